Background: an optimization exercise with open tools, aiming at small area. Do not read the settings as production practice.
In this exercise RTL edits were held to simulation tests only and were not proved equivalent to the original.
Runs are listed by start time; runs that overlapped did not see each other's results, and the first one shown may already differ from the original design.
The series may have gaps, and a smaller design here may also do less where the tests do not look.
Power figures rest on the tool's default switching activity, not on a simulated workload.

==> flow/design.v <==
package gsim_sched_pkg;
  localparam int VEC_LEN        = 16;
  localparam int IDX_W          = $clog2(VEC_LEN);
  localparam int FRAC_W         = 16;
  localparam int WORD_W         = 32;
  localparam int N_ITER_DEFAULT = 64;
  typedef enum logic [2:0] {
    S_IDLE,
    S_LOAD,
    S_ITER,
    S_DRAIN,
    S_OUT
  } state_t;
endpackage
import gsim_sched_pkg::*;
module gsim_sched #(
  parameter int N_ITER = N_ITER_DEFAULT
) (
  input  logic                clk,
  input  logic                reset,
  input  logic                in_en,
  input  logic [15:0]         b_in,
  output logic [WORD_W-1:0]   cu_b,
  output logic [WORD_W-1:0]   cu_x0,
  output logic [WORD_W-1:0]   cu_x1,
  output logic [WORD_W-1:0]   cu_x2,
  output logic [WORD_W-1:0]   cu_x3,
  output logic [WORD_W-1:0]   cu_x4,
  output logic [WORD_W-1:0]   cu_x5,
  input  logic [WORD_W-1:0]   cu_x_new,
  output logic                out_valid,
  output logic [WORD_W-1:0]   x_out
);
  localparam int                 SWEEP_W    = (N_ITER > 1) ? $clog2(N_ITER) : 1;
  localparam logic [SWEEP_W-1:0] LAST_SWEEP = SWEEP_W'(N_ITER - 1);
  localparam logic [IDX_W-1:0]   LAST_IDX   = IDX_W'(VEC_LEN - 1);
  logic               iter;      
  logic               wb_valid;  
  logic [IDX_W-1:0]   cnt;       
  logic [SWEEP_W-1:0] sweep;
  logic [15:0]        bs [VEC_LEN];
  logic [WORD_W-1:0]  xs [VEC_LEN];
  logic idle, drain, last_cnt, b_shift;
  assign drain    = wb_valid & ~iter;
  assign idle     = ~iter & ~wb_valid & ~out_valid;
  assign last_cnt = (cnt == LAST_IDX);
  assign b_shift  = iter | (idle & in_en);
  always_ff @(posedge clk) begin
    if (reset) begin
      iter      <= 1'b0;
      wb_valid  <= 1'b0;
      out_valid <= 1'b0;
      cnt       <= '0;
      sweep     <= '0;
    end else begin
      wb_valid <= iter;
      if (b_shift | out_valid) cnt <= cnt + 1'b1;
      if (idle & in_en & last_cnt) iter <= 1'b1;
      if (iter & last_cnt) begin
        sweep <= sweep + 1'b1;
        if (sweep == LAST_SWEEP) iter <= 1'b0;
      end
      if (drain) out_valid <= 1'b1;
      if (out_valid & last_cnt) out_valid <= 1'b0;
    end
  end
  always_ff @(posedge clk) begin
    if (b_shift) begin
      bs[0] <= iter ? bs[VEC_LEN-1] : b_in;
      for (int i = 1; i < VEC_LEN; i++) bs[i] <= bs[i-1];
    end
  end
  always_ff @(posedge clk) begin
    xs[0] <= wb_valid ? cu_x_new : '0;
    for (int i = 1; i < VEC_LEN; i++) xs[i] <= xs[i-1];
  end
  always_comb begin
    cu_b  = '0;
    cu_x0 = '0;
    cu_x1 = '0;
    cu_x2 = '0;
    cu_x3 = '0;
    cu_x4 = '0;
    cu_x5 = '0;
    if (iter) begin
      cu_b  = {bs[VEC_LEN-1], {FRAC_W{1'b0}}};
      if (cnt != '0)                  cu_x0 = cu_x_new;
      if (cnt <= IDX_W'(VEC_LEN - 2)) cu_x1 = xs[13];
      if (cnt >= IDX_W'(2))           cu_x2 = xs[0];
      if (cnt <= IDX_W'(VEC_LEN - 3)) cu_x3 = xs[12];
      if (cnt >= IDX_W'(3))           cu_x4 = xs[1];
      if (cnt <= IDX_W'(VEC_LEN - 4)) cu_x5 = xs[11];
    end
  end
  assign x_out = out_valid ? xs[VEC_LEN-1] : '0;
endmodule
==> flow/run.sh <==
#!/bin/bash
# synth_recipe.tcl (not shown) runs the flow's synth.tcl, then flattens the netlist and writes it again
# the make line also repeats each setting of config.mk as NAME=value (left out here)
make -C /OpenROAD-flow-scripts/flow DESIGN_CONFIG=/design/flow/config.mk WORK_HOME=/design/flow/orfs CLKGATE_MAP_FILE= SYNTH_SCRIPT=/design/flow/synth_recipe.tcl finish
==> flow/config.mk <==
export PLATFORM = sky130hd
export DESIGN_NAME = gsim_sched
export DESIGN_NICKNAME = gsim_sched
export VERILOG_FILES = /design/flow/design.v
export SDC_FILE = /design/flow/constraint.sdc
export NUM_CORES = 4
export LEC_CHECK = 0
export CAP_MARGIN = 20
export CORE_MARGIN = 2
export CORE_UTILIZATION = 40
export SLEW_MARGIN = 20
==> flow/constraint.sdc <==
create_clock -name core_clock -period 7.0 [get_ports {clk}]
set_input_delay 1.4000 -clock core_clock [delete_from_list [all_inputs] [get_ports {clk}]]
set_output_delay 1.4000 -clock core_clock [all_outputs]
set_load 0.01 [all_outputs]
==> results of run 1 <==
[registers in the layout, summed over array words and instances, names as in the netlist]
register   flops
wb_valid       1
cnt            4
bs           256
sweep          6
out_valid      1
iter           1
xs           512
[metrics by stage]
stage | power, mW | util, % | hold WS, ns | cells | worst slack (ns)
finish | 9.05 | 52.6 | 0.317 | 2266 | 2.16
global route | 9.38 | 52.6 | 0.324 | 2265 | 1.88
CTS | 9.19 | 52.6 | 0.317 | 2265 | 2.04
detailed placement | 4.98 | 47.5 | 0.312 | 2128 | 2.69
global placement | 4.98 | 47.5 | 0.310 | 2127 | 2.88
floorplan | 4.94 | - | 0.310 | 1201 | 1.14
[cell families (layout without fill, tap and decap cells)]
group	after synthesis	count (layout)	share of synthesized area, %
AND/OR/NAND/NOR	307	307	9.01
other	1	17	0.0180
XOR/XNOR	6	6	0.252
adder cells (fa/ha/maj)	6	6	0.361
buffers and inverters	54	438	1.53
flip-flops	781	781	87.4
multiplexers	16	16	0.865
AO/OA/AOI/OAI	15	15	0.547
[layer usage]
metal,vias up,GRT usage (%)
met5,-,0
met4,0,5.95
met3,90,3.90
met2,258,17.9
met1,4226,17.5
li1,4615,-
[worst paths after layout]
| kind | slack, ns | cells after the start | from | endpoint |
|---|---|---|---|---|
| max | 2.16 | 4 | iter | cu_x5[7] |
| min | 0.32 | 0 | xs[6][15] | xs[7][15] |
| max reg2reg | 4.22 | 3 | iter | bs[6][7] |
| min reg2reg | 0.32 | 0 | xs[6][15] | xs[7][15] |
[layout make-up]
type	instances	area (um^2)	area share (%)
diodes	1	2.50	0.00926
clock buffers	101	2060	7.61
clock inverters	36	556	2.06
inverters	2	7.51	0.0278
multi-input cells	366	2370	8.76
flip-flops and latches	781	18200	67.3
well taps	680	851	3.15
repair buffers	299	2990	11.1
[worst register-to-register path, cell delays in order, from the launching register on]
cell and delay (ns):
dfxtp_2 0.67, buf_4 0.50, o21bai_4 0.39, buf_12 0.62
[power by group through the flow]
stage	Clock (mW)	Sequential [mW]	Combinational [mW]
after detailed placement	0	4.90	0.0820
after global placement	0	4.90	0.0805
after CTS	4.30	4.80	0.0824
final	4.17	4.80	0.0814
after floorplan	0	4.90	0.0434
after global routing	4.48	4.81	0.0898
[cell usage in the layout, fill, tap and decap left out, types with 3 or more instances in the layout]
cell type and count:
clkbuf_8 8, nand3_1 5, clkinv_1 6, xnor2_1 5
clkbuf_16 75, mux2_2 16, clkinvlp_2 3, nor3_1 4
buf_4 6, and2_1 240, dfxtp_1 522, bufinv_16 12
dfxtp_2 3, clkdlybuf4s50_1 291, ha_1 6, a21oi_1 5
inv_6 4, edfxtp_1 256, clkinv_2 6, conb_1 16
nand2_1 7, nor2_1 11, clkbuf_1 16, and3_1 32
==> results by group, run 1 <==
Detailed routing
  • Vias: 9,189
  • DRC: 0
  • Wire length on met2: 14.5 mm
  • Avg WL per Cell: 14.9 um
  • M1 wire length: 16.2 mm
  • DRT Pass-1 Iters: 4
  • Vias per cell: 4.06
  • Final antenna-violating net count: 0
  • Routed met3 length: 1.95 mm
  • Top layer in use: met4
  • Iter 0 DRT Violations: 537
  • Routed WL: 33.9 mm

Logic synthesis
  • Yosys top cell area share: 50.5%
  • Synth cell types: 35
  • Most used flip-flop cell after synthesis: dfxtp_1
  • Ys async rst share: 0%
  • Number of flops mapped to enable cells by yosys: 256
  • Top-count cell post-synth: dfxtp_1
  • Synth area leader: dfxtp_1
  • Synth area leaders: dfxtp_1 50%, edfxtp_1 37%, and2_1 7.2%, and3_1 0.96%, mux2_2 0.87%
  • Seq cells post-synth: 781
  • Synth warn: 3
  • Post-Syn Instances: 1,186
  • Synth top cells by count: 525 x dfxtp_1, 256 x edfxtp_1, 240 x and2_1
  • Sequential element share of the synthesized area: 87.4%
  • Area of the mapped netlist: 20,800 um^2
  • Syn Area/Cell: 17.6 um^2

Worst setup path
  • Worst Setup Path Type: reg -> out
  • Required @ worst endpoint: 5.60 ns
  • Crit path cell chain: buf_4 > o21a_1 > and2_1 > clkdlybuf4s50_1
  • Largest stage delay, worst path: 0.86 ns
  • Buffers & Inverters on Critical Path: 2
  • CP delay by family, top: buffers and inverters
  • Slowest cell on crit path: o21a_1
  • Crit Path Max Fanout: 43
  • Critical Path Start Type: flip-flop
  • CP Capture Type: output port
  • CP arrival: 3.44 ns

CTS
  • Max Buffers Root-to-Sink: 3
  • Clock Latency Late Sink: 0.60 ns
  • Root Driver: clkbuf_16
  • Hold_buf cts: 0
  • Inserted Clock Buffers: 75
  • Num Clock Sinks: 781
  • Register clock-pin slew on the reported worst setup and hold paths: 0.06 ns
  • Post-CTS setup buffer count: 0
  • Post-CTS sizing: 0
  • CTS tree: built
  • CTS H-tree depth: 3

Timing
  • Max Slew Vio Count: 0
  • Final Hold Fails: 0
  • Worst Skew: 0.0134 ns
  • Final setup viols: 0
  • Achievable frequency: 207 MHz
  • Max transition margin: 33.1%
  • Period utilization: 69.2%
  • RSZ-0062 raised after global routing: false
  • Setup TNS: 0 ns
  • Worst Max-Slew Pin Slew: 1.00 ns
  • Min Clock Period, post-route: 4.84 ns

Power
  • Combinational share of power: 0.9%
  • Pleak: 10.2 nW
  • Clk pwr share: 46.1%
  • Worst IR Drop VDD: 0.223 mV
  • NetSw: 1.72 mW
  • Sw Share: 19.0%
  • Internal cell power: 7.34 mW
  • Reg power frac: 53.0%
  • Pwr dens: 335 nW/um^2

Placed design
  • Area post-placement: 24,400 um^2
  • Final Wtd Congestion: 0.824
  • Final HPWL DP: 21.6 mm
  • Port bufs: 291

Floorplan
  • Die Span Y: 232 um
  • Initial core utilization: 40.5%
  • I/O Pins: 308
  • Core area: 51,400 um^2
  • Die footprint: 53,900 um^2
  • Num rows: 83
  • Die W: 232 um

Finish
  • Layout fillers: 4,182
  • Design area: 27,000 um^2
  • Nets: 1,582
  • Share of cells above drive strength 1: 9.27%
  • Synthesis-to-finish area growth: 29.9%

Flow run
  • Max Cap Violations: 0

Status
  • Run status: no timing/DRC/antenna violations

Global route
  • Pin count of the biggest net entering global routing: 175
  • GR Overflow Total: 0
  • Vias in the first global route: 9,203
  • Initial antenna violation count: 1
  • First-pass GRT wire length: 51.7 mm
  • Total GRT Usage: 12.6%

Min path
  • Min-Delay Path Class: reg -> reg
==> run 2: changes to the inputs <==
--- a/flow/design.v
+++ b/flow/design.v
@@ -70,27 +70,27 @@
       for (int i = 1; i < VEC_LEN; i++) bs[i] <= bs[i-1];
     end
   end
+  logic [WORD_W-1:0] x_new_n;
+  assign x_new_n = ~(cu_x_new & {WORD_W{wb_valid}});
   always_ff @(posedge clk) begin
-    xs[0] <= wb_valid ? cu_x_new : '0;
+    xs[0] <= x_new_n;
     for (int i = 1; i < VEC_LEN; i++) xs[i] <= xs[i-1];
   end
-  always_comb begin
-    cu_b  = '0;
-    cu_x0 = '0;
-    cu_x1 = '0;
-    cu_x2 = '0;
-    cu_x3 = '0;
-    cu_x4 = '0;
-    cu_x5 = '0;
-    if (iter) begin
-      cu_b  = {bs[VEC_LEN-1], {FRAC_W{1'b0}}};
-      if (cnt != '0)                  cu_x0 = cu_x_new;
-      if (cnt <= IDX_W'(VEC_LEN - 2)) cu_x1 = xs[13];
-      if (cnt >= IDX_W'(2))           cu_x2 = xs[0];
-      if (cnt <= IDX_W'(VEC_LEN - 3)) cu_x3 = xs[12];
-      if (cnt >= IDX_W'(3))           cu_x4 = xs[1];
-      if (cnt <= IDX_W'(VEC_LEN - 4)) cu_x5 = xs[11];
-    end
-  end
-  assign x_out = out_valid ? xs[VEC_LEN-1] : '0;
+  logic off_b, off_0, off_1, off_2, off_3, off_4, off_5, off_o;
+  assign off_b = ~iter;
+  assign off_0 = ~(iter & (cnt != '0));
+  assign off_1 = ~(iter & (cnt <= IDX_W'(VEC_LEN - 2)));
+  assign off_2 = ~(iter & (cnt >= IDX_W'(2)));
+  assign off_3 = ~(iter & (cnt <= IDX_W'(VEC_LEN - 3)));
+  assign off_4 = ~(iter & (cnt >= IDX_W'(3)));
+  assign off_5 = ~(iter & (cnt <= IDX_W'(VEC_LEN - 4)));
+  assign off_o = ~out_valid;
+  assign cu_b  = {bs[VEC_LEN-1] & {16{~off_b}}, {FRAC_W{1'b0}}};
+  assign cu_x0 = ~(x_new_n | {WORD_W{off_0}});
+  assign cu_x1 = ~(xs[13]  | {WORD_W{off_1}});
+  assign cu_x2 = ~(xs[0]   | {WORD_W{off_2}});
+  assign cu_x3 = ~(xs[12]  | {WORD_W{off_3}});
+  assign cu_x4 = ~(xs[1]   | {WORD_W{off_4}});
+  assign cu_x5 = ~(xs[11]  | {WORD_W{off_5}});
+  assign x_out = ~(xs[VEC_LEN-1] | {WORD_W{off_o}});
 endmodule
==> results by group, run 2 <==
Status
  • Run status: no timing/DRC/antenna violations

Finish
  • Largest regs: xs: 512 flops, bs: 256 flops, sweep: 6 flops
  • Flip-flop and latch area: 18,200 um^2 (about the same)
  • ANT cells: 0 (-1)
  • Layout fillers: 4,111 (-1.7%)
  • Commonest cells after routing, fill and taps aside: 523 x dfxtp_1, 291 x clkdlybuf4s50_1, 256 x edfxtp_1, 205 x nor2_1, 80 x clkbuf_16
  • Max reg flops: 512 (unchanged)
  • Synthesis-to-finish area growth: 31.3%
  • Most common cell after layout, fill and taps aside: dfxtp_1
  • Area of the multi-input gates: 1820 um^2 (-23%)
  • Nets: 1,584 (+0.13%)
  • Share of cells above drive strength 1: 9.96% (+0.69 points)
  • Largest Register: xs

Power
  • Worst IR Drop VDD: 0.178 mV (-20%)
  • Pwr dens: 343 nW/um^2 (+2.3%)
  • Pleak: 9.46 nW (-7.2%)

Floorplan
  • Die W: 229 um (-1.5%)
  • Initial core utilization: 40.4% (-0.10 points)
  • I/O Pins: 308 (unchanged)
  • Core area: 50,000 um^2 (-2.8%)
  • Die footprint: 52,300 um^2 (-3.0%)
  • Die Span Y: 229 um (-1.5%)
  • Num rows: 82 (-1.2%)

Min path
  • Min-Delay Path Class: reg -> reg
  • Hold path cells: 0 (unchanged)

Worst setup path
  • Critical Path Start Type: flip-flop
  • Crit Path Max Fanout: 44 (+2.3%)
  • Required @ worst endpoint: 5.60 ns (about the same)
  • Worst Setup Path Type: reg -> out
  • CP Capture Type: output port
  • CP arrival: 3.05 ns (-0.39 ns)
  • Cells on worst reg2reg path: 2 (-1)

Logic synthesis
  • Seq cells post-synth: 781 (unchanged)
  • Syn Area/Cell: 17.1 um^2 (-2.8%)
  • Sequential element share of the synthesized area: 90.2% (+2.7 points)
  • Synth top cells by count: 525 x dfxtp_1, 256 x edfxtp_1, 205 x nor2_1
  • Synth cell types: 30 (-14%)
  • Top-count cell post-synth: dfxtp_1
  • Synth area leaders: dfxtp_1 52%, edfxtp_1 38%, nor2_1 3.8%, nor2b_1 1.0%, mux2_2 0.89%
  • Synth area leader: dfxtp_1
  • Post-Syn Instances: 1,183 (-0.25%)
  • Synth warn: 3 (unchanged)
  • Most used flip-flop cell after synthesis: dfxtp_1
  • Area of the mapped netlist: 20,200 um^2 (-3.0%)
  • Yosys top cell area share: 52.1% (+1.6 points)
  • Ys async rst share: 0% (unchanged)
  • Number of flops mapped to enable cells by yosys: 256 (unchanged)

Timing
  • Period utilization: 63.6% (-5.6 points)
  • Worst Max-Slew Pin Slew: 0.942 ns (-0.0624 ns)
  • Max transition margin: 37.2% (+4.2 points)
  • Max Slew Vio Count: 0 (unchanged)
  • Worst Skew: 0.0188 ns (+0.00538 ns)
  • Final setup viols: 0 (unchanged)
  • Min Clock Period, post-route: 4.45 ns (-0.389 ns)
  • Final Hold Fails: 0 (unchanged)
  • Min Hold Slack: 0.317 ns (-0.000298 ns)
  • Setup TNS: 0 ns (unchanged)
  • RSZ-0062 raised after global routing: false
  • Achievable frequency: 225 MHz (+8.7%)

Detailed routing
  • Vias per cell: 4.04 (-0.49%)
  • Routed WL: 32.3 mm (-4.7%)
  • Vias: 9,112 (-0.84%)
  • DRC: 0 (unchanged)
  • DRT Pass-1 Iters: 4 (unchanged)
  • Avg WL per Cell: 14.3 um (-4.4%)
  • Iter 0 DRT Violations: 533 (-0.74%)
  • Final antenna-violating net count: 0 (unchanged)

CTS
  • Post-CTS setup buffer count: 0 (unchanged)
  • CTS H-tree depth: 3 (unchanged)
  • Register clock-pin slew on the reported worst setup and hold paths: 0.06 ns (about the same)
  • Clock Latency Late Sink: 0.60 ns (about the same)
  • CTS tree: built
  • Max Buffers Root-to-Sink: 3 (unchanged)
  • Inserted Clock Buffers: 77 (+2.7%)
  • Root Driver: clkbuf_16
  • Post-CTS sizing: 0 (unchanged)
  • Hold_buf cts: 0 (unchanged)
  • Num Clock Sinks: 781 (unchanged)

Placed design
  • Final HPWL DP: 20.2 mm (-6.4%)
  • Final Wtd Congestion: 0.842 (+2.1%)
  • Port bufs: 291 (unchanged)

Global route
  • Total GRT Usage: 12.3% (-0.31 points)
  • Pin count of the biggest net entering global routing: 175 (unchanged)
  • GR Overflow Total: 0 (unchanged)
  • Initial antenna violation count: 1 (unchanged)
  • Vias in the first global route: 9,099 (-1.1%)
  • First-pass GRT wire length: 50.1 mm (-3.1%)

Flow run
  • Max Cap Violations: 0 (unchanged)
run 2: changes by cell type after synthesis, moves of 2 or more:
cell	before	now
a21boi_2	2	0
and2_1	240	17
o31ai_2	0	2
nor2_1	11	205
buf_6	3	0
buf_2	5	18
nor2b_1	1	33
nand2_1	7	40
clkbuf_2	10	0
a21oi_1	5	3
o31ai_1	0	2
buf_4	20	16
and3_1	32	0
run 2: per-layer routing:
layer	global-route usage [%]	vias up	routed length, um
met2	17.7	253	14000
met5	0	-	0
met1	17.0	4213	15600
met4	6.17	0	817
met3	3.44	65	1890
li1	-	4581	-
run 2: critical path, cell delays in order (launching register included):
cell             delay (ns)
dfxtp_2                0.94
nand2_2                0.64
nor2_1                 0.27
clkdlybuf4s50_1        0.58
run 2: stage by stage:
| step | instance area (um^2) | util (%) | power (mW) | setup slack, ns | instances |
|---|---|---|---|---|---|
| after global routing | 26500 | 53.0 | 9.39 | 2.34 | 2258 |
| after global placement | 23900 | 47.7 | 4.98 | 2.87 | 2121 |
| final | 26500 | 53.0 | 9.07 | 2.55 | 2258 |
| after detailed placement | 23900 | 47.7 | 4.98 | 2.79 | 2121 |
| after CTS | 26500 | 53.0 | 9.21 | 2.14 | 2258 |
| after floorplan | 20200 | - | 4.94 | 1.77 | 1198 |
run 2: final cells by class:
cell class	count	area share, %
clock buffers	96	8.08
clock inverters	41	1.87
inverters	3	0.0425
multi-input cells	366	6.88
flip-flops and latches	781	68.7
well taps	672	3.17
repair buffers	299	11.3
run 2: worst paths after layout:
kind / from / end / slack, ns
setup / recovery: iter / cu_x0[20] / 2.55
hold / removal: xs[14][7] / xs[15][7] / 0.32
setup reg to reg: iter / bs[9][9] / 4.36
hold reg to reg: xs[14][7] / xs[15][7] / 0.32
run 2: cells by family (layout without fill, tap and decap cells):
logic type      after synthesis  after routing  synth area share [%]
fa+ha+maj                     5              5                 0.310
mux                          17             17                 0.942
simple gates                309            309                  6.48
flops                       781            781                  90.2
buf+inv                      51            439                  1.36
compound gates               12             12                 0.428
xor+xnor                      7              7                 0.304
other cells                   1             16                0.0186
run 2: power breakdown:
group	total, mW	internal, mW	leakage, nW	switching [mW]
logic	0.0779	0.0330	1.42	0.0449
clock network	4.19	2.55	1.28	1.65
registers	4.80	4.78	6.76	0.0270
total	9.07	7.35	9.46	1.72
==> run 3: changes to the inputs <==
==> flow/flow/run.sh (new file) <==
#!/bin/bash
# Standard ORFS flow (standard.sh) with the settings in flow/extra.mk
# appended to the standard flow's config.mk: smaller port buffers and a leaner clock tree.
set -e
cat flow/extra.mk >> config.mk
bash standard.sh > standard.log 2>&1
==> flow/flow/extra.mk (new file) <==
export BUFFER_PORTS_ARGS = -buffer_cell sky130_fd_sc_hd__buf_1
export CTS_ARGS = -sink_clustering_enable -repair_clock_nets -dont_use_dummy_load -buf_list {sky130_fd_sc_hd__clkbuf_8} -sink_clustering_size 20 -sink_clustering_max_diameter 60
==> flow/standard.sh (new file) <==
#!/bin/bash
# synth_recipe.tcl (not shown) runs the flow's synth.tcl, then flattens the netlist and writes it again
# the make line also repeats each setting of config.mk as NAME=value (left out here)
make -C /OpenROAD-flow-scripts/flow DESIGN_CONFIG=/design/flow/config.mk WORK_HOME=/design/flow/orfs CLKGATE_MAP_FILE= SYNTH_SCRIPT=/design/flow/synth_recipe.tcl "${@:-finish}"
--- a/flow/config.mk
+++ b/flow/config.mk
@@ -9,3 +9,5 @@
 export CORE_MARGIN = 2
 export CORE_UTILIZATION = 40
 export SLEW_MARGIN = 20
+export BUFFER_PORTS_ARGS = -buffer_cell sky130_fd_sc_hd__buf_1
+export CTS_ARGS = -sink_clustering_enable -repair_clock_nets -dont_use_dummy_load -buf_list {sky130_fd_sc_hd__clkbuf_8} -sink_clustering_size 20 -sink_clustering_max_diameter 60
removed: flow/run.sh
==> results by group, run 3 <==
Status
  • Run status: no timing/DRC/antenna violations

Logic synthesis
  • Yosys top cell area share: 52.1% (unchanged)
  • Seq cells post-synth: 781 (unchanged)
  • Area of the mapped netlist: 20,200 um^2 (unchanged)
  • Sequential element share of the synthesized area: 90.2% (unchanged)
  • Synth cell types: 30 (unchanged)
  • Synth warn: 3 (unchanged)
  • Number of flops mapped to enable cells by yosys: 256 (unchanged)
  • Ys async rst share: 0% (unchanged)
  • Top-count cell post-synth: dfxtp_1
  • Synth area leader: dfxtp_1
  • Synth area leaders: dfxtp_1 52%, edfxtp_1 38%, nor2_1 3.8%, nor2b_1 1.0%, mux2_2 0.89%
  • Synth top cells by count: 525 x dfxtp_1, 256 x edfxtp_1, 205 x nor2_1
  • Post-Syn Instances: 1,183 (unchanged)
  • Most used flip-flop cell after synthesis: dfxtp_1
  • Syn Area/Cell: 17.1 um^2 (unchanged)

Placed design
  • Final Wtd Congestion: 0.875 (+3.9%)
  • Final HPWL DP: 19.8 mm (-2.0%)
  • Area post-placement: 22,000 um^2 (-7.7%)
  • Port bufs: 291 (unchanged)

CTS
  • Root Driver: clkbuf_8
  • Hold_buf cts: 0 (unchanged)
  • Post-CTS sizing: 0 (unchanged)
  • CTS H-tree depth: 2 (-1)
  • Max Buffers Root-to-Sink: 3 (unchanged)
  • Clock Latency Late Sink: 0.65 ns (+0.05 ns)
  • CTS tree: built
  • Register clock-pin slew on the reported worst setup and hold paths: 0.09 ns (+0.03 ns)
  • Num Clock Sinks: 781 (unchanged)
  • Post-CTS setup buffer count: 0 (unchanged)
  • Inserted Clock Buffers: 51 (-34%)

Timing
  • Max transition margin: 28.9% (-8.3 points)
  • Worst Skew: 0.0690 ns (+0.0502 ns)
  • Min Clock Period, post-route: 4.01 ns (-0.443 ns)
  • Achievable frequency: 249 MHz (+11%)
  • Worst Max-Slew Pin Slew: 1.07 ns (+0.125 ns)
  • Final Hold Fails: 0 (unchanged)
  • Period utilization: 57.3% (-6.3 points)
  • RSZ-0062 raised after global routing: false
  • Max Slew Vio Count: 0 (unchanged)
  • Final setup viols: 0 (unchanged)
  • Setup TNS: 0 ns (unchanged)

Worst setup path
  • CP Depth: 3 (unchanged)
  • Critical Path Start Type: flip-flop
  • R2R Setup Slk: 4.04 ns (-0.32 ns)
  • Slowest cell on crit path: dfxtp_2
  • Required @ worst endpoint: 5.60 ns (about the same)
  • Worst setup path start: iter
  • CP delay by family, top: flip-flops
  • Critical path capture point: cu_x0[18]
  • RR Endpoint: bs[13][9]
  • Worst Setup Path Type: reg -> out
  • CP Capture Type: output port
  • CP arrival: 2.61 ns (-0.44 ns)
  • Largest stage delay, worst path: 0.92 ns (-0.02 ns)
  • Reg-to-reg critical path startpoint: iter
  • Crit path cell chain: nand2_2 > nor2_1 > buf_1
  • Buffers & Inverters on Critical Path: 1 (unchanged)
  • Crit Path Max Fanout: 44 (unchanged)
  • Cells on worst reg2reg path: 2 (unchanged)

Global route
  • Initial antenna violation count: 1 (unchanged)
  • Pin count of the biggest net entering global routing: 205 (+17%)
  • Vias in the first global route: 8,818 (-3.1%)
  • First-pass GRT wire length: 47.7 mm (-4.8%)
  • GR Overflow Total: 0 (unchanged)
  • Total GRT Usage: 11.6% (-0.69 points)

Detailed routing
  • Iter 0 DRT Violations: 614 (+15%)
  • Final antenna-violating net count: 0 (unchanged)
  • Routed WL: 31.0 mm (-3.8%)
  • Avg WL per Cell: 14.3 um (about the same)
  • Vias per cell: 4.07 (+0.75%)
  • DRC: 0 (unchanged)
  • DRT Pass-1 Iters: 4 (unchanged)
  • Vias: 8,831 (-3.1%)

Floorplan
  • Core area: 50,000 um^2 (unchanged)
  • Die W: 229 um (unchanged)
  • Num rows: 82 (unchanged)
  • Die footprint: 52,300 um^2 (unchanged)
  • I/O Pins: 308 (unchanged)
  • Initial core utilization: 40.4% (unchanged)
  • Die Span Y: 229 um (unchanged)

Power
  • Sw Share: 19.5% (+0.54 points)
  • Pleak: 7.87 nW (-17%)
  • Combinational share of power: 0.9% (about the same)
  • Internal cell power: 5.44 mW (-26%)
  • Pwr dens: 297 nW/um^2 (-13%)
  • Clk pwr share: 28.1% (-18 points)
  • Reg power frac: 71.0% (+18 points)
  • Worst IR Drop VDD: 0.145 mV (-19%)
  • NetSw: 1.32 mW (-23%)

Min path
  • Hold path cells: 0 (unchanged)
  • Min-Delay Path Class: reg -> reg

Finish
  • Synthesis-to-finish area growth: 12.6%
  • Largest Register: xs
  • Nets: 1,557 (-1.7%)
  • Largest regs: xs: 512 flops, bs: 256 flops, sweep: 6 flops
  • Share of cells above drive strength 1: 5.54% (-4.4 points)
  • Design area: 22,700 um^2 (-14%)
  • Most common cell after layout, fill and taps aside: dfxtp_1
  • Commonest cells after routing, fill and taps aside: 523 x dfxtp_1, 291 x buf_1, 256 x edfxtp_1, 205 x nor2_1, 51 x clkbuf_8
  • Max reg flops: 512 (unchanged)

Flow run
  • Max Cap Violations: 0 (unchanged)
-- run 3: cell counts after synthesis --
No cell type changed its count.
-- run 3: cell type report --
cell class	count	area [um^2]
Clock buffer	51	702
Multi-Input combinational cell	366	1820
Timing Repair Buffer	298	1160
Tap cell	672	841
Inverter	3	11.3
Sequential cell	781	18200
Fill cell	4379	27200
Antenna cell	1	2.50
-- run 3: stage by stage --
stage | std cells | worst slack (ns) | utilization, % | total power [mW] | hold slack (ns)
after CTS | 2171 | 2.54 | 45.5 | 6.88 | 0.283
after detailed placement | 2120 | 3.23 | 44.1 | 4.96 | 0.312
final | 2172 | 2.99 | 45.5 | 6.76 | 0.290
after global routing | 2172 | 2.67 | 45.5 | 7.05 | 0.273
after global placement | 2120 | 3.31 | 44.1 | 4.96 | 0.310
after floorplan | 1198 | 1.77 | - | 4.94 | 0.310
-- run 3: worst min-delay path by stage --
stage | start | endpoint
after global placement | xs[14][0] | xs[15][0]
after CTS | xs[3][8] | xs[4][8]
after global routing | xs[14][11] | xs[15][11]
after detailed placement | xs[9][27] | xs[10][27]
after floorplan | xs[9][0] | xs[10][0]
final | xs[3][8] | xs[4][8]
-- run 3: layer usage --
metal / share of wire [%] / track usage, % / vias up
met3: 6.1 / 3.37 / 46
met1: 49 / 16.4 / 4100
met2: 42 / 17.1 / 240
met5: 0 / 0 / -
li1: - / - / 4445
met4: 2.2 / 3.88 / 0
-- run 3: power groups by stage --
| stage | registers [mW] | clock network, mW | logic (mW) |
|---|---|---|---|
| after floorplan | 4.89 | 0 | 0.0425 |
| after global placement | 4.90 | 0 | 0.0581 |
| after detailed placement | 4.90 | 0 | 0.0605 |
| after CTS | 4.80 | 2.02 | 0.0605 |
| after global routing | 4.81 | 2.17 | 0.0674 |
| final | 4.80 | 1.90 | 0.0595 |
-- run 3: logic make-up after synthesis --
group	synth area share (%)
flops	90.2
buf+inv	1.36
compound gates	0.428
simple gates	6.48
xor+xnor	0.304
fa+ha+maj	0.310
mux	0.942
other cells	0.0186
-- run 3: worst reg2reg max path: stages (launching register included) --
cell and delay (ns):
dfxtp_2 0.92, or2_4 0.71, buf_12 0.77
==> run 4: changes to the inputs <==
--- a/flow/config.mk
+++ b/flow/config.mk
@@ -5,6 +5,7 @@
 export SDC_FILE = /design/flow/constraint.sdc
 export NUM_CORES = 4
 export LEC_CHECK = 0
+export ABC_AREA = 1
 export CAP_MARGIN = 20
 export CORE_MARGIN = 2
 export CORE_UTILIZATION = 40
==> results by group, run 4 <==
Timing
  • Worst Max-Slew Pin Slew: 0.784 ns (-0.283 ns)
  • Achievable frequency: 263 MHz (+5.5%)
  • Post-route worst setup slack: 3.20 ns (+0.210 ns)
  • Period utilization: 54.3% (-3.0 points)
  • Setup TNS: 0 ns (unchanged)
  • Final Hold Fails: 0 (unchanged)
  • Worst Skew: 0.0552 ns (-0.0138 ns)
  • Max transition margin: 47.7% (+19 points)
  • Max Slew Vio Count: 0 (unchanged)
  • RSZ-0062 raised after global routing: false
  • Final setup viols: 0 (unchanged)
  • Min Clock Period, post-route: 3.80 ns (-0.210 ns)

Logic synthesis
  • Most used flip-flop cell after synthesis: dfxtp_1
  • Synth cell types: 21 (-30%)
  • Synth top cells by count: 525 x dfxtp_1, 256 x edfxtp_1, 238 x nor2_1
  • Synth warn: 3 (unchanged)
  • Synth area leaders: dfxtp_1 52%, edfxtp_1 38%, nor2_1 4.4%, nand2_1 1.9%, buf_4 0.86%
  • Number of flops mapped to enable cells by yosys: 256 (unchanged)
  • Ys async rst share: 0% (unchanged)
  • Synth area leader: dfxtp_1
  • Post-Syn Instances: 1,239 (+4.7%)
  • Syn Area/Cell: 16.3 um^2 (-4.6%)
  • Top-count cell post-synth: dfxtp_1
  • Seq cells post-synth: 781 (unchanged)
  • Sequential element share of the synthesized area: 90.2% (about the same)
  • Yosys top cell area share: 52.1% (about the same)
  • Area of the mapped netlist: 20,200 um^2 (about the same)

Placed design
  • Final Wtd Congestion: 0.872 (-0.33%)
  • Port bufs: 291 (unchanged)
  • Area post-placement: 22,000 um^2 (-0.23%)
  • Cells after DPL: 2,178 (+2.7%)
  • Dpl ws: 3.57 ns (+0.345 ns)
  • Final HPWL DP: 20.2 mm (+1.9%)

Detailed routing
  • Vias: 9,129 (+3.4%)
  • Vias per cell: 4.10 (+0.73%)
  • DRT Pass-1 Iters: 4 (unchanged)
  • Iter 0 DRT Violations: 529 (-14%)
  • Routed WL: 31.5 mm (+1.7%)
  • DRC: 0 (unchanged)
  • Final antenna-violating net count: 0 (unchanged)
  • Avg WL per Cell: 14.2 um (-0.93%)

Global route
  • First-pass GRT wire length: 48.3 mm (+1.3%)
  • Met2 Resource Use GR: 16.9% (-0.19 points)
  • Total GRT Usage: 11.8% (+0.20 points)
  • GR Overflow Total: 0 (unchanged)
  • Pin count of the biggest net entering global routing: 234 (+14%)
  • Initial antenna violation count: 1 (unchanged)
  • GR Util met1: 17.0% (+0.62 points)
  • Top Usage Layer GRT: met1
  • M3 GR Usage: 3.42% (+0.050 points)
  • Vias in the first global route: 8,936 (+1.3%)

CTS
  • CTS H-tree depth: 2 (unchanged)
  • Inserted Clock Buffers: 49 (-3.9%)
  • Max Buffers Root-to-Sink: 3 (unchanged)
  • Post-CTS setup buffer count: 0 (unchanged)
  • Clock Latency Late Sink: 0.65 ns (about the same)
  • Root Driver: clkbuf_8
  • Num Clock Sinks: 781 (unchanged)
  • Post-CTS sizing: 0 (unchanged)
  • Register clock-pin slew on the reported worst setup and hold paths: 0.11 ns (+0.02 ns)
  • Hold_buf cts: 0 (unchanged)
  • CTS tree: built

Power
  • Pwr dens: 296 nW/um^2 (-0.33%)
  • Pleak: 8.13 nW (+3.3%)
  • Final total power: 6.72 mW (-0.56%)
  • Worst IR Drop VDD: 0.169 mV (+17%)

Floorplan
  • Die Span Y: 229 um (about the same)
  • Core area: 50,000 um^2 (unchanged)
  • Initial core utilization: 40.4% (about the same)
  • I/O Pins: 308 (unchanged)
  • Die W: 229 um (about the same)
  • Num rows: 82 (unchanged)
  • Die footprint: 52,300 um^2 (about the same)

Worst setup path
  • CP arrival: 2.40 ns (-0.21 ns)
  • Crit Path Max Fanout: 32 (-27%)
  • RR Endpoint: bs[13][11]
  • CP Capture Type: output port
  • Cells on worst reg2reg path: 4 (+2)
  • Reg-to-reg critical path startpoint: iter
  • R2R Setup Slk: 4.10 ns (+0.06 ns)
  • Critical Path Start Type: flip-flop
  • Worst Setup Path Type: reg -> out
  • Required @ worst endpoint: 5.60 ns (about the same)

Finish
  • Max reg flops: 512 (unchanged)
  • Synthesis-to-finish area growth: 12.4%
  • Share of cells above drive strength 1: 4.43% (-1.1 points)
  • Most common cell after layout, fill and taps aside: dfxtp_1
  • Commonest cells after routing, fill and taps aside: 524 x dfxtp_1, 291 x buf_1, 256 x edfxtp_1, 238 x nor2_1, 100 x nand2_1
  • Fin cells: 2,229 (+2.6%)
  • Design area: 22,700 um^2 (-0.23%)
  • Nets: 1,614 (+3.7%)
  • Largest Register: xs
  • Largest regs: xs: 512 flops, bs: 256 flops, sweep: 6 flops

Min path
  • Hold path cells: 0 (unchanged)
  • HP Start: xs[5][3]
  • Worst hold endpoint: xs[6][3]
  • Min-Delay Path Class: reg -> reg

Status
  • Run status: no timing/DRC/antenna violations

Flow run
  • Max Cap Violations: 0 (unchanged)
run 4: cell types whose count changed after synthesis, sizes merged, moves of 16 or more:
| cell | change |
|---|---|
| nor2b | -33 |
| and2 | -17 |
| mux2 | -16 |
| inv | +26 |
| nor2 | +34 |
| nand2 | +61 |
run 4: how the worst max path moves through the flow:
stage / start / to / depth (start not counted)
final: cnt[1] / cu_x3[14] / 6
after global routing: cnt[1] / cu_x3[13] / 6
after floorplan: in_en / bs[0][0] / 2
after global placement: in_en / bs[14][8] / 4
after CTS: iter / cu_x4[13] / 4
after detailed placement: in_en / bs[15][8] / 4
run 4: critical path: stages, from the launching register on:
cell     delay (ns)
dfxtp_1        0.48
inv_1          0.15
ha_1           0.25
o31ai_4        0.26
buf_4          0.37
nor2_1         0.10
buf_1          0.14
run 4: where the power goes:
| part | switching (mW) | leakage (nW) | internal, mW | total (mW) |
|---|---|---|---|---|
| Sequential | 0.0248 | 6.76 | 4.77 | 4.79 |
| Combinational | 0.0462 | 1.02 | 0.0139 | 0.0601 |
| Clock | 1.24 | 0.352 | 0.631 | 1.87 |
run 4: area by class of cell:
class | count | area [um^2]
Fill cell | 4488 | 27300
Sequential cell | 781 | 18200
Multi-Input combinational cell | 396 | 1660
Timing Repair Buffer | 301 | 1200
Tap cell | 672 | 841
Clock buffer | 49 | 674
Inverter | 29 | 109
Antenna cell | 1 | 2.50
run 4: metal layers:
metal,vias to the layer above,share of wire (%)
met5,-,0
met3,66,6.9
met2,258,42
met4,0,2.6
met1,4219,49
li1,4586,-
run 4: metrics by stage:
step | hold WS [ns] | util (%)
2_1_floorplan | 0.310 | -
3_3_place_gp | 0.310 | 44.0
3_5_place_dp | 0.312 | 44.0
4_1_cts | 0.295 | 45.3
5_1_grt | 0.299 | 45.4
6_report | 0.295 | 45.4
run 4: cells by family after synthesis:
kind of cell,Yosys count,share of synthesized area [%]
DFF,781,90.2
and+or+nand+nor,356,6.78
buffers and inverters,77,1.95
AOI/OAI and AO/OA,17,0.657
adders and majority gates,5,0.310
xor gates and xnor gates,2,0.0868
other,1,0.0186
==> run 5: changes to the inputs <==
--- a/flow/config.mk
+++ b/flow/config.mk
@@ -6,9 +6,9 @@
 export NUM_CORES = 4
 export LEC_CHECK = 0
 export ABC_AREA = 1
-export CAP_MARGIN = 20
+export CAP_MARGIN = 0
 export CORE_MARGIN = 2
 export CORE_UTILIZATION = 40
-export SLEW_MARGIN = 20
+export SLEW_MARGIN = 0
 export BUFFER_PORTS_ARGS = -buffer_cell sky130_fd_sc_hd__buf_1
 export CTS_ARGS = -sink_clustering_enable -repair_clock_nets -dont_use_dummy_load -buf_list {sky130_fd_sc_hd__clkbuf_8} -sink_clustering_size 20 -sink_clustering_max_diameter 60
==> results by group, run 5 <==
Min path
  • Min-Delay Path Class: reg -> reg
  • Hold path cells: 0 (unchanged)
  • HP Start: xs[5][3]
  • Worst hold endpoint: xs[6][3]

Timing
  • Final Hold Fails: 0 (unchanged)
  • Max Slew Vio Count: 0 (unchanged)
  • RSZ-0062 raised after global routing: false
  • Period utilization: 57.0% (+2.7 points)
  • Max transition margin: 18.0% (-30 points)
  • Setup TNS: 0 ns (unchanged)
  • Min Clock Period, post-route: 3.99 ns (+0.188 ns)
  • Worst Max-Slew Pin Slew: 1.23 ns (+0.446 ns)
  • Final setup viols: 0 (unchanged)
  • Worst Skew: 0.0531 ns (-0.00215 ns)
  • Achievable frequency: 251 MHz (-4.7%)

Detailed routing
  • Vias per cell: 4.09 (-0.14%)
  • DRC: 0 (unchanged)
  • Routed WL: 31.6 mm (+0.14%)
  • Avg WL per Cell: 14.2 um (+0.18%)
  • Vias: 9,112 (-0.19%)
  • Iter 0 DRT Violations: 490 (-7.4%)
  • DRT Pass-1 Iters: 4 (unchanged)
  • Final antenna-violating net count: 0 (unchanged)

Logic synthesis
  • Sequential element share of the synthesized area: 90.2% (unchanged)
  • Post-synthesis compound-gate area fraction: 0.657% (unchanged)
  • Ys async rst share: 0% (unchanged)
  • Most used flip-flop cell after synthesis: dfxtp_1
  • Syn Area/Cell: 16.3 um^2 (unchanged)
  • Main combinational cell family by area after synthesis: simple AND/OR/NAND/NOR gates
  • Simple-Gate Fraction of Synth Area: 6.78% (unchanged)
  • Mux cell area share after synthesis: 0% (unchanged)
  • Synth area leader: dfxtp_1
  • Area of the mapped netlist: 20,200 um^2 (unchanged)
  • Synth area leaders: dfxtp_1 52%, edfxtp_1 38%, nor2_1 4.4%, nand2_1 1.9%, buf_4 0.86%
  • Seq cells post-synth: 781 (unchanged)
  • Synth top cells by count: 525 x dfxtp_1, 256 x edfxtp_1, 238 x nor2_1
  • Number of flops mapped to enable cells by yosys: 256 (unchanged)
  • Adder-cell share of the synthesized area: 0.310% (unchanged)
  • Top-count cell post-synth: dfxtp_1
  • XOR/XNOR Fraction of Synth Area: 0.0868% (unchanged)
  • Synth cell types: 21 (unchanged)
  • Post-Syn Instances: 1,239 (unchanged)
  • Synth warn: 3 (unchanged)
  • Yosys top cell area share: 52.1% (unchanged)

Global route
  • Initial antenna violation count: 1 (unchanged)
  • GR Overflow Total: 0 (unchanged)
  • Pin count of the biggest net entering global routing: 234 (unchanged)
  • Vias in the first global route: 8,936 (unchanged)
  • Total GRT Usage: 11.8% (unchanged)
  • First-pass GRT wire length: 48.3 mm (unchanged)

Placed design
  • Final Wtd Congestion: 0.872 (unchanged)
  • Final HPWL DP: 20.2 mm (unchanged)
  • Port bufs: 291 (unchanged)

Worst setup path
  • Worst Setup Path Type: reg -> out
  • Cells on worst reg2reg path: 3 (-1)
  • Largest stage delay, worst path: 1.07 ns (+0.59 ns)
  • R2R Setup Slk: 3.64 ns (-0.46 ns)
  • CP Depth: 4 (-2)
  • Reg-to-reg critical path startpoint: iter
  • Crit path cell chain: o21ai_2 > buf_4 > nor2_1 > buf_1
  • Buffers & Inverters on Critical Path: 2 (-1)
  • Crit Path Max Fanout: 26 (-19%)
  • Slowest cell on crit path: dfxtp_1
  • Critical Path Start Type: flip-flop
  • RR Endpoint: bs[13][11]
  • CP delay by family, top: flip-flops
  • CP Capture Type: output port
  • CP arrival: 2.59 ns (+0.19 ns)
  • Required @ worst endpoint: 5.60 ns (about the same)

Power
  • Final total power: 6.72 mW (about the same)
  • Pleak: 8.12 nW (-0.16%)
  • Worst IR Drop VDD: 0.169 mV (about the same)
  • Pwr dens: 297 nW/um^2 (+0.16%)

Finish
  • Share of cells above drive strength 1: 4.31% (-0.13 points)
  • Layout fillers: 4,489 (+0.022%)
  • Largest Register: xs
  • Nets: 1,613 (-0.062%)
  • Largest regs: xs: 512 flops, bs: 256 flops, sweep: 6 flops
  • Area of the multi-input gates: 1660 um^2 (unchanged)
  • Most common cell after layout, fill and taps aside: dfxtp_1
  • Synthesis-to-finish area growth: 12.3%
  • Flip-flop and latch area: 18,200 um^2 (about the same)
  • Max reg flops: 512 (unchanged)
  • Commonest cells after routing, fill and taps aside: 525 x dfxtp_1, 291 x buf_1, 256 x edfxtp_1, 238 x nor2_1, 100 x nand2_1

CTS
  • Inserted Clock Buffers: 49 (unchanged)
  • Register clock-pin slew on the reported worst setup and hold paths: 0.11 ns (about the same)
  • CTS H-tree depth: 2 (unchanged)
  • CTS tree: built
  • Root Driver: clkbuf_8
  • Max Buffers Root-to-Sink: 3 (unchanged)
  • Post-CTS sizing: 0 (unchanged)
  • Post-CTS setup buffer count: 0 (unchanged)
  • Hold_buf cts: 0 (unchanged)
  • Clock Latency Late Sink: 0.65 ns (about the same)
  • Num Clock Sinks: 781 (unchanged)

Floorplan
  • I/O Pins: 308 (unchanged)
  • Die footprint: 52,300 um^2 (unchanged)
  • Num rows: 82 (unchanged)
  • Initial core utilization: 40.4% (unchanged)
  • Die Span Y: 229 um (unchanged)
  • Core area: 50,000 um^2 (unchanged)
  • Die W: 229 um (unchanged)

Status
  • Run status: no timing/DRC/antenna violations

Flow run
  • Max Cap Violations: 0 (unchanged)
[run 5: cell types whose count changed in the layout (fill, tap and decap cells not counted)]
cell and change:
buf_16 -1, dfxtp_1 +1, dfxtp_2 -1
[run 5: final cells by class]
cell class | instances | share of cell area (%)
Antenna cell | 1 | 0.0110
Timing Repair Buffer | 300 | 5.18
Tap cell | 672 | 3.71
Sequential cell | 781 | 80.3
Multi-Input combinational cell | 396 | 7.32
Inverter | 29 | 0.481
Clock buffer | 49 | 2.98
[run 5: layer usage]
layer | vias to the layer above | GRT usage, % | routed length [um]
met2 | 258 | 16.9 | 13100
met3 | 67 | 3.42 | 2560
li1 | 4585 | - | -
met4 | 0 | 4.17 | 819
met5 | - | 0 | 0
met1 | 4202 | 17.0 | 15100
[run 5: kinds of logic (layout without fill, tap and decap cells)]
| kind of cell | Yosys count | after routing |
|---|---|---|
| buf+inv | 77 | 378 |
| compound gates | 17 | 17 |
| fa+ha+maj | 5 | 5 |
| flops | 781 | 781 |
| simple gates | 356 | 356 |
| other cells | 1 | 17 |
| xor+xnor | 2 | 2 |
[run 5: metrics by stage]
| step | cell area, um^2 | util (%) | hold WS [ns] | instances | worst slack [ns] |
|---|---|---|---|---|---|
| final | 22700 | 45.3 | 0.294 | 2228 | 3.01 |
| after global routing | 22700 | 45.3 | 0.299 | 2228 | 2.78 |
| after CTS | 22700 | 45.3 | 0.295 | 2227 | 2.93 |
| after detailed placement | 22000 | 44.0 | 0.312 | 2178 | 3.57 |
| after global placement | 22000 | 44.0 | 0.310 | 2178 | 3.66 |
| after floorplan | 20200 | - | 0.310 | 1254 | 1.89 |
[run 5: how the worst max path moves through the flow]
stage           from         to  slack (ns)
4_1_cts         iter  cu_x4[13]        2.93
6_report        iter  cu_x4[13]        3.01
5_1_grt         iter  cu_x4[13]        2.78
2_1_floorplan  in_en   bs[0][0]        1.89
3_5_place_dp   in_en  bs[15][8]        3.57
3_3_place_gp   in_en  bs[14][8]        3.66
[run 5: power by group]
group	switching, mW	internal, mW
sequential	0.0249	4.77
clock	1.24	0.631
combinational	0.0461	0.0123
==> run 6: changes to the inputs <==
==> flow/flow/extra.mk (replaced) <==
export BUFFER_PORTS_ARGS = -buffer_cell sky130_fd_sc_hd__buf_1
export CTS_ARGS = -sink_clustering_enable -repair_clock_nets -dont_use_dummy_load -buf_list {sky130_fd_sc_hd__clkbuf_4 sky130_fd_sc_hd__clkbuf_8} -sink_clustering_size 22 -sink_clustering_max_diameter 40
==> flow/config.mk (replaced) <==
export PLATFORM = sky130hd
export DESIGN_NAME = gsim_sched
export DESIGN_NICKNAME = gsim_sched
export VERILOG_FILES = /design/flow/design.v
export SDC_FILE = /design/flow/constraint.sdc
export NUM_CORES = 4
export LEC_CHECK = 0
export ABC_AREA = 1
export CAP_MARGIN = 0
export CORE_MARGIN = 2
export CORE_UTILIZATION = 65
export PLACE_DENSITY = 0.75
export SLEW_MARGIN = 0
export BUFFER_PORTS_ARGS = -buffer_cell sky130_fd_sc_hd__buf_1
export CTS_ARGS = -sink_clustering_enable -repair_clock_nets -dont_use_dummy_load -buf_list {sky130_fd_sc_hd__clkbuf_4 sky130_fd_sc_hd__clkbuf_8} -sink_clustering_size 22 -sink_clustering_max_diameter 40
==> results by group, run 6 <==
Floorplan
  • Initial core utilization: 66.0% (+26 points)
  • Die footprint: 32,500 um^2 (-38%)
  • Die W: 180 um (-21%)
  • Num rows: 64 (-22%)
  • I/O Pins: 308 (unchanged)
  • Die Span Y: 180 um (-21%)
  • Core area: 30,600 um^2 (-39%)

CTS
  • Num Clock Sinks: 781 (unchanged)
  • Inserted Clock Buffers: 56 (+14%)
  • Clock Latency Late Sink: 0.62 ns (-0.03 ns)
  • Post-CTS sizing: 0 (unchanged)
  • Hold_buf cts: 0 (unchanged)
  • Root Driver: clkbuf_8
  • CTS tree: built
  • Max Buffers Root-to-Sink: 3 (unchanged)
  • CTS H-tree depth: 2 (unchanged)
  • Register clock-pin slew on the reported worst setup and hold paths: 0.12 ns (about the same)
  • Post-CTS setup buffer count: 0 (unchanged)

Logic synthesis
  • Synth warn: 3 (unchanged)
  • Number of flops mapped to enable cells by yosys: 256 (unchanged)
  • Top-count cell post-synth: dfxtp_1
  • Synth cell types: 21 (unchanged)
  • Synth area leaders: dfxtp_1 52%, edfxtp_1 38%, nor2_1 4.4%, nand2_1 1.9%, buf_4 0.86%
  • Sequential element share of the synthesized area: 90.2% (unchanged)
  • Syn Area/Cell: 16.3 um^2 (unchanged)
  • Seq cells post-synth: 781 (unchanged)
  • Yosys top cell area share: 52.1% (unchanged)
  • Synth area leader: dfxtp_1
  • Post-Syn Instances: 1,239 (unchanged)
  • Synth top cells by count: 525 x dfxtp_1, 256 x edfxtp_1, 238 x nor2_1
  • Area of the mapped netlist: 20,200 um^2 (unchanged)
  • Most used flip-flop cell after synthesis: dfxtp_1
  • Ys async rst share: 0% (unchanged)

Global route
  • Pin count of the biggest net entering global routing: 160 (-32%)
  • First-pass GRT wire length: 44.3 mm (-8.2%)
  • Top Usage Layer GRT: met2
  • GR Util met1: 24.5% (+7.4 points)
  • Total GRT Usage: 17.1% (+5.3 points)
  • Met2 Resource Use GR: 25.9% (+9.0 points)
  • M3 GR Usage: 4.12% (+0.70 points)
  • Vias in the first global route: 8,960 (+0.27%)
  • Initial antenna violation count: 0 (-1)
  • GR Overflow Total: 0 (unchanged)

Detailed routing
  • DRC: 0 (unchanged)
  • Vias: 9,192 (+0.88%)
  • Avg WL per Cell: 14.4 um (+1.8%)
  • Iter 0 DRT Violations: 773 (+58%)
  • Routed WL: 28.3 mm (-11%)
  • Final antenna-violating net count: 0 (unchanged)
  • DRT Pass-1 Iters: 6 (+2)
  • Vias per cell: 4.70 (+15%)

Min path
  • Min-Delay Path Class: reg -> reg

Timing
  • Final setup viols: 0 (unchanged)
  • Worst Max-Slew Pin Slew: 1.22 ns (-0.0141 ns)
  • Period utilization: 55.8% (-1.1 points)
  • Final Hold Fails: 0 (unchanged)
  • Max transition margin: 18.9% (+0.94 points)
  • Max Slew Vio Count: 0 (unchanged)
  • RSZ-0062 raised after global routing: false
  • Achievable frequency: 256 MHz (+2.0%)
  • Setup TNS: 0 ns (unchanged)
  • Min Clock Period, post-route: 3.91 ns (-0.0789 ns)
  • Worst Skew: 0.0640 ns (+0.0109 ns)

Finish
  • Layout fillers: 1,904 (-58%)
  • Largest Register: xs
  • ANT cells: 0 (-1)
  • Nets: 1,619 (+0.37%)
  • Final Util: 73.2% (+28 points)
  • Most common cell after layout, fill and taps aside: dfxtp_1
  • Max reg flops: 512 (unchanged)
  • Largest regs: xs: 512 flops, bs: 256 flops, sweep: 6 flops
  • Share of cells above drive strength 1: 4.68% (+0.37 points)
  • Flip-flop and latch area: 18,200 um^2 (unchanged)
  • Fin cells: 1,957 (-12%)
  • Synthesis-to-finish area growth: 10.9%
  • Commonest cells after routing, fill and taps aside: 525 x dfxtp_1, 291 x buf_1, 256 x edfxtp_1, 238 x nor2_1, 100 x nand2_1
  • Area of the multi-input gates: 1660 um^2 (unchanged)

Worst setup path
  • Required @ worst endpoint: 5.60 ns (about the same)
  • Crit path cell chain: inv_1 > ha_1 > o31ai_4 > buf_4 > nor2_1 > buf_1
  • Largest stage delay, worst path: 0.54 ns (-0.53 ns)
  • Slowest cell on crit path: dfxtp_1
  • Critical Path Start Type: flip-flop
  • Worst Setup Path Type: reg -> out
  • CP Capture Type: output port
  • CP arrival: 2.51 ns (-0.08 ns)
  • Crit Path Max Fanout: 32 (+23%)

Placed design
  • Port bufs: 291 (unchanged)
  • Final HPWL DP: 18.3 mm (-9.1%)
  • Final Wtd Congestion: 0.819 (-6.1%)
  • Cells after DPL: 1,901 (-13%)

Power
  • Worst IR Drop VDD: 0.180 mV (+6.2%)
  • Pleak: 8.16 nW (+0.50%)
  • Pwr dens: 302 nW/um^2 (+1.8%)

Status
  • Run status: no timing/DRC/antenna violations

Flow run
  • Max Cap Violations: 0 (unchanged)
-- run 6: kinds of logic (layout without fill, tap and decap cells) --
logic type      Yosys count  count (layout)  share of synthesized area, %
compound gates           17              17                         0.657
flops                   781             781                          90.2
fa+ha+maj                 5               5                         0.310
buf+inv                  77             384                          1.95
other cells               1              16                        0.0186
xor+xnor                  2               2                        0.0868
simple gates            356             356                          6.78
-- run 6: critical path: cells and delay by family (launching register included) --
| family | cells | cell delay (ns) |
|---|---|---|
| adders and majority gates | 1 | 0.27 |
| buffers and inverters | 3 | 0.69 |
| and+or+nand+nor | 1 | 0.13 |
| AOI/OAI and AO/OA | 1 | 0.25 |
| DFF | 1 | 0.54 |
-- run 6: path summary, 6_finish.rpt --
path / slack (ns) / end / from / depth (start not counted)
setup / recovery: 3.09 / cu_x3[29] / cnt[1] / 6
hold / removal: 0.28 / xs[7][5] / xs[6][5] / 0
setup reg to reg: 3.35 / bs[1][11] / iter / 3
hold reg to reg: 0.28 / xs[7][5] / xs[6][5] / 0
-- run 6: cell type report --
type	count	area share, %
flip-flops and latches	781	81.3
multi-input cells	396	7.41
repair buffers	299	5.15
clock buffers	56	3.44
well taps	396	2.21
inverters	29	0.486
-- run 6: power breakdown --
group / switching, mW / total [mW] / leakage [nW] / internal [mW]
Combinational: 0.0448 / 0.0566 / 1.00 / 0.0118
Sequential: 0.0283 / 4.80 / 6.75 / 4.77
Clock: 1.19 / 1.91 / 0.403 / 0.715
-- run 6: routing by layer --
metal | vias to the layer above | share of wire, %
met4 | 0 | 2.8
li1 | 4585 | -
met3 | 71 | 7.8
met1 | 4180 | 47
met5 | - | 0
met2 | 356 | 43
-- run 6: through the flow --
step	cell area, um^2	power (mW)	hold WS [ns]	setup WS (ns)
global placement	21600	4.95	0.310	3.23
CTS	22400	6.83	0.280	3.07
floorplan	20200	4.94	0.310	1.89
detailed placement	21600	4.96	0.312	3.21
global route	22400	7.00	0.283	2.97
finish	22400	6.76	0.281	3.09
==> run 7: changes to the inputs <==
==> flow/flow/extra.mk (replaced) <==
export BUFFER_PORTS_ARGS = -buffer_cell sky130_fd_sc_hd__buf_1
export CTS_ARGS = -sink_clustering_enable -repair_clock_nets -dont_use_dummy_load -buf_list {sky130_fd_sc_hd__clkbuf_8} -sink_clustering_size 20 -sink_clustering_max_diameter 40
--- a/flow/config.mk
+++ b/flow/config.mk
@@ -12,4 +12,4 @@
 export PLACE_DENSITY = 0.75
 export SLEW_MARGIN = 0
 export BUFFER_PORTS_ARGS = -buffer_cell sky130_fd_sc_hd__buf_1
-export CTS_ARGS = -sink_clustering_enable -repair_clock_nets -dont_use_dummy_load -buf_list {sky130_fd_sc_hd__clkbuf_4 sky130_fd_sc_hd__clkbuf_8} -sink_clustering_size 22 -sink_clustering_max_diameter 40
+export CTS_ARGS = -sink_clustering_enable -repair_clock_nets -dont_use_dummy_load -buf_list {sky130_fd_sc_hd__clkbuf_8} -sink_clustering_size 20 -sink_clustering_max_diameter 40
==> results by group, run 7 <==
Status
  • Run status: no timing/DRC/antenna violations

Logic synthesis
  • Syn Area/Cell: 16.3 um^2 (unchanged)
  • Synth cell types: 21 (unchanged)
  • Area of the mapped netlist: 20,200 um^2 (unchanged)
  • Sequential element share of the synthesized area: 90.2% (unchanged)
  • Synth area leaders: dfxtp_1 52%, edfxtp_1 38%, nor2_1 4.4%, nand2_1 1.9%, buf_4 0.86%
  • Synth area leader: dfxtp_1
  • Ys async rst share: 0% (unchanged)
  • Most used flip-flop cell after synthesis: dfxtp_1
  • Number of flops mapped to enable cells by yosys: 256 (unchanged)
  • Seq cells post-synth: 781 (unchanged)
  • Post-Syn Instances: 1,239 (unchanged)
  • Yosys top cell area share: 52.1% (unchanged)
  • Top-count cell post-synth: dfxtp_1
  • Synth top cells by count: 525 x dfxtp_1, 256 x edfxtp_1, 238 x nor2_1
  • Synth warn: 3 (unchanged)

Timing
  • Min Clock Period, post-route: 3.89 ns (-0.0205 ns)
  • Max Slew Vio Count: 0 (unchanged)
  • Final Hold Fails: 0 (unchanged)
  • Worst Skew: 0.0539 ns (-0.0100 ns)
  • Max transition margin: 19.8% (+0.84 points)
  • Achievable frequency: 257 MHz (+0.53%)
  • Setup TNS: 0 ns (unchanged)
  • Post-route worst setup slack: 3.11 ns (+0.0205 ns)
  • Final setup viols: 0 (unchanged)
  • Period utilization: 55.5% (-0.29 points)
  • Worst Max-Slew Pin Slew: 1.20 ns (-0.0126 ns)
  • RSZ-0062 raised after global routing: false

Detailed routing
  • DRT Pass-1 Iters: 5 (-1)
  • DRC: 0 (unchanged)
  • Avg WL per Cell: 14.5 um (+0.11%)
  • Final antenna-violating net count: 0 (unchanged)
  • Iter 0 DRT Violations: 839 (+8.5%)
  • Routed WL: 28.3 mm (+0.22%)
  • Vias per cell: 4.73 (+0.66%)
  • Vias: 9,262 (+0.76%)

Finish
  • Max reg flops: 512 (unchanged)
  • Commonest cells after routing, fill and taps aside: 525 x dfxtp_1, 291 x buf_1, 256 x edfxtp_1, 238 x nor2_1, 100 x nand2_1
  • Nets: 1,621 (+0.12%)
  • ANT cells: 0 (unchanged)
  • Largest regs: xs: 512 flops, bs: 256 flops, sweep: 6 flops
  • Most common cell after layout, fill and taps aside: dfxtp_1
  • Synthesis-to-finish area growth: 11.1%
  • Share of cells above drive strength 1: 4.80% (+0.12 points)
  • Layout fillers: 1,896 (-0.42%)
  • Fin cells: 1,959 (+0.10%)
  • Largest Register: xs

CTS
  • Root Driver: clkbuf_8
  • Post-CTS setup buffer count: 0 (unchanged)
  • Hold_buf cts: 0 (unchanged)
  • Inserted Clock Buffers: 58 (+3.6%)
  • Num Clock Sinks: 781 (unchanged)
  • CTS tree: built
  • Clock Latency Late Sink: 0.62 ns (about the same)
  • Post-CTS sizing: 0 (unchanged)
  • Max Buffers Root-to-Sink: 3 (unchanged)
  • CTS H-tree depth: 2 (unchanged)
  • Register clock-pin slew on the reported worst setup and hold paths: 0.11 ns (about the same)

Placed design
  • Cells after DPL: 1,901 (unchanged)
  • Final HPWL DP: 18.3 mm (unchanged)
  • Port bufs: 291 (unchanged)
  • Dpl ws: 3.21 ns (unchanged)
  • Final Wtd Congestion: 0.819 (unchanged)

Min path
  • Worst hold endpoint: xs[7][5]
  • HP Start: xs[6][5]
  • Hold path cells: 0 (unchanged)
  • Min-Delay Path Class: reg -> reg

Worst setup path
  • Required @ worst endpoint: 5.60 ns (about the same)
  • Crit Path Max Fanout: 32 (unchanged)
  • Largest stage delay, worst path: 0.53 ns (about the same)
  • Reg-to-reg critical path startpoint: iter
  • Critical Path Start Type: flip-flop
  • CP Capture Type: output port
  • Slowest cell on crit path: dfxtp_1
  • Crit path cell chain: inv_1 > ha_1 > o31ai_4 > buf_4 > nor2_1 > buf_1
  • CP arrival: 2.49 ns (-0.02 ns)
  • RR Endpoint: bs[1][11]
  • Worst Setup Path Type: reg -> out
  • R2R Setup Slk: 3.37 ns (+0.02 ns)
  • Cells on worst reg2reg path: 3 (unchanged)

Floorplan
  • Die Span Y: 180 um (unchanged)
  • I/O Pins: 308 (unchanged)
  • Initial core utilization: 66.0% (unchanged)
  • Num rows: 64 (unchanged)
  • Die W: 180 um (unchanged)
  • Die footprint: 32,500 um^2 (unchanged)
  • Core area: 30,600 um^2 (unchanged)

Global route
  • Total GRT Usage: 17.1% (+0.054 points)
  • GR Overflow Total: 0 (unchanged)
  • Pin count of the biggest net entering global routing: 160 (unchanged)
  • Vias in the first global route: 8,974 (+0.16%)
  • Initial antenna violation count: 0 (unchanged)
  • First-pass GRT wire length: 44.4 mm (+0.25%)

Power
  • Worst IR Drop VDD: 0.179 mV (-0.43%)
  • Pleak: 8.17 nW (+0.18%)
  • Pwr dens: 303 nW/um^2 (+0.37%)
  • Final total power: 6.79 mW (+0.49%)

Flow run
  • Max Cap Violations: 0 (unchanged)
run 7: cell counts after synthesis:
Identical to the previous run, type by type.
run 7: cell families (layout without fill, tap and decap cells):
| kind of cell | Yosys count | after routing | synth area share [%] |
|---|---|---|---|
| flops | 781 | 781 | 90.2 |
| simple gates | 356 | 356 | 6.78 |
| buf+inv | 77 | 386 | 1.95 |
| compound gates | 17 | 17 | 0.657 |
| fa+ha+maj | 5 | 5 | 0.310 |
| xor+xnor | 2 | 2 | 0.0868 |
| other cells | 1 | 16 | 0.0186 |
run 7: power by group:
group / switching (mW) / internal (mW) / leakage, nW
Clock: 1.20 / 0.740 / 0.417
Sequential: 0.0282 / 4.77 / 6.75
Combinational: 0.0450 / 0.0118 / 1.00
Total: 1.27 / 5.52 / 8.17
run 7: critical path: cells and delay by family, from the launching register on:
kind	cells	cell delay, ns
AOI/OAI and AO/OA	1	0.25
buffers and inverters	3	0.67
DFF	1	0.53
adders and majority gates	1	0.27
and+or+nand+nor	1	0.13
run 7: per-stage QoR:
stage / util (%) / instance area (um^2) / hold WS, ns
2_1_floorplan: - / 20200 / 0.310
3_3_place_gp: 70.7 / 21600 / 0.310
3_5_place_dp: 70.7 / 21600 / 0.312
4_1_cts: 73.3 / 22400 / 0.286
5_1_grt: 73.3 / 22400 / 0.289
6_report: 73.3 / 22400 / 0.287
run 7: area by class of cell:
| cell class | instances | area [um^2] | share of cell area, % |
|---|---|---|---|
| sequential | 781 | 18200 | 81.2 |
| multi-input combinational | 396 | 1660 | 7.40 |
| timing repair buffer | 299 | 1150 | 5.14 |
| clock buffer | 58 | 798 | 3.56 |
| tap | 396 | 495 | 2.21 |
| inverter | 29 | 109 | 0.486 |
run 7: worst max-delay path by stage:
stage	to	cells past startpoint	from
global route	cu_x3[29]	6	cnt[1]
finish	cu_x3[29]	6	cnt[1]
floorplan	bs[0][0]	2	in_en
detailed placement	bs[0][13]	4	in_en
CTS	cu_x3[29]	6	cnt[1]
global placement	bs[0][15]	4	in_en
run 7: routing by layer:
layer / global-route usage [%] / up-vias / share of wire [%]
li1: - / 4595 / -
met1: 24.7 / 4228 / 46
met2: 25.8 / 363 / 43
met3: 4.06 / 76 / 7.8
met4: 6.45 / 0 / 3.0
met5: 0 / - / 0
==> run 8: changes to the inputs <==
==> flow/flow/extra.mk (replaced) <==
export BUFFER_PORTS_ARGS = -buffer_cell sky130_fd_sc_hd__buf_1
export CTS_ARGS = -sink_clustering_enable -dont_use_dummy_load -repair_clock_nets -buf_list {sky130_fd_sc_hd__clkbuf_8} -sink_clustering_size 22 -sink_clustering_max_diameter 60
==> flow/config.mk (replaced) <==
export PLATFORM = sky130hd
export DESIGN_NAME = gsim_sched
export DESIGN_NICKNAME = gsim_sched
export VERILOG_FILES = /design/flow/design.v
export SDC_FILE = /design/flow/constraint.sdc
export NUM_CORES = 4
export LEC_CHECK = 0
export ABC_AREA = 1
export CAP_MARGIN = 0
export CORE_MARGIN = 2
export CORE_UTILIZATION = 40
export SLEW_MARGIN = 0
export BUFFER_PORTS_ARGS = -buffer_cell sky130_fd_sc_hd__buf_1
export CTS_ARGS = -sink_clustering_enable -dont_use_dummy_load -repair_clock_nets -buf_list {sky130_fd_sc_hd__clkbuf_8} -sink_clustering_size 22 -sink_clustering_max_diameter 60
==> results by group, run 8 <==
Timing
  • Min Clock Period, post-route: 3.98 ns (+0.0940 ns)
  • Post-route worst setup slack: 3.02 ns (-0.0940 ns)
  • Worst Skew: 0.0617 ns (+0.00771 ns)
  • Worst Max-Slew Pin Slew: 1.23 ns (+0.0312 ns)
  • Achievable frequency: 251 MHz (-2.4%)
  • Final Hold Fails: 0 (unchanged)
  • Period utilization: 56.9% (+1.3 points)
  • RSZ-0062 raised after global routing: false
  • Final setup viols: 0 (unchanged)
  • Max Slew Vio Count: 0 (unchanged)
  • Setup TNS: 0 ns (unchanged)
  • Max transition margin: 17.7% (-2.1 points)

Global route
  • Total GRT Usage: 11.8% (-5.3 points)
  • Initial antenna violation count: 1 (+1)
  • Vias in the first global route: 8,951 (-0.26%)
  • First-pass GRT wire length: 48.3 mm (+8.8%)
  • GR Overflow Total: 0 (unchanged)
  • Pin count of the biggest net entering global routing: 234 (+46%)

Finish
  • Share of cells above drive strength 1: 4.25% (-0.55 points)
  • Nets: 1,612 (-0.56%)
  • Commonest cells after routing, fill and taps aside: 525 x dfxtp_1, 291 x buf_1, 256 x edfxtp_1, 238 x nor2_1, 100 x nand2_1
  • Flip-flop and latch area: 18,200 um^2 (unchanged)
  • Most common cell after layout, fill and taps aside: dfxtp_1
  • Largest Register: xs
  • Max reg flops: 512 (unchanged)
  • Design area: 22,600 um^2 (+1.0%)
  • Layout fillers: 4,485 (+140%)
  • Final Util: 45.3% (-28 points)
  • Area of the multi-input gates: 1660 um^2 (unchanged)
  • Fin cells: 2,227 (+14%)
  • Largest regs: xs: 512 flops, bs: 256 flops, sweep: 6 flops
  • Synthesis-to-finish area growth: 12.2%

Placed design
  • Area post-placement: 22,000 um^2 (+1.7%)
  • Final Wtd Congestion: 0.872 (+6.5%)
  • Dpl ws: 3.57 ns (+0.366 ns)
  • Cells after DPL: 2,178 (+15%)
  • Port bufs: 291 (unchanged)
  • Final HPWL DP: 20.2 mm (+10%)

Worst setup path
  • CP arrival: 2.58 ns (+0.09 ns)
  • CP Capture Type: output port
  • Critical Path Start Type: flip-flop
  • Slowest cell on crit path: dfxtp_1
  • CP delay by family, top: flip-flops
  • Required @ worst endpoint: 5.60 ns (about the same)
  • Buffers & Inverters on Critical Path: 2 (-1)
  • Crit Path Max Fanout: 26 (-19%)
  • Worst Setup Path Type: reg -> out
  • Crit path cell chain: o21ai_2 > buf_4 > nor2_1 > buf_1
  • Largest stage delay, worst path: 1.06 ns (+0.53 ns)

Logic synthesis
  • Syn Area/Cell: 16.3 um^2 (unchanged)
  • Main combinational cell family by area after synthesis: simple AND/OR/NAND/NOR gates
  • XOR/XNOR Fraction of Synth Area: 0.0868% (unchanged)
  • Number of flops mapped to enable cells by yosys: 256 (unchanged)
  • Synth warn: 3 (unchanged)
  • Seq cells post-synth: 781 (unchanged)
  • Synth area leaders: dfxtp_1 52%, edfxtp_1 38%, nor2_1 4.4%, nand2_1 1.9%, buf_4 0.86%
  • Post-synthesis compound-gate area fraction: 0.657% (unchanged)
  • Mux cell area share after synthesis: 0% (unchanged)
  • Area of the mapped netlist: 20,200 um^2 (unchanged)
  • Synth area leader: dfxtp_1
  • Simple-Gate Fraction of Synth Area: 6.78% (unchanged)
  • Post-Syn Instances: 1,239 (unchanged)
  • Top-count cell post-synth: dfxtp_1
  • Sequential element share of the synthesized area: 90.2% (unchanged)
  • Ys async rst share: 0% (unchanged)
  • Adder-cell share of the synthesized area: 0.310% (unchanged)
  • Synth top cells by count: 525 x dfxtp_1, 256 x edfxtp_1, 238 x nor2_1
  • Most used flip-flop cell after synthesis: dfxtp_1
  • Yosys top cell area share: 52.1% (unchanged)
  • Synth cell types: 21 (unchanged)

CTS
  • Max Buffers Root-to-Sink: 3 (unchanged)
  • CTS tree: built
  • Num Clock Sinks: 781 (unchanged)
  • Register clock-pin slew on the reported worst setup and hold paths: 0.12 ns (about the same)
  • Post-CTS setup buffer count: 0 (unchanged)
  • Hold_buf cts: 0 (unchanged)
  • CTS H-tree depth: 2 (unchanged)
  • Inserted Clock Buffers: 48 (-17%)
  • Root Driver: clkbuf_8
  • Post-CTS sizing: 0 (unchanged)
  • Clock Latency Late Sink: 0.66 ns (+0.04 ns)

Detailed routing
  • DRC: 0 (unchanged)
  • Iter 0 DRT Violations: 549 (-35%)
  • DRT Pass-1 Iters: 5 (unchanged)
  • Avg WL per Cell: 14.3 um (-1.3%)
  • Final antenna-violating net count: 0 (unchanged)
  • Vias per cell: 4.10 (-13%)
  • Routed WL: 31.8 mm (+12%)
  • Vias: 9,127 (-1.5%)

Power
  • Worst IR Drop VDD: 0.169 mV (-5.4%)
  • Clk pwr share: 27.7% (-0.8 points)
  • Pleak: 8.11 nW (-0.76%)
  • Pwr dens: 296 nW/um^2 (-2.2%)
  • Combinational share of power: 0.9% (about the same)
  • NetSw: 1.31 mW (+3.0%)
  • Internal cell power: 5.40 mW (-2.2%)
  • Sw Share: 19.5% (+0.79 points)
  • Reg power frac: 71.4% (+0.8 points)

Floorplan
  • Initial core utilization: 40.4% (-26 points)
  • Core area: 50,000 um^2 (+63%)
  • I/O Pins: 308 (unchanged)
  • Num rows: 82 (+28%)
  • Die W: 229 um (+27%)
  • Die footprint: 52,300 um^2 (+61%)
  • Die Span Y: 229 um (+27%)

Status
  • Run status: no timing/DRC/antenna violations

Flow run
  • Max Cap Violations: 0 (unchanged)

Min path
  • Min-Delay Path Class: reg -> reg
## run 8: cell counts after synthesis
Identical to the previous run, type by type.
## run 8: power by group through the flow
stage               registers [mW]  clock network (mW)  logic (mW)
floorplan                     4.89                   0      0.0423
global placement              4.90                   0      0.0568
detailed placement            4.90                   0      0.0587
CTS                           4.80                1.97      0.0588
global route                  4.81                2.13      0.0655
finish                        4.79                1.86      0.0584
## run 8: path summary, 6_finish.rpt
| path | start | endpoint | depth (start not counted) | slack (ns) |
|---|---|---|---|---|
| max | iter | cu_x4[13] | 4 | 3.02 |
| min reg2reg | xs[2][21] | xs[3][21] | 0 | 0.28 |
| max reg2reg | iter | bs[14][8] | 3 | 3.63 |
| min | xs[2][21] | xs[3][21] | 0 | 0.28 |
## run 8: stage by stage
stage                     power [mW]  hold WS, ns
final                           6.71        0.281
after global routing            7.00        0.274
after CTS                       6.83        0.272
after detailed placement        4.96        0.312
after global placement          4.95        0.310
after floorplan                 4.94        0.310
## run 8: per-layer routing
| layer | vias up | wire, um | GRT usage, % |
|---|---|---|---|
| li1 | 4580 | - | - |
| met1 | 4232 | 15500 | 17.0 |
| met2 | 253 | 13200 | 16.9 |
| met3 | 62 | 2110 | 3.33 |
| met4 | 0 | 897 | 4.47 |
| met5 | - | 0 | 0 |
## run 8: layout make-up
type	instances	share of cell area, %
flip-flops and latches	781	80.4
repair buffers	300	5.18
well taps	672	3.71
diodes	1	0.0111
clock buffers	48	2.92
inverters	29	0.481
multi-input cells	396	7.32
## run 8: logic make-up (layout without fill, tap and decap cells)
| logic type | Yosys count | after routing |
|---|---|---|
| flip-flops | 781 | 781 |
| AND/OR/NAND/NOR | 356 | 356 |
| buffers and inverters | 77 | 377 |
| AO/OA/AOI/OAI | 17 | 17 |
| adder cells (fa/ha/maj) | 5 | 5 |
| XOR/XNOR | 2 | 2 |
| other | 1 | 17 |
==> run 9: changes to the inputs <==
==> flow/flow/extra.mk (replaced) <==
export BUFFER_PORTS_ARGS = -buffer_cell sky130_fd_sc_hd__buf_1
export CTS_ARGS = -sink_clustering_enable -dont_use_dummy_load -buf_list {sky130_fd_sc_hd__clkbuf_8} -sink_clustering_size 20 -sink_clustering_max_diameter 60
--- a/flow/config.mk
+++ b/flow/config.mk
@@ -11,4 +11,4 @@
 export CORE_UTILIZATION = 40
 export SLEW_MARGIN = 0
 export BUFFER_PORTS_ARGS = -buffer_cell sky130_fd_sc_hd__buf_1
-export CTS_ARGS = -sink_clustering_enable -dont_use_dummy_load -repair_clock_nets -buf_list {sky130_fd_sc_hd__clkbuf_8} -sink_clustering_size 22 -sink_clustering_max_diameter 60
+export CTS_ARGS = -sink_clustering_enable -dont_use_dummy_load -buf_list {sky130_fd_sc_hd__clkbuf_8} -sink_clustering_size 20 -sink_clustering_max_diameter 60
==> results by group, run 9 <==
Timing
  • Min Clock Period, post-route: 3.99 ns (+0.00537 ns)
  • Worst Skew: 0.0531 ns (-0.00858 ns)
  • RSZ-0062 raised after global routing: false
  • Max Slew Vio Count: 0 (unchanged)
  • Max transition margin: 18.0% (+0.30 points)
  • Setup TNS: 0 ns (unchanged)
  • Final setup viols: 0 (unchanged)
  • Achievable frequency: 251 MHz (-0.13%)
  • Final Hold Fails: 0 (unchanged)
  • Worst Max-Slew Pin Slew: 1.23 ns (-0.00450 ns)
  • Post-route worst setup slack: 3.01 ns (-0.00537 ns)
  • Period utilization: 57.0% (+0.077 points)

Logic synthesis
  • Ys async rst share: 0% (unchanged)
  • Top-count cell post-synth: dfxtp_1
  • Post-Syn Instances: 1,239 (unchanged)
  • Synth area leaders: dfxtp_1 52%, edfxtp_1 38%, nor2_1 4.4%, nand2_1 1.9%, buf_4 0.86%
  • Sequential element share of the synthesized area: 90.2% (unchanged)
  • Yosys top cell area share: 52.1% (unchanged)
  • Area of the mapped netlist: 20,200 um^2 (unchanged)
  • Synth top cells by count: 525 x dfxtp_1, 256 x edfxtp_1, 238 x nor2_1
  • Synth area leader: dfxtp_1
  • Seq cells post-synth: 781 (unchanged)
  • Number of flops mapped to enable cells by yosys: 256 (unchanged)
  • Syn Area/Cell: 16.3 um^2 (unchanged)
  • Synth warn: 3 (unchanged)
  • Most used flip-flop cell after synthesis: dfxtp_1
  • Synth cell types: 21 (unchanged)

Floorplan
  • Num rows: 82 (unchanged)
  • Die Span Y: 229 um (unchanged)
  • Core area: 50,000 um^2 (unchanged)
  • Die W: 229 um (unchanged)
  • I/O Pins: 308 (unchanged)
  • Initial core utilization: 40.4% (unchanged)
  • Die footprint: 52,300 um^2 (unchanged)

Worst setup path
  • Crit Path Max Fanout: 26 (unchanged)
  • CP Capture Type: output port
  • CP arrival: 2.59 ns (about the same)
  • Worst Setup Path Type: reg -> out
  • Required @ worst endpoint: 5.60 ns (about the same)
  • Critical Path Start Type: flip-flop

Detailed routing
  • Avg WL per Cell: 14.2 um (-0.55%)
  • Iter 0 DRT Violations: 490 (-11%)
  • Vias: 9,112 (-0.16%)
  • DRT Pass-1 Iters: 4 (-1)
  • DRC: 0 (unchanged)
  • Routed WL: 31.6 mm (-0.51%)
  • Final antenna-violating net count: 0 (unchanged)
  • Vias per cell: 4.09 (-0.21%)

Finish
  • Synthesis-to-finish area growth: 12.3% (about the same)
  • Largest regs: xs: 512 flops, bs: 256 flops, sweep: 6 flops
  • Largest Register: xs
  • Max reg flops: 512 (unchanged)
  • Fin cells: 2,228 (+0.045%)
  • Most common cell after layout, fill and taps aside: dfxtp_1
  • Layout fillers: 4,489 (+0.089%)
  • Commonest cells after routing, fill and taps aside: 525 x dfxtp_1, 291 x buf_1, 256 x edfxtp_1, 238 x nor2_1, 100 x nand2_1
  • Share of cells above drive strength 1: 4.31% (+0.062 points)
  • Nets: 1,613 (+0.062%)

Status
  • Run status: no timing/DRC/antenna violations

Global route
  • Total GRT Usage: 11.8% (-0.014 points)
  • First-pass GRT wire length: 48.3 mm (about the same)
  • Pin count of the biggest net entering global routing: 234 (unchanged)
  • Vias in the first global route: 8,936 (-0.17%)
  • GR Overflow Total: 0 (unchanged)
  • Initial antenna violation count: 1 (unchanged)

CTS
  • Post-CTS sizing: 0 (unchanged)
  • Post-CTS setup buffer count: 0 (unchanged)
  • Inserted Clock Buffers: 49 (+2.1%)
  • CTS H-tree depth: 2 (unchanged)
  • Hold_buf cts: 0 (unchanged)
  • Root Driver: clkbuf_8
  • Register clock-pin slew on the reported worst setup and hold paths: 0.11 ns (about the same)
  • CTS tree: built
  • Num Clock Sinks: 781 (unchanged)
  • Clock Latency Late Sink: 0.65 ns (about the same)
  • Max Buffers Root-to-Sink: 3 (unchanged)

Flow run
  • Max Cap Violations: 0 (unchanged)

Placed design
  • Final HPWL DP: 20.2 mm (unchanged)
  • Dpl ws: 3.57 ns (unchanged)
  • Cells after DPL: 2,178 (unchanged)
  • Final Wtd Congestion: 0.872 (unchanged)
  • Port bufs: 291 (unchanged)

Power
  • Pwr dens: 297 nW/um^2 (about the same)
  • Final total power: 6.72 mW (+0.16%)
  • Worst IR Drop VDD: 0.169 mV (about the same)
  • Pleak: 8.12 nW (about the same)

Min path
  • Min-Delay Path Class: reg -> reg
run 9: cell counts after synthesis:
Identical to the previous run, type by type.
run 9: where the power goes:
group          internal, mW  switching (mW)
sequential             4.77          0.0249
clock                 0.631            1.24
combinational        0.0123          0.0461
total                  5.41            1.31
run 9: layer usage:
metal	vias up	share of wire (%)	track usage, %
met3	67	8.1	3.42
met4	0	2.6	4.17
li1	4585	-	-
met5	-	0	0
met2	258	41	16.9
met1	4202	48	17.0
run 9: worst paths after layout:
path	depth (start not counted)	to	from	slack, ns
max	4	cu_x4[13]	iter	3.01
min	0	xs[6][3]	xs[5][3]	0.29
max reg2reg	3	bs[13][11]	iter	3.64
min reg2reg	0	xs[6][3]	xs[5][3]	0.29
run 9: metrics by stage:
| stage | hold WS [ns] | cell area (um^2) | util (%) |
|---|---|---|---|
| floorplan | 0.310 | 20200 | - |
| detailed placement | 0.312 | 22000 | 44.0 |
| finish | 0.294 | 22700 | 45.3 |
| global route | 0.299 | 22700 | 45.3 |
| global placement | 0.310 | 22000 | 44.0 |
| CTS | 0.295 | 22700 | 45.3 |
run 9: final cells by class:
cell class / count / area [um^2] / area share [%]
Inverter: 29 / 109 / 0.481
Timing Repair Buffer: 300 / 1170 / 5.18
Multi-Input combinational cell: 396 / 1660 / 7.32
Sequential cell: 781 / 18200 / 80.3
Antenna cell: 1 / 2.50 / 0.0110
Tap cell: 672 / 841 / 3.71
Clock buffer: 49 / 674 / 2.98
run 9: kinds of logic (layout without fill, tap and decap cells):
family                     after synthesis  count (layout)  share of synthesized area [%]
AOI/OAI and AO/OA                       17              17                          0.657
other                                    1              17                         0.0186
DFF                                    781             781                           90.2
buffers and inverters                   77             378                           1.95
adders and majority gates                5               5                          0.310
and+or+nand+nor                        356             356                           6.78
xor gates and xnor gates                 2               2                         0.0868
run 9: worst max-delay path, cell delays in order, from the launching register on:
cell and delay (ns):
dfxtp_1 1.07, o21ai_2 0.24, buf_4 0.31, nor2_1 0.16, buf_1 0.17
==> run 10: changes to the inputs <==
--- a/flow/design.v
+++ b/flow/design.v
@@ -34,17 +34,21 @@
   localparam int                 SWEEP_W    = (N_ITER > 1) ? $clog2(N_ITER) : 1;
   localparam logic [SWEEP_W-1:0] LAST_SWEEP = SWEEP_W'(N_ITER - 1);
   localparam logic [IDX_W-1:0]   LAST_IDX   = IDX_W'(VEC_LEN - 1);
+  localparam int                 X_LEN      = VEC_LEN - 2;
   logic               iter;      
   logic               wb_valid;  
   logic [IDX_W-1:0]   cnt;       
   logic [SWEEP_W-1:0] sweep;
   logic [15:0]        bs [VEC_LEN];
-  logic [WORD_W-1:0]  xs [VEC_LEN];
-  logic idle, drain, last_cnt, b_shift;
-  assign drain    = wb_valid & ~iter;
-  assign idle     = ~iter & ~wb_valid & ~out_valid;
-  assign last_cnt = (cnt == LAST_IDX);
-  assign b_shift  = iter | (idle & in_en);
+  logic [WORD_W-1:0]  xs [X_LEN];
+  logic idle, drain, last_cnt, last_issue, b_shift, x_ext, b_en;
+  assign drain      = wb_valid & ~iter;
+  assign idle       = ~iter & ~wb_valid & ~out_valid;
+  assign last_cnt   = (cnt == LAST_IDX);
+  assign last_issue = iter & last_cnt & (sweep == LAST_SWEEP);
+  assign b_shift    = iter | (idle & in_en);
+  assign x_ext      = last_issue | drain | out_valid;  
+  assign b_en       = b_shift | x_ext;
   always_ff @(posedge clk) begin
     if (reset) begin
       iter      <= 1'b0;
@@ -56,25 +60,27 @@
       wb_valid <= iter;
       if (b_shift | out_valid) cnt <= cnt + 1'b1;
       if (idle & in_en & last_cnt) iter <= 1'b1;
-      if (iter & last_cnt) begin
-        sweep <= sweep + 1'b1;
-        if (sweep == LAST_SWEEP) iter <= 1'b0;
-      end
+      if (iter & last_cnt) sweep <= sweep + 1'b1;
+      if (last_issue) iter <= 1'b0;
       if (drain) out_valid <= 1'b1;
       if (out_valid & last_cnt) out_valid <= 1'b0;
     end
   end
   always_ff @(posedge clk) begin
-    if (b_shift) begin
+    if (b_en) begin
       bs[0] <= iter ? bs[VEC_LEN-1] : b_in;
       for (int i = 1; i < VEC_LEN; i++) bs[i] <= bs[i-1];
+      if (x_ext) begin
+        bs[12] <= xs[X_LEN-1][15:0];
+        bs[14] <= xs[X_LEN-1][31:16];
+      end
     end
   end
   logic [WORD_W-1:0] x_new_n;
   assign x_new_n = ~(cu_x_new & {WORD_W{wb_valid}});
   always_ff @(posedge clk) begin
     xs[0] <= x_new_n;
-    for (int i = 1; i < VEC_LEN; i++) xs[i] <= xs[i-1];
+    for (int i = 1; i < X_LEN; i++) xs[i] <= xs[i-1];
   end
   logic off_b, off_0, off_1, off_2, off_3, off_4, off_5, off_o;
   assign off_b = ~iter;
@@ -92,5 +98,5 @@
   assign cu_x3 = ~(xs[12]  | {WORD_W{off_3}});
   assign cu_x4 = ~(xs[1]   | {WORD_W{off_4}});
   assign cu_x5 = ~(xs[11]  | {WORD_W{off_5}});
-  assign x_out = ~(xs[VEC_LEN-1] | {WORD_W{off_o}});
+  assign x_out = ~({bs[15], bs[13]} | {WORD_W{off_o}});
 endmodule
==> flow/flow/extra.mk (replaced) <==
export BUFFER_PORTS_ARGS = -buffer_cell sky130_fd_sc_hd__buf_1
export CTS_ARGS = -sink_clustering_enable -repair_clock_nets -dont_use_dummy_load -buf_list {sky130_fd_sc_hd__clkbuf_8} -sink_clustering_size 20 -sink_clustering_max_diameter 60
--- a/flow/config.mk
+++ b/flow/config.mk
@@ -11,4 +11,4 @@
 export CORE_UTILIZATION = 40
 export SLEW_MARGIN = 0
 export BUFFER_PORTS_ARGS = -buffer_cell sky130_fd_sc_hd__buf_1
-export CTS_ARGS = -sink_clustering_enable -dont_use_dummy_load -buf_list {sky130_fd_sc_hd__clkbuf_8} -sink_clustering_size 20 -sink_clustering_max_diameter 60
+export CTS_ARGS = -sink_clustering_enable -repair_clock_nets -dont_use_dummy_load -buf_list {sky130_fd_sc_hd__clkbuf_8} -sink_clustering_size 20 -sink_clustering_max_diameter 60
==> results by group, run 10 <==
Finish
  • Area of the multi-input gates: 2080 um^2 (+26%)
  • Layout fillers: 4,287 (-4.5%)
  • Share of cells above drive strength 1: 4.60% (+0.29 points)
  • Largest Register: xs
  • Max reg flops: 448 (-13%)
  • Largest regs: xs: 448 flops, bs: 256 flops, sweep: 6 flops
  • Synthesis-to-finish area growth: 12.3% (about the same)
  • Flip-flop and latch area: 16,900 um^2 (-7.0%)
  • Commonest cells after routing, fill and taps aside: 461 x dfxtp_1, 291 x buf_1, 256 x edfxtp_1, 239 x nor2_1, 162 x nand2_1
  • Nets: 1,645 (+2.0%)
  • ANT cells: 0 (-1)
  • Most common cell after layout, fill and taps aside: dfxtp_1
  • Final Util: 45.4% (+0.10 points)

Detailed routing
  • Vias per cell: 4.32 (+5.5%)
  • Final antenna-violating net count: 0 (unchanged)
  • Iter 0 DRT Violations: 646 (+32%)
  • DRT Pass-1 Iters: 5 (+1)
  • Routed WL: 33.8 mm (+6.9%)
  • DRC: 0 (unchanged)
  • Avg WL per Cell: 15.3 um (+8.2%)
  • Vias: 9,504 (+4.3%)

Floorplan
  • Die Span Y: 224 um (-2.1%)
  • Core area: 47,700 um^2 (-4.4%)
  • Die footprint: 50,100 um^2 (-4.2%)
  • Die W: 224 um (-2.1%)
  • Num rows: 80 (-2.4%)
  • I/O Pins: 308 (unchanged)
  • Initial core utilization: 40.5% (+0.077 points)

Worst setup path
  • Crit Path Max Fanout: 89 (+240%)
  • Worst setup path start: iter
  • Critical path capture point: bs[2][12]
  • Required @ worst endpoint: 7.19 ns (+1.59 ns)
  • CP delay by family, top: buffers and inverters
  • Crit path cell chain: inv_2 > nor2_4 > nand2_2 > buf_4 > nand4_1 > buf_4 > buf_4 > buf_4
  • CP Capture Type: flip-flop
  • R2R Setup Slk: 2.04 ns (-1.60 ns)
  • Largest stage delay, worst path: 0.95 ns (-0.12 ns)
  • Cell mode on critical path: buf_4
  • Critical Path Start Type: flip-flop
  • CP Depth: 8 (+4)
  • Reg-to-reg critical path startpoint: iter
  • Slowest cell on crit path: buf_4
  • Cells on worst reg2reg path: 8 (+5)
  • RR Endpoint: bs[2][12]
  • CP arrival: 5.14 ns (+2.55 ns)
  • Worst Setup Path Type: reg -> reg
  • Buffers & Inverters on Critical Path: 5 (+3)

Logic synthesis
  • Post-Syn Instances: 1,277 (+3.1%)
  • Sequential element share of the synthesized area: 87.6% (-2.6 points)
  • Number of flops mapped to enable cells by yosys: 256 (unchanged)
  • Synth area leader: dfxtp_1
  • Seq cells post-synth: 717 (-8.2%)
  • Top-count cell post-synth: dfxtp_1
  • Synth warn: 3 (unchanged)
  • Synth cell types: 26 (+24%)
  • Most used flip-flop cell after synthesis: dfxtp_1
  • Synth area leaders: dfxtp_1 48%, edfxtp_1 40%, nor2_1 4.6%, nand2_1 3.2%, nand3_1 1.0%
  • Yosys top cell area share: 47.8% (-4.3 points)
  • Area of the mapped netlist: 19,300 um^2 (-4.3%)
  • Ys async rst share: 0% (unchanged)
  • Synth top cells by count: 461 x dfxtp_1, 256 x edfxtp_1, 239 x nor2_1
  • Syn Area/Cell: 15.1 um^2 (-7.1%)

Status
  • Run status: no timing/DRC/antenna violations

CTS
  • Post-CTS setup buffer count: 0 (unchanged)
  • Num Clock Sinks: 717 (-8.2%)
  • Max Buffers Root-to-Sink: 3 (unchanged)
  • Register clock-pin slew on the reported worst setup and hold paths: 0.10 ns (about the same)
  • Inserted Clock Buffers: 46 (-6.1%)
  • Clock Latency Late Sink: 0.63 ns (-0.02 ns)
  • Root Driver: clkbuf_8
  • Post-CTS sizing: 0 (unchanged)
  • CTS tree: built
  • CTS H-tree depth: 2 (unchanged)
  • Hold_buf cts: 0 (unchanged)

Timing
  • Final setup viols: 0 (unchanged)
  • Min Hold Slack: 0.282 ns (-0.0115 ns)
  • RSZ-0062 raised after global routing: false
  • Max transition margin: 28.6% (+11 points)
  • Worst Max-Slew Pin Slew: 1.07 ns (-0.159 ns)
  • Period utilization: 70.8% (+14 points)
  • Max Slew Vio Count: 0 (unchanged)
  • Worst Skew: 0.0815 ns (+0.0285 ns)
  • Min Clock Period, post-route: 4.96 ns (+0.971 ns)
  • Final Hold Fails: 0 (unchanged)
  • Achievable frequency: 202 MHz (-20%)

Power
  • Pwr dens: 287 nW/um^2 (-3.3%)
  • Worst IR Drop VDD: 0.164 mV (-2.8%)
  • Pleak: 7.92 nW (-2.5%)

Placed design
  • Port bufs: 291 (unchanged)
  • Final Wtd Congestion: 0.793 (-9.0%)
  • Final HPWL DP: 22.6 mm (+12%)

Global route
  • Pin count of the biggest net entering global routing: 90 (-62%)
  • Vias in the first global route: 8,952 (+0.18%)
  • GR Overflow Total: 0 (unchanged)
  • Total GRT Usage: 13.2% (+1.4 points)
  • First-pass GRT wire length: 50.0 mm (+3.4%)
  • Initial antenna violation count: 0 (-1)

Min path
  • Min-Delay Path Class: reg -> reg
  • Hold path cells: 0 (unchanged)

Flow run
  • Max Cap Violations: 0 (unchanged)
-- run 10: changes by cell type in the layout (fill, tap and decap cells not counted), sizes merged, moves of 3 or more --
cell | before | now
dfxtp | 525 | 461
nand2 | 101 | 165
buf | 300 | 304
nand3 | 8 | 39
clkbuf | 49 | 46
-- run 10: logic make-up (layout without fill, tap and decap cells) --
| group | Yosys count | after routing | share of synthesized area, % |
|---|---|---|---|
| buf+inv | 83 | 378 | 2.19 |
| simple gates | 452 | 452 | 9.23 |
| other cells | 1 | 16 | 0.0194 |
| compound gates | 18 | 18 | 0.615 |
| xor+xnor | 1 | 1 | 0.0454 |
| fa+ha+maj | 5 | 5 | 0.324 |
| flops | 717 | 717 | 87.6 |
-- run 10: power breakdown --
| group | total [mW] | switching [mW] | internal (mW) |
|---|---|---|---|
| logic | 0.0702 | 0.0527 | 0.0175 |
| registers | 4.44 | 0.0332 | 4.41 |
| clock network | 1.71 | 1.12 | 0.593 |
| total | 6.22 | 1.20 | 5.02 |
-- run 10: layout make-up --
type	count	share of cell area, %
sequential	717	78.0
timing repair buffer	304	5.48
tap	615	3.55
multi-input combinational	492	9.60
clock buffer	46	2.92
inverter	28	0.484
-- run 10: metrics by stage --
stage | setup TNS [ns] | instances | power, mW | worst slack, ns | area, um^2
2_1_floorplan | -1149.43 | 1292 | 4.60 | -4.49 | 19400
3_3_place_gp | 0 | 2156 | 4.61 | 2.05 | 21100
3_5_place_dp | 0 | 2156 | 4.61 | 1.91 | 21100
4_1_cts | 0 | 2202 | 6.32 | 2.00 | 21700
5_1_grt | 0 | 2202 | 6.48 | 1.62 | 21700
6_report | 0 | 2202 | 6.22 | 2.04 | 21700
-- run 10: per-layer routing --
layer	GRT usage [%]	share of wire, %
met1	17.8	46
met2	20.2	45
met3	3.23	6.2
met4	5.87	3.3
met5	0	0
-- run 10: worst reg2reg max path, delay by kind of cell (launching register included) --
kind / cells / cell delay (ns)
buf+inv: 5 / 3.41
flops: 1 / 0.63
simple gates: 3 / 0.50
-- run 10: worst min-delay path by stage --
stage | start | end
floorplan | xs[9][0] | xs[10][0]
global placement | xs[2][30] | xs[3][30]
detailed placement | xs[10][18] | xs[11][18]
CTS | xs[4][1] | xs[5][1]
global route | xs[3][2] | xs[4][2]
finish | xs[3][2] | xs[4][2]
==> run 11: changes to the inputs <==
==> flow/flow/extra.mk (replaced) <==
export BUFFER_PORTS_ARGS = -buffer_cell sky130_fd_sc_hd__buf_1
export CTS_ARGS = -sink_clustering_enable -repair_clock_nets -dont_use_dummy_load -buf_list {sky130_fd_sc_hd__clkbuf_4} -sink_clustering_size 10 -sink_clustering_max_diameter 40
--- a/flow/config.mk
+++ b/flow/config.mk
@@ -11,4 +11,4 @@
 export CORE_UTILIZATION = 40
 export SLEW_MARGIN = 0
 export BUFFER_PORTS_ARGS = -buffer_cell sky130_fd_sc_hd__buf_1
-export CTS_ARGS = -sink_clustering_enable -repair_clock_nets -dont_use_dummy_load -buf_list {sky130_fd_sc_hd__clkbuf_8} -sink_clustering_size 20 -sink_clustering_max_diameter 60
+export CTS_ARGS = -sink_clustering_enable -repair_clock_nets -dont_use_dummy_load -buf_list {sky130_fd_sc_hd__clkbuf_4} -sink_clustering_size 10 -sink_clustering_max_diameter 40
==> results by group, run 11 <==
Logic synthesis
  • Ys async rst share: 0% (unchanged)
  • Post-Syn Instances: 1,277 (unchanged)
  • Synth top cells by count: 461 x dfxtp_1, 256 x edfxtp_1, 239 x nor2_1
  • Area of the mapped netlist: 19,300 um^2 (unchanged)
  • Syn Area/Cell: 15.1 um^2 (unchanged)
  • Yosys top cell area share: 47.8% (unchanged)
  • Seq cells post-synth: 717 (unchanged)
  • Synth area leaders: dfxtp_1 48%, edfxtp_1 40%, nor2_1 4.6%, nand2_1 3.2%, nand3_1 1.0%
  • Sequential element share of the synthesized area: 87.6% (unchanged)
  • Top-count cell post-synth: dfxtp_1
  • Number of flops mapped to enable cells by yosys: 256 (unchanged)
  • Synth warn: 3 (unchanged)
  • Most used flip-flop cell after synthesis: dfxtp_1
  • Synth cell types: 26 (unchanged)
  • Synth area leader: dfxtp_1

CTS
  • Max Buffers Root-to-Sink: 3 (unchanged)
  • Hold_buf cts: 0 (unchanged)
  • CTS H-tree depth: 3 (+1)
  • Post-CTS setup buffer count: 0 (unchanged)
  • Post-CTS sizing: 0 (unchanged)
  • Clock Latency Late Sink: 0.84 ns (+0.21 ns)
  • Register clock-pin slew on the reported worst setup and hold paths: 0.09 ns (about the same)
  • Inserted Clock Buffers: 91 (+98%)
  • CTS tree: built
  • Root Driver: clkbuf_4
  • Num Clock Sinks: 717 (unchanged)

Worst setup path
  • Required @ worst endpoint: 7.36 ns (+0.17 ns)
  • Reg-to-reg critical path startpoint: iter
  • CP arrival: 5.37 ns (+0.23 ns)
  • Critical Path Start Type: flip-flop
  • CP Capture Type: flip-flop
  • Buffers & Inverters on Critical Path: 5 (unchanged)
  • Critical path capture point: bs[13][12]
  • Worst Setup Path Type: reg -> reg
  • CP Depth: 8 (unchanged)
  • RR Endpoint: bs[13][12]
  • Worst setup path start: iter
  • Cells on worst reg2reg path: 8 (unchanged)
  • R2R Setup Slk: 1.98 ns (-0.06 ns)
  • Crit Path Max Fanout: 89 (unchanged)
  • CP delay by family, top: buffers and inverters
  • Largest stage delay, worst path: 0.95 ns (about the same)
  • Cell mode on critical path: buf_4
  • Slowest cell on crit path: buf_4
  • Crit path cell chain: inv_2 > nor2_4 > nand2_2 > buf_4 > nand4_1 > buf_4 > buf_4 > buf_4

Power
  • Pwr dens: 289 nW/um^2 (+0.71%)
  • Final total power: 6.29 mW (+1.0%)
  • Worst IR Drop VDD: 0.140 mV (-15%)
  • Pleak: 8.00 nW (+1.1%)

Floorplan
  • Die Span Y: 224 um (unchanged)
  • I/O Pins: 308 (unchanged)
  • Die W: 224 um (unchanged)
  • Die footprint: 50,100 um^2 (unchanged)
  • Initial core utilization: 40.5% (unchanged)
  • Num rows: 80 (unchanged)
  • Core area: 47,700 um^2 (unchanged)

Timing
  • Final setup viols: 0 (unchanged)
  • Achievable frequency: 199 MHz (-1.2%)
  • Worst Max-Slew Pin Slew: 1.07 ns (+0.00152 ns)
  • Min Clock Period, post-route: 5.02 ns (+0.0603 ns)
  • Max Slew Vio Count: 0 (unchanged)
  • Post-route worst setup slack: 1.98 ns (-0.0603 ns)
  • Max transition margin: 28.5% (-0.10 points)
  • Final Hold Fails: 0 (unchanged)
  • Period utilization: 71.7% (+0.86 points)
  • Setup TNS: 0 ns (unchanged)
  • Min Hold Slack: 0.276 ns (-0.00617 ns)
  • Worst Skew: 0.0977 ns (+0.0162 ns)
  • RSZ-0062 raised after global routing: false

Finish
  • Layout fillers: 4,314 (+0.63%)
  • Flip-flop and latch area: 16,900 um^2 (unchanged)
  • Commonest cells after routing, fill and taps aside: 461 x dfxtp_1, 291 x buf_1, 256 x edfxtp_1, 239 x nor2_1, 162 x nand2_1
  • Fin cells: 2,253 (+2.3%)
  • Largest regs: xs: 448 flops, bs: 256 flops, sweep: 6 flops
  • Area of the multi-input gates: 2080 um^2 (unchanged)
  • Nets: 1,690 (+2.7%)
  • Synthesis-to-finish area growth: 12.7%
  • Largest Register: xs
  • Most common cell after layout, fill and taps aside: dfxtp_1
  • Max reg flops: 448 (unchanged)
  • Share of cells above drive strength 1: 7.23% (+2.6 points)

Detailed routing
  • Vias per cell: 4.37 (+1.2%)
  • Vias: 9,844 (+3.6%)
  • Iter 0 DRT Violations: 650 (+0.62%)
  • DRC: 0 (unchanged)
  • Routed WL: 34.3 mm (+1.5%)
  • Final antenna-violating net count: 0 (unchanged)
  • DRT Pass-1 Iters: 4 (-1)
  • Avg WL per Cell: 15.2 um (-0.79%)

Global route
  • Pin count of the biggest net entering global routing: 90 (unchanged)
  • First-pass GRT wire length: 51.1 mm (+2.3%)
  • Initial antenna violation count: 2 (+2)
  • Vias in the first global route: 9,316 (+4.1%)
  • GR Overflow Total: 0 (unchanged)
  • Total GRT Usage: 13.6% (+0.39 points)

Placed design
  • Dpl ws: 1.91 ns (unchanged)
  • Cells after DPL: 2,156 (unchanged)
  • Port bufs: 291 (unchanged)
  • Final Wtd Congestion: 0.793 (unchanged)
  • Final HPWL DP: 22.6 mm (unchanged)

Min path
  • Min-Delay Path Class: reg -> reg

Status
  • Run status: no timing/DRC/antenna violations

Flow run
  • Max Cap Violations: 0 (unchanged)
## run 11: worst min path at each step
stage	endpoint	cells past startpoint	from	slack, ns
after floorplan	xs[10][0]	0	xs[9][0]	0.31
after global placement	xs[3][30]	0	xs[2][30]	0.31
after detailed placement	xs[11][18]	0	xs[10][18]	0.31
after CTS	xs[9][31]	0	xs[8][31]	0.28
after global routing	xs[9][31]	0	xs[8][31]	0.28
final	xs[9][31]	0	xs[8][31]	0.28
## run 11: cell type report
type	instances	share of cell area, %
antenna	6	0.0690
clock buffer	91	3.14
inverter	28	0.483
multi-input combinational	492	9.57
sequential	717	77.7
tap	615	3.54
timing repair buffer	304	5.47
## run 11: per-stage QoR
| step | util, % | cell area [um^2] |
|---|---|---|
| final | 45.6 | 21800 |
| after CTS | 45.5 | 21700 |
| after detailed placement | 44.1 | 21100 |
| after global routing | 45.6 | 21800 |
| after floorplan | - | 19400 |
| after global placement | 44.1 | 21100 |
## run 11: power by group
group	switching [mW]	internal [mW]
registers	0.0332	4.41
logic	0.0527	0.0175
clock network	1.18	0.597
total	1.26	5.02
## run 11: kinds of logic (layout without fill, tap and decap cells)
family          count (synthesis)  in the layout  share of synthesized area (%)
flops                         717            717                           87.6
simple gates                  452            452                           9.23
buf+inv                        83            423                           2.19
compound gates                 18             18                          0.615
fa+ha+maj                       5              5                          0.324
other cells                     1             22                         0.0194
xor+xnor                        1              1                         0.0454
## run 11: per-layer routing
layer / part of all wire [%] / routed length (um) / up-vias / GRT usage [%]
li1: - / - / 4852 / -
met2: 45 / 15600 / 336 / 20.5
met3: 7.3 / 2510 / 68 / 4.70
met5: 0 / 0 / - / 0
met1: 44 / 15200 / 4588 / 17.6
met4: 3.1 / 1060 / 0 / 6.17
==> run 12: changes to the inputs <==
==> flow/flow/extra.mk (replaced) <==
export BUFFER_PORTS_ARGS = -buffer_cell sky130_fd_sc_hd__buf_1
export CTS_ARGS = -sink_clustering_enable -repair_clock_nets -dont_use_dummy_load -buf_list {sky130_fd_sc_hd__clkbuf_16} -sink_clustering_size 36 -sink_clustering_max_diameter 50
--- a/flow/config.mk
+++ b/flow/config.mk
@@ -11,4 +11,4 @@
 export CORE_UTILIZATION = 40
 export SLEW_MARGIN = 0
 export BUFFER_PORTS_ARGS = -buffer_cell sky130_fd_sc_hd__buf_1
-export CTS_ARGS = -sink_clustering_enable -repair_clock_nets -dont_use_dummy_load -buf_list {sky130_fd_sc_hd__clkbuf_4} -sink_clustering_size 10 -sink_clustering_max_diameter 40
+export CTS_ARGS = -sink_clustering_enable -repair_clock_nets -dont_use_dummy_load -buf_list {sky130_fd_sc_hd__clkbuf_16} -sink_clustering_size 36 -sink_clustering_max_diameter 50
==> results by group, run 12 <==
Detailed routing
  • Avg WL per Cell: 15.5 um (+1.8%)
  • Routed WL: 34.1 mm (-0.53%)
  • Iter 0 DRT Violations: 656 (+0.92%)
  • Vias per cell: 4.33 (-0.82%)
  • Vias: 9,538 (-3.1%)
  • DRC: 0 (unchanged)
  • Final antenna-violating net count: 0 (unchanged)
  • DRT Pass-1 Iters: 4 (unchanged)

Finish
  • Largest regs: xs: 448 flops, bs: 256 flops, sweep: 6 flops
  • Synthesis-to-finish area growth: 14.9%
  • Largest Register: xs
  • Nets: 1,644 (-2.7%)
  • Max reg flops: 448 (unchanged)
  • Share of cells above drive strength 1: 4.54% (-2.7 points)
  • Commonest cells after routing, fill and taps aside: 461 x dfxtp_1, 291 x buf_1, 256 x edfxtp_1, 239 x nor2_1, 162 x nand2_1
  • Final Util: 46.5% (+0.90 points)
  • Most common cell after layout, fill and taps aside: dfxtp_1
  • ANT cells: 0 (-6)

Logic synthesis
  • Post-synthesis compound-gate area fraction: 0.615% (unchanged)
  • Syn Area/Cell: 15.1 um^2 (unchanged)
  • Area of the mapped netlist: 19,300 um^2 (unchanged)
  • Most used flip-flop cell after synthesis: dfxtp_1
  • Synth warn: 3 (unchanged)
  • XOR/XNOR Fraction of Synth Area: 0.0453% (unchanged)
  • Simple-Gate Fraction of Synth Area: 9.23% (unchanged)
  • Top-count cell post-synth: dfxtp_1
  • Synth cell types: 26 (unchanged)
  • Number of flops mapped to enable cells by yosys: 256 (unchanged)
  • Synth area leader: dfxtp_1
  • Synth top cells by count: 461 x dfxtp_1, 256 x edfxtp_1, 239 x nor2_1
  • Mux cell area share after synthesis: 0% (unchanged)
  • Main combinational cell family by area after synthesis: simple AND/OR/NAND/NOR gates
  • Seq cells post-synth: 717 (unchanged)
  • Post-Syn Instances: 1,277 (unchanged)
  • Ys async rst share: 0% (unchanged)
  • Yosys top cell area share: 47.8% (unchanged)
  • Adder-cell share of the synthesized area: 0.324% (unchanged)
  • Synth area leaders: dfxtp_1 48%, edfxtp_1 40%, nor2_1 4.6%, nand2_1 3.2%, nand3_1 1.0%
  • Sequential element share of the synthesized area: 87.6% (unchanged)

CTS
  • CTS tree: built
  • Hold_buf cts: 0 (unchanged)
  • Post-CTS sizing: 0 (unchanged)
  • CTS H-tree depth: 2 (-1)
  • Inserted Clock Buffers: 45 (-51%)
  • Clock Latency Late Sink: 0.58 ns (-0.26 ns)
  • Max Buffers Root-to-Sink: 3 (unchanged)
  • Num Clock Sinks: 717 (unchanged)
  • Register clock-pin slew on the reported worst setup and hold paths: 0.09 ns (about the same)
  • Post-CTS setup buffer count: 0 (unchanged)
  • Root Driver: clkbuf_16

Floorplan
  • Die W: 224 um (unchanged)
  • Num rows: 80 (unchanged)
  • I/O Pins: 308 (unchanged)
  • Initial core utilization: 40.5% (unchanged)
  • Die footprint: 50,100 um^2 (unchanged)
  • Die Span Y: 224 um (unchanged)
  • Core area: 47,700 um^2 (unchanged)

Timing
  • RSZ-0062 raised after global routing: false
  • Worst Skew: 0.0556 ns (-0.0421 ns)
  • Final Hold Fails: 0 (unchanged)
  • Min Hold Slack: 0.288 ns (+0.0123 ns)
  • Max transition margin: 28.6% (+0.12 points)
  • Achievable frequency: 202 MHz (+1.3%)
  • Final setup viols: 0 (unchanged)
  • Min Clock Period, post-route: 4.96 ns (-0.0626 ns)
  • Period utilization: 70.8% (-0.89 points)
  • Max Slew Vio Count: 0 (unchanged)
  • Worst Max-Slew Pin Slew: 1.07 ns (-0.00181 ns)
  • Post-route worst setup slack: 2.04 ns (+0.0626 ns)

Placed design
  • Final Wtd Congestion: 0.793 (unchanged)
  • Final HPWL DP: 22.6 mm (unchanged)
  • Port bufs: 291 (unchanged)
  • Dpl ws: 1.91 ns (unchanged)

Global route
  • Total GRT Usage: 13.3% (-0.29 points)
  • First-pass GRT wire length: 50.2 mm (-1.8%)
  • GR Overflow Total: 0 (unchanged)
  • Initial antenna violation count: 0 (-2)
  • Vias in the first global route: 8,934 (-4.1%)
  • Pin count of the biggest net entering global routing: 90 (unchanged)

Power
  • Final total power: 6.86 mW (+9.1%)
  • Pleak: 8.14 nW (+1.7%)
  • Worst IR Drop VDD: 0.192 mV (+38%)
  • Pwr dens: 309 nW/um^2 (+7.0%)

Flow run
  • Max Cap Violations: 0 (unchanged)

Status
  • Run status: no timing/DRC/antenna violations

Worst setup path
  • Required @ worst endpoint: 7.16 ns (-0.20 ns)
  • CP Capture Type: flip-flop
  • CP arrival: 5.12 ns (-0.25 ns)
  • Crit Path Max Fanout: 89 (unchanged)
  • Critical Path Start Type: flip-flop
  • Worst Setup Path Type: reg -> reg

Min path
  • Min-Delay Path Class: reg -> reg
run 12: cell counts after synthesis:
No cell type changed its count.
run 12: worst paths after layout:
kind | to | slack (ns) | start | depth (start not counted)
setup reg to reg | bs[2][12] | 2.04 | iter | 8
hold reg to reg | xs[9][11] | 0.29 | xs[8][11] | 0
hold / removal | xs[9][11] | 0.29 | xs[8][11] | 0
setup / recovery | bs[2][12] | 2.04 | iter | 8
run 12: cell type report:
type                            count  area, um^2
Clock buffer                       45        1130
Fill cell                        4232       25600
Inverter                           28         105
Multi-Input combinational cell    492        2080
Sequential cell                   717       16900
Tap cell                          615         769
Timing Repair Buffer              304        1190
run 12: kinds of logic after synthesis:
kind of cell    count (synthesis)
fa+ha+maj                       5
compound gates                 18
other cells                     1
buf+inv                        83
flops                         717
xor+xnor                        1
simple gates                  452
run 12: report_power, final:
part / total [mW] / switching [mW] / internal, mW
logic: 0.0705 / 0.0530 / 0.0175
clock network: 2.34 / 1.21 / 1.14
registers: 4.45 / 0.0335 / 4.41
run 12: metal layers:
metal / share of wire, % / global-route usage (%) / wire length (um) / vias to the layer above
met5: 0 / 0 / 0 / -
met1: 45 / 18.0 / 15400 / 4471
li1: - / - / - / 4722
met4: 3.1 / 5.61 / 1060 / 0
met3: 6.8 / 3.50 / 2330 / 54
met2: 45 / 20.3 / 15300 / 291
run 12: critical path, stage by stage (launching register included):
cell and delay, ns:
dfxtp_1 0.62, inv_2 0.39, nor2_4 0.29, nand2_2 0.06, buf_4 0.26, nand4_1 0.14, buf_4 0.79, buf_4 0.94
buf_4 0.92
run 12: stage by stage:
step | cell area, um^2 | std cells | setup TNS, ns
floorplan | 19400 | 1292 | -1149.43
global placement | 21100 | 2156 | 0
detailed placement | 21100 | 2156 | 0
CTS | 22200 | 2201 | 0
global route | 22200 | 2201 | 0
finish | 22200 | 2201 | 0
==> run 13: changes to the inputs <==
--- a/flow/design.v
+++ b/flow/design.v
@@ -68,7 +68,7 @@
   end
   always_ff @(posedge clk) begin
     if (b_en) begin
-      bs[0] <= iter ? bs[VEC_LEN-1] : b_in;
+      bs[0] <= iter ? bs[VEC_LEN-1] : ~b_in;
       for (int i = 1; i < VEC_LEN; i++) bs[i] <= bs[i-1];
       if (x_ext) begin
         bs[12] <= xs[X_LEN-1][15:0];
@@ -91,7 +91,7 @@
   assign off_4 = ~(iter & (cnt >= IDX_W'(3)));
   assign off_5 = ~(iter & (cnt <= IDX_W'(VEC_LEN - 4)));
   assign off_o = ~out_valid;
-  assign cu_b  = {bs[VEC_LEN-1] & {16{~off_b}}, {FRAC_W{1'b0}}};
+  assign cu_b  = {~(bs[VEC_LEN-1] | {16{off_b}}), {FRAC_W{1'b0}}};
   assign cu_x0 = ~(x_new_n | {WORD_W{off_0}});
   assign cu_x1 = ~(xs[13]  | {WORD_W{off_1}});
   assign cu_x2 = ~(xs[0]   | {WORD_W{off_2}});
==> flow/flow/extra.mk (replaced) <==
export BUFFER_PORTS_ARGS = -buffer_cell sky130_fd_sc_hd__buf_1
export CTS_ARGS = -sink_clustering_enable -repair_clock_nets -dont_use_dummy_load -buf_list {sky130_fd_sc_hd__clkbuf_8} -sink_clustering_size 20 -sink_clustering_max_diameter 60
--- a/flow/config.mk
+++ b/flow/config.mk
@@ -11,4 +11,4 @@
 export CORE_UTILIZATION = 40
 export SLEW_MARGIN = 0
 export BUFFER_PORTS_ARGS = -buffer_cell sky130_fd_sc_hd__buf_1
-export CTS_ARGS = -sink_clustering_enable -repair_clock_nets -dont_use_dummy_load -buf_list {sky130_fd_sc_hd__clkbuf_16} -sink_clustering_size 36 -sink_clustering_max_diameter 50
+export CTS_ARGS = -sink_clustering_enable -repair_clock_nets -dont_use_dummy_load -buf_list {sky130_fd_sc_hd__clkbuf_8} -sink_clustering_size 20 -sink_clustering_max_diameter 60
==> results by group, run 13 <==
Status
  • Run status: no timing/DRC/antenna violations

Worst setup path
  • Worst setup path start: cnt[1]
  • CP arrival: 2.85 ns (-2.27 ns)
  • RR Endpoint: bs[4][13]
  • Cells on worst reg2reg path: 4 (-4)
  • Critical Path Start Type: flip-flop
  • R2R Setup Slk: 3.61 ns (+1.57 ns)
  • Critical path capture point: cu_x3[14]
  • Crit Path Max Fanout: 18 (-80%)
  • Reg-to-reg critical path startpoint: iter
  • Required @ worst endpoint: 5.60 ns (-1.56 ns)
  • Worst Setup Path Type: reg -> out
  • CP Capture Type: output port

Global route
  • Vias in the first global route: 8,928 (-0.067%)
  • Initial antenna violation count: 1 (+1)
  • Total GRT Usage: 13.2% (-0.081 points)
  • First-pass GRT wire length: 49.9 mm (-0.67%)
  • Pin count of the biggest net entering global routing: 171 (+90%)
  • GR Overflow Total: 0 (unchanged)

Placed design
  • Cells after DPL: 2,121 (-1.6%)
  • Final Wtd Congestion: 0.810 (+2.2%)
  • Area post-placement: 21,000 um^2 (-0.49%)
  • Port bufs: 291 (unchanged)
  • Dpl ws: 3.36 ns (+1.46 ns)
  • Final HPWL DP: 22.4 mm (-1.1%)

Floorplan
  • Die Span Y: 223 um (-0.12%)
  • I/O Pins: 308 (unchanged)
  • Num rows: 80 (unchanged)
  • Initial core utilization: 40.4% (about the same)
  • Die footprint: 49,900 um^2 (-0.24%)
  • Die W: 223 um (-0.12%)
  • Core area: 47,600 um^2 (-0.21%)

CTS
  • CTS H-tree depth: 2 (unchanged)
  • Post-CTS setup buffer count: 0 (unchanged)
  • Register clock-pin slew on the reported worst setup and hold paths: 0.11 ns (+0.02 ns)
  • Inserted Clock Buffers: 46 (+2.2%)
  • Max Buffers Root-to-Sink: 3 (unchanged)
  • CTS tree: built
  • Post-CTS sizing: 0 (unchanged)
  • Num Clock Sinks: 717 (unchanged)
  • Hold_buf cts: 0 (unchanged)
  • Clock Latency Late Sink: 0.61 ns (+0.03 ns)
  • Root Driver: clkbuf_8

Power
  • Final total power: 6.24 mW (-9.1%)
  • Pwr dens: 289 nW/um^2 (-6.6%)
  • Pleak: 7.68 nW (-5.6%)
  • Worst IR Drop VDD: 0.173 mV (-10%)

Min path
  • HP Start: xs[7][26]
  • Min-Delay Path Class: reg -> reg

Logic synthesis
  • Synth cell types: 29 (+12%)
  • Yosys top cell area share: 47.9% (+0.11 points)
  • Most used flip-flop cell after synthesis: dfxtp_1
  • Synth area leaders: dfxtp_1 48%, edfxtp_1 40%, nor2_1 5.0%, nand2_1 2.2%, nand3_1 1.0%
  • Post-Syn Instances: 1,246 (-2.4%)
  • Syn Area/Cell: 15.5 um^2 (+2.2%)
  • Synth warn: 3 (unchanged)
  • Ys async rst share: 0% (unchanged)
  • Seq cells post-synth: 717 (unchanged)
  • Number of flops mapped to enable cells by yosys: 256 (unchanged)
  • Sequential element share of the synthesized area: 87.8% (+0.21 points)
  • Top-count cell post-synth: dfxtp_1
  • Synth top cells by count: 461 x dfxtp_1, 257 x nor2_1, 256 x edfxtp_1
  • Synth area leader: dfxtp_1
  • Area of the mapped netlist: 19,300 um^2 (-0.24%)

Timing
  • Max Slew Vio Count: 0 (unchanged)
  • Post-route worst setup slack: 2.75 ns (+0.707 ns)
  • Final setup viols: 0 (unchanged)
  • Achievable frequency: 235 MHz (+17%)
  • Period utilization: 60.7% (-10 points)
  • Min Hold Slack: 0.263 ns (-0.0255 ns)
  • Worst Max-Slew Pin Slew: 1.14 ns (+0.0664 ns)
  • Setup TNS: 0 ns (unchanged)
  • Worst Skew: 0.0517 ns (-0.00391 ns)
  • Min Clock Period, post-route: 4.25 ns (-0.707 ns)
  • Final Hold Fails: 0 (unchanged)
  • RSZ-0062 raised after global routing: false
  • Max transition margin: 23.7% (-4.9 points)

Detailed routing
  • Avg WL per Cell: 15.6 um (+0.42%)
  • Vias: 9,403 (-1.4%)
  • Routed WL: 33.7 mm (-1.1%)
  • Final antenna-violating net count: 0 (unchanged)
  • Vias per cell: 4.34 (+0.13%)
  • Iter 0 DRT Violations: 648 (-1.2%)
  • DRC: 0 (unchanged)
  • DRT Pass-1 Iters: 4 (unchanged)

Finish
  • Most common cell after layout, fill and taps aside: dfxtp_1
  • Share of cells above drive strength 1: 4.45% (-0.094 points)
  • Fin cells: 2,167 (-1.5%)
  • Nets: 1,610 (-2.1%)
  • Final Util: 45.3% (-1.2 points)
  • ANT cells: 0 (unchanged)
  • Synthesis-to-finish area growth: 12.1%
  • Max reg flops: 448 (unchanged)
  • Largest Register: xs
  • Design area: 21,600 um^2 (-2.7%)
  • Largest regs: xs: 448 flops, bs: 256 flops, sweep: 6 flops
  • Commonest cells after routing, fill and taps aside: 461 x dfxtp_1, 291 x buf_1, 257 x nor2_1, 256 x edfxtp_1, 112 x nand2_1

Flow run
  • Max Cap Violations: 0 (unchanged)
## run 13: cell count changes after synthesis, moves of 5 or more
cell      before  now
buf_2         23   28
nor2_1       239  257
clkbuf_1       8    3
a21oi_1        7   22
inv_1         26   10
nand2_1      163  113
## run 13: kinds of logic after synthesis
family / count (synthesis) / synth area share (%)
DFF: 717 / 87.8
and+or+nand+nor: 421 / 8.71
buffers and inverters: 67 / 1.93
adders and majority gates: 5 / 0.325
AOI/OAI and AO/OA: 34 / 1.18
xor gates and xnor gates: 1 / 0.0455
other: 1 / 0.0195
## run 13: worst min-delay path by stage
stage / cells past startpoint / end / slack [ns]
after floorplan: 0 / xs[10][0] / 0.31
after global placement: 0 / xs[10][19] / 0.31
final: 0 / xs[8][26] / 0.26
after global routing: 0 / xs[8][26] / 0.27
after CTS: 0 / xs[8][26] / 0.26
after detailed placement: 0 / xs[10][16] / 0.31
## run 13: routing by layer
| layer | up-vias | global-route usage (%) | wire length [um] |
|---|---|---|---|
| met3 | 76 | 3.45 | 2110 |
| met5 | - | 0 | 13 |
| met4 | 2 | 6.30 | 1290 |
| met1 | 4430 | 17.5 | 15200 |
| li1 | 4638 | - | - |
| met2 | 257 | 20.2 | 15100 |
## run 13: critical path: stages, from the launching register on
cell and delay, ns:
dfxtp_1 0.50, inv_1 0.16, ha_1 0.25, o31ai_4 0.73, buf_4 0.38, nor2_1 0.08, buf_1 0.13
## run 13: layout make-up
type	count	area [um^2]
repair buffers	300	1170
inverters	12	45.0
well taps	615	769
clock buffers	46	633
fillers	4251	26100
multi-input cells	477	2060
flip-flops and latches	717	16900
## run 13: power breakdown
group / internal [mW] / leakage, nW / switching [mW] / total, mW
registers: 4.41 / 6.24 / 0.0330 / 4.44
clock network: 0.593 / 0.331 / 1.13 / 1.72
logic: 0.0181 / 1.11 / 0.0517 / 0.0697
total: 5.02 / 7.68 / 1.21 / 6.24
==> run 14: changes to the inputs <==
==> flow/flow/extra.mk (replaced) <==
export BUFFER_PORTS_ARGS = -buffer_cell sky130_fd_sc_hd__buf_1
export CTS_ARGS = -sink_clustering_enable -repair_clock_nets -dont_use_dummy_load -buf_list {sky130_fd_sc_hd__clkbuf_8} -sink_clustering_size 20 -sink_clustering_max_diameter 60
export SKIP_REPAIR_TIE_FANOUT = 1
--- a/flow/config.mk
+++ b/flow/config.mk
@@ -12,3 +12,4 @@
 export SLEW_MARGIN = 0
 export BUFFER_PORTS_ARGS = -buffer_cell sky130_fd_sc_hd__buf_1
 export CTS_ARGS = -sink_clustering_enable -repair_clock_nets -dont_use_dummy_load -buf_list {sky130_fd_sc_hd__clkbuf_8} -sink_clustering_size 20 -sink_clustering_max_diameter 60
+export SKIP_REPAIR_TIE_FANOUT = 1
==> results by group, run 14 <==
Global route
  • GR Util met1: 17.1% (-0.37 points)
  • Top Usage Layer GRT: met2
  • First-pass GRT wire length: 48.8 mm (-2.2%)
  • Met2 Resource Use GR: 20.5% (+0.25 points)
  • Total GRT Usage: 12.9% (-0.30 points)
  • Initial antenna violation count: 1 (unchanged)
  • GR Overflow Total: 0 (unchanged)
  • Pin count of the biggest net entering global routing: 199 (+16%)
  • M3 GR Usage: 3.20% (-0.25 points)
  • Vias in the first global route: 8,844 (-0.94%)

CTS
  • CTS tree: built
  • Post-CTS sizing: 0 (unchanged)
  • CTS H-tree depth: 2 (unchanged)
  • Inserted Clock Buffers: 46 (unchanged)
  • Post-CTS setup buffer count: 0 (unchanged)
  • Num Clock Sinks: 717 (unchanged)
  • Hold_buf cts: 0 (unchanged)
  • Root Driver: clkbuf_8
  • Max Buffers Root-to-Sink: 3 (unchanged)
  • Clock Latency Late Sink: 0.63 ns (+0.02 ns)
  • Register clock-pin slew on the reported worst setup and hold paths: 0.11 ns (about the same)

Detailed routing
  • DRC: 0 (unchanged)
  • Vias per cell: 4.38 (+1.0%)
  • Iter 0 DRT Violations: 594 (-8.3%)
  • Routed WL: 33.3 mm (-1.3%)
  • Final antenna-violating net count: 0 (unchanged)
  • DRT Pass-1 Iters: 4 (unchanged)
  • Avg WL per Cell: 15.5 um (-0.66%)
  • Vias: 9,439 (+0.38%)

Worst setup path
  • Worst Setup Path Type: reg -> out
  • Cells on worst reg2reg path: 6 (+2)
  • Critical Path Start Type: flip-flop
  • RR Endpoint: bs[1][1]
  • Worst setup path start: cnt[0]
  • Critical path capture point: cu_x1[11]
  • Crit Path Max Fanout: 22 (+4)
  • R2R Setup Slk: 3.19 ns (-0.42 ns)
  • Required @ worst endpoint: 5.60 ns (about the same)
  • CP Capture Type: output port
  • CP arrival: 2.56 ns (-0.29 ns)
  • Reg-to-reg critical path startpoint: iter

Timing
  • Max transition margin: 33.2% (+9.5 points)
  • Worst Max-Slew Pin Slew: 1.00 ns (-0.136 ns)
  • Min Clock Period, post-route: 3.96 ns (-0.294 ns)
  • RSZ-0062 raised after global routing: false
  • Setup TNS: 0 ns (unchanged)
  • Worst Skew: 0.0715 ns (+0.0198 ns)
  • Final Hold Fails: 0 (unchanged)
  • Period utilization: 56.5% (-4.2 points)
  • Min Hold Slack: 0.268 ns (+0.00470 ns)
  • Max Slew Vio Count: 0 (unchanged)
  • Achievable frequency: 253 MHz (+7.4%)
  • Final setup viols: 0 (unchanged)

Logic synthesis
  • Post-Syn Instances: 1,246 (unchanged)
  • Synth warn: 3 (unchanged)
  • Synth area leaders: dfxtp_1 48%, edfxtp_1 40%, nor2_1 5.0%, nand2_1 2.2%, nand3_1 1.0%
  • Synth area leader: dfxtp_1
  • Syn Area/Cell: 15.5 um^2 (unchanged)
  • Most used flip-flop cell after synthesis: dfxtp_1
  • Sequential element share of the synthesized area: 87.8% (unchanged)
  • Ys async rst share: 0% (unchanged)
  • Seq cells post-synth: 717 (unchanged)
  • Yosys top cell area share: 47.9% (unchanged)
  • Top-count cell post-synth: dfxtp_1
  • Number of flops mapped to enable cells by yosys: 256 (unchanged)
  • Synth cell types: 29 (unchanged)
  • Area of the mapped netlist: 19,300 um^2 (unchanged)
  • Synth top cells by count: 461 x dfxtp_1, 257 x nor2_1, 256 x edfxtp_1

Floorplan
  • I/O Pins: 308 (unchanged)
  • Die Span Y: 223 um (unchanged)
  • Core area: 47,600 um^2 (unchanged)
  • Initial core utilization: 40.4% (unchanged)
  • Num rows: 80 (unchanged)
  • Die W: 223 um (unchanged)
  • Die footprint: 49,900 um^2 (unchanged)

Finish
  • Area of the multi-input gates: 2000 um^2 (-2.7%)
  • Final Util: 45.2% (-0.10 points)
  • ANT cells: 0 (unchanged)
  • Largest regs: xs: 448 flops, bs: 256 flops, sweep: 6 flops
  • Most common cell after layout, fill and taps aside: dfxtp_1
  • Largest Register: xs
  • Layout fillers: 4,258 (+0.16%)
  • Flip-flop and latch area: 16,900 um^2 (unchanged)
  • Nets: 1,596 (-0.87%)
  • Synthesis-to-finish area growth: 11.8%
  • Commonest cells after routing, fill and taps aside: 461 x dfxtp_1, 291 x buf_1, 257 x nor2_1, 256 x edfxtp_1, 112 x nand2_1
  • Max reg flops: 448 (unchanged)
  • Share of cells above drive strength 1: 4.55% (+0.11 points)

Placed design
  • Final HPWL DP: 22.0 mm (-1.6%)
  • Port bufs: 291 (unchanged)
  • Final Wtd Congestion: 0.787 (-2.9%)

Status
  • Run status: no timing/DRC/antenna violations

Power
  • Pleak: 7.63 nW (-0.58%)
  • Pwr dens: 289 nW/um^2 (+0.19%)
  • Worst IR Drop VDD: 0.183 mV (+5.8%)
  • Final total power: 6.23 mW (about the same)

Flow run
  • Max Cap Violations: 0 (unchanged)

Min path
  • Min-Delay Path Class: reg -> reg
run 14: cell counts after synthesis:
No cell type changed its count.
run 14: final cells by class:
type | count | share of cell area [%]
flip-flops and latches | 717 | 78.5
well taps | 615 | 3.57
inverters | 12 | 0.209
clock buffers | 46 | 2.94
multi-input cells | 462 | 9.29
repair buffers | 301 | 5.48
run 14: worst max-delay path, stage by stage, from the launching register on:
cell and delay (ns):
dfxtp_1 0.46, inv_1 0.10, ha_1 0.24, o31ai_4 0.51, buf_4 0.39, nor2_1 0.10
buf_1 0.15
run 14: how the worst min path moves through the flow:
stage / slack, ns / depth (start not counted) / start / end
after floorplan: 0.31 / 0 / xs[9][0] / xs[10][0]
after CTS: 0.27 / 0 / xs[8][22] / xs[9][22]
after global routing: 0.27 / 0 / xs[9][26] / xs[10][26]
after global placement: 0.31 / 0 / xs[2][11] / xs[3][11]
final: 0.27 / 0 / xs[8][22] / xs[9][22]
after detailed placement: 0.31 / 0 / xs[9][19] / xs[10][19]
run 14: power breakdown:
group / total (mW) / leakage (nW) / internal (mW) / switching (mW)
registers: 4.44 / 6.24 / 4.41 / 0.0328
clock network: 1.72 / 0.331 / 0.593 / 1.13
logic: 0.0696 / 1.07 / 0.0181 / 0.0515
total: 6.23 / 7.63 / 5.02 / 1.21
run 14: cells by family (layout without fill, tap and decap cells):
kind of cell | count (synthesis) | count (layout) | share of synthesized area, %
compound gates | 34 | 34 | 1.18
xor+xnor | 1 | 1 | 0.0455
fa+ha+maj | 5 | 5 | 0.325
buf+inv | 67 | 359 | 1.93
flops | 717 | 717 | 87.8
other cells | 1 | 1 | 0.0195
simple gates | 421 | 421 | 8.71
run 14: metrics by stage:
step,instances,area (um^2),setup WS (ns)
finish,2153,21500,3.04
global route,2153,21500,2.83
CTS,2153,21500,2.95
detailed placement,2107,20900,3.10
global placement,2107,20900,3.15
floorplan,1246,19300,-4.49
run 14: routing by layer:
layer / vias to the layer above / routed length, um
met1: 4479 / 15100
met4: 2 / 856
met2: 268 / 15300
met5: - / 10
met3: 59 / 2070
li1: 4631 / -
==> run 15: changes to the inputs <==
==> flow/flow/extra.mk (replaced) <==
export BUFFER_PORTS_ARGS = -buffer_cell sky130_fd_sc_hd__buf_1
export CTS_ARGS = -sink_clustering_enable -repair_clock_nets -dont_use_dummy_load -buf_list {sky130_fd_sc_hd__clkbuf_8} -sink_clustering_size 20 -sink_clustering_max_diameter 80
--- a/flow/config.mk
+++ b/flow/config.mk
@@ -11,5 +11,4 @@
 export CORE_UTILIZATION = 40
 export SLEW_MARGIN = 0
 export BUFFER_PORTS_ARGS = -buffer_cell sky130_fd_sc_hd__buf_1
-export CTS_ARGS = -sink_clustering_enable -repair_clock_nets -dont_use_dummy_load -buf_list {sky130_fd_sc_hd__clkbuf_8} -sink_clustering_size 20 -sink_clustering_max_diameter 60
-export SKIP_REPAIR_TIE_FANOUT = 1
+export CTS_ARGS = -sink_clustering_enable -repair_clock_nets -dont_use_dummy_load -buf_list {sky130_fd_sc_hd__clkbuf_8} -sink_clustering_size 20 -sink_clustering_max_diameter 80
==> results by group, run 15 <==
Status
  • Run status: no timing/DRC/antenna violations

CTS
  • Register clock-pin slew on the reported worst setup and hold paths: 0.11 ns (about the same)
  • Clock Latency Late Sink: 0.63 ns (about the same)
  • Num Clock Sinks: 717 (unchanged)
  • CTS tree: built
  • Post-CTS sizing: 0 (unchanged)
  • Inserted Clock Buffers: 42 (-8.7%)
  • Max Buffers Root-to-Sink: 3 (unchanged)
  • Root Driver: clkbuf_8
  • CTS H-tree depth: 2 (unchanged)
  • Post-CTS setup buffer count: 0 (unchanged)
  • Hold_buf cts: 0 (unchanged)

Logic synthesis
  • Mux cell area share after synthesis: 0% (unchanged)
  • Simple-Gate Fraction of Synth Area: 8.71% (unchanged)
  • Ys async rst share: 0% (unchanged)
  • Number of flops mapped to enable cells by yosys: 256 (unchanged)
  • Top-count cell post-synth: dfxtp_1
  • Yosys top cell area share: 47.9% (unchanged)
  • Area of the mapped netlist: 19,300 um^2 (unchanged)
  • Post-Syn Instances: 1,246 (unchanged)
  • Post-synthesis compound-gate area fraction: 1.18% (unchanged)
  • Synth area leader: dfxtp_1
  • Seq cells post-synth: 717 (unchanged)
  • Syn Area/Cell: 15.5 um^2 (unchanged)
  • Most used flip-flop cell after synthesis: dfxtp_1
  • Synth top cells by count: 461 x dfxtp_1, 257 x nor2_1, 256 x edfxtp_1
  • Adder-cell share of the synthesized area: 0.325% (unchanged)
  • XOR/XNOR Fraction of Synth Area: 0.0455% (unchanged)
  • Sequential element share of the synthesized area: 87.8% (unchanged)
  • Synth warn: 3 (unchanged)
  • Synth cell types: 29 (unchanged)
  • Main combinational cell family by area after synthesis: simple AND/OR/NAND/NOR gates
  • Synth area leaders: dfxtp_1 48%, edfxtp_1 40%, nor2_1 5.0%, nand2_1 2.2%, nand3_1 1.0%

Global route
  • GR Overflow Total: 0 (unchanged)
  • Pin count of the biggest net entering global routing: 171 (-14%)
  • First-pass GRT wire length: 49.5 mm (+1.5%)
  • Vias in the first global route: 8,851 (+0.079%)
  • Initial antenna violation count: 1 (unchanged)
  • Total GRT Usage: 13.1% (+0.19 points)

Finish
  • Nets: 1,606 (+0.63%)
  • Max reg flops: 448 (unchanged)
  • Largest Register: xs
  • Largest regs: xs: 448 flops, bs: 256 flops, sweep: 6 flops
  • ANT cells: 0 (unchanged)
  • Synthesis-to-finish area growth: 11.8% (about the same)
  • Final Util: 45.2% (about the same)
  • Most common cell after layout, fill and taps aside: dfxtp_1
  • Design area: 21,500 um^2 (about the same)
  • Fin cells: 2,163 (+0.46%)
  • Commonest cells after routing, fill and taps aside: 461 x dfxtp_1, 291 x buf_1, 257 x nor2_1, 256 x edfxtp_1, 112 x nand2_1
  • Share of cells above drive strength 1: 4.20% (-0.35 points)

Placed design
  • Final Wtd Congestion: 0.810 (+3.0%)
  • Cells after DPL: 2,121 (+0.66%)
  • Area post-placement: 21,000 um^2 (+0.23%)
  • Final HPWL DP: 22.4 mm (+1.6%)
  • Dpl ws: 3.36 ns (+0.268 ns)
  • Port bufs: 291 (unchanged)

Timing
  • Final setup viols: 0 (unchanged)
  • Max Slew Vio Count: 0 (unchanged)
  • Max transition margin: 22.1% (-11 points)
  • Setup TNS: 0 ns (unchanged)
  • Min Clock Period, post-route: 4.24 ns (+0.288 ns)
  • Min Hold Slack: 0.310 ns (+0.0426 ns)
  • RSZ-0062 raised after global routing: false
  • Post-route worst setup slack: 2.76 ns (-0.288 ns)
  • Worst Skew: 0.0580 ns (-0.0136 ns)
  • Period utilization: 60.6% (+4.1 points)
  • Achievable frequency: 236 MHz (-6.8%)
  • Worst Max-Slew Pin Slew: 1.16 ns (+0.160 ns)
  • Final Hold Fails: 0 (unchanged)

Worst setup path
  • CP arrival: 2.84 ns (+0.28 ns)
  • Buffers & Inverters on Critical Path: 3 (unchanged)
  • Crit Path Max Fanout: 18 (-18%)
  • Largest stage delay, worst path: 0.73 ns (+0.22 ns)
  • Worst Setup Path Type: reg -> out
  • R2R Setup Slk: 3.61 ns (+0.42 ns)
  • CP delay by family, top: compound AO/OA/AOI/OAI gates
  • Crit path cell chain: inv_1 > ha_1 > o31ai_4 > buf_4 > nor2_1 > buf_1
  • Required @ worst endpoint: 5.60 ns (about the same)
  • CP Capture Type: output port
  • Critical Path Start Type: flip-flop
  • Slowest cell on crit path: o31ai_4

Detailed routing
  • Vias per cell: 4.35 (-0.88%)
  • Vias: 9,399 (-0.42%)
  • Routed WL: 33.5 mm (+0.81%)
  • Final antenna-violating net count: 0 (unchanged)
  • Avg WL per Cell: 15.5 um (+0.34%)
  • DRC: 0 (unchanged)
  • Iter 0 DRT Violations: 628 (+5.7%)
  • DRT Pass-1 Iters: 6 (+2)

Floorplan
  • Initial core utilization: 40.4% (unchanged)
  • Num rows: 80 (unchanged)
  • Die Span Y: 223 um (unchanged)
  • Die footprint: 49,900 um^2 (unchanged)
  • Core area: 47,600 um^2 (unchanged)
  • I/O Pins: 308 (unchanged)
  • Die W: 223 um (unchanged)

Min path
  • Min-Delay Path Class: reg -> reg

Power
  • Worst IR Drop VDD: 0.147 mV (-19%)
  • Final total power: 6.17 mW (-1.1%)
  • Pleak: 7.65 nW (+0.21%)
  • Pwr dens: 286 nW/um^2 (-1.0%)

Flow run
  • Max Cap Violations: 0 (unchanged)
run 15: area by class of cell:
cell class | instances | area, um^2
Clock buffer | 42 | 578
Fill cell | 4265 | 26100
Inverter | 12 | 45.0
Multi-Input combinational cell | 477 | 2060
Sequential cell | 717 | 16900
Tap cell | 615 | 769
Timing Repair Buffer | 300 | 1170
run 15: cell families after synthesis:
family                     after synthesis
adders and majority gates                5
other                                    1
AOI/OAI and AO/OA                       34
and+or+nand+nor                        421
DFF                                    717
buffers and inverters                   67
xor gates and xnor gates                 1
run 15: path summary, 6_finish.rpt:
| check | depth (start not counted) | endpoint | from |
|---|---|---|---|
| worst max-delay path | 6 | cu_x3[14] | cnt[1] |
| worst min-delay path | 0 | xs[9][17] | xs[8][17] |
| worst max register to register | 4 | bs[4][5] | iter |
| worst min register to register | 0 | xs[9][17] | xs[8][17] |
run 15: report_power, final:
part           internal [mW]  switching, mW  total, mW
clock network          0.545           1.11       1.65
registers               4.41         0.0333       4.44
logic                 0.0181         0.0516     0.0697
run 15: metal layers:
layer	vias to the layer above	wire, um	GRT usage, %
met2	268	15200	20.3
met1	4428	15100	17.4
li1	4628	-	-
met4	2	1180	5.76
met3	73	2000	3.31
met5	-	13	0
==> run 16: changes to the inputs <==
==> flow/flow/extra.mk (replaced) <==
export BUFFER_PORTS_ARGS = -buffer_cell sky130_fd_sc_hd__buf_1
export CTS_ARGS = -sink_clustering_enable -repair_clock_nets -dont_use_dummy_load -buf_list {sky130_fd_sc_hd__clkbuf_8} -sink_clustering_size 20 -sink_clustering_max_diameter 80
export SKIP_REPAIR_TIE_FANOUT = 1
--- a/flow/config.mk
+++ b/flow/config.mk
@@ -12,3 +12,4 @@
 export SLEW_MARGIN = 0
 export BUFFER_PORTS_ARGS = -buffer_cell sky130_fd_sc_hd__buf_1
 export CTS_ARGS = -sink_clustering_enable -repair_clock_nets -dont_use_dummy_load -buf_list {sky130_fd_sc_hd__clkbuf_8} -sink_clustering_size 20 -sink_clustering_max_diameter 80
+export SKIP_REPAIR_TIE_FANOUT = 1
==> results by group, run 16 <==
Finish
  • Commonest cells after routing, fill and taps aside: 461 x dfxtp_1, 291 x buf_1, 257 x nor2_1, 256 x edfxtp_1, 112 x nand2_1
  • Fin cells: 2,151 (-0.55%)
  • Synthesis-to-finish area growth: 11.7% (about the same)
  • Largest regs: xs: 448 flops, bs: 256 flops, sweep: 6 flops
  • Most common cell after layout, fill and taps aside: dfxtp_1
  • Max reg flops: 448 (unchanged)
  • Nets: 1,594 (-0.75%)
  • Share of cells above drive strength 1: 4.43% (+0.23 points)
  • Largest Register: xs
  • ANT cells: 0 (unchanged)

Worst setup path
  • Crit path cell chain: inv_1 > ha_1 > o31ai_4 > buf_4 > nor2_1 > buf_1
  • Largest stage delay, worst path: 0.51 ns (-0.22 ns)
  • Slowest cell on crit path: o31ai_4
  • CP Capture Type: output port
  • Buffers & Inverters on Critical Path: 3 (unchanged)
  • Critical Path Start Type: flip-flop
  • Required @ worst endpoint: 5.60 ns (about the same)
  • Crit Path Max Fanout: 22 (+4)
  • CP arrival: 2.53 ns (-0.31 ns)
  • CP delay by family, top: buffers and inverters
  • Worst Setup Path Type: reg -> out

Logic synthesis
  • Synth area leader: dfxtp_1
  • Seq cells post-synth: 717 (unchanged)
  • Area of the mapped netlist: 19,300 um^2 (unchanged)
  • Sequential element share of the synthesized area: 87.8% (unchanged)
  • Ys async rst share: 0% (unchanged)
  • Synth warn: 3 (unchanged)
  • Post-Syn Instances: 1,246 (unchanged)
  • Synth cell types: 29 (unchanged)
  • Most used flip-flop cell after synthesis: dfxtp_1
  • Synth top cells by count: 461 x dfxtp_1, 257 x nor2_1, 256 x edfxtp_1
  • Number of flops mapped to enable cells by yosys: 256 (unchanged)
  • Syn Area/Cell: 15.5 um^2 (unchanged)
  • Synth area leaders: dfxtp_1 48%, edfxtp_1 40%, nor2_1 5.0%, nand2_1 2.2%, nand3_1 1.0%
  • Top-count cell post-synth: dfxtp_1
  • Yosys top cell area share: 47.9% (unchanged)

Detailed routing
  • DRC: 0 (unchanged)
  • Routed WL: 33.0 mm (-1.5%)
  • Vias: 9,463 (+0.68%)
  • DRT Pass-1 Iters: 5 (-1)
  • Avg WL per Cell: 15.4 um (-0.98%)
  • Vias per cell: 4.40 (+1.2%)
  • Final antenna-violating net count: 0 (unchanged)
  • Iter 0 DRT Violations: 639 (+1.8%)

Timing
  • Min Hold Slack: 0.266 ns (-0.0439 ns)
  • Final setup viols: 0 (unchanged)
  • Final Hold Fails: 0 (unchanged)
  • Worst Max-Slew Pin Slew: 1.00 ns (-0.158 ns)
  • RSZ-0062 raised after global routing: false
  • Worst Skew: 0.110 ns (+0.0519 ns)
  • Max Slew Vio Count: 0 (unchanged)
  • Min Clock Period, post-route: 3.93 ns (-0.309 ns)
  • Achievable frequency: 254 MHz (+7.9%)
  • Max transition margin: 33.2% (+11 points)
  • Period utilization: 56.2% (-4.4 points)

Power
  • Pleak: 7.62 nW (-0.39%)
  • Final total power: 6.20 mW (+0.58%)
  • Pwr dens: 288 nW/um^2 (+0.68%)
  • Worst IR Drop VDD: 0.158 mV (+7.2%)

CTS
  • CTS tree: built
  • Max Buffers Root-to-Sink: 3 (unchanged)
  • Clock Latency Late Sink: 0.66 ns (+0.03 ns)
  • Register clock-pin slew on the reported worst setup and hold paths: 0.11 ns (about the same)
  • CTS H-tree depth: 2 (unchanged)
  • Post-CTS setup buffer count: 0 (unchanged)
  • Root Driver: clkbuf_8
  • Inserted Clock Buffers: 44 (+4.8%)
  • Hold_buf cts: 0 (unchanged)
  • Num Clock Sinks: 717 (unchanged)
  • Post-CTS sizing: 0 (unchanged)

Floorplan
  • Core area: 47,600 um^2 (unchanged)
  • Initial core utilization: 40.4% (unchanged)
  • Die Span Y: 223 um (unchanged)
  • Num rows: 80 (unchanged)
  • Die W: 223 um (unchanged)
  • Die footprint: 49,900 um^2 (unchanged)
  • I/O Pins: 308 (unchanged)

Placed design
  • Port bufs: 291 (unchanged)
  • Cells after DPL: 2,107 (-0.66%)
  • Final Wtd Congestion: 0.787 (-2.9%)
  • Final HPWL DP: 22.0 mm (-1.6%)

Global route
  • Pin count of the biggest net entering global routing: 199 (+16%)
  • GR Overflow Total: 0 (unchanged)
  • Vias in the first global route: 8,843 (-0.090%)
  • First-pass GRT wire length: 48.9 mm (-1.2%)
  • Initial antenna violation count: 0 (-1)
  • Total GRT Usage: 12.9% (-0.16 points)

Flow run
  • Max Cap Violations: 0 (unchanged)

Status
  • Run status: no timing/DRC/antenna violations

Min path
  • Min-Delay Path Class: reg -> reg
## run 16: power by group
part	total [mW]	switching, mW	internal (mW)	leakage [nW]
clock	1.69	1.12	0.569	0.316
combinational	0.0691	0.0510	0.0181	1.07
sequential	4.44	0.0326	4.41	6.24
## run 16: worst paths after layout
check | cells after the start | slack [ns] | end | startpoint
max | 6 | 3.07 | cu_x1[11] | cnt[0]
min | 0 | 0.27 | xs[10][26] | xs[9][26]
max reg2reg | 6 | 3.09 | bs[14][2] | iter
min reg2reg | 0 | 0.27 | xs[10][26] | xs[9][26]
## run 16: cells by family (layout without fill, tap and decap cells)
logic type	after synthesis	in the layout	synth area share (%)
AO/OA/AOI/OAI	34	34	1.18
AND/OR/NAND/NOR	421	421	8.71
buffers and inverters	67	357	1.93
adder cells (fa/ha/maj)	5	5	0.325
other	1	1	0.0195
flip-flops	717	717	87.8
XOR/XNOR	1	1	0.0455
## run 16: routing by layer
metal  vias up  global-route usage, %  share of wire, %
li1       4624                      -                 -
met1      4497                   17.4                45
met2       280                   20.4                46
met3        62                   3.53               6.2
met4         0                   4.15               2.6
met5         -                      0                 0
## run 16: layout make-up
type	instances	area, um^2
clock buffer	44	606
fill	4247	26100
inverter	12	45.0
multi-input combinational	462	2000
sequential	717	16900
tap	615	769
timing repair buffer	301	1180
## run 16: stage by stage
stage	setup TNS (ns)	utilization [%]	area [um^2]	setup slack (ns)
after floorplan	-1148.27	-	19300	-4.49
after global placement	0	43.9	20900	3.15
after detailed placement	0	43.9	20900	3.10
after CTS	0	45.2	21500	2.95
after global routing	0	45.2	21500	2.81
final	0	45.2	21500	3.07
==> run 17: changes to the inputs <==
==> flow/flow/extra.mk (replaced) <==
export BUFFER_PORTS_ARGS = -buffer_cell sky130_fd_sc_hd__buf_1
export CTS_ARGS = -sink_clustering_enable -repair_clock_nets -dont_use_dummy_load -buf_list {sky130_fd_sc_hd__clkbuf_8} -sink_clustering_size 20 -sink_clustering_max_diameter 120
export SKIP_REPAIR_TIE_FANOUT = 1
--- a/flow/config.mk
+++ b/flow/config.mk
@@ -11,5 +11,5 @@
 export CORE_UTILIZATION = 40
 export SLEW_MARGIN = 0
 export BUFFER_PORTS_ARGS = -buffer_cell sky130_fd_sc_hd__buf_1
-export CTS_ARGS = -sink_clustering_enable -repair_clock_nets -dont_use_dummy_load -buf_list {sky130_fd_sc_hd__clkbuf_8} -sink_clustering_size 20 -sink_clustering_max_diameter 80
+export CTS_ARGS = -sink_clustering_enable -repair_clock_nets -dont_use_dummy_load -buf_list {sky130_fd_sc_hd__clkbuf_8} -sink_clustering_size 20 -sink_clustering_max_diameter 120
 export SKIP_REPAIR_TIE_FANOUT = 1
==> results by group, run 17 <==
Status
  • Run status: no timing/DRC/antenna violations

CTS
  • Num Clock Sinks: 717 (unchanged)
  • Post-CTS setup buffer count: 0 (unchanged)
  • Inserted Clock Buffers: 41 (-6.8%)
  • Max Buffers Root-to-Sink: 3 (unchanged)
  • Post-CTS sizing: 0 (unchanged)
  • CTS H-tree depth: 2 (unchanged)
  • CTS tree: built
  • Clock Latency Late Sink: 0.63 ns (-0.03 ns)
  • Register clock-pin slew on the reported worst setup and hold paths: 0.12 ns (about the same)
  • Root Driver: clkbuf_8
  • Hold_buf cts: 0 (unchanged)

Finish
  • Fin cells: 2,148 (-0.14%)
  • Layout fillers: 4,261 (+0.33%)
  • Synthesis-to-finish area growth: 11.4%
  • Nets: 1,591 (-0.19%)
  • Share of cells above drive strength 1: 4.24% (-0.19 points)
  • Largest regs: xs: 448 flops, bs: 256 flops, sweep: 6 flops
  • Most common cell after layout, fill and taps aside: dfxtp_1
  • Max reg flops: 448 (unchanged)
  • Final Util: 45.1% (-0.087 points)
  • Largest Register: xs
  • Commonest cells after routing, fill and taps aside: 461 x dfxtp_1, 291 x buf_1, 257 x nor2_1, 256 x edfxtp_1, 112 x nand2_1
  • ANT cells: 0 (unchanged)

Detailed routing
  • Iter 0 DRT Violations: 671 (+5.0%)
  • DRC: 0 (unchanged)
  • Final antenna-violating net count: 0 (unchanged)
  • Vias per cell: 4.40 (about the same)
  • DRT Pass-1 Iters: 5 (unchanged)
  • Vias: 9,447 (-0.17%)
  • Avg WL per Cell: 15.4 um (+0.15%)
  • Routed WL: 33.0 mm (about the same)

Timing
  • Min Clock Period, post-route: 3.98 ns (+0.0457 ns)
  • Worst Skew: 0.0591 ns (-0.0507 ns)
  • Worst Max-Slew Pin Slew: 1.02 ns (+0.0130 ns)
  • Period utilization: 56.9% (+0.65 points)
  • Achievable frequency: 251 MHz (-1.1%)
  • Max Slew Vio Count: 0 (unchanged)
  • Final Hold Fails: 0 (unchanged)
  • RSZ-0062 raised after global routing: false
  • Max transition margin: 32.3% (-0.86 points)
  • Final setup viols: 0 (unchanged)

Worst setup path
  • Worst Setup Path Type: reg -> out
  • Required @ worst endpoint: 5.60 ns (about the same)
  • Crit Path Max Fanout: 22 (unchanged)
  • Critical Path Start Type: flip-flop
  • CP Capture Type: output port
  • Reg-to-reg critical path startpoint: iter
  • CP arrival: 2.58 ns (+0.05 ns)
  • Worst setup path start: cnt[0]

Floorplan
  • Die Span Y: 223 um (unchanged)
  • I/O Pins: 308 (unchanged)
  • Initial core utilization: 40.4% (unchanged)
  • Num rows: 80 (unchanged)
  • Die W: 223 um (unchanged)
  • Die footprint: 49,900 um^2 (unchanged)
  • Core area: 47,600 um^2 (unchanged)

Logic synthesis
  • Seq cells post-synth: 717 (unchanged)
  • Synth cell types: 29 (unchanged)
  • Post-Syn Instances: 1,246 (unchanged)
  • Ys async rst share: 0% (unchanged)
  • Synth top cells by count: 461 x dfxtp_1, 257 x nor2_1, 256 x edfxtp_1
  • Synth warn: 3 (unchanged)
  • Most used flip-flop cell after synthesis: dfxtp_1
  • Top-count cell post-synth: dfxtp_1
  • Area of the mapped netlist: 19,300 um^2 (unchanged)
  • Number of flops mapped to enable cells by yosys: 256 (unchanged)
  • Synth area leaders: dfxtp_1 48%, edfxtp_1 40%, nor2_1 5.0%, nand2_1 2.2%, nand3_1 1.0%
  • Synth area leader: dfxtp_1
  • Syn Area/Cell: 15.5 um^2 (unchanged)
  • Sequential element share of the synthesized area: 87.8% (unchanged)
  • Yosys top cell area share: 47.9% (unchanged)

Global route
  • Pin count of the biggest net entering global routing: 199 (unchanged)
  • First-pass GRT wire length: 48.8 mm (-0.14%)
  • Vias in the first global route: 8,857 (+0.16%)
  • Initial antenna violation count: 1 (+1)
  • Total GRT Usage: 12.9% (-0.043 points)
  • GR Overflow Total: 0 (unchanged)

Placed design
  • Cells after DPL: 2,107 (unchanged)
  • Final HPWL DP: 22.0 mm (unchanged)
  • Final Wtd Congestion: 0.787 (unchanged)
  • Port bufs: 291 (unchanged)

Flow run
  • Max Cap Violations: 0 (unchanged)

Power
  • Pleak: 7.60 nW (-0.28%)
  • Final total power: 6.16 mW (-0.76%)
  • Pwr dens: 287 nW/um^2 (-0.57%)
  • Worst IR Drop VDD: 0.146 mV (-7.4%)

Min path
  • HP Start: xs[2][1]
  • Min-Delay Path Class: reg -> reg
## run 17: cell counts after synthesis
No cell type changed its count.
## run 17: power by group
part / total (mW) / switching [mW] / internal (mW)
Sequential: 4.44 / 0.0326 / 4.41
Combinational: 0.0693 / 0.0512 / 0.0181
Clock: 1.64 / 1.11 / 0.533
Total: 6.16 / 1.19 / 4.96
## run 17: layout make-up
cell class | instances | area [um^2] | area share (%)
flip-flops and latches | 717 | 16900 | 78.8
multi-input cells | 462 | 2000 | 9.32
repair buffers | 301 | 1180 | 5.49
well taps | 615 | 769 | 3.58
clock buffers | 41 | 564 | 2.63
inverters | 12 | 45.0 | 0.210
## run 17: logic make-up (layout without fill, tap and decap cells)
| logic type | count (synthesis) | after routing | synth area share (%) |
|---|---|---|---|
| flops | 717 | 717 | 87.8 |
| buf+inv | 67 | 354 | 1.93 |
| fa+ha+maj | 5 | 5 | 0.325 |
| other cells | 1 | 1 | 0.0195 |
| simple gates | 421 | 421 | 8.71 |
| xor+xnor | 1 | 1 | 0.0455 |
| compound gates | 34 | 34 | 1.18 |
## run 17: path summary, 6_finish.rpt
| check | endpoint | slack, ns | cells after the start |
|---|---|---|---|
| setup / recovery | cu_x1[11] | 3.02 | 6 |
| hold / removal | xs[3][1] | 0.32 | 0 |
| setup reg to reg | bs[7][5] | 3.12 | 6 |
| hold reg to reg | xs[3][1] | 0.32 | 0 |
## run 17: per-stage QoR
stage | setup TNS [ns] | hold slack, ns | worst slack, ns | area (um^2)
floorplan | -1148.27 | 0.310 | -4.49 | 19300
finish | 0 | 0.321 | 3.02 | 21500
detailed placement | 0 | 0.312 | 3.10 | 20900
global route | 0 | 0.311 | 2.78 | 21500
CTS | 0 | 0.314 | 2.91 | 21500
global placement | 0 | 0.309 | 3.15 | 20900
## run 17: routing by layer
layer,track usage (%),vias to the layer above,routed length [um]
met5,0,-,13
met4,4.62,2,854
met3,2.87,56,2150
met2,20.5,290,15300
met1,17.4,4477,14800
li1,-,4622,-
## run 17: critical path: stages, from the launching register on
cell	delay [ns]
dfxtp_1	0.49
inv_1	0.10
ha_1	0.24
o31ai_4	0.51
buf_4	0.39
nor2_1	0.09
buf_1	0.15
==> run 18: changes to the inputs <==
==> flow/flow/extra.mk (replaced) <==
export BUFFER_PORTS_ARGS = -buffer_cell sky130_fd_sc_hd__buf_1
export CTS_ARGS = -sink_clustering_enable -repair_clock_nets -dont_use_dummy_load -buf_list {sky130_fd_sc_hd__clkbuf_8} -sink_clustering_size 20 -sink_clustering_max_diameter 80
export SKIP_REPAIR_TIE_FANOUT = 1
==> flow/config.mk (replaced) <==
export PLATFORM = sky130hd
export DESIGN_NAME = gsim_sched
export DESIGN_NICKNAME = gsim_sched
export VERILOG_FILES = /design/flow/design.v
export SDC_FILE = /design/flow/constraint.sdc
export NUM_CORES = 4
export LEC_CHECK = 0
export ABC_AREA = 1
export CAP_MARGIN = 0
export CORE_MARGIN = 2
export CORE_UTILIZATION = 60
export PLACE_DENSITY = 0.7
export SLEW_MARGIN = 0
export BUFFER_PORTS_ARGS = -buffer_cell sky130_fd_sc_hd__buf_1
export CTS_ARGS = -sink_clustering_enable -repair_clock_nets -dont_use_dummy_load -buf_list {sky130_fd_sc_hd__clkbuf_8} -sink_clustering_size 20 -sink_clustering_max_diameter 80
export SKIP_REPAIR_TIE_FANOUT = 1
==> results by group, run 18 <==
Worst setup path
  • Worst Setup Path Type: reg -> out
  • Reg-to-reg critical path startpoint: iter
  • CP arrival: 2.59 ns (about the same)
  • CP Capture Type: output port
  • Buffers & Inverters on Critical Path: 3 (unchanged)
  • CP delay by family, top: buffers and inverters
  • Largest stage delay, worst path: 0.58 ns (+0.07 ns)
  • Crit path cell chain: inv_1 > ha_1 > o31ai_4 > buf_4 > nor2_1 > buf_1
  • Crit Path Max Fanout: 20 (-9.1%)
  • Critical Path Start Type: flip-flop
  • Required @ worst endpoint: 5.60 ns (about the same)
  • Worst setup path start: cnt[1]
  • Slowest cell on crit path: o31ai_4

Detailed routing
  • Routed WL: 29.7 mm (-10%)
  • DRC: 0 (unchanged)
  • Vias per cell: 4.86 (+11%)
  • Avg WL per Cell: 15.4 um (about the same)
  • Final antenna-violating net count: 0 (unchanged)
  • DRT Pass-1 Iters: 5 (unchanged)
  • Vias: 9,412 (-0.37%)
  • Iter 0 DRT Violations: 674 (+0.45%)

Finish
  • Fin cells: 1,935 (-9.9%)
  • Most common cell after layout, fill and taps aside: dfxtp_1
  • Final Util: 67.2% (+22 points)
  • Largest regs: xs: 448 flops, bs: 256 flops, sweep: 6 flops
  • Commonest cells after routing, fill and taps aside: 461 x dfxtp_1, 291 x buf_1, 257 x nor2_1, 256 x edfxtp_1, 112 x nand2_1
  • Layout fillers: 2,306 (-46%)
  • ANT cells: 0 (unchanged)
  • Synthesis-to-finish area growth: 10.1%
  • Share of cells above drive strength 1: 4.24% (unchanged)
  • Max reg flops: 448 (unchanged)
  • Largest Register: xs
  • Nets: 1,591 (unchanged)

Placed design
  • Dpl ws: 3.20 ns (+0.102 ns)
  • Final HPWL DP: 19.9 mm (-9.7%)
  • Cells after DPL: 1,894 (-10%)
  • Port bufs: 291 (unchanged)
  • Final Wtd Congestion: 0.879 (+12%)

Logic synthesis
  • Simple-Gate Fraction of Synth Area: 8.71% (unchanged)
  • Number of flops mapped to enable cells by yosys: 256 (unchanged)
  • Yosys top cell area share: 47.9% (unchanged)
  • Area of the mapped netlist: 19,300 um^2 (unchanged)
  • Post-Syn Instances: 1,246 (unchanged)
  • Synth cell types: 29 (unchanged)
  • Most used flip-flop cell after synthesis: dfxtp_1
  • Synth area leader: dfxtp_1
  • Main combinational cell family by area after synthesis: simple AND/OR/NAND/NOR gates
  • Synth area leaders: dfxtp_1 48%, edfxtp_1 40%, nor2_1 5.0%, nand2_1 2.2%, nand3_1 1.0%
  • Synth top cells by count: 461 x dfxtp_1, 257 x nor2_1, 256 x edfxtp_1
  • Synth warn: 3 (unchanged)
  • Post-synthesis compound-gate area fraction: 1.18% (unchanged)
  • Ys async rst share: 0% (unchanged)
  • Seq cells post-synth: 717 (unchanged)
  • Mux cell area share after synthesis: 0% (unchanged)
  • Top-count cell post-synth: dfxtp_1
  • Adder-cell share of the synthesized area: 0.325% (unchanged)
  • Syn Area/Cell: 15.5 um^2 (unchanged)
  • XOR/XNOR Fraction of Synth Area: 0.0455% (unchanged)
  • Sequential element share of the synthesized area: 87.8% (unchanged)

CTS
  • Post-CTS setup buffer count: 0 (unchanged)
  • CTS H-tree depth: 2 (unchanged)
  • Inserted Clock Buffers: 41 (unchanged)
  • Register clock-pin slew on the reported worst setup and hold paths: 0.11 ns (about the same)
  • Root Driver: clkbuf_8
  • Clock Latency Late Sink: 0.58 ns (-0.05 ns)
  • Max Buffers Root-to-Sink: 3 (unchanged)
  • Hold_buf cts: 0 (unchanged)
  • Post-CTS sizing: 0 (unchanged)
  • CTS tree: built
  • Num Clock Sinks: 717 (unchanged)

Global route
  • Met2 Resource Use GR: 28.3% (+7.8 points)
  • GR Overflow Total: 0 (unchanged)
  • Pin count of the biggest net entering global routing: 191 (-4.0%)
  • M3 GR Usage: 3.24% (+0.37 points)
  • GR Util met1: 23.4% (+6.0 points)
  • Top Usage Layer GRT: met2
  • Vias in the first global route: 8,671 (-2.1%)
  • Initial antenna violation count: 0 (-1)
  • First-pass GRT wire length: 44.6 mm (-8.6%)
  • Total GRT Usage: 17.3% (+4.4 points)

Timing
  • Final setup viols: 0 (unchanged)
  • Worst Max-Slew Pin Slew: 1.10 ns (+0.0874 ns)
  • Worst Skew: 0.0409 ns (-0.0182 ns)
  • Max Slew Vio Count: 0 (unchanged)
  • Achievable frequency: 250 MHz (-0.37%)
  • RSZ-0062 raised after global routing: false
  • Post-route worst setup slack: 3.01 ns (-0.0148 ns)
  • Max transition margin: 26.0% (-6.3 points)
  • Final Hold Fails: 0 (unchanged)
  • Min Clock Period, post-route: 3.99 ns (+0.0148 ns)
  • Period utilization: 57.1% (+0.21 points)

Status
  • Run status: no timing/DRC/antenna violations

Power
  • NetSw: 1.14 mW (-4.2%)
  • Pwr dens: 288 nW/um^2 (+0.42%)
  • Sw Share: 18.8% (-0.66 points)
  • Pleak: 7.60 nW (unchanged)
  • Internal cell power: 4.96 mW (about the same)
  • Combinational share of power: 1.1% (about the same)
  • Worst IR Drop VDD: 0.202 mV (+38%)
  • Reg power frac: 72.8% (+0.6 points)
  • Clk pwr share: 26.1% (-0.6 points)

Floorplan
  • Num rows: 65 (-19%)
  • Die footprint: 33,600 um^2 (-33%)
  • Core area: 31,600 um^2 (-34%)
  • Die Span Y: 183 um (-18%)
  • Die W: 183 um (-18%)
  • I/O Pins: 308 (unchanged)
  • Initial core utilization: 61.1% (+21 points)

Min path
  • Min-Delay Path Class: reg -> reg
  • HP Start: xs[10][12]

Flow run
  • Max Cap Violations: 0 (unchanged)
run 18: cell counts in the layout (fill, tap and decap cells not counted):
Identical to the previous run, type by type.
run 18: worst register-to-register path: cells and delay by family (launching register included):
family	cells	cell delay, ns
buffers and inverters	3	1.85
and+or+nand+nor	3	0.84
DFF	1	0.62
run 18: power groups by stage:
stage / combinational [mW] / sequential, mW / clock (mW)
6_report: 0.0685 / 4.44 / 1.59
5_1_grt: 0.0767 / 4.45 / 1.81
4_1_cts: 0.0691 / 4.44 / 1.67
3_5_place_dp: 0.0694 / 4.54 / 0
3_3_place_gp: 0.0667 / 4.54 / 0
2_1_floorplan: 0.0503 / 4.55 / 0
run 18: cell type report:
| type | instances | area [um^2] | share of cell area (%) |
|---|---|---|---|
| clock buffer | 41 | 564 | 2.66 |
| inverter | 12 | 45.0 | 0.212 |
| tap | 402 | 503 | 2.37 |
| multi-input combinational | 462 | 2000 | 9.43 |
| timing repair buffer | 301 | 1180 | 5.56 |
| sequential | 717 | 16900 | 79.8 |
run 18: worst paths after layout:
check               end  slack, ns  cells after the start
max           cu_x3[17]       3.01                      6
max reg2reg   bs[11][3]       3.20                      6
min reg2reg  xs[11][12]       0.32                      0
min          xs[11][12]       0.32                      0
run 18: through the flow:
stage               hold slack, ns  power [mW]  setup TNS [ns]  cell area, um^2
finish                       0.317        6.11               0            21200
global route                 0.322        6.34               0            21200
CTS                          0.306        6.18               0            21200
detailed placement           0.312        4.61               0            20600
global placement             0.310        4.60               0            20600
floorplan                    0.310        4.60        -1148.27            19300
run 18: cells by family (layout without fill, tap and decap cells):
| kind of cell | Yosys count | after routing |
|---|---|---|
| DFF | 717 | 717 |
| AOI/OAI and AO/OA | 34 | 34 |
| xor gates and xnor gates | 1 | 1 |
| other | 1 | 1 |
| buffers and inverters | 67 | 354 |
| adders and majority gates | 5 | 5 |
| and+or+nand+nor | 421 | 421 |
run 18: per-layer routing:
layer / up-vias / part of all wire (%) / wire [um]
li1: 4626 / - / -
met1: 4404 / 43 / 12800
met2: 325 / 48 / 14200
met3: 57 / 6.3 / 1880
met4: 0 / 3.0 / 892
met5: - / 0 / 0
==> run 19: changes to the inputs <==
==> flow/flow/extra.mk (replaced) <==
export BUFFER_PORTS_ARGS = -buffer_cell sky130_fd_sc_hd__buf_1
export CTS_ARGS = -sink_clustering_enable -repair_clock_nets -dont_use_dummy_load -buf_list {sky130_fd_sc_hd__clkbuf_8} -sink_clustering_size 18 -sink_clustering_max_diameter 80
export SKIP_REPAIR_TIE_FANOUT = 1
==> flow/config.mk (replaced) <==
export PLATFORM = sky130hd
export DESIGN_NAME = gsim_sched
export DESIGN_NICKNAME = gsim_sched
export VERILOG_FILES = /design/flow/design.v
export SDC_FILE = /design/flow/constraint.sdc
export NUM_CORES = 4
export LEC_CHECK = 0
export ABC_AREA = 1
export CAP_MARGIN = 0
export CORE_MARGIN = 2
export CORE_UTILIZATION = 40
export SLEW_MARGIN = 0
export BUFFER_PORTS_ARGS = -buffer_cell sky130_fd_sc_hd__buf_1
export CTS_ARGS = -sink_clustering_enable -repair_clock_nets -dont_use_dummy_load -buf_list {sky130_fd_sc_hd__clkbuf_8} -sink_clustering_size 18 -sink_clustering_max_diameter 80
export SKIP_REPAIR_TIE_FANOUT = 1
==> results by group, run 19 <==
Worst setup path
  • Reg-to-reg critical path startpoint: iter
  • Worst Setup Path Type: reg -> out
  • CP Capture Type: output port
  • Critical path capture point: cu_x1[11]
  • Required @ worst endpoint: 5.60 ns (about the same)
  • Cells on worst reg2reg path: 6 (unchanged)
  • R2R Setup Slk: 3.15 ns (-0.05 ns)
  • Crit Path Max Fanout: 22 (+10%)
  • CP arrival: 2.61 ns (+0.02 ns)
  • Worst setup path start: cnt[0]
  • RR Endpoint: bs[14][2]
  • Critical Path Start Type: flip-flop

CTS
  • Hold_buf cts: 0 (unchanged)
  • CTS H-tree depth: 2 (unchanged)
  • Root Driver: clkbuf_8
  • Clock Latency Late Sink: 0.65 ns (+0.07 ns)
  • CTS tree: built
  • Max Buffers Root-to-Sink: 3 (unchanged)
  • Register clock-pin slew on the reported worst setup and hold paths: 0.11 ns (about the same)
  • Num Clock Sinks: 717 (unchanged)
  • Post-CTS setup buffer count: 0 (unchanged)
  • Post-CTS sizing: 0 (unchanged)
  • Inserted Clock Buffers: 47 (+15%)

Placed design
  • Final HPWL DP: 22.0 mm (+11%)
  • Final Wtd Congestion: 0.787 (-11%)
  • Cells after DPL: 2,107 (+11%)
  • Port bufs: 291 (unchanged)
  • Dpl ws: 3.10 ns (-0.102 ns)
  • Area post-placement: 20,900 um^2 (+1.3%)

Finish
  • Share of cells above drive strength 1: 4.61% (+0.37 points)
  • Design area: 21,600 um^2 (+1.6%)
  • ANT cells: 0 (unchanged)
  • Largest regs: xs: 448 flops, bs: 256 flops, sweep: 6 flops
  • Final Util: 45.2% (-22 points)
  • Nets: 1,597 (+0.38%)
  • Largest Register: xs
  • Synthesis-to-finish area growth: 11.9%
  • Most common cell after layout, fill and taps aside: dfxtp_1
  • Commonest cells after routing, fill and taps aside: 461 x dfxtp_1, 291 x buf_1, 257 x nor2_1, 256 x edfxtp_1, 112 x nand2_1
  • Fin cells: 2,154 (+11%)
  • Max reg flops: 448 (unchanged)

Logic synthesis
  • Synth top cells by count: 461 x dfxtp_1, 257 x nor2_1, 256 x edfxtp_1
  • Synth area leader: dfxtp_1
  • Synth area leaders: dfxtp_1 48%, edfxtp_1 40%, nor2_1 5.0%, nand2_1 2.2%, nand3_1 1.0%
  • Area of the mapped netlist: 19,300 um^2 (unchanged)
  • Top-count cell post-synth: dfxtp_1
  • Syn Area/Cell: 15.5 um^2 (unchanged)
  • Synth cell types: 29 (unchanged)
  • Number of flops mapped to enable cells by yosys: 256 (unchanged)
  • Most used flip-flop cell after synthesis: dfxtp_1
  • Post-Syn Instances: 1,246 (unchanged)
  • Synth warn: 3 (unchanged)
  • Ys async rst share: 0% (unchanged)
  • Seq cells post-synth: 717 (unchanged)
  • Sequential element share of the synthesized area: 87.8% (unchanged)
  • Yosys top cell area share: 47.9% (unchanged)

Timing
  • Final Hold Fails: 0 (unchanged)
  • Worst Skew: 0.0707 ns (+0.0298 ns)
  • RSZ-0062 raised after global routing: false
  • Min Clock Period, post-route: 4.01 ns (+0.0109 ns)
  • Achievable frequency: 250 MHz (-0.27%)
  • Period utilization: 57.2% (+0.16 points)
  • Final setup viols: 0 (unchanged)
  • Setup TNS: 0 ns (unchanged)
  • Worst Max-Slew Pin Slew: 0.995 ns (-0.108 ns)
  • Max Slew Vio Count: 0 (unchanged)
  • Min Hold Slack: 0.272 ns (-0.0449 ns)
  • Max transition margin: 33.7% (+7.7 points)
  • Post-route worst setup slack: 2.99 ns (-0.0109 ns)

Detailed routing
  • Vias per cell: 4.37 (-10%)
  • Final antenna-violating net count: 0 (unchanged)
  • DRC: 0 (unchanged)
  • Vias: 9,406 (-0.064%)
  • Routed WL: 33.2 mm (+11%)
  • Iter 0 DRT Violations: 623 (-7.6%)
  • Avg WL per Cell: 15.4 um (+0.14%)
  • DRT Pass-1 Iters: 5 (unchanged)

Global route
  • Met2 Resource Use GR: 20.4% (-7.9 points)
  • GR Overflow Total: 0 (unchanged)
  • Vias in the first global route: 8,908 (+2.7%)
  • Top Usage Layer GRT: met2
  • GR Util met1: 17.1% (-6.3 points)
  • First-pass GRT wire length: 48.8 mm (+9.3%)
  • Total GRT Usage: 12.9% (-4.4 points)
  • Pin count of the biggest net entering global routing: 199 (+4.2%)
  • Initial antenna violation count: 1 (+1)
  • M3 GR Usage: 3.24% (about the same)

Power
  • Internal cell power: 5.03 mW (+1.5%)
  • Pwr dens: 290 nW/um^2 (+0.69%)
  • Sw Share: 19.5% (+0.70 points)
  • NetSw: 1.22 mW (+6.2%)
  • Worst IR Drop VDD: 0.170 mV (-16%)
  • Reg power frac: 71.1% (-1.7 points)
  • Clk pwr share: 27.8% (+1.7 points)
  • Combinational share of power: 1.1% (about the same)
  • Pleak: 7.64 nW (+0.57%)
  • Final total power: 6.25 mW (+2.3%)

Min path
  • Min-Delay Path Class: reg -> reg

Floorplan
  • Initial core utilization: 40.4% (-21 points)
  • Die footprint: 49,900 um^2 (+49%)
  • I/O Pins: 308 (unchanged)
  • Num rows: 80 (+23%)
  • Core area: 47,600 um^2 (+51%)
  • Die W: 223 um (+22%)
  • Die Span Y: 223 um (+22%)

Status
  • Run status: no timing/DRC/antenna violations

Flow run
  • Max Cap Violations: 0 (unchanged)
==> run 19: critical path: stages, from the launching register on <==
cell and delay, ns:
dfxtp_1 0.47, inv_1 0.10, ha_1 0.24, o31ai_4 0.51
buf_4 0.39, nor2_1 0.10, buf_1 0.15
==> run 19: worst min-delay path by stage <==
| stage | to | start | cells after the start |
|---|---|---|---|
| 6_report | xs[11][17] | xs[10][17] | 0 |
| 5_1_grt | xs[11][17] | xs[10][17] | 0 |
| 4_1_cts | xs[11][17] | xs[10][17] | 0 |
| 3_5_place_dp | xs[10][19] | xs[9][19] | 0 |
| 3_3_place_gp | xs[3][11] | xs[2][11] | 0 |
| 2_1_floorplan | xs[10][0] | xs[9][0] | 0 |
==> run 19: cell type report <==
| type | count | area [um^2] |
|---|---|---|
| well taps | 615 | 769 |
| repair buffers | 301 | 1180 |
| inverters | 12 | 45.0 |
| flip-flops and latches | 717 | 16900 |
| multi-input cells | 462 | 2000 |
| clock buffers | 47 | 647 |
| fillers | 4255 | 26100 |
==> run 19: power groups by stage <==
| stage | registers [mW] | clock network (mW) | logic [mW] |
|---|---|---|---|
| 2_1_floorplan | 4.55 | 0 | 0.0503 |
| 3_3_place_gp | 4.54 | 0 | 0.0685 |
| 3_5_place_dp | 4.54 | 0 | 0.0705 |
| 4_1_cts | 4.44 | 1.83 | 0.0706 |
| 5_1_grt | 4.45 | 1.97 | 0.0784 |
| 6_report | 4.44 | 1.74 | 0.0690 |
==> run 19: layer usage <==
| layer | wire (um) | share of wire, % |
|---|---|---|
| met3 | 2220 | 6.7 |
| met2 | 15200 | 46 |
| met4 | 1010 | 3.0 |
| met5 | 10 | 0.030 |
| met1 | 14700 | 44 |
==> run 19: cell families after synthesis <==
group                      Yosys count  synth area share (%)
DFF                                717                  87.8
and+or+nand+nor                    421                  8.71
buffers and inverters               67                  1.93
AOI/OAI and AO/OA                   34                  1.18
adders and majority gates            5                 0.325
xor gates and xnor gates             1                0.0455
other                                1                0.0195
==> run 20: changes to the inputs <==
--- a/flow/config.mk
+++ b/flow/config.mk
@@ -8,7 +8,8 @@
 export ABC_AREA = 1
 export CAP_MARGIN = 0
 export CORE_MARGIN = 2
-export CORE_UTILIZATION = 40
+export CORE_UTILIZATION = 70
+export PLACE_DENSITY = 0.8
 export SLEW_MARGIN = 0
 export BUFFER_PORTS_ARGS = -buffer_cell sky130_fd_sc_hd__buf_1
 export CTS_ARGS = -sink_clustering_enable -repair_clock_nets -dont_use_dummy_load -buf_list {sky130_fd_sc_hd__clkbuf_8} -sink_clustering_size 18 -sink_clustering_max_diameter 80
==> results by group, run 20 <==
Status
  • Run status: no timing/DRC/antenna violations

Finish
  • Largest Register: xs
  • Commonest cells after routing, fill and taps aside: 461 x dfxtp_1, 291 x buf_1, 257 x nor2_1, 256 x edfxtp_1, 112 x nand2_1
  • Layout fillers: 1,509 (-65%)
  • Synthesis-to-finish area growth: 9.91%
  • Nets: 1,594 (-0.19%)
  • Area of the multi-input gates: 2000 um^2 (unchanged)
  • Max reg flops: 448 (unchanged)
  • Flip-flop and latch area: 16,900 um^2 (unchanged)
  • Share of cells above drive strength 1: 4.43% (-0.19 points)
  • Largest regs: xs: 448 flops, bs: 256 flops, sweep: 6 flops
  • Most common cell after layout, fill and taps aside: dfxtp_1
  • ANT cells: 0 (unchanged)
  • Fin cells: 1,877 (-13%)

Worst setup path
  • Largest stage delay, worst path: 0.70 ns (+0.19 ns)
  • Required @ worst endpoint: 5.60 ns (about the same)
  • Crit Path Max Fanout: 18 (-18%)
  • Crit path cell chain: inv_1 > ha_1 > o31ai_4 > buf_4 > nor2_1 > buf_1
  • R2R Setup Slk: 3.32 ns (+0.17 ns)
  • Buffers & Inverters on Critical Path: 3 (unchanged)
  • CP delay by family, top: compound AO/OA/AOI/OAI gates
  • Critical Path Start Type: flip-flop
  • Slowest cell on crit path: o31ai_4
  • CP arrival: 2.78 ns (+0.17 ns)
  • CP Capture Type: output port
  • Worst Setup Path Type: reg -> out

CTS
  • Hold_buf cts: 0 (unchanged)
  • Root Driver: clkbuf_8
  • Num Clock Sinks: 717 (unchanged)
  • Register clock-pin slew on the reported worst setup and hold paths: 0.11 ns (about the same)
  • CTS tree: built
  • Post-CTS setup buffer count: 0 (unchanged)
  • CTS H-tree depth: 2 (unchanged)
  • Post-CTS sizing: 0 (unchanged)
  • Inserted Clock Buffers: 45 (-4.3%)
  • Max Buffers Root-to-Sink: 3 (unchanged)
  • Clock Latency Late Sink: 0.59 ns (-0.06 ns)

Logic synthesis
  • Synth area leaders: dfxtp_1 48%, edfxtp_1 40%, nor2_1 5.0%, nand2_1 2.2%, nand3_1 1.0%
  • Syn Area/Cell: 15.5 um^2 (unchanged)
  • Synth warn: 3 (unchanged)
  • Yosys top cell area share: 47.9% (unchanged)
  • Most used flip-flop cell after synthesis: dfxtp_1
  • Synth area leader: dfxtp_1
  • Synth cell types: 29 (unchanged)
  • Post-Syn Instances: 1,246 (unchanged)
  • Sequential element share of the synthesized area: 87.8% (unchanged)
  • Ys async rst share: 0% (unchanged)
  • Number of flops mapped to enable cells by yosys: 256 (unchanged)
  • Seq cells post-synth: 717 (unchanged)
  • Top-count cell post-synth: dfxtp_1
  • Synth top cells by count: 461 x dfxtp_1, 257 x nor2_1, 256 x edfxtp_1
  • Area of the mapped netlist: 19,300 um^2 (unchanged)

Detailed routing
  • Routed WL: 30.2 mm (-8.9%)
  • Iter 0 DRT Violations: 657 (+5.5%)
  • DRT Pass-1 Iters: 5 (unchanged)
  • Vias: 9,548 (+1.5%)
  • Vias per cell: 5.09 (+16%)
  • Avg WL per Cell: 16.1 um (+4.6%)
  • DRC: 0 (unchanged)
  • Final antenna-violating net count: 0 (unchanged)

Power
  • Combinational share of power: 1.1% (about the same)
  • NetSw: 1.16 mW (-5.0%)
  • Sw Share: 18.7% (-0.71 points)
  • Internal cell power: 5.01 mW (-0.47%)
  • Clk pwr share: 26.8% (-1.0 points)
  • Reg power frac: 72.1% (+1.0 points)
  • Final total power: 6.16 mW (-1.3%)
  • Pwr dens: 291 nW/um^2 (+0.41%)
  • Worst IR Drop VDD: 0.233 mV (+37%)
  • Pleak: 7.62 nW (-0.24%)

Global route
  • Total GRT Usage: 20.5% (+7.6 points)
  • Initial antenna violation count: 0 (-1)
  • First-pass GRT wire length: 45.1 mm (-7.5%)
  • Vias in the first global route: 8,861 (-0.53%)
  • Pin count of the biggest net entering global routing: 232 (+17%)
  • GR Overflow Total: 0 (unchanged)

Timing
  • RSZ-0062 raised after global routing: false
  • Setup TNS: 0 ns (unchanged)
  • Min Clock Period, post-route: 4.18 ns (+0.177 ns)
  • Max transition margin: 21.9% (-12 points)
  • Min Hold Slack: 0.322 ns (+0.0494 ns)
  • Achievable frequency: 239 MHz (-4.2%)
  • Final Hold Fails: 0 (unchanged)
  • Final setup viols: 0 (unchanged)
  • Period utilization: 59.7% (+2.5 points)
  • Max Slew Vio Count: 0 (unchanged)
  • Worst Max-Slew Pin Slew: 1.16 ns (+0.170 ns)
  • Worst Skew: 0.0502 ns (-0.0205 ns)

Placed design
  • Final HPWL DP: 20.2 mm (-8.2%)
  • Final Wtd Congestion: 0.888 (+13%)
  • Cells after DPL: 1,832 (-13%)
  • Port bufs: 291 (unchanged)

Floorplan
  • Die W: 170 um (-24%)
  • Num rows: 60 (-25%)
  • I/O Pins: 308 (unchanged)
  • Initial core utilization: 71.3% (+31 points)
  • Die Span Y: 170 um (-24%)
  • Die footprint: 28,900 um^2 (-42%)
  • Core area: 27,000 um^2 (-43%)

Min path
  • Min-Delay Path Class: reg -> reg

Flow run
  • Max Cap Violations: 0 (unchanged)
[run 20: cell counts after synthesis]
Identical to the previous run, type by type.
[run 20: worst register-to-register path, delay by kind of cell (launching register included)]
kind	cells	cell delay (ns)
buffers and inverters	3	1.63
AND/OR/NAND/NOR	3	0.84
flip-flops	1	0.62
[run 20: cells by family (layout without fill, tap and decap cells)]
logic type	after synthesis	after routing	synth area share, %
xor+xnor	1	1	0.0455
other cells	1	1	0.0195
simple gates	421	421	8.71
buf+inv	67	357	1.93
compound gates	34	34	1.18
fa+ha+maj	5	5	0.325
flops	717	717	87.8
[run 20: final cells by class]
cell class / count / area share (%)
multi-input cells: 462 / 9.45
clock buffers: 45 / 2.92
well taps: 341 / 2.01
inverters: 12 / 0.213
repair buffers: 300 / 5.54
flip-flops and latches: 717 / 79.9
[run 20: per-layer routing]
metal / part of all wire, % / track usage, %
met5: 0 / 0
met4: 2.9 / 7.73
met3: 7.3 / 4.07
met2: 49 / 34.3
met1: 41 / 27.1
[run 20: path summary, 6_finish.rpt]
| path | startpoint | to | cells after the start |
|---|---|---|---|
| worst max register to register | iter | bs[6][15] | 6 |
| worst min-delay path | xs[9][22] | xs[10][22] | 0 |
| worst min register to register | xs[9][22] | xs[10][22] | 0 |
| worst max-delay path | cnt[1] | cu_x3[31] | 6 |
[run 20: stage by stage]
step,setup WS (ns),utilization [%],cell area (um^2)
detailed placement,3.45,76.1,20600
finish,2.82,78.4,21200
global placement,3.54,76.1,20600
global route,2.64,78.4,21200
CTS,2.78,78.4,21200
floorplan,-4.49,-,19300
[run 20: power groups by stage]
| stage | sequential (mW) | clock [mW] | combinational [mW] |
|---|---|---|---|
| after CTS | 4.45 | 1.71 | 0.0686 |
| after detailed placement | 4.54 | 0 | 0.0691 |
| after global placement | 4.54 | 0 | 0.0665 |
| final | 4.44 | 1.65 | 0.0687 |
| after floorplan | 4.55 | 0 | 0.0503 |
| after global routing | 4.45 | 1.85 | 0.0772 |
==> run 21: changes to the inputs <==
--- a/flow/config.mk
+++ b/flow/config.mk
@@ -6,10 +6,11 @@
 export NUM_CORES = 4
 export LEC_CHECK = 0
 export ABC_AREA = 1
+export ABC_CLOCK_PERIOD_IN_PS = 7000
 export CAP_MARGIN = 0
 export CORE_MARGIN = 2
-export CORE_UTILIZATION = 70
-export PLACE_DENSITY = 0.8
+export CORE_UTILIZATION = 60
+export PLACE_DENSITY = 0.7
 export SLEW_MARGIN = 0
 export BUFFER_PORTS_ARGS = -buffer_cell sky130_fd_sc_hd__buf_1
 export CTS_ARGS = -sink_clustering_enable -repair_clock_nets -dont_use_dummy_load -buf_list {sky130_fd_sc_hd__clkbuf_8} -sink_clustering_size 18 -sink_clustering_max_diameter 80
==> results by group, run 21 <==
Finish
  • Layout fillers: 2,301 (+52%)
  • Final Util: 67.4% (-11 points)
  • Area of the multi-input gates: 2000 um^2 (unchanged)
  • Fin cells: 1,939 (+3.3%)
  • Flip-flop and latch area: 16,900 um^2 (unchanged)
  • Synthesis-to-finish area growth: 10.3%
  • Largest Register: xs
  • Most common cell after layout, fill and taps aside: dfxtp_1
  • Largest regs: xs: 448 flops, bs: 256 flops, sweep: 6 flops
  • Design area: 21,300 um^2 (+0.40%)
  • Nets: 1,595 (+0.063%)
  • Share of cells above drive strength 1: 4.49% (+0.062 points)
  • Commonest cells after routing, fill and taps aside: 461 x dfxtp_1, 291 x buf_1, 257 x nor2_1, 256 x edfxtp_1, 112 x nand2_1
  • ANT cells: 0 (unchanged)
  • Max reg flops: 448 (unchanged)

Placed design
  • Final HPWL DP: 19.9 mm (-1.7%)
  • Port bufs: 291 (unchanged)
  • Dpl ws: 3.20 ns (-0.248 ns)
  • Cells after DPL: 1,894 (+3.4%)
  • Area post-placement: 20,600 um^2 (+0.41%)
  • Final Wtd Congestion: 0.879 (-0.98%)

Detailed routing
  • Final antenna-violating net count: 0 (unchanged)
  • Vias: 9,389 (-1.7%)
  • DRT Pass-1 Iters: 5 (unchanged)
  • Avg WL per Cell: 15.4 um (-4.2%)
  • DRC: 0 (unchanged)
  • Iter 0 DRT Violations: 654 (-0.46%)
  • Routed WL: 29.9 mm (-1.1%)
  • Vias per cell: 4.84 (-4.8%)

Logic synthesis
  • Most used flip-flop cell after synthesis: dfxtp_1
  • Top-count cell post-synth: dfxtp_1
  • Yosys top cell area share: 47.9% (unchanged)
  • Sequential element share of the synthesized area: 87.8% (unchanged)
  • Synth warn: 3 (unchanged)
  • Seq cells post-synth: 717 (unchanged)
  • Ys async rst share: 0% (unchanged)
  • Synth area leaders: dfxtp_1 48%, edfxtp_1 40%, nor2_1 5.0%, nand2_1 2.2%, nand3_1 1.0%
  • Number of flops mapped to enable cells by yosys: 256 (unchanged)
  • Synth top cells by count: 461 x dfxtp_1, 257 x nor2_1, 256 x edfxtp_1
  • Syn Area/Cell: 15.5 um^2 (unchanged)
  • Synth cell types: 29 (unchanged)
  • Post-Syn Instances: 1,246 (unchanged)
  • Area of the mapped netlist: 19,300 um^2 (unchanged)
  • Synth area leader: dfxtp_1

Worst setup path
  • CP arrival: 2.60 ns (-0.18 ns)
  • Worst setup path start: cnt[1]
  • Slowest cell on crit path: o31ai_4
  • Required @ worst endpoint: 5.60 ns (about the same)
  • Crit Path Max Fanout: 20 (+2)
  • Worst Setup Path Type: reg -> out
  • CP Capture Type: output port
  • Critical Path Start Type: flip-flop
  • Largest stage delay, worst path: 0.59 ns (-0.11 ns)
  • Reg-to-reg critical path startpoint: iter
  • Crit path cell chain: inv_1 > ha_1 > o31ai_4 > buf_4 > nor2_1 > buf_1

Min path
  • Min-Delay Path Class: reg -> reg
  • HP Start: xs[6][11]

Timing
  • Final Hold Fails: 0 (unchanged)
  • Final setup viols: 0 (unchanged)
  • Period utilization: 57.1% (-2.6 points)
  • Worst Skew: 0.0455 ns (-0.00467 ns)
  • Post-route worst setup slack: 3.00 ns (+0.185 ns)
  • Min Clock Period, post-route: 4.00 ns (-0.185 ns)
  • Min Hold Slack: 0.302 ns (-0.0193 ns)
  • RSZ-0062 raised after global routing: false
  • Worst Max-Slew Pin Slew: 1.12 ns (-0.0487 ns)
  • Setup TNS: 0 ns (unchanged)
  • Max transition margin: 25.1% (+3.3 points)
  • Achievable frequency: 250 MHz (+4.6%)
  • Max Slew Vio Count: 0 (unchanged)

Floorplan
  • Die W: 183 um (+7.8%)
  • I/O Pins: 308 (unchanged)
  • Initial core utilization: 61.1% (-10 points)
  • Num rows: 65 (+8.3%)
  • Die Span Y: 183 um (+7.8%)
  • Die footprint: 33,600 um^2 (+16%)
  • Core area: 31,600 um^2 (+17%)

Power
  • NetSw: 1.16 mW (+0.63%)
  • Combinational share of power: 1.1% (about the same)
  • Sw Share: 18.8% (+0.097 points)
  • Final total power: 6.17 mW (+0.11%)
  • Pwr dens: 290 nW/um^2 (-0.28%)
  • Worst IR Drop VDD: 0.178 mV (-24%)
  • Pleak: 7.63 nW (about the same)
  • Reg power frac: 72.0% (about the same)
  • Internal cell power: 5.01 mW (about the same)
  • Clk pwr share: 26.9% (about the same)

Global route
  • Total GRT Usage: 17.5% (-3.1 points)
  • GR Overflow Total: 0 (unchanged)
  • Pin count of the biggest net entering global routing: 191 (-18%)
  • Initial antenna violation count: 0 (unchanged)
  • Vias in the first global route: 8,699 (-1.8%)
  • First-pass GRT wire length: 45.1 mm (-0.12%)

Status
  • Run status: no timing/DRC/antenna violations

CTS
  • CTS tree: built
  • Num Clock Sinks: 717 (unchanged)
  • Clock Latency Late Sink: 0.58 ns (about the same)
  • Hold_buf cts: 0 (unchanged)
  • Root Driver: clkbuf_8
  • Post-CTS setup buffer count: 0 (unchanged)
  • Inserted Clock Buffers: 45 (unchanged)
  • Post-CTS sizing: 0 (unchanged)
  • Max Buffers Root-to-Sink: 3 (unchanged)
  • CTS H-tree depth: 2 (unchanged)
  • Register clock-pin slew on the reported worst setup and hold paths: 0.10 ns (about the same)

Flow run
  • Max Cap Violations: 0 (unchanged)
## run 21: cell counts after synthesis
Identical to the previous run, type by type.
## run 21: cells by family (layout without fill, tap and decap cells)
| kind of cell | count (synthesis) | count (layout) | share of synthesized area [%] |
|---|---|---|---|
| DFF | 717 | 717 | 87.8 |
| and+or+nand+nor | 421 | 421 | 8.71 |
| buffers and inverters | 67 | 358 | 1.93 |
| AOI/OAI and AO/OA | 34 | 34 | 1.18 |
| adders and majority gates | 5 | 5 | 0.325 |
| other | 1 | 1 | 0.0195 |
| xor gates and xnor gates | 1 | 1 | 0.0455 |
## run 21: worst max-delay path, delay by kind of cell (launching register included)
family / cells / cell delay, ns
simple gates: 1 / 0.07
buf+inv: 3 / 0.63
compound gates: 1 / 0.59
flops: 1 / 0.49
fa+ha+maj: 1 / 0.25
## run 21: per-layer routing
layer / global-route usage, % / part of all wire [%] / vias to the layer above / wire length (um)
met5: 0 / 0 / - / 0
met1: 23.5 / 43 / 4369 / 12700
met4: 5.76 / 2.9 / 0 / 853
met2: 28.5 / 47 / 337 / 14200
met3: 4.05 / 7.2 / 59 / 2150
li1: - / - / 4624 / -
## run 21: power groups by stage
| stage | Combinational (mW) | Clock (mW) | Sequential [mW] |
|---|---|---|---|
| 5_1_grt | 0.0769 | 1.89 | 4.45 |
| 6_report | 0.0684 | 1.66 | 4.44 |
| 2_1_floorplan | 0.0503 | 0 | 4.55 |
| 4_1_cts | 0.0691 | 1.74 | 4.44 |
| 3_5_place_dp | 0.0694 | 0 | 4.54 |
| 3_3_place_gp | 0.0667 | 0 | 4.54 |
## run 21: path summary, 6_finish.rpt
path,end,slack [ns],cells after the start
min,xs[7][11],0.30,0
max,cu_x3[17],3.00,6
max reg2reg,bs[15][6],3.13,6
min reg2reg,xs[7][11],0.30,0
## run 21: cell type report
cell class / instances / area share, %
Clock buffer: 45 / 2.91
Multi-Input combinational cell: 462 / 9.41
Sequential cell: 717 / 79.6
Timing Repair Buffer: 301 / 5.55
Tap cell: 402 / 2.37
Inverter: 12 / 0.212
==> run 22: changes to the inputs <==
--- a/flow/config.mk
+++ b/flow/config.mk
@@ -6,7 +6,7 @@
 export NUM_CORES = 4
 export LEC_CHECK = 0
 export ABC_AREA = 1
-export ABC_CLOCK_PERIOD_IN_PS = 7000
+export ABC_CLOCK_PERIOD_IN_PS = 100000
 export CAP_MARGIN = 0
 export CORE_MARGIN = 2
 export CORE_UTILIZATION = 60
==> results by group, run 22 <==
CTS
  • Max Buffers Root-to-Sink: 3 (unchanged)
  • Post-CTS sizing: 0 (unchanged)
  • Inserted Clock Buffers: 45 (unchanged)
  • Hold_buf cts: 0 (unchanged)
  • Register clock-pin slew on the reported worst setup and hold paths: 0.10 ns (about the same)
  • Post-CTS setup buffer count: 0 (unchanged)
  • Clock Latency Late Sink: 0.58 ns (about the same)
  • Num Clock Sinks: 717 (unchanged)
  • Root Driver: clkbuf_8
  • CTS H-tree depth: 2 (unchanged)
  • CTS tree: built

Global route
  • Vias in the first global route: 8,699 (unchanged)
  • Total GRT Usage: 17.5% (unchanged)
  • GR Overflow Total: 0 (unchanged)
  • Initial antenna violation count: 0 (unchanged)
  • Pin count of the biggest net entering global routing: 191 (unchanged)
  • First-pass GRT wire length: 45.1 mm (unchanged)

Worst setup path
  • Largest stage delay, worst path: 0.59 ns (about the same)
  • Crit Path Max Fanout: 20 (unchanged)
  • CP arrival: 2.60 ns (about the same)
  • Critical Path Start Type: flip-flop
  • Slowest cell on crit path: o31ai_4
  • Buffers & Inverters on Critical Path: 3 (unchanged)
  • Worst Setup Path Type: reg -> out
  • CP Capture Type: output port
  • R2R Setup Slk: 3.13 ns (about the same)
  • CP delay by family, top: buffers and inverters
  • Crit path cell chain: inv_1 > ha_1 > o31ai_4 > buf_4 > nor2_1 > buf_1
  • Required @ worst endpoint: 5.60 ns (about the same)

Logic synthesis
  • Synth top cells by count: 461 x dfxtp_1, 257 x nor2_1, 256 x edfxtp_1
  • Post-Syn Instances: 1,246 (unchanged)
  • Sequential element share of the synthesized area: 87.8% (unchanged)
  • Synth cell types: 29 (unchanged)
  • Synth area leader: dfxtp_1
  • Synth area leaders: dfxtp_1 48%, edfxtp_1 40%, nor2_1 5.0%, nand2_1 2.2%, nand3_1 1.0%
  • Synth warn: 3 (unchanged)
  • Ys async rst share: 0% (unchanged)
  • Seq cells post-synth: 717 (unchanged)
  • Top-count cell post-synth: dfxtp_1
  • Yosys top cell area share: 47.9% (unchanged)
  • Most used flip-flop cell after synthesis: dfxtp_1
  • Syn Area/Cell: 15.5 um^2 (unchanged)
  • Area of the mapped netlist: 19,300 um^2 (unchanged)
  • Number of flops mapped to enable cells by yosys: 256 (unchanged)

Status
  • Run status: no timing/DRC/antenna violations

Detailed routing
  • Vias per cell: 4.84 (unchanged)
  • Routed WL: 29.9 mm (unchanged)
  • Iter 0 DRT Violations: 654 (unchanged)
  • DRT Pass-1 Iters: 5 (unchanged)
  • Vias: 9,389 (unchanged)
  • DRC: 0 (unchanged)
  • Final antenna-violating net count: 0 (unchanged)
  • Avg WL per Cell: 15.4 um (unchanged)

Flow run
  • Max Cap Violations: 0 (unchanged)

Timing
  • Final setup viols: 0 (unchanged)
  • Post-route worst setup slack: 3.00 ns (unchanged)
  • Period utilization: 57.1% (unchanged)
  • Achievable frequency: 250 MHz (unchanged)
  • RSZ-0062 raised after global routing: false
  • Worst Max-Slew Pin Slew: 1.12 ns (unchanged)
  • Final Hold Fails: 0 (unchanged)
  • Max transition margin: 25.1% (unchanged)
  • Setup TNS: 0 ns (unchanged)
  • Max Slew Vio Count: 0 (unchanged)
  • Worst Skew: 0.0455 ns (unchanged)
  • Min Clock Period, post-route: 4.00 ns (unchanged)

Min path
  • Min-Delay Path Class: reg -> reg

Finish
  • Area of the multi-input gates: 2000 um^2 (unchanged)
  • Nets: 1,595 (unchanged)
  • Flip-flop and latch area: 16,900 um^2 (unchanged)
  • ANT cells: 0 (unchanged)
  • Share of cells above drive strength 1: 4.49% (unchanged)
  • Max reg flops: 448 (unchanged)
  • Largest Register: xs
  • Commonest cells after routing, fill and taps aside: 461 x dfxtp_1, 291 x buf_1, 257 x nor2_1, 256 x edfxtp_1, 112 x nand2_1
  • Synthesis-to-finish area growth: 10.3% (unchanged)
  • Largest regs: xs: 448 flops, bs: 256 flops, sweep: 6 flops
  • Fin cells: 1,939 (unchanged)
  • Most common cell after layout, fill and taps aside: dfxtp_1
  • Layout fillers: 2,301 (unchanged)

Floorplan
  • Die W: 183 um (unchanged)
  • Initial core utilization: 61.1% (unchanged)
  • Die footprint: 33,600 um^2 (unchanged)
  • Die Span Y: 183 um (unchanged)
  • I/O Pins: 308 (unchanged)
  • Core area: 31,600 um^2 (unchanged)
  • Num rows: 65 (unchanged)

Placed design
  • Cells after DPL: 1,894 (unchanged)
  • Final Wtd Congestion: 0.879 (unchanged)
  • Dpl ws: 3.20 ns (unchanged)
  • Port bufs: 291 (unchanged)
  • Final HPWL DP: 19.9 mm (unchanged)

Power
  • Pwr dens: 290 nW/um^2 (unchanged)
  • Worst IR Drop VDD: 0.178 mV (unchanged)
  • Pleak: 7.63 nW (unchanged)
## run 22: power by group
part           internal, mW  total, mW  switching [mW]
Sequential             4.41       4.44          0.0328
Clock                 0.581       1.66            1.08
Combinational        0.0181     0.0684          0.0503
## run 22: final timing paths
path	startpoint	endpoint	cells past startpoint
max	cnt[1]	cu_x3[17]	6
min	xs[6][11]	xs[7][11]	0
max reg2reg	iter	bs[15][6]	6
min reg2reg	xs[6][11]	xs[7][11]	0
## run 22: per-layer routing
metal  routed length, um  global-route usage, %  up-vias
met5                   0                      0        -
met4                 853                   5.76        0
met3                2150                   4.05       59
met2               14200                   28.5      337
met1               12700                   23.5     4369
li1                    -                      -     4624
## run 22: metrics by stage
stage | total power [mW] | hold slack [ns] | utilization, % | instance area (um^2)
finish | 6.17 | 0.302 | 67.4 | 21300
global route | 6.42 | 0.314 | 67.4 | 21300
CTS | 6.25 | 0.299 | 67.4 | 21300
detailed placement | 4.61 | 0.312 | 65.4 | 20600
global placement | 4.60 | 0.310 | 65.4 | 20600
floorplan | 4.60 | 0.310 | - | 19300
## run 22: kinds of logic after synthesis
kind of cell | after synthesis | synth area share [%]
AO/OA/AOI/OAI | 34 | 1.18
XOR/XNOR | 1 | 0.0455
buffers and inverters | 67 | 1.93
other | 1 | 0.0195
adder cells (fa/ha/maj) | 5 | 0.325
AND/OR/NAND/NOR | 421 | 8.71
flip-flops | 717 | 87.8
## run 22: layout make-up
type / instances / share of cell area (%)
Inverter: 12 / 0.212
Sequential cell: 717 / 79.6
Multi-Input combinational cell: 462 / 9.41
Timing Repair Buffer: 301 / 5.55
Tap cell: 402 / 2.37
Clock buffer: 45 / 2.91
==> run 23: changes to the inputs <==
--- a/flow/config.mk
+++ b/flow/config.mk
@@ -6,7 +6,6 @@
 export NUM_CORES = 4
 export LEC_CHECK = 0
 export ABC_AREA = 1
-export ABC_CLOCK_PERIOD_IN_PS = 100000
 export CAP_MARGIN = 0
 export CORE_MARGIN = 2
 export CORE_UTILIZATION = 60
==> results by group, run 23 <==
Floorplan
  • Die Span Y: 183 um (unchanged)
  • Die footprint: 33,600 um^2 (unchanged)
  • Initial core utilization: 61.1% (unchanged)
  • Die W: 183 um (unchanged)
  • Num rows: 65 (unchanged)
  • Core area: 31,600 um^2 (unchanged)
  • I/O Pins: 308 (unchanged)

Logic synthesis
  • Area of the mapped netlist: 19,300 um^2 (unchanged)
  • Synth area leaders: dfxtp_1 48%, edfxtp_1 40%, nor2_1 5.0%, nand2_1 2.2%, nand3_1 1.0%
  • Most used flip-flop cell after synthesis: dfxtp_1
  • Top-count cell post-synth: dfxtp_1
  • Number of flops mapped to enable cells by yosys: 256 (unchanged)
  • Seq cells post-synth: 717 (unchanged)
  • Syn Area/Cell: 15.5 um^2 (unchanged)
  • Post-Syn Instances: 1,246 (unchanged)
  • Synth cell types: 29 (unchanged)
  • Synth top cells by count: 461 x dfxtp_1, 257 x nor2_1, 256 x edfxtp_1
  • Yosys top cell area share: 47.9% (unchanged)
  • Sequential element share of the synthesized area: 87.8% (unchanged)
  • Ys async rst share: 0% (unchanged)
  • Synth area leader: dfxtp_1
  • Synth warn: 3 (unchanged)

Finish
  • Share of cells above drive strength 1: 4.49% (unchanged)
  • Largest Register: xs
  • ANT cells: 0 (unchanged)
  • Fin cells: 1,939 (unchanged)
  • Largest regs: xs: 448 flops, bs: 256 flops, sweep: 6 flops
  • Commonest cells after routing, fill and taps aside: 461 x dfxtp_1, 291 x buf_1, 257 x nor2_1, 256 x edfxtp_1, 112 x nand2_1
  • Layout fillers: 2,301 (unchanged)
  • Nets: 1,595 (unchanged)
  • Most common cell after layout, fill and taps aside: dfxtp_1
  • Design area: 21,300 um^2 (unchanged)
  • Synthesis-to-finish area growth: 10.3% (unchanged)
  • Max reg flops: 448 (unchanged)

Min path
  • Min-Delay Path Class: reg -> reg
  • Hold path cells: 0 (unchanged)
  • HP Start: xs[6][11]

Global route
  • First-pass GRT wire length: 45.1 mm (unchanged)
  • Vias in the first global route: 8,699 (unchanged)
  • Pin count of the biggest net entering global routing: 191 (unchanged)
  • Total GRT Usage: 17.5% (unchanged)
  • Initial antenna violation count: 0 (unchanged)
  • GR Overflow Total: 0 (unchanged)

Status
  • Run status: no timing/DRC/antenna violations

CTS
  • CTS tree: built
  • Post-CTS setup buffer count: 0 (unchanged)
  • CTS H-tree depth: 2 (unchanged)
  • Register clock-pin slew on the reported worst setup and hold paths: 0.10 ns (about the same)
  • Post-CTS sizing: 0 (unchanged)
  • Max Buffers Root-to-Sink: 3 (unchanged)
  • Inserted Clock Buffers: 45 (unchanged)
  • Clock Latency Late Sink: 0.58 ns (about the same)
  • Hold_buf cts: 0 (unchanged)
  • Num Clock Sinks: 717 (unchanged)
  • Root Driver: clkbuf_8

Detailed routing
  • DRC: 0 (unchanged)
  • DRT Pass-1 Iters: 5 (unchanged)
  • Routed WL: 29.9 mm (unchanged)
  • Vias per cell: 4.84 (unchanged)
  • Avg WL per Cell: 15.4 um (unchanged)
  • Iter 0 DRT Violations: 654 (unchanged)
  • Final antenna-violating net count: 0 (unchanged)
  • Vias: 9,389 (unchanged)

Power
  • Final total power: 6.17 mW (unchanged)
  • Worst IR Drop VDD: 0.178 mV (unchanged)
  • Pwr dens: 290 nW/um^2 (unchanged)
  • Pleak: 7.63 nW (unchanged)

Placed design
  • Port bufs: 291 (unchanged)
  • Final HPWL DP: 19.9 mm (unchanged)
  • Area post-placement: 20,600 um^2 (unchanged)
  • Cells after DPL: 1,894 (unchanged)
  • Final Wtd Congestion: 0.879 (unchanged)

Worst setup path
  • Worst setup path start: cnt[1]
  • CP Capture Type: output port
  • Reg-to-reg critical path startpoint: iter
  • Crit Path Max Fanout: 20 (unchanged)
  • CP arrival: 2.60 ns (about the same)
  • Required @ worst endpoint: 5.60 ns (about the same)
  • Cells on worst reg2reg path: 6 (unchanged)
  • Worst Setup Path Type: reg -> out
  • Critical Path Start Type: flip-flop

Timing
  • RSZ-0062 raised after global routing: false
  • Final setup viols: 0 (unchanged)
  • Achievable frequency: 250 MHz (unchanged)
  • Setup TNS: 0 ns (unchanged)
  • Max Slew Vio Count: 0 (unchanged)
  • Period utilization: 57.1% (unchanged)
  • Worst Max-Slew Pin Slew: 1.12 ns (unchanged)
  • Worst Skew: 0.0455 ns (unchanged)
  • Max transition margin: 25.1% (unchanged)
  • Min Clock Period, post-route: 4.00 ns (unchanged)
  • Final Hold Fails: 0 (unchanged)

Flow run
  • Max Cap Violations: 0 (unchanged)
## run 23: per-layer routing
| layer | up-vias | global-route usage, % | part of all wire, % |
|---|---|---|---|
| met1 | 4369 | 23.5 | 43 |
| met2 | 337 | 28.5 | 47 |
| met4 | 0 | 5.76 | 2.9 |
| li1 | 4624 | - | - |
| met3 | 59 | 4.05 | 7.2 |
| met5 | - | 0 | 0 |
## run 23: logic make-up (layout without fill, tap and decap cells)
| family | Yosys count | after routing | synth area share, % |
|---|---|---|---|
| flip-flops | 717 | 717 | 87.8 |
| AND/OR/NAND/NOR | 421 | 421 | 8.71 |
| buffers and inverters | 67 | 358 | 1.93 |
| AO/OA/AOI/OAI | 34 | 34 | 1.18 |
| adder cells (fa/ha/maj) | 5 | 5 | 0.325 |
| other | 1 | 1 | 0.0195 |
| XOR/XNOR | 1 | 1 | 0.0455 |
## run 23: power breakdown
part,internal [mW],leakage [nW],total (mW),switching [mW]
combinational,0.0181,1.07,0.0684,0.0503
sequential,4.41,6.24,4.44,0.0328
clock,0.581,0.324,1.66,1.08
total,5.01,7.63,6.17,1.16
## run 23: path summary, 6_finish.rpt
check              end  slack (ns)
min          xs[7][11]        0.30
min reg2reg  xs[7][11]        0.30
max          cu_x3[17]        3.00
max reg2reg  bs[15][6]        3.13
## run 23: through the flow
step	setup slack [ns]	hold slack, ns	utilization (%)
floorplan	-4.49	0.310	-
global placement	3.29	0.310	65.4
detailed placement	3.20	0.312	65.4
CTS	2.92	0.299	67.4
global route	2.79	0.314	67.4
finish	3.00	0.302	67.4
## run 23: cell type report
cell class / instances / area [um^2] / share of cell area (%)
clock buffers: 45 / 619 / 2.91
flip-flops and latches: 717 / 16900 / 79.6
inverters: 12 / 45.0 / 0.212
well taps: 402 / 503 / 2.37
multi-input cells: 462 / 2000 / 9.41
repair buffers: 301 / 1180 / 5.55
## run 23: worst max-delay path, cell delays in order, from the launching register on
cell and delay (ns):
dfxtp_1 0.49, inv_1 0.16, ha_1 0.25, o31ai_4 0.59, buf_4 0.34, nor2_1 0.07
buf_1 0.13
==> run 24: changes to the inputs <==
--- a/flow/design.v
+++ b/flow/design.v
@@ -77,7 +77,7 @@
     end
   end
   logic [WORD_W-1:0] x_new_n;
-  assign x_new_n = ~(cu_x_new & {WORD_W{wb_valid}});
+  assign x_new_n = ~cu_x_new;
   always_ff @(posedge clk) begin
     xs[0] <= x_new_n;
     for (int i = 1; i < X_LEN; i++) xs[i] <= xs[i-1];
@@ -85,11 +85,13 @@
   logic off_b, off_0, off_1, off_2, off_3, off_4, off_5, off_o;
   assign off_b = ~iter;
   assign off_0 = ~(iter & (cnt != '0));
-  assign off_1 = ~(iter & (cnt <= IDX_W'(VEC_LEN - 2)));
+  logic first_sweep;
+  assign first_sweep = (sweep == '0);
+  assign off_1 = ~(iter & ~first_sweep & (cnt <= IDX_W'(VEC_LEN - 2)));
   assign off_2 = ~(iter & (cnt >= IDX_W'(2)));
-  assign off_3 = ~(iter & (cnt <= IDX_W'(VEC_LEN - 3)));
+  assign off_3 = ~(iter & ~first_sweep & (cnt <= IDX_W'(VEC_LEN - 3)));
   assign off_4 = ~(iter & (cnt >= IDX_W'(3)));
-  assign off_5 = ~(iter & (cnt <= IDX_W'(VEC_LEN - 4)));
+  assign off_5 = ~(iter & ~first_sweep & (cnt <= IDX_W'(VEC_LEN - 4)));
   assign off_o = ~out_valid;
   assign cu_b  = {~(bs[VEC_LEN-1] | {16{off_b}}), {FRAC_W{1'b0}}};
   assign cu_x0 = ~(x_new_n | {WORD_W{off_0}});
==> results by group, run 24 <==
Finish
  • ANT cells: 0 (unchanged)
  • Fin cells: 1,945 (+0.31%)
  • Commonest cells after routing, fill and taps aside: 461 x dfxtp_1, 291 x buf_1, 256 x nor2_1, 256 x edfxtp_1, 85 x nand2_1
  • Share of cells above drive strength 1: 4.08% (-0.41 points)
  • Most common cell after layout, fill and taps aside: dfxtp_1
  • Largest regs: xs: 448 flops, bs: 256 flops, sweep: 6 flops
  • Area of the multi-input gates: 1870 um^2 (-6.5%)
  • Largest Register: xs
  • Final Util: 67.3% (-0.067 points)
  • Max reg flops: 448 (unchanged)
  • Design area: 21,200 um^2 (about the same)
  • Layout fillers: 2,226 (-3.3%)
  • Flip-flop and latch area: 16,900 um^2 (unchanged)
  • Nets: 1,602 (+0.44%)
  • Synthesis-to-finish area growth: 10.5%

Global route
  • Initial antenna violation count: 0 (unchanged)
  • Total GRT Usage: 17.4% (-0.074 points)
  • GR Overflow Total: 0 (unchanged)
  • Vias in the first global route: 8,724 (+0.29%)
  • Pin count of the biggest net entering global routing: 205 (+7.3%)
  • First-pass GRT wire length: 44.9 mm (-0.43%)

Logic synthesis
  • Number of flops mapped to enable cells by yosys: 256 (unchanged)
  • Synth top cells by count: 461 x dfxtp_1, 256 x edfxtp_1, 256 x nor2_1
  • Synth area leader: dfxtp_1
  • Area of the mapped netlist: 19,200 um^2 (-0.25%)
  • Synth warn: 3 (unchanged)
  • Yosys top cell area share: 48.0% (+0.12 points)
  • Post-Syn Instances: 1,250 (+0.32%)
  • Most used flip-flop cell after synthesis: dfxtp_1
  • Sequential element share of the synthesized area: 88.0% (+0.22 points)
  • Seq cells post-synth: 717 (unchanged)
  • Syn Area/Cell: 15.4 um^2 (-0.57%)
  • Top-count cell post-synth: dfxtp_1
  • Synth cell types: 27 (-6.9%)
  • Synth area leaders: dfxtp_1 48%, edfxtp_1 40%, nor2_1 5.0%, nand2_1 1.7%, nand3_1 1.1%
  • Ys async rst share: 0% (unchanged)

Floorplan
  • I/O Pins: 308 (unchanged)
  • Initial core utilization: 60.9% (-0.15 points)
  • Core area: 31,600 um^2 (unchanged)
  • Num rows: 65 (unchanged)
  • Die Span Y: 183 um (-0.12%)
  • Die footprint: 33,500 um^2 (-0.24%)
  • Die W: 183 um (-0.12%)

CTS
  • Post-CTS setup buffer count: 0 (unchanged)
  • Post-CTS sizing: 0 (unchanged)
  • Max Buffers Root-to-Sink: 3 (unchanged)
  • Register clock-pin slew on the reported worst setup and hold paths: 0.10 ns (about the same)
  • CTS tree: built
  • Root Driver: clkbuf_8
  • Inserted Clock Buffers: 45 (unchanged)
  • Num Clock Sinks: 717 (unchanged)
  • Hold_buf cts: 0 (unchanged)
  • Clock Latency Late Sink: 0.59 ns (about the same)
  • CTS H-tree depth: 2 (unchanged)

Power
  • Internal cell power: 5.15 mW (+2.8%)
  • Sw Share: 19.0% (+0.19 points)
  • Worst IR Drop VDD: 0.213 mV (+20%)
  • Pleak: 8.33 nW (+9.1%)
  • Combinational share of power: 1.1% (about the same)
  • NetSw: 1.21 mW (+4.1%)
  • Clk pwr share: 26.1% (-0.8 points)
  • Reg power frac: 72.8% (+0.8 points)
  • Final total power: 6.36 mW (+3.0%)
  • Pwr dens: 299 nW/um^2 (+3.1%)

Detailed routing
  • Vias: 9,391 (+0.021%)
  • Avg WL per Cell: 15.1 um (-1.9%)
  • DRT Pass-1 Iters: 5 (unchanged)
  • Vias per cell: 4.83 (-0.29%)
  • Iter 0 DRT Violations: 631 (-3.5%)
  • Final antenna-violating net count: 0 (unchanged)
  • Routed WL: 29.4 mm (-1.6%)
  • DRC: 0 (unchanged)

Timing
  • Achievable frequency: 238 MHz (-5.0%)
  • Max transition margin: 23.1% (-2.0 points)
  • Period utilization: 60.1% (+3.0 points)
  • Worst Skew: 0.0564 ns (+0.0109 ns)
  • Min Clock Period, post-route: 4.21 ns (+0.208 ns)
  • Worst Max-Slew Pin Slew: 1.15 ns (+0.0345 ns)
  • Min Hold Slack: 0.313 ns (+0.0103 ns)
  • RSZ-0062 raised after global routing: false
  • Setup TNS: 0 ns (unchanged)
  • Final Hold Fails: 0 (unchanged)
  • Post-route worst setup slack: 2.79 ns (-0.208 ns)
  • Final setup viols: 0 (unchanged)
  • Max Slew Vio Count: 0 (unchanged)

Worst setup path
  • Crit Path Max Fanout: 32 (+60%)
  • Required @ worst endpoint: 5.60 ns (about the same)
  • CP Capture Type: output port
  • Critical Path Start Type: flip-flop
  • CP arrival: 2.81 ns (+0.21 ns)
  • Worst Setup Path Type: reg -> out

Min path
  • Min-Delay Path Class: reg -> reg

Placed design
  • Cells after DPL: 1,900 (+0.32%)
  • Port bufs: 291 (unchanged)
  • Dpl ws: 3.25 ns (+0.0519 ns)
  • Final HPWL DP: 19.3 mm (-3.0%)
  • Final Wtd Congestion: 0.827 (-5.9%)
  • Area post-placement: 20,600 um^2 (-0.10%)

Status
  • Run status: no timing/DRC/antenna violations

Flow run
  • Max Cap Violations: 0 (unchanged)
-- run 24: layer usage --
layer | vias up | track usage [%] | wire length (um)
li1 | 4609 | - | -
met1 | 4377 | 23.9 | 13000
met2 | 343 | 27.1 | 13300
met3 | 62 | 4.41 | 2220
met4 | 0 | 6.69 | 940
met5 | - | 0 | 0
-- run 24: kinds of logic (layout without fill, tap and decap cells) --
| logic type | Yosys count | count (layout) | share of synthesized area (%) |
|---|---|---|---|
| simple gates | 394 | 394 | 8.16 |
| xor+xnor | 1 | 1 | 0.0456 |
| other cells | 1 | 1 | 0.0195 |
| flops | 717 | 717 | 88.0 |
| fa+ha+maj | 6 | 6 | 0.391 |
| buf+inv | 97 | 390 | 2.47 |
| compound gates | 34 | 34 | 0.918 |
-- run 24: worst max-delay path, cell delays in order, from the launching register on --
cell and delay [ns]:
dfxtp_1 0.46, inv_1 0.11, ha_1 0.22, nor2_1 0.11, nand2_1 0.06, nand2_1 0.83
nor2_1 0.22, buf_1 0.20
-- run 24: power by group through the flow --
stage	sequential (mW)	clock (mW)	combinational, mW
2_1_floorplan	4.71	0	0.0533
3_3_place_gp	4.72	0	0.0698
3_5_place_dp	4.72	0	0.0723
4_1_cts	4.63	1.73	0.0717
5_1_grt	4.65	1.88	0.0815
6_report	4.63	1.66	0.0715
-- run 24: cell type report --
type,instances,share of cell area [%]
Clock buffer,45,2.92
Inverter,47,0.830
Multi-Input combinational cell,436,8.81
Sequential cell,717,79.6
Tap cell,402,2.37
Timing Repair Buffer,298,5.45
-- run 24: worst paths after layout --
check | startpoint | end | slack [ns] | cells past startpoint
setup / recovery | cnt[0] | cu_x1[14] | 2.79 | 7
hold / removal | xs[10][9] | xs[11][9] | 0.31 | 0
setup reg to reg | cnt[1] | bs[9][6] | 3.15 | 7
hold reg to reg | xs[10][9] | xs[11][9] | 0.31 | 0
==> run 25: changes to the inputs <==
--- a/flow/config.mk
+++ b/flow/config.mk
@@ -9,8 +9,11 @@
 export CAP_MARGIN = 0
 export CORE_MARGIN = 2
 export CORE_UTILIZATION = 60
+export GPL_ROUTABILITY_DRIVEN = 0
+export GPL_TIMING_DRIVEN = 0
 export PLACE_DENSITY = 0.7
 export SLEW_MARGIN = 0
+export TNS_END_PERCENT = 0
 export BUFFER_PORTS_ARGS = -buffer_cell sky130_fd_sc_hd__buf_1
 export CTS_ARGS = -sink_clustering_enable -repair_clock_nets -dont_use_dummy_load -buf_list {sky130_fd_sc_hd__clkbuf_8} -sink_clustering_size 18 -sink_clustering_max_diameter 80
 export SKIP_REPAIR_TIE_FANOUT = 1
==> results by group, run 25 <==
Status
  • Run status: no timing/DRC/antenna violations

CTS
  • Max Buffers Root-to-Sink: 3 (unchanged)
  • CTS tree: built
  • Register clock-pin slew on the reported worst setup and hold paths: 0.10 ns (about the same)
  • Post-CTS sizing: 0 (unchanged)
  • Inserted Clock Buffers: 45 (unchanged)
  • Num Clock Sinks: 717 (unchanged)
  • Clock Latency Late Sink: 0.59 ns (about the same)
  • Hold_buf cts: 0 (unchanged)
  • CTS H-tree depth: 2 (unchanged)
  • Post-CTS setup buffer count: 0 (unchanged)
  • Root Driver: clkbuf_8

Timing
  • Period utilization: 58.4% (-1.7 points)
  • Final setup viols: 0 (unchanged)
  • Max transition margin: 48.2% (+25 points)
  • Final Hold Fails: 0 (unchanged)
  • Max Slew Vio Count: 0 (unchanged)
  • Worst Max-Slew Pin Slew: 0.778 ns (-0.373 ns)
  • Post-route worst setup slack: 2.91 ns (+0.118 ns)
  • Worst Skew: 0.0526 ns (-0.00383 ns)
  • Achievable frequency: 245 MHz (+2.9%)
  • Min Clock Period, post-route: 4.09 ns (-0.118 ns)
  • Min Hold Slack: 0.319 ns (+0.00612 ns)
  • RSZ-0062 raised after global routing: false

Global route
  • Vias in the first global route: 9,175 (+5.2%)
  • Total GRT Usage: 19.1% (+1.7 points)
  • Pin count of the biggest net entering global routing: 20 (-90%)
  • GR Overflow Total: 0 (unchanged)
  • Initial antenna violation count: 1 (+1)
  • First-pass GRT wire length: 48.1 mm (+7.3%)

Detailed routing
  • Vias: 9,653 (+2.8%)
  • Routed WL: 32.4 mm (+10%)
  • Avg WL per Cell: 16.2 um (+6.9%)
  • Vias per cell: 4.81 (-0.29%)
  • DRT Pass-1 Iters: 4 (-1)
  • Final antenna-violating net count: 0 (unchanged)
  • DRC: 0 (unchanged)
  • Iter 0 DRT Violations: 586 (-7.1%)

Finish
  • Final Util: 68.8% (+1.5 points)
  • Max reg flops: 448 (unchanged)
  • Largest regs: xs: 448 flops, bs: 256 flops, sweep: 6 flops
  • Synthesis-to-finish area growth: 12.9%
  • Nets: 1,661 (+3.7%)
  • Largest Register: xs
  • Commonest cells after routing, fill and taps aside: 461 x dfxtp_1, 293 x buf_1, 256 x nor2_1, 256 x edfxtp_1, 85 x nand2_1
  • Share of cells above drive strength 1: 6.80% (+2.7 points)
  • Most common cell after layout, fill and taps aside: dfxtp_1

Worst setup path
  • CP arrival: 2.69 ns (-0.12 ns)
  • Slowest cell on crit path: dfxtp_1
  • Required @ worst endpoint: 5.60 ns (about the same)
  • Cells on worst reg2reg path: 9 (+2)
  • CP Capture Type: output port
  • Largest stage delay, worst path: 0.49 ns (-0.34 ns)
  • R2R Setup Slk: 3.73 ns (+0.58 ns)
  • Worst Setup Path Type: reg -> out
  • Crit path cell chain: inv_1 > ha_1 > nor2_1 > nand2_1 > nand2_1 > clkbuf_1 > nor2_1 > buf_1
  • Worst setup path start: cnt[0]
  • Crit Path Max Fanout: 10 (-69%)
  • Critical path capture point: cu_x1[14]
  • RR Endpoint: bs[15][4]
  • Reg-to-reg critical path startpoint: iter
  • Critical Path Start Type: flip-flop

Floorplan
  • Num rows: 65 (unchanged)
  • Core area: 31,600 um^2 (unchanged)
  • I/O Pins: 308 (unchanged)
  • Die W: 183 um (unchanged)
  • Initial core utilization: 60.9% (unchanged)
  • Die Span Y: 183 um (unchanged)
  • Die footprint: 33,500 um^2 (unchanged)

Logic synthesis
  • Most used flip-flop cell after synthesis: dfxtp_1
  • Synth top cells by count: 461 x dfxtp_1, 256 x edfxtp_1, 256 x nor2_1
  • Post-Syn Instances: 1,250 (unchanged)
  • Top-count cell post-synth: dfxtp_1
  • Syn Area/Cell: 15.4 um^2 (unchanged)
  • Area of the mapped netlist: 19,200 um^2 (unchanged)
  • Synth area leaders: dfxtp_1 48%, edfxtp_1 40%, nor2_1 5.0%, nand2_1 1.7%, nand3_1 1.1%
  • Synth warn: 3 (unchanged)
  • Number of flops mapped to enable cells by yosys: 256 (unchanged)
  • Synth area leader: dfxtp_1
  • Seq cells post-synth: 717 (unchanged)
  • Yosys top cell area share: 48.0% (unchanged)
  • Ys async rst share: 0% (unchanged)
  • Sequential element share of the synthesized area: 88.0% (unchanged)
  • Synth cell types: 27 (unchanged)

Flow run
  • Max Cap Violations: 0 (unchanged)

Placed design
  • Dpl ws: 3.53 ns (+0.283 ns)
  • Port bufs: 291 (unchanged)
  • Final HPWL DP: 23.1 mm (+20%)

Power
  • Worst IR Drop VDD: 0.201 mV (-5.8%)
  • Pleak: 8.58 nW (+3.0%)
  • Pwr dens: 295 nW/um^2 (-1.6%)

Min path
  • Min-Delay Path Class: reg -> reg
## run 25: cell counts after synthesis
Identical to the previous run, type by type.
## run 25: critical path: cells and delay by family (launching register included)
kind	cells	cell delay [ns]
fa+ha+maj	1	0.20
buf+inv	3	0.77
flops	1	0.49
simple gates	4	0.67
## run 25: worst min path at each step
stage / start / endpoint / slack, ns / cells after the start
floorplan: xs[9][0] / xs[10][0] / 0.31 / 0
CTS: xs[10][12] / xs[11][12] / 0.30 / 0
detailed placement: xs[9][0] / xs[10][0] / 0.31 / 0
global route: xs[10][10] / xs[11][10] / 0.31 / 0
global placement: xs[5][18] / xs[6][18] / 0.31 / 0
finish: xs[2][3] / xs[3][3] / 0.32 / 0
## run 25: area by class of cell
class / count / area (um^2)
inverters: 47 / 176
multi-input cells: 436 / 1850
fillers: 2196 / 9850
well taps: 402 / 503
plain buffers: 50 / 298
repair buffers: 307 / 1340
diodes: 1 / 2.50
clock buffers: 45 / 619
flip-flops and latches: 717 / 16900
## run 25: report_power, final
part	internal (mW)	switching, mW
logic	0.0372	0.0588
registers	4.55	0.0758
clock network	0.581	1.10
total	5.16	1.23
## run 25: layer usage
layer	vias to the layer above	part of all wire [%]	global-route usage [%]
li1	4739	-	-
met1	4492	41	23.8
met2	352	48	31.8
met3	70	8.0	5.24
met4	0	3.4	7.58
met5	-	0	0
## run 25: cells by family after synthesis
| group | share of synthesized area [%] |
|---|---|
| and+or+nand+nor | 8.16 |
| AOI/OAI and AO/OA | 0.918 |
| other | 0.0195 |
| xor gates and xnor gates | 0.0456 |
| buffers and inverters | 2.47 |
| DFF | 88.0 |
| adders and majority gates | 0.391 |
## run 25: stage by stage
stage	cell area, um^2	cells	setup TNS [ns]	total power [mW]
global placement	20800	1943	-2024.80	4.82
finish	21700	2005	0	6.39
detailed placement	21100	1959	0	4.81
global route	21700	2005	0	6.64
CTS	21700	2004	0	6.46
floorplan	19200	1250	-1148.23	4.77
==> run 26: changes to the inputs <==
--- a/flow/config.mk
+++ b/flow/config.mk
@@ -9,11 +9,9 @@
 export CAP_MARGIN = 0
 export CORE_MARGIN = 2
 export CORE_UTILIZATION = 60
-export GPL_ROUTABILITY_DRIVEN = 0
 export GPL_TIMING_DRIVEN = 0
 export PLACE_DENSITY = 0.7
 export SLEW_MARGIN = 0
-export TNS_END_PERCENT = 0
 export BUFFER_PORTS_ARGS = -buffer_cell sky130_fd_sc_hd__buf_1
 export CTS_ARGS = -sink_clustering_enable -repair_clock_nets -dont_use_dummy_load -buf_list {sky130_fd_sc_hd__clkbuf_8} -sink_clustering_size 18 -sink_clustering_max_diameter 80
 export SKIP_REPAIR_TIE_FANOUT = 1
==> results by group, run 26 <==
Floorplan
  • Die W: 183 um (unchanged)
  • I/O Pins: 308 (unchanged)
  • Core area: 31,600 um^2 (unchanged)
  • Initial core utilization: 60.9% (unchanged)
  • Num rows: 65 (unchanged)
  • Die Span Y: 183 um (unchanged)
  • Die footprint: 33,500 um^2 (unchanged)

Placed design
  • Dpl ws: 3.53 ns (unchanged)
  • Port bufs: 291 (unchanged)
  • Final Wtd Congestion: 0.826
  • Final HPWL DP: 23.1 mm (unchanged)

CTS
  • Register clock-pin slew on the reported worst setup and hold paths: 0.10 ns (about the same)
  • CTS tree: built
  • Post-CTS setup buffer count: 0 (unchanged)
  • Inserted Clock Buffers: 45 (unchanged)
  • Post-CTS sizing: 0 (unchanged)
  • CTS H-tree depth: 2 (unchanged)
  • Hold_buf cts: 0 (unchanged)
  • Clock Latency Late Sink: 0.59 ns (about the same)
  • Max Buffers Root-to-Sink: 3 (unchanged)
  • Num Clock Sinks: 717 (unchanged)
  • Root Driver: clkbuf_8

Worst setup path
  • Slowest cell on crit path: dfxtp_1
  • Largest stage delay, worst path: 0.49 ns (about the same)
  • Worst Setup Path Type: reg -> out
  • Reg-to-reg critical path startpoint: iter
  • Cells on worst reg2reg path: 9 (unchanged)
  • R2R Setup Slk: 3.73 ns (about the same)
  • CP arrival: 2.69 ns (about the same)
  • RR Endpoint: bs[15][4]
  • Crit path cell chain: inv_1 > ha_1 > nor2_1 > nand2_1 > nand2_1 > clkbuf_1 > nor2_1 > buf_1
  • Critical Path Start Type: flip-flop
  • CP Capture Type: output port
  • Buffers & Inverters on Critical Path: 3 (unchanged)
  • CP delay by family, top: buffers and inverters
  • Crit Path Max Fanout: 10 (unchanged)
  • Required @ worst endpoint: 5.60 ns (about the same)

Power
  • Clk pwr share: 26.2% (about the same)
  • Final total power: 6.39 mW (unchanged)
  • Reg power frac: 72.3% (about the same)
  • Pwr dens: 295 nW/um^2 (unchanged)
  • Worst IR Drop VDD: 0.201 mV (unchanged)
  • Pleak: 8.58 nW (unchanged)
  • NetSw: 1.23 mW (unchanged)
  • Internal cell power: 5.16 mW (unchanged)
  • Combinational share of power: 1.5% (about the same)
  • Sw Share: 19.2% (unchanged)

Finish
  • Synthesis-to-finish area growth: 12.9% (unchanged)
  • Nets: 1,661 (unchanged)
  • Commonest cells after routing, fill and taps aside: 461 x dfxtp_1, 293 x buf_1, 256 x nor2_1, 256 x edfxtp_1, 85 x nand2_1
  • Share of cells above drive strength 1: 6.80% (unchanged)
  • Most common cell after layout, fill and taps aside: dfxtp_1
  • Largest Register: xs
  • Largest regs: xs: 448 flops, bs: 256 flops, sweep: 6 flops
  • Final Util: 68.8% (unchanged)
  • Max reg flops: 448 (unchanged)

Global route
  • First-pass GRT wire length: 48.1 mm (unchanged)
  • Total GRT Usage: 19.1% (unchanged)
  • Pin count of the biggest net entering global routing: 20 (unchanged)
  • Initial antenna violation count: 1 (unchanged)
  • Vias in the first global route: 9,175 (unchanged)
  • GR Overflow Total: 0 (unchanged)

Min path
  • Hold path cells: 0 (unchanged)
  • Worst hold endpoint: xs[3][3]
  • Min-Delay Path Class: reg -> reg
  • HP Start: xs[2][3]

Timing
  • Max transition margin: 48.2% (unchanged)
  • Post-route worst setup slack: 2.91 ns (unchanged)
  • Final Hold Fails: 0 (unchanged)
  • Min Clock Period, post-route: 4.09 ns (unchanged)
  • Achievable frequency: 245 MHz (unchanged)
  • Max Slew Vio Count: 0 (unchanged)
  • RSZ-0062 raised after global routing: false
  • Period utilization: 58.4% (unchanged)
  • Final setup viols: 0 (unchanged)
  • Worst Max-Slew Pin Slew: 0.778 ns (unchanged)
  • Worst Skew: 0.0526 ns (unchanged)

Logic synthesis
  • Synth area leaders: dfxtp_1 48%, edfxtp_1 40%, nor2_1 5.0%, nand2_1 1.7%, nand3_1 1.1%
  • Adder-cell share of the synthesized area: 0.391% (unchanged)
  • Seq cells post-synth: 717 (unchanged)
  • Post-synthesis compound-gate area fraction: 0.918% (unchanged)
  • Post-Syn Instances: 1,250 (unchanged)
  • Synth top cells by count: 461 x dfxtp_1, 256 x edfxtp_1, 256 x nor2_1
  • Sequential element share of the synthesized area: 88.0% (unchanged)
  • Ys async rst share: 0% (unchanged)
  • Simple-Gate Fraction of Synth Area: 8.16% (unchanged)
  • Mux cell area share after synthesis: 0% (unchanged)
  • Top-count cell post-synth: dfxtp_1
  • Syn Area/Cell: 15.4 um^2 (unchanged)
  • Area of the mapped netlist: 19,200 um^2 (unchanged)
  • Synth warn: 3 (unchanged)
  • Synth area leader: dfxtp_1
  • Main combinational cell family by area after synthesis: simple AND/OR/NAND/NOR gates
  • XOR/XNOR Fraction of Synth Area: 0.0456% (unchanged)
  • Number of flops mapped to enable cells by yosys: 256 (unchanged)
  • Synth cell types: 27 (unchanged)
  • Most used flip-flop cell after synthesis: dfxtp_1
  • Yosys top cell area share: 48.0% (unchanged)

Detailed routing
  • Vias: 9,653 (unchanged)
  • Iter 0 DRT Violations: 586 (unchanged)
  • Routed WL: 32.4 mm (unchanged)
  • DRC: 0 (unchanged)
  • Vias per cell: 4.81 (unchanged)
  • Final antenna-violating net count: 0 (unchanged)
  • Avg WL per Cell: 16.2 um (unchanged)
  • DRT Pass-1 Iters: 4 (unchanged)

Status
  • Run status: no timing/DRC/antenna violations

Flow run
  • Max Cap Violations: 0 (unchanged)
[run 26: power by group through the flow]
| stage | Clock (mW) | Sequential [mW] | Combinational [mW] |
|---|---|---|---|
| 2_1_floorplan | 0 | 4.71 | 0.0533 |
| 3_3_place_gp | 0 | 4.75 | 0.0740 |
| 3_5_place_dp | 0 | 4.72 | 0.0959 |
| 4_1_cts | 1.73 | 4.63 | 0.0958 |
| 5_1_grt | 1.89 | 4.65 | 0.106 |
| 6_report | 1.68 | 4.62 | 0.0959 |
[run 26: kinds of logic (layout without fill, tap and decap cells)]
| family | count (synthesis) | count (layout) |
|---|---|---|
| AOI/OAI and AO/OA | 34 | 34 |
| xor gates and xnor gates | 1 | 1 |
| other | 1 | 2 |
| and+or+nand+nor | 394 | 394 |
| DFF | 717 | 717 |
| buffers and inverters | 97 | 449 |
| adders and majority gates | 6 | 6 |
[run 26: metal layers]
metal | routed length [um] | GRT usage (%)
met1 | 13200 | 23.8
met2 | 15500 | 31.8
met3 | 2600 | 5.24
met4 | 1100 | 7.58
met5 | 0 | 0
[run 26: per-stage QoR]
step | hold WS, ns | setup TNS (ns) | area, um^2 | instances
final | 0.319 | 0 | 21700 | 2005
after global routing | 0.312 | 0 | 21700 | 2005
after CTS | 0.304 | 0 | 21700 | 2004
after detailed placement | 0.312 | 0 | 21100 | 1959
after global placement | 0.310 | -2024.80 | 20800 | 1943
after floorplan | 0.310 | -1148.23 | 19200 | 1250
[run 26: final cells by class]
type	instances	area [um^2]
fill	2196	9850
sequential	717	16900
multi-input combinational	436	1850
timing repair buffer	307	1340
tap	402	503
clock buffer	45	619
buffer	50	298
inverter	47	176
antenna	1	2.50
[run 26: worst reg2reg max path, cell delays in order, from the launching register on]
cell and delay (ns):
dfxtp_1 0.39, inv_2 0.15, buf_2 0.31, buf_1 0.55
nand4_1 0.61, buf_8 0.35, buf_8 0.16, buf_8 0.16
buf_8 0.17, buf_8 0.17
[run 26: how the worst max path moves through the flow]
stage | from | end | depth (start not counted)
floorplan | in_en | bs[0][0] | 2
global placement | in_en | bs[10][2] | 3
detailed placement | cnt[0] | cu_x1[14] | 8
CTS | cnt[0] | cu_x1[14] | 8
global route | cnt[0] | cu_x1[14] | 8
finish | cnt[0] | cu_x1[14] | 8

==> afterwards: timing with drivers on the ports <==
Ports are ideal in the flow. The routed layouts listed here were re-timed in OpenROAD. Step 1 assumes that a clkbuf_16 drives the clock port and a buf_2 every other input. Step 2 moves the port delays by t, midway between the first and last clock arrival at a register: inputs arrive t later, outputs are due t later. That takes back most of the time a late clock gives input paths. a / b / c = ideal / step 1 / step 2; a / b = the first two.
run	t, ns	setup WS [ns]	hold slack, ns
run 1	0.648	2.159 / 2.108 / 2.756	0.317 / 0.317 / 0.317
run 2	0.641	2.548 / 2.498 / 2.877	0.317 / 0.317 / 0.317
run 3	0.664	2.991 / 2.944 / 3.254	0.290 / 0.290 / 0.290
run 4	0.666	3.201 / 3.151 / 3.480	0.295 / 0.295 / 0.295
run 5	0.666	3.013 / 2.963 / 3.533	0.294 / 0.294 / 0.294
run 6	0.632	3.092 / 3.047 / 3.192	0.281 / 0.281 / 0.281
run 7	0.637	3.112 / 3.068 / 3.163	0.287 / 0.287 / 0.287
run 8	0.671	3.018 / 2.969 / 3.504	0.281 / 0.281 / 0.281
run 9	0.666	3.013 / 2.963 / 3.533	0.294 / 0.294 / 0.294
run 10	0.635	2.042 / 2.042 / 1.929	0.282 / 0.282 / 0.282
run 11	0.839	1.981 / 1.981 / 1.901	0.276 / 0.276 / 0.276
run 12	0.614	2.044 / 2.044 / 1.924	0.288 / 0.288 / 0.288
run 13	0.647	2.751 / 2.702 / 3.349	0.263 / 0.263 / 0.263
run 14	0.649	3.044 / 2.998 / 3.152	0.268 / 0.268 / 0.268
run 15	0.650	2.757 / 2.709 / 3.359	0.310 / 0.310 / 0.310
run 16	0.646	3.066 / 3.021 / 3.075	0.266 / 0.266 / 0.266
run 17	0.645	3.020 / 2.973 / 3.056	0.321 / 0.321 / 0.321
run 18	0.601	3.006 / 2.963 / 3.202	0.317 / 0.317 / 0.317
run 19	0.653	2.995 / 2.949 / 3.113	0.272 / 0.272 / 0.272
run 20	0.608	2.818 / 2.774 / 3.323	0.322 / 0.322 / 0.322
run 21	0.604	3.003 / 2.959 / 3.131	0.302 / 0.302 / 0.302
run 22	0.604	3.003 / 2.959 / 3.131	0.302 / 0.302 / 0.302
run 23	0.604	3.003 / 2.959 / 3.131	0.302 / 0.302 / 0.302
run 24	0.603	2.795 / 2.750 / 3.147	0.313 / 0.313 / 0.313
run 25	0.617	2.912 / 2.864 / 3.481	0.319 / 0.319 / 0.319
run 26	0.617	2.912 / 2.864 / 3.481	0.319 / 0.319 / 0.319
After both steps every run listed still meets setup and hold. The setup slack of run 12, which loses most, moves by 0.000 ns with the drivers and by -0.120 ns with both steps.
